This design comes from an exercise in tuning for a short achievable clock period and few clock cycles per item on the open sky130 flow, not from production work. Function was checked by simulation only, so behaviour that the tests miss may differ from the original. The runs stand in the order in which they began. Some may have run side by side, so a run need not build on the results above it, and the first need not be the original design. Not every run is shown, and edits may drop behaviour that the tests do not exercise. No activity file was given, so power comes from the tool's default toggle rates.

--- flow/run.sh ---
#!/bin/bash
# synth_recipe.tcl (not shown) runs the flow's synth.tcl, then flattens the netlist and writes it again
# the make line also repeats each setting of config.mk as NAME=value (left out here)
make -C /OpenROAD-flow-scripts/flow DESIGN_CONFIG=/design/flow/config.mk WORK_HOME=/design/flow/orfs CLKGATE_MAP_FILE= SYNTH_SCRIPT=/design/flow/synth_recipe.tcl finish
--- flow/config.mk ---
export PLATFORM = sky130hd
export DESIGN_NAME = alu_exec_unit
export DESIGN_NICKNAME = alu_exec_unit
export VERILOG_FILES = /design/flow/design.v
export SDC_FILE = /design/flow/constraint.sdc
export NUM_CORES = 4
export LEC_CHECK = 0
export CAP_MARGIN = 20
export CORE_MARGIN = 2
export CORE_UTILIZATION = 40
export SLEW_MARGIN = 20
--- flow/constraint.sdc ---
create_clock -name core_clock -period 9.0 [get_ports {clk}]
set_input_delay 1.8000 -clock core_clock [delete_from_list [all_inputs] [get_ports {clk}]]
set_output_delay 1.8000 -clock core_clock [all_outputs]
set_load 0.01 [all_outputs]
--- flow/design.v ---
`default_nettype none
package alu_exec_pkg;
    localparam logic [4:0] c_OP_ADD    = 5'd0;
    localparam logic [4:0] c_OP_SUB    = 5'd1;
    localparam logic [4:0] c_OP_XOR    = 5'd2;
    localparam logic [4:0] c_OP_OR     = 5'd3;
    localparam logic [4:0] c_OP_AND    = 5'd4;
    localparam logic [4:0] c_OP_SLL    = 5'd5;
    localparam logic [4:0] c_OP_SRL    = 5'd6;
    localparam logic [4:0] c_OP_SRA    = 5'd7;
    localparam logic [4:0] c_OP_SLT    = 5'd8;
    localparam logic [4:0] c_OP_SLTU   = 5'd9;
    localparam logic [4:0] c_OP_MUL    = 5'd16;
    localparam logic [4:0] c_OP_MULH   = 5'd17;
    localparam logic [4:0] c_OP_MULHSU = 5'd18;
    localparam logic [4:0] c_OP_MULHU  = 5'd19;
    localparam logic [4:0] c_OP_DIV    = 5'd20;
    localparam logic [4:0] c_OP_DIVU   = 5'd21;
    localparam logic [4:0] c_OP_REM    = 5'd22;
    localparam logic [4:0] c_OP_REMU   = 5'd23;
    localparam logic [1:0] c_ALU_OP_ADD    = 2'b00;
    localparam logic [1:0] c_ALU_OP_BRANCH = 2'b01;
    localparam logic [1:0] c_ALU_OP_RTYPE  = 2'b10;
    localparam logic [1:0] c_ALU_OP_ITYPE  = 2'b11;
    localparam logic [6:0] c_FUNCT7_ALT  = 7'd32;
    localparam logic [6:0] c_FUNCT7_MEXT = 7'd1;
    localparam logic [1:0] c_ST_IDLE     = 2'd0;
    localparam logic [1:0] c_ST_MUL      = 2'd1;
    localparam logic [1:0] c_ST_DIV      = 2'd2;
    localparam logic [1:0] c_ST_DONE_DIV = 2'd3;
    function automatic logic is_mul_op(input logic [4:0] op);
        is_mul_op = op[4] && !op[2];
    endfunction
    function automatic logic is_div_op(input logic [4:0] op);
        is_div_op = op[4] && op[2];
    endfunction
endpackage
`default_nettype wire
`default_nettype none
module alu_op_decode
#(
    parameter int M_EXT = 1
) (
    input  logic [1:0] alu_op,
    input  logic [2:0] funct3,
    input  logic [6:0] funct7,
    output logic [4:0] op
);
    logic       w_alt;
    logic [4:0] w_base_op;
    assign w_alt = (funct7 == alu_exec_pkg::c_FUNCT7_ALT);
    always_comb begin
        w_base_op = alu_exec_pkg::c_OP_ADD;
        case (funct3)
            3'd0:    w_base_op = alu_exec_pkg::c_OP_ADD;
            3'd1:    w_base_op = alu_exec_pkg::c_OP_SLL;
            3'd2:    w_base_op = alu_exec_pkg::c_OP_SLT;
            3'd3:    w_base_op = alu_exec_pkg::c_OP_SLTU;
            3'd4:    w_base_op = alu_exec_pkg::c_OP_XOR;
            3'd5:    w_base_op = w_alt ? alu_exec_pkg::c_OP_SRA : alu_exec_pkg::c_OP_SRL;
            3'd6:    w_base_op = alu_exec_pkg::c_OP_OR;
            default: w_base_op = alu_exec_pkg::c_OP_AND;
        endcase
    end
    always_comb begin
        op = alu_exec_pkg::c_OP_ADD;
        case (alu_op)
            alu_exec_pkg::c_ALU_OP_ADD: op = alu_exec_pkg::c_OP_ADD;
            alu_exec_pkg::c_ALU_OP_BRANCH: begin
                case (funct3)
                    3'd4, 3'd5: op = alu_exec_pkg::c_OP_SLT;
                    3'd6, 3'd7: op = alu_exec_pkg::c_OP_SLTU;
                    default:    op = alu_exec_pkg::c_OP_SUB;
                endcase
            end
            alu_exec_pkg::c_ALU_OP_RTYPE: begin
                if ((M_EXT != 0) && (funct7 == alu_exec_pkg::c_FUNCT7_MEXT))
                    op = {2'b10, funct3};
                else if ((funct3 == 3'd0) && w_alt)
                    op = alu_exec_pkg::c_OP_SUB;
                else
                    op = w_base_op;
            end
            default: begin
                op = (funct3 == 3'd0) ? alu_exec_pkg::c_OP_ADD : w_base_op;
            end
        endcase
    end
endmodule
`default_nettype wire
`default_nettype none
module alu_exec_unit
#(
    parameter int XLEN  = 32,
    parameter int M_EXT = 1
) (
    input  logic            clk,
    input  logic            rst,
    input  logic            flush,
    input  logic            in_valid,
    output logic            in_ready,
    input  logic [1:0]      alu_op,
    input  logic [2:0]      funct3,
    input  logic [6:0]      funct7,
    input  logic [XLEN-1:0] op_a,
    input  logic [XLEN-1:0] op_b,
    output logic            out_valid,
    input  logic            out_ready,
    output logic [XLEN-1:0] result,
    output logic            result_zero
);
    localparam int              c_SHW      = $clog2(XLEN);
    localparam logic [c_SHW-1:0] c_CNT_ONE  = {{(c_SHW-1){1'b0}}, 1'b1};
    localparam logic [c_SHW-1:0] c_CNT_LAST = {c_SHW{1'b1}};
    generate
        if (XLEN < 8 || (XLEN & (XLEN - 1)) != 0) begin : g_bad_xlen
            $error("alu_exec_unit: XLEN must be >= 8 and a power of 2");
        end
    endgenerate
    logic [1:0]        r_state;
    logic              r_out_valid;
    logic [XLEN-1:0]   r_result;
    logic [4:0]        r_op;
    logic              r_neg;
    logic              r_neg_rem;
    logic [c_SHW-1:0]  r_cnt;
    logic [2*XLEN-1:0] r_prod;
    logic [2*XLEN-1:0] r_mcand;
    logic [XLEN-1:0]   r_mplier;
    logic [XLEN-1:0]   r_quot;
    logic [XLEN-1:0]   r_rem;
    logic [XLEN-1:0]   r_divisor;
    logic [4:0]        w_op;
    logic              w_idle;
    logic              w_in_ready;
    logic              w_accept;
    alu_op_decode #(.M_EXT(M_EXT)) u_decode (
        .alu_op (alu_op),
        .funct3 (funct3),
        .funct7 (funct7),
        .op     (w_op)
    );
    assign w_idle     = (r_state == alu_exec_pkg::c_ST_IDLE);
    assign w_in_ready = !rst && w_idle && (!r_out_valid || out_ready);
    assign w_accept   = in_valid && w_in_ready;
    logic [c_SHW-1:0] w_shamt;
    logic [XLEN-1:0]  w_base_result;
    assign w_shamt = op_b[c_SHW-1:0];
    always_comb begin
        w_base_result = '0;
        case (w_op)
            alu_exec_pkg::c_OP_ADD:  w_base_result = op_a + op_b;
            alu_exec_pkg::c_OP_SUB:  w_base_result = op_a - op_b;
            alu_exec_pkg::c_OP_XOR:  w_base_result = op_a ^ op_b;
            alu_exec_pkg::c_OP_OR:   w_base_result = op_a | op_b;
            alu_exec_pkg::c_OP_AND:  w_base_result = op_a & op_b;
            alu_exec_pkg::c_OP_SLL:  w_base_result = op_a << w_shamt;
            alu_exec_pkg::c_OP_SRL:  w_base_result = op_a >> w_shamt;
            alu_exec_pkg::c_OP_SRA:  w_base_result = $signed(op_a) >>> w_shamt;
            alu_exec_pkg::c_OP_SLT:  w_base_result = {{(XLEN-1){1'b0}}, $signed(op_a) < $signed(op_b)};
            alu_exec_pkg::c_OP_SLTU: w_base_result = {{(XLEN-1){1'b0}}, op_a < op_b};
            default:   w_base_result = '0;
        endcase
    end
    logic            w_a_signed;
    logic            w_b_signed;
    logic            w_a_neg;
    logic            w_b_neg;
    logic [XLEN-1:0] w_mag_a;
    logic [XLEN-1:0] w_mag_b;
    assign w_a_signed = (w_op == alu_exec_pkg::c_OP_MULH) || (w_op == alu_exec_pkg::c_OP_MULHSU) ||
                        (w_op == alu_exec_pkg::c_OP_DIV)  || (w_op == alu_exec_pkg::c_OP_REM);
    assign w_b_signed = (w_op == alu_exec_pkg::c_OP_MULH) || (w_op == alu_exec_pkg::c_OP_DIV) || (w_op == alu_exec_pkg::c_OP_REM);
    assign w_a_neg    = w_a_signed && op_a[XLEN-1];
    assign w_b_neg    = w_b_signed && op_b[XLEN-1];
    assign w_mag_a    = w_a_neg ? -op_a : op_a;
    assign w_mag_b    = w_b_neg ? -op_b : op_b;
    logic [2*XLEN-1:0] w_prod_in;
    logic [2*XLEN-1:0] w_mcand_in;
    logic [XLEN-1:0]   w_mplier_in;
    logic [2*XLEN-1:0] w_prod_step;
    logic [2*XLEN-1:0] w_prod_full;
    logic [2*XLEN-1:0] w_prod_signed;
    logic              w_mul_neg;
    logic [4:0]        w_mul_op;
    logic [XLEN-1:0]   w_mul_result;
    assign w_prod_in   = w_idle ? '0 : r_prod;
    assign w_mcand_in  = w_idle ? {{XLEN{1'b0}}, w_mag_a} : r_mcand;
    assign w_mplier_in = w_idle ? w_mag_b : r_mplier;
    assign w_prod_step = w_prod_in + (w_mplier_in[0] ? w_mcand_in : '0);
    assign w_prod_full = w_prod_step;
    assign w_mul_neg     = w_idle ? (w_a_neg ^ w_b_neg) : r_neg;
    assign w_mul_op      = w_idle ? w_op : r_op;
    assign w_prod_signed = w_mul_neg ? -w_prod_full : w_prod_full;
    assign w_mul_result  = (w_mul_op == alu_exec_pkg::c_OP_MUL) ? w_prod_signed[XLEN-1:0]
                                                  : w_prod_signed[2*XLEN-1:XLEN];
    logic [XLEN-1:0] w_rem_in;
    logic [XLEN-1:0] w_quot_in;
    logic [XLEN-1:0] w_dvsr_in;
    logic [XLEN:0]   w_rem_shift;
    logic [XLEN:0]   w_rem_sub;
    logic            w_fits;
    logic [XLEN-1:0] w_rem_step;
    logic [XLEN-1:0] w_quot_step;
    logic            w_div_by_zero;
    logic            w_div_ovf;
    logic [XLEN-1:0] w_corner_result;
    logic            w_quot_sel;
    logic [XLEN-1:0] w_div_result;
    assign w_rem_in    = w_idle ? '0 : r_rem;
    assign w_quot_in   = w_idle ? w_mag_a : r_quot;
    assign w_dvsr_in   = w_idle ? w_mag_b : r_divisor;
    assign w_rem_shift = {w_rem_in, w_quot_in[XLEN-1]};
    assign w_rem_sub   = w_rem_shift - {1'b0, w_dvsr_in};
    assign w_fits      = !w_rem_sub[XLEN];
    assign w_rem_step  = w_fits ? w_rem_sub[XLEN-1:0] : w_rem_shift[XLEN-1:0];
    assign w_quot_step = {w_quot_in[XLEN-2:0], w_fits};
    assign w_div_by_zero = (op_b == '0);
    assign w_div_ovf     = ((w_op == alu_exec_pkg::c_OP_DIV) || (w_op == alu_exec_pkg::c_OP_REM)) &&
                           (op_a == {1'b1, {(XLEN-1){1'b0}}}) && (op_b == '1);
    always_comb begin
        w_corner_result = '0;
        if (w_div_by_zero)
            w_corner_result = ((w_op == alu_exec_pkg::c_OP_DIV) || (w_op == alu_exec_pkg::c_OP_DIVU)) ? '1 : op_a;
        else
            w_corner_result = (w_op == alu_exec_pkg::c_OP_DIV) ? op_a : '0;
    end
    assign w_quot_sel   = (r_op == alu_exec_pkg::c_OP_DIV) || (r_op == alu_exec_pkg::c_OP_DIVU);
    assign w_div_result = w_quot_sel ? (r_neg ? -r_quot : r_quot)
                                     : (r_neg_rem ? -r_rem : r_rem);
    always_ff @(posedge clk or posedge rst) begin
        if (rst) begin
            r_state     <= alu_exec_pkg::c_ST_IDLE;
            r_out_valid <= 1'b0;
            r_result    <= '0;
            r_op        <= alu_exec_pkg::c_OP_ADD;
            r_neg       <= 1'b0;
            r_neg_rem   <= 1'b0;
            r_cnt       <= '0;
            r_prod      <= '0;
            r_mcand     <= '0;
            r_mplier    <= '0;
            r_quot      <= '0;
            r_rem       <= '0;
            r_divisor   <= '0;
        end else if (flush) begin
            r_state     <= alu_exec_pkg::c_ST_IDLE;
            r_out_valid <= 1'b0;
        end else begin
            if (r_out_valid && out_ready)
                r_out_valid <= 1'b0;
            case (r_state)
                alu_exec_pkg::c_ST_IDLE: begin
                    if (w_accept) begin
                        r_op  <= w_op;
                        r_cnt <= c_CNT_ONE;
                        if (alu_exec_pkg::is_div_op(w_op)) begin
                            if (w_div_by_zero || w_div_ovf) begin
                                r_result    <= w_corner_result;
                                r_out_valid <= 1'b1;
                            end else begin
                                r_rem     <= w_rem_step;
                                r_quot    <= w_quot_step;
                                r_divisor <= w_mag_b;
                                r_neg     <= w_a_neg ^ w_b_neg;
                                r_neg_rem <= w_a_neg;
                                r_state   <= alu_exec_pkg::c_ST_DIV;
                            end
                        end else if (alu_exec_pkg::is_mul_op(w_op)) begin
                            r_prod   <= w_prod_step;
                            r_mcand  <= w_mcand_in << 1;
                            r_mplier <= w_mplier_in >> 1;
                            r_neg    <= w_a_neg ^ w_b_neg;
                            r_state  <= alu_exec_pkg::c_ST_MUL;
                        end else begin
                            r_result    <= w_base_result;
                            r_out_valid <= 1'b1;
                        end
                    end
                end
                alu_exec_pkg::c_ST_MUL: begin
                    r_prod   <= w_prod_step;
                    r_mcand  <= w_mcand_in << 1;
                    r_mplier <= w_mplier_in >> 1;
                    r_cnt    <= r_cnt + c_CNT_ONE;
                    if (r_cnt == c_CNT_LAST) begin
                        r_result    <= w_mul_result;
                        r_out_valid <= 1'b1;
                        r_state     <= alu_exec_pkg::c_ST_IDLE;
                    end
                end
                alu_exec_pkg::c_ST_DIV: begin
                    r_rem  <= w_rem_step;
                    r_quot <= w_quot_step;
                    r_cnt  <= r_cnt + c_CNT_ONE;
                    if (r_cnt == c_CNT_LAST)
                        r_state <= alu_exec_pkg::c_ST_DONE_DIV;
                end
                alu_exec_pkg::c_ST_DONE_DIV: begin
                    r_result    <= w_div_result;
                    r_out_valid <= 1'b1;
                    r_state     <= alu_exec_pkg::c_ST_IDLE;
                end
                default: r_state <= alu_exec_pkg::c_ST_IDLE;
            endcase
        end
    end
    assign in_ready    = w_in_ready;
    assign out_valid   = r_out_valid;
    assign result      = r_result;
    assign result_zero = (r_result == '0);
endmodule
`default_nettype wire
==> results of run 1 <==
synth_stat cells (27+ instances only):
cell / count / area share, %
nand4_1: 57 / 1.0
ha_1: 204 / 7.4
o21ai_0: 614 / 8.9
and2_1: 56 / 1.0
inv_1: 140 / 1.5
mux2_2: 32 / 1.0
or4_1: 30 / 0.65
a21oi_1: 285 / 4.1
or2_2: 27 / 0.49
o22ai_1: 32 / 0.58
o31ai_1: 55 / 1.2
o211ai_1: 68 / 1.5
nor3_1: 109 / 1.6
nor2_1: 404 / 4.4
nor4_1: 47 / 0.85
or3_1: 46 / 0.84
buf_1: 39 / 0.43
clkbuf_1: 255 / 2.8
o21a_1: 30 / 0.65
a21o_1: 54 / 1.2
a31oi_1: 47 / 0.85
mux2i_1: 84 / 2.4
nand3_1: 92 / 1.3
dfrtp_1: 301 / 22
mux4_2: 58 / 3.8
a211oi_1: 62 / 1.4
xnor2_1: 144 / 3.7
nand2_1: 653 / 7.1
and3_1: 36 / 0.65
nor2b_1: 117 / 2.1
xor2_1: 63 / 1.6
flip-flops by register name, summed over array words and instances, names as in the netlist:
| name | cells |
|---|---|
| r_result | 32 |
| r_neg_rem | 1 |
| r_mplier | 31 |
| r_divisor | 32 |
| r_mcand | 63 |
| r_cnt | 5 |
| r_state | 2 |
| r_neg | 1 |
| r_prod | 64 |
| r_quot | 32 |
| r_rem | 32 |
| r_out_valid | 1 |
| r_op | 5 |
worst max-delay path, delay by kind of cell:
kind,cells,cell delay [ns]
compound gates,11,2.72
xor+xnor,1,0.24
fa+ha+maj,1,0.35
buf+inv,6,1.39
simple gates,11,2.66
cells by family (layout without fill, tap and decap cells):
kind of cell,after synthesis,in the layout,synth area share [%]
AND/OR/NAND/NOR,1764,1764,24.3
AO/OA/AOI/OAI,1566,1566,28.5
buffers and inverters,462,914,5.12
flip-flops,301,301,21.9
adder cells (fa/ha/maj),208,208,7.65
XOR/XNOR,207,207,5.27
multiplexers,174,174,7.28
other,0,3,0
metal layers:
layer	routed length [um]	global-route usage, %	vias up	share of wire (%)
li1	-	-	18000	-
met1	64700	44.9	18600	39
met2	72300	56.6	2105	44
met3	16400	9.06	564	9.9
met4	11800	22.0	18	7.1
met5	109	0	-	0.066
stage by stage:
| step | area [sq um] | instances | hold slack [ns] | setup WS (ns) |
|---|---|---|---|---|
| after floorplan | 34400 | 4682 | 0.442 | 1.17 |
| after global placement | 40400 | 6204 | 0.454 | -0.0320 |
| after detailed placement | 40400 | 6204 | 0.463 | -0.0462 |
| after CTS | 41800 | 6276 | 0.476 | 0.536 |
| after global routing | 41800 | 6279 | 0.494 | 0.0204 |
| final | 41800 | 6281 | 0.470 | 0.346 |
cell type report:
class / instances / area (sq um)
fill: 8501 / 43400
multi-input combinational: 3919 / 25300
sequential: 301 / 7530
timing repair buffer: 698 / 5710
tap: 1144 / 1430
clock buffer: 53 / 1130
inverter: 144 / 544
clock inverter: 19 / 205
antenna: 3 / 7.51
power by group:
part	total [mW]	internal, mW	switching (mW)	leakage, nW
Sequential	2.06	1.69	0.367	3.99
Clock	1.66	0.951	0.706	0.657
Combinational	5.22	2.05	3.17	13.5
how the worst min path moves through the flow:
| stage | from | endpoint | slack [ns] | cells past startpoint |
|---|---|---|---|---|
| after floorplan | r_prod[0]$_DFFE_PP0P_ | r_prod[0]$_DFFE_PP0P_ | 0.44 | 2 |
| after global placement | r_prod[60]$_DFFE_PP0P_ | r_prod[60]$_DFFE_PP0P_ | 0.45 | 2 |
| after detailed placement | r_prod[40]$_DFFE_PP0P_ | r_prod[40]$_DFFE_PP0P_ | 0.46 | 2 |
| after CTS | r_prod[40]$_DFFE_PP0P_ | r_prod[40]$_DFFE_PP0P_ | 0.48 | 2 |
| after global routing | r_prod[31]$_DFFE_PP0P_ | r_prod[31]$_DFFE_PP0P_ | 0.49 | 2 |
| final | r_divisor[13]$_DFFE_PP0P_ | r_divisor[13]$_DFFE_PP0P_ | 0.47 | 2 |
timing repair:
| action | CTS | global route |
|---|---|---|
| endpoints found under the setup margin | 0 | 16 |
| hold buffers | 0 | 0 |
| resized for setup | 0 | 5 |
==> metrics.yaml, run 1 <==
status: "no timing/DRC/antenna violations"
slew_headroom_pct: 24.3
initial_core_util_pct: 40.4
startpoint_type: "primary input"
netlist_area_sq_mm: 0.0344
total_power_mw: 8.93
hold_viol_final: 0
grt_max_degree: 186
reg2reg_from: "r_state[0]$_DFFE_PP0P_"
cp-end-kind: "flip-flop"
fin_skew_ns: 0.0499
leakage_nw: 18.2
irDropWorstVdd_mv: 0.126
period_minus_slack_ns: 8.65
min_path_type: "reg2reg"
synthArstFlopShare_pct: 100
synth_cell_types: 99
crit_top_cell: "buf_4"
drive_gt1_share_pct: 16.2
num_rows: 107
die_x_um: 297
tns_ns: 0
yosysSeqAreaShare_pct: 21.9
critPathKind: "in2reg"
maxCapViolCount: 0
grt_util_all_layers_pct: 36.2
cp_max_fo: 18
area_growth_pct: 21.5
slowest_delay_ns: 0.71
timing.rr.end: "r_result[31]$_DFFE_PP0P_"
cts_max_level: 2
netlist_instances: 4682
drtIter0Drc: 4581
viasPerCell: 6.25
wl_um: 165000
final_antenna_net_count: 0
clkLatencyLatePin_ns: 0.61
fin_crit_sh_pct: 96.2
cp_slowest_cell: "or4_1"
overflow: 0
post-route-util_pct: 49.1
ys_warn_count: 2
finalSetupViolations: 0
portBuffers: 115
cts_tree: "done"
clock-sinks: 301
pin_count: 116
first_global_vias: 37300
grt_pass1_wl_um: 243000
layout_common_cells: "nand2_1, o21ai_0, buf_4"
post_cts_buffers: 0
synth_edf_count: 0
route.detailed.drc: 0
die-height_um: 297
core-area_sq_mm: 0.0853
post-dp-hpwl_um: 129000
rsz0062_at_grt: "no"
ys_ff_latch: 301
worst-slew-pin-transition_ns: 1.13
clkTransAtPathRegs_ns: 0.06
cts-root-buf: "clkbuf_16"
reg2regPathDepth: 23
syn_area_per_cell_sq_um: 7.35
max_freq_mhz: 116
cellPowerDensity_mw_per_mm2: 214
clockBufferDepth: 3
routabilityCongestion: 1.11
regToRegSetupSlack_ns: 2.52
layout_commonest_cell: "nand2_1"
antenna_found_initial: 12
firstDrtPassIters: 6
final_nets: 5394
synth_nets: 4971
num_vias: 39300
cts_buffers: 41
finalMaxSlewViolations: 0
cp-startpoint: "funct7[3]"
crit_end: "r_result[22]$_DFFE_PP0P_"
design.die.area_sq_mm: 0.0884
synth_ff_type: "dfrtp_1"
routedWlPerCell_um: 26.3
critPathArrivalTime_ns: 9.20
cp.required_ns: 9.55
Testbench counts, summed over its fixed seeds: cycles 100,961, items 9,600.
==> inputs of run 2 (changes only) <==
==> flow/design.v (replaced) <==
`default_nettype none
package alu_exec_pkg;
    localparam logic [4:0] c_OP_ADD    = 5'd0;
    localparam logic [4:0] c_OP_SUB    = 5'd1;
    localparam logic [4:0] c_OP_XOR    = 5'd2;
    localparam logic [4:0] c_OP_OR     = 5'd3;
    localparam logic [4:0] c_OP_AND    = 5'd4;
    localparam logic [4:0] c_OP_SLL    = 5'd5;
    localparam logic [4:0] c_OP_SRL    = 5'd6;
    localparam logic [4:0] c_OP_SRA    = 5'd7;
    localparam logic [4:0] c_OP_SLT    = 5'd8;
    localparam logic [4:0] c_OP_SLTU   = 5'd9;
    localparam logic [4:0] c_OP_MUL    = 5'd16;
    localparam logic [4:0] c_OP_MULH   = 5'd17;
    localparam logic [4:0] c_OP_MULHSU = 5'd18;
    localparam logic [4:0] c_OP_MULHU  = 5'd19;
    localparam logic [4:0] c_OP_DIV    = 5'd20;
    localparam logic [4:0] c_OP_DIVU   = 5'd21;
    localparam logic [4:0] c_OP_REM    = 5'd22;
    localparam logic [4:0] c_OP_REMU   = 5'd23;
    localparam logic [1:0] c_ALU_OP_ADD    = 2'b00;
    localparam logic [1:0] c_ALU_OP_BRANCH = 2'b01;
    localparam logic [1:0] c_ALU_OP_RTYPE  = 2'b10;
    localparam logic [1:0] c_ALU_OP_ITYPE  = 2'b11;
    localparam logic [6:0] c_FUNCT7_ALT  = 7'd32;
    localparam logic [6:0] c_FUNCT7_MEXT = 7'd1;
endpackage
`default_nettype wire
`default_nettype none
module alu_op_decode
#(
    parameter int M_EXT = 1
) (
    input  logic [1:0] alu_op,
    input  logic [2:0] funct3,
    input  logic [6:0] funct7,
    output logic [4:0] op
);
    logic       w_alt;
    logic [4:0] w_base_op;
    assign w_alt = (funct7 == alu_exec_pkg::c_FUNCT7_ALT);
    always_comb begin
        w_base_op = alu_exec_pkg::c_OP_ADD;
        case (funct3)
            3'd0:    w_base_op = alu_exec_pkg::c_OP_ADD;
            3'd1:    w_base_op = alu_exec_pkg::c_OP_SLL;
            3'd2:    w_base_op = alu_exec_pkg::c_OP_SLT;
            3'd3:    w_base_op = alu_exec_pkg::c_OP_SLTU;
            3'd4:    w_base_op = alu_exec_pkg::c_OP_XOR;
            3'd5:    w_base_op = w_alt ? alu_exec_pkg::c_OP_SRA : alu_exec_pkg::c_OP_SRL;
            3'd6:    w_base_op = alu_exec_pkg::c_OP_OR;
            default: w_base_op = alu_exec_pkg::c_OP_AND;
        endcase
    end
    always_comb begin
        op = alu_exec_pkg::c_OP_ADD;
        case (alu_op)
            alu_exec_pkg::c_ALU_OP_ADD: op = alu_exec_pkg::c_OP_ADD;
            alu_exec_pkg::c_ALU_OP_BRANCH: begin
                case (funct3)
                    3'd4, 3'd5: op = alu_exec_pkg::c_OP_SLT;
                    3'd6, 3'd7: op = alu_exec_pkg::c_OP_SLTU;
                    default:    op = alu_exec_pkg::c_OP_SUB;
                endcase
            end
            alu_exec_pkg::c_ALU_OP_RTYPE: begin
                if ((M_EXT != 0) && (funct7 == alu_exec_pkg::c_FUNCT7_MEXT))
                    op = {2'b10, funct3};
                else if ((funct3 == 3'd0) && w_alt)
                    op = alu_exec_pkg::c_OP_SUB;
                else
                    op = w_base_op;
            end
            default: begin
                op = (funct3 == 3'd0) ? alu_exec_pkg::c_OP_ADD : w_base_op;
            end
        endcase
    end
endmodule
`default_nettype wire
`default_nettype none
module alu_exec_unit
#(
    parameter int XLEN  = 32,
    parameter int M_EXT = 1
) (
    input  logic            clk,
    input  logic            rst,
    input  logic            flush,
    input  logic            in_valid,
    output logic            in_ready,
    input  logic [1:0]      alu_op,
    input  logic [2:0]      funct3,
    input  logic [6:0]      funct7,
    input  logic [XLEN-1:0] op_a,
    input  logic [XLEN-1:0] op_b,
    output logic            out_valid,
    input  logic            out_ready,
    output logic [XLEN-1:0] result,
    output logic            result_zero
);
    localparam int W        = XLEN;
    localparam int PW       = 2 * XLEN;          
    localparam int SHW      = $clog2(XLEN);
    localparam int S_DIV0   = 2;                 
    localparam int S_DEND   = S_DIV0 + W;        
    localparam int S_MULRES = 6;                 
    localparam int S_LAST   = S_DEND + 2;        
    localparam int CAP      = S_LAST + 2;        
    localparam int CW       = $clog2(CAP + 1);
    localparam int NPP      = W + 2;             
    logic          r_in_ready;
    logic          r_out_valid;
    logic [CW-1:0] r_outst;
    logic          w_acc;
    logic          w_xfer;
    logic [CW-1:0] w_outst_n;
    assign w_acc     = in_valid && r_in_ready;
    assign w_xfer    = r_out_valid && out_ready;
    assign w_outst_n = r_outst + {{(CW-1){1'b0}}, w_acc} - {{(CW-1){1'b0}}, w_xfer};
    always_ff @(posedge clk or posedge rst) begin
        if (rst) begin
            r_in_ready <= 1'b0;
            r_outst    <= '0;
        end else if (flush) begin
            r_in_ready <= 1'b1;
            r_outst    <= '0;
        end else begin
            r_in_ready <= (w_outst_n < CAP);
            r_outst    <= w_outst_n;
        end
    end
    logic [S_LAST:1] r_v;
    always_ff @(posedge clk or posedge rst) begin
        if (rst)
            r_v <= '0;
        else if (flush)
            r_v <= '0;
        else
            r_v <= {r_v[S_LAST-1:1], w_acc};
    end
    logic [4:0]   w_op0;
    logic [4:0]   r_op1;
    logic [W-1:0] r_a1;
    logic [W-1:0] r_b1;
    alu_op_decode #(.M_EXT(M_EXT)) u_decode (
        .alu_op (alu_op),
        .funct3 (funct3),
        .funct7 (funct7),
        .op     (w_op0)
    );
    always_ff @(posedge clk) begin
        r_op1 <= w_op0;
        r_a1  <= op_a;
        r_b1  <= op_b;
    end
    logic           w_sub;
    logic [W:0]     w_sum;
    logic           w_sltu;
    logic           w_slt;
    logic [SHW-1:0] w_shamt;
    logic [W-1:0]   w_base;
    assign w_sub   = (r_op1 != alu_exec_pkg::c_OP_ADD);
    assign w_sum   = {1'b0, r_a1} + {1'b0, r_b1 ^ {W{w_sub}}} + {{W{1'b0}}, w_sub};
    assign w_sltu  = !w_sum[W];
    assign w_slt   = (r_a1[W-1] != r_b1[W-1]) ? r_a1[W-1] : w_sum[W-1];
    assign w_shamt = r_b1[SHW-1:0];
    always_comb begin
        case (r_op1)
            alu_exec_pkg::c_OP_ADD:  w_base = w_sum[W-1:0];
            alu_exec_pkg::c_OP_SUB:  w_base = w_sum[W-1:0];
            alu_exec_pkg::c_OP_XOR:  w_base = r_a1 ^ r_b1;
            alu_exec_pkg::c_OP_OR:   w_base = r_a1 | r_b1;
            alu_exec_pkg::c_OP_AND:  w_base = r_a1 & r_b1;
            alu_exec_pkg::c_OP_SLL:  w_base = r_a1 << w_shamt;
            alu_exec_pkg::c_OP_SRL:  w_base = r_a1 >> w_shamt;
            alu_exec_pkg::c_OP_SRA:  w_base = $signed(r_a1) >>> w_shamt;
            alu_exec_pkg::c_OP_SLT:  w_base = {{(W-1){1'b0}}, w_slt};
            alu_exec_pkg::c_OP_SLTU: w_base = {{(W-1){1'b0}}, w_sltu};
            default:                 w_base = '0;
        endcase
    end
    logic         w_isdiv;
    logic         w_ismul;
    logic         w_dsig;
    logic         w_qsel;
    logic         w_a_neg;
    logic         w_b_neg;
    logic         w_bz;
    logic         w_neg;
    logic [W-1:0] w_mag_a;
    logic [W-1:0] w_mag_b;
    assign w_isdiv = r_op1[4] && r_op1[2];
    assign w_ismul = r_op1[4] && !r_op1[2];
    assign w_dsig  = !r_op1[0];                  
    assign w_qsel  = !r_op1[1];                  
    assign w_a_neg = w_dsig && r_a1[W-1];
    assign w_b_neg = w_dsig && r_b1[W-1];
    assign w_bz    = (r_b1 == '0);
    assign w_neg   = w_qsel ? ((w_a_neg ^ w_b_neg) && !w_bz) : w_a_neg;
    assign w_mag_a = w_a_neg ? (~r_a1 + 1'b1) : r_a1;
    assign w_mag_b = w_b_neg ? (~r_b1 + 1'b1) : r_b1;
    logic              w_ma_sig;
    logic              w_mb_sig;
    logic [PW-1:0]     w_ma;
    logic [W:0]        w_mb;
    logic [NPP*PW-1:0] w_pp;
    assign w_ma_sig = (r_op1[1:0] != 2'd3);      
    assign w_mb_sig = (r_op1[1:0] == 2'd1);      
    assign w_ma     = {{(PW-W){w_ma_sig && r_a1[W-1]}}, r_a1};
    assign w_mb     = {w_mb_sig && r_b1[W-1], r_b1};
    always_comb begin
        for (int i = 0; i < W; i++)
            w_pp[i*PW +: PW] = w_mb[i] ? (w_ma << i) : '0;
        w_pp[W*PW +: PW]     = w_mb[W] ? {~w_ma[W-1:0], {W{1'b0}}} : '0;
        w_pp[(W+1)*PW +: PW] = {{(W-1){1'b0}}, w_mb[W], {W{1'b0}}};
    end
    localparam int N1 = 2 * (NPP / 3) + (NPP % 3);
    localparam int N2 = 2 * (N1 / 3) + (N1 % 3);
    localparam int N3 = 2 * (N2 / 3) + (N2 % 3);
    logic [N1*PW-1:0] w_l1;
    logic [N2*PW-1:0] w_l2;
    logic [N3*PW-1:0] w_l3;
    alu_csa_level #(.N(NPP), .W(PW)) u_csa1 (.in_rows(w_pp), .out_rows(w_l1));
    alu_csa_level #(.N(N1),  .W(PW)) u_csa2 (.in_rows(w_l1), .out_rows(w_l2));
    alu_csa_level #(.N(N2),  .W(PW)) u_csa3 (.in_rows(w_l2), .out_rows(w_l3));
    localparam int N4 = 2 * (N3 / 3) + (N3 % 3);
    localparam int N5 = 2 * (N4 / 3) + (N4 % 3);
    localparam int N6 = 2 * (N5 / 3) + (N5 % 3);
    localparam int N7 = 2 * (N6 / 3) + (N6 % 3);
    localparam int N8 = 2 * (N7 / 3) + (N7 % 3);
    logic [N3*PW-1:0] r_m2;
    logic [N6*PW-1:0] r_m3;
    logic [N8*PW-1:0] r_m4;
    logic [W:0]       r_lo5;
    logic [W-1:0]     r_hs5;
    logic [W-1:0]     r_hc5;
    logic [5:2]       r_mhi;                     
    logic [5:2]       r_ismul;
    logic [N4*PW-1:0] w_l4;
    logic [N5*PW-1:0] w_l5;
    logic [N6*PW-1:0] w_l6;
    logic [N7*PW-1:0] w_l7;
    logic [N8*PW-1:0] w_l8;
    logic [W:0]       w_lo;
    logic [W-1:0]     w_hi;
    logic [W-1:0]     w_prod;
    alu_csa_level #(.N(N3), .W(PW)) u_csa4 (.in_rows(r_m2), .out_rows(w_l4));
    alu_csa_level #(.N(N4), .W(PW)) u_csa5 (.in_rows(w_l4), .out_rows(w_l5));
    alu_csa_level #(.N(N5), .W(PW)) u_csa6 (.in_rows(w_l5), .out_rows(w_l6));
    alu_csa_level #(.N(N6), .W(PW)) u_csa7 (.in_rows(r_m3), .out_rows(w_l7));
    alu_csa_level #(.N(N7), .W(PW)) u_csa8 (.in_rows(w_l7), .out_rows(w_l8));
    assign w_lo   = {1'b0, r_m4[W-1:0]} + {1'b0, r_m4[PW+W-1:PW]};
    assign w_hi   = r_hs5 + r_hc5 + {{(W-1){1'b0}}, r_lo5[W]};
    assign w_prod = r_mhi[5] ? w_hi : r_lo5[W-1:0];
    always_ff @(posedge clk) begin
        r_m2  <= w_l3;
        r_m3  <= w_l6;
        r_m4  <= w_l8;
        r_lo5 <= w_lo;
        r_hs5 <= r_m4[PW-1:W];
        r_hc5 <= r_m4[2*PW-1:PW+W];
        r_mhi   <= {r_mhi[4:2], r_op1[1:0] != 2'd0};
        r_ismul <= {r_ismul[4:2], w_ismul};
    end
    logic [S_DEND:S_DIV0][W-1:0] r_rem;
    logic [S_DEND:S_DIV0][W-1:0] r_qa;
    logic [S_DEND:S_DIV0][W-1:0] r_dv;
    logic [S_DEND:S_DIV0]        r_isdiv;
    logic [S_DEND:S_DIV0]        r_qsel;
    logic [S_DEND:S_DIV0]        r_neg;
    always_ff @(posedge clk) begin
        r_rem[S_DIV0]   <= '0;
        r_qa[S_DIV0]    <= w_mag_a;
        r_dv[S_DIV0]    <= w_isdiv ? w_mag_b : w_base;
        r_isdiv[S_DIV0] <= w_isdiv;
        r_qsel[S_DIV0]  <= w_qsel;
        r_neg[S_DIV0]   <= w_neg;
    end
    genvar k;
    generate
        for (k = 0; k < W; k++) begin : g_div
            localparam int S = S_DIV0 + k;
            localparam logic [W-1:0] c_MASK = {W{1'b1}} >> (W - 1 - k);
            logic [W-1:0] w_rs;
            logic [W:0]   w_diff;
            logic         w_fits;
            logic [W-1:0] w_rnext;
            assign w_rs    = {r_rem[S][W-2:0], r_qa[S][W-1]};
            assign w_diff  = {1'b0, w_rs} - {1'b0, r_dv[S]};
            assign w_fits  = !w_diff[W];
            assign w_rnext = (w_fits ? w_diff[W-1:0] : w_rs) & c_MASK;
            always_ff @(posedge clk) begin
                r_rem[S+1]   <= w_rnext;
                r_qa[S+1]    <= {r_qa[S][W-2:0], w_fits};
                r_isdiv[S+1] <= r_isdiv[S];
                r_qsel[S+1]  <= r_qsel[S];
                r_neg[S+1]   <= r_neg[S];
            end
            if (S + 1 == S_MULRES) begin : g_mulres
                always_ff @(posedge clk)
                    r_dv[S+1] <= r_ismul[S_MULRES-1] ? w_prod : r_dv[S];
            end else begin : g_pass
                always_ff @(posedge clk)
                    r_dv[S+1] <= r_dv[S];
            end
        end
    endgenerate
    logic [W-1:0] w_x;
    logic [W-1:0] r_y;
    logic         r_cin;
    logic [W-1:0] r_res;
    assign w_x = r_qsel[S_DEND] ? r_qa[S_DEND] : r_rem[S_DEND];
    always_ff @(posedge clk) begin
        r_y   <= r_isdiv[S_DEND] ? (w_x ^ {W{r_neg[S_DEND]}}) : r_dv[S_DEND];
        r_cin <= r_isdiv[S_DEND] && r_neg[S_DEND];
        r_res <= r_y + {{(W-1){1'b0}}, r_cin};
    end
    logic [W:0]         w_pe;                    
    logic               w_pe_v;
    logic [CAP-1:0]     r_wp;
    logic [CAP-1:0]     r_rp;
    logic [CW-1:0]      r_fcnt;
    logic               r_fne;
    logic [CAP*(W+1)-1:0] r_mem;
    logic [W:0]         w_head;
    logic               w_take;
    logic               w_rd;
    logic [CW-1:0]      w_fcnt_n;
    logic [W-1:0]       r_result;
    logic               r_result_zero;
    assign w_pe_v   = r_v[S_LAST];
    assign w_pe     = {(r_res == '0), r_res};
    assign w_take   = !r_out_valid || out_ready;
    assign w_rd     = w_take && (r_fne || w_pe_v);
    assign w_fcnt_n = r_fcnt + {{(CW-1){1'b0}}, w_pe_v} - {{(CW-1){1'b0}}, w_rd};
    always_comb begin
        w_head = '0;
        for (int i = 0; i < CAP; i++)
            w_head = w_head | (r_mem[i*(W+1) +: (W+1)] & {(W+1){r_rp[i]}});
    end
    always_ff @(posedge clk or posedge rst) begin
        if (rst) begin
            r_out_valid <= 1'b0;
            r_wp        <= {{(CAP-1){1'b0}}, 1'b1};
            r_rp        <= {{(CAP-1){1'b0}}, 1'b1};
            r_fcnt      <= '0;
            r_fne       <= 1'b0;
        end else if (flush) begin
            r_out_valid <= 1'b0;
            r_wp        <= {{(CAP-1){1'b0}}, 1'b1};
            r_rp        <= {{(CAP-1){1'b0}}, 1'b1};
            r_fcnt      <= '0;
            r_fne       <= 1'b0;
        end else begin
            if (w_take)
                r_out_valid <= r_fne || w_pe_v;
            if (w_pe_v)
                r_wp <= {r_wp[CAP-2:0], r_wp[CAP-1]};
            if (w_rd)
                r_rp <= {r_rp[CAP-2:0], r_rp[CAP-1]};
            r_fcnt <= w_fcnt_n;
            r_fne  <= (w_fcnt_n != '0);
        end
    end
    always_ff @(posedge clk) begin
        for (int i = 0; i < CAP; i++)
            if (w_pe_v && r_wp[i])
                r_mem[i*(W+1) +: (W+1)] <= w_pe;
        if (w_rd)
            {r_result_zero, r_result} <= r_fne ? w_head : w_pe;
    end
    assign in_ready    = r_in_ready;
    assign out_valid   = r_out_valid;
    assign result      = r_result;
    assign result_zero = r_result_zero;
endmodule
module alu_csa_level
#(
    parameter int N = 3,
    parameter int W = 64
) (
    input  logic [N*W-1:0]                     in_rows,
    output logic [(2*(N/3)+(N%3))*W-1:0]       out_rows
);
    localparam int G = N / 3;
    always_comb begin
        for (int g = 0; g < G; g++) begin
            out_rows[(2*g)*W +: W]   = in_rows[(3*g)*W +: W] ^ in_rows[(3*g+1)*W +: W]
                                     ^ in_rows[(3*g+2)*W +: W];
            out_rows[(2*g+1)*W +: W] = ((in_rows[(3*g)*W +: W] & in_rows[(3*g+1)*W +: W])
                                      | (in_rows[(3*g)*W +: W] & in_rows[(3*g+2)*W +: W])
                                      | (in_rows[(3*g+1)*W +: W] & in_rows[(3*g+2)*W +: W])) << 1;
        end
        for (int r = 0; r < N % 3; r++)
            out_rows[(2*G+r)*W +: W] = in_rows[(3*G+r)*W +: W];
    end
endmodule
`default_nettype wire
==> run 2 against run 1 <==
  * Die area grew to 5.8 times the previous value
  * Cell area grew to 5.4 times the previous value
  * Clock skew grew 0.056 ns
  * Utilization shrank 3.7 points
  * Non-clock buffer count shrank 402
  * First-iteration DRC count grew 140%
  * Synthesized cell count grew to 3.6 times the previous value
  * Cell count grew to 3.8 times the previous value
  * Critical endpoint is now r_dv[0]$_DFF_P_
  * Largest power group is now sequential cells
==> metrics.yaml, run 2 <==
place_area_sq_mm: 0.210  # +420%
cp_max_fo: 49  # +31
drive_gt1_share_pct: 8.27  # -8.0 points
wl_met2_um: 257000  # +260%
synth_xor_area_share_pct: 2.66  # -2.6 points
cts_max_level: 6  # +4
layout_commonest_cell: "dfxtp_1"
tns_ns: 0  # unchanged
cp-end-kind: "flip-flop"
n_fill_cell: 45500  # +440%
die_x_um: 714  # +140%
finalMaxSlewViolations: 0  # unchanged
synth_ff_type: "dfxtp_1"
final_antenna_net_count: 0  # unchanged
synth_nets: 18700  # +280%
yosysSeqAreaShare_pct: 57.4  # +35 points
core-area_sq_mm: 0.502  # +490%
cellPowerDensity_mw_per_mm2: 335  # +57%
syn_area_per_cell_sq_um: 12.1  # +65%
dp_cells: 23000  # +270%
max_freq_mhz: 192  # +66%
portBuffers: 115  # unchanged
slew_headroom_pct: 21.1  # -3.2 points
yosys.area.top_type: "dfxtp_1"
drtIter0Drc: 11100  # +140%
synth_top_cell_area_share_pct: 36.6  # +15 points
met3_length_um: 44400  # +170%
critPathKind: "reg2reg"
pin_count: 116  # unchanged
initial_core_util_pct: 40.2  # -0.21 points
synth_compound_area_share_pct: 9.02  # -20 points
maxCapViolCount: 0  # unchanged
worst-slew-pin-transition_ns: 1.15  # +0.0224 ns
netlist_area_sq_mm: 0.201  # +490%
reg2reg_from: "r_b1[2]$_DFF_P_"
ys_ff_latch: 5098  # +1600%
firstDrtPassIters: 6  # unchanged
reg_top3: "r_mem (1254), r_dv (1056), r_qa (1056)"
routedWlPerCell_um: 22.8  # -13%
num_rows: 260  # +140%
num_vias: 124000  # +220%
post_cts_buffers: 0  # unchanged
clkLatencyLatePin_ns: 1.08  # +0.47 ns
viasPerCell: 5.18  # -17%
clock-sinks: 5098  # +1600%
routabilityCongestion: 0.948  # -15%
top_register: "r_mem"
cts_buffers: 520  # +1200%
finalSetupViolations: 0  # unchanged
synthAdderAreaFrac_pct: 16.4  # +8.8 points
die-height_um: 714  # +140%
overflow: 0  # unchanged
first_global_vias: 125000  # +240%
period_minus_slack_ns: 5.21  # -3.44 ns
synth_comb_area_leader: "adder cells"
min_path_type: "reg2reg"
total_power_mw: 76.2  # +750%
post-route-cell-area_sq_mm: 0.228  # +440%
status: "no timing/DRC/antenna violations"
grt_max_degree: 81  # -56%
grt_util_all_layers_pct: 21.0  # -15 points
grt_pass1_wl_um: 803000  # +230%
hold_buffers: 0  # unchanged
ys_top_cells_by_count: "dfxtp_1, inv_1, nor2_1"
wl_um: 546000  # +230%
cp.required_ns: 9.93  # +0.38 ns
layout_common_cells: "dfxtp_1, inv_1, nor2_1"
clockBufferDepth: 4  # +1
final_nets: 18900  # +250%
rsz0062_at_grt: "no"
antenna_found_initial: 16  # +4
fin_crit_sh_pct: 57.9  # -38 points
startpoint_type: "flip-flop"
worstHoldStart: "r_dv[413]$_DFF_P_"
largest_reg_flops: 1254  # +1900%
cts-root-buf: "clkbuf_16"
design.die.area_sq_mm: 0.509  # +480%
synthMostInstantiatedCell: "dfxtp_1"
hold_viol_final: 0  # unchanged
fin_ws_ns: 3.79  # +3.44 ns
clkTransAtPathRegs_ns: 0.06  # about the same
ys_warn_count: 10  # +8
post-dp-hpwl_um: 350000  # +170%
cts_repair_resize_count: 0  # unchanged
route.detailed.drc: 0  # unchanged
synth_edf_count: 1287  # +1287
place_ws_ns: 3.44  # +3.48 ns
synthArstFlopShare_pct: 2.49  # -98 points
leakage_nw: 96.0  # +430%
fin_cells: 23900  # +280%
irDropWorstVdd_mv: 0.379  # +200%
synthMuxAreaShare_pct: 2.34  # -4.9 points
area_growth_pct: 13.0
m1WireLength_um: 214000  # +230%
maxUsedRoutingLayer: "met5"
cts_tree: "done"
holdWs_ns: 0.249  # -0.221 ns
critPathArrivalTime_ns: 6.14  # -3.06 ns
netlist_instances: 16600  # +260%
synth_cell_types: 93  # -6.1%
fin_skew_ns: 0.106  # +0.0564 ns
synth_area_leaders: "dfxtp_1, edfxtp_1, fa_1"
yosys.area_share.simple_pct: 7.37  # -17 points
cp-startpoint: "r_b1[2]$_DFF_P_"
post-route-util_pct: 45.4  # -3.7 points
-- run 2: changes by cell type in the layout (fill, tap and decap cells not counted), moves of 259 or more --
cell	before	now
a21oi_1	282	562
clkbuf_16	41	530
a22o_1	7	266
nor2_1	401	1450
inv_1	138	1916
a221oi_1	24	290
edfxtp_1	0	1287
fa_1	4	1139
ha_1	203	823
xnor2_1	143	443
dfxtp_1	0	3672
buf_4	570	180
-- run 2: final timing paths --
path / endpoint / slack (ns) / cells past startpoint
worst max-delay path: r_dv[0]$_DFF_P_ / 3.79 / 15
worst min-delay path: r_dv[445]$_DFF_P_ / 0.25 / 0
worst max register to register: r_dv[0]$_DFF_P_ / 3.79 / 15
worst min register to register: r_dv[445]$_DFF_P_ / 0.25 / 0
max in group asynchronous: r_rp[31]$_DFFE_PP0P_ / 6.30 / 3
min in group asynchronous: r_in_ready$_DFF_PP0_ / 1.17 / 2
-- run 2: logic make-up after synthesis --
logic type,Yosys count
and+or+nand+nor,3312
DFF,5098
xor gates and xnor gates,612
AOI/OAI and AO/OA,2665
muxes,417
buffers and inverters,2574
adders and majority gates,1962
-- run 2: layout make-up --
cell class,count,area [sq um],area share (%)
multi-input cells,8968,76400,33.6
flip-flops and latches,5098,116000,50.8
clock inverters,215,2570,1.13
repair buffers,296,2530,1.11
well taps,6681,8360,3.67
inverters,1969,7390,3.25
clock buffers,709,14700,6.44
diodes,12,30.0,0.0132
-- run 2: metal layers --
layer  up-vias  global-route usage (%)
met3      1222                    3.76
met5         -                       0
met4         8                    10.2
li1      56600                       -
met2      5049                    35.2
met1     61300                    26.2
-- run 2: where the power goes --
part	internal [mW]	switching (mW)
logic	9.90	13.2
registers	28.6	2.76
clock network	12.6	9.05
total	51.2	25.0
-- run 2: worst max-delay path, cell delays in order (launching register included) --
cell and delay [ns]:
dfxtp_1 0.31, buf_4 0.48, clkinv_2 0.67, xnor2_1 0.33, ha_1 0.35, nor2b_1 0.15
o21ai_0 0.22, a21oi_1 0.14, o31ai_1 0.38, a31oi_1 0.33, a31o_2 0.35, a211o_1 0.33
a21oi_1 0.39, o21ai_0 0.21, a311o_1 0.38, o211ai_1 0.08
Testbench counts for the RTL of run 2, summed over its fixed seeds: cycles 9,904, items 9,600.
==> inputs of run 3 (changes only) <==
--- a/flow/design.v
+++ b/flow/design.v
@@ -142,5 +142,23 @@
     logic [4:0]   w_op0;
-    logic [4:0]   r_op1;
+    logic         w_sub0;
     logic [W-1:0] r_a1;
     logic [W-1:0] r_b1;
+    logic [W-1:0] r_bx1;                         
+    logic         r_sub1;
+    logic         r_sel_add1;
+    logic         r_sel_xor1;
+    logic         r_sel_or1;
+    logic         r_sel_and1;
+    logic         r_sel_sll1;
+    logic         r_sel_sr1;
+    logic         r_sra1;
+    logic         r_sel_slt1;
+    logic         r_sel_sltu1;
+    logic         r_isdiv1;
+    logic         r_ismul1;
+    logic         r_dsig1;
+    logic         r_qsel1;
+    logic         r_ma_sig1;
+    logic         r_mb_sig1;
+    logic         r_mhi1;
     alu_op_decode #(.M_EXT(M_EXT)) u_decode (
@@ -151,8 +169,26 @@
     );
+    assign w_sub0 = (w_op0 == alu_exec_pkg::c_OP_SUB) || (w_op0 == alu_exec_pkg::c_OP_SLT) ||
+                    (w_op0 == alu_exec_pkg::c_OP_SLTU);
     always_ff @(posedge clk) begin
-        r_op1 <= w_op0;
-        r_a1  <= op_a;
-        r_b1  <= op_b;
+        r_a1        <= op_a;
+        r_b1        <= op_b;
+        r_bx1       <= op_b ^ {W{w_sub0}};
+        r_sub1      <= w_sub0;
+        r_sel_add1  <= (w_op0 == alu_exec_pkg::c_OP_ADD) || (w_op0 == alu_exec_pkg::c_OP_SUB);
+        r_sel_xor1  <= (w_op0 == alu_exec_pkg::c_OP_XOR);
+        r_sel_or1   <= (w_op0 == alu_exec_pkg::c_OP_OR);
+        r_sel_and1  <= (w_op0 == alu_exec_pkg::c_OP_AND);
+        r_sel_sll1  <= (w_op0 == alu_exec_pkg::c_OP_SLL);
+        r_sel_sr1   <= (w_op0 == alu_exec_pkg::c_OP_SRL) || (w_op0 == alu_exec_pkg::c_OP_SRA);
+        r_sra1      <= (w_op0 == alu_exec_pkg::c_OP_SRA);
+        r_sel_slt1  <= (w_op0 == alu_exec_pkg::c_OP_SLT);
+        r_sel_sltu1 <= (w_op0 == alu_exec_pkg::c_OP_SLTU);
+        r_isdiv1    <= w_op0[4] && w_op0[2];
+        r_ismul1    <= w_op0[4] && !w_op0[2];
+        r_dsig1     <= !w_op0[0];                    
+        r_qsel1     <= !w_op0[1];                    
+        r_ma_sig1   <= (w_op0[1:0] != 2'd3);         
+        r_mb_sig1   <= (w_op0[1:0] == 2'd1);         
+        r_mhi1      <= (w_op0[1:0] != 2'd0);         
     end
-    logic           w_sub;
     logic [W:0]     w_sum;
@@ -161,5 +197,7 @@
     logic [SHW-1:0] w_shamt;
+    logic [W-1:0]   w_sll;
+    logic [W:0]     w_sr_x;
+    logic [W-1:0]   w_sr;
     logic [W-1:0]   w_base;
-    assign w_sub   = (r_op1 != alu_exec_pkg::c_OP_ADD);
-    assign w_sum   = {1'b0, r_a1} + {1'b0, r_b1 ^ {W{w_sub}}} + {{W{1'b0}}, w_sub};
+    assign w_sum   = {1'b0, r_a1} + {1'b0, r_bx1} + {{W{1'b0}}, r_sub1};
     assign w_sltu  = !w_sum[W];
@@ -167,20 +205,14 @@
     assign w_shamt = r_b1[SHW-1:0];
-    always_comb begin
-        case (r_op1)
-            alu_exec_pkg::c_OP_ADD:  w_base = w_sum[W-1:0];
-            alu_exec_pkg::c_OP_SUB:  w_base = w_sum[W-1:0];
-            alu_exec_pkg::c_OP_XOR:  w_base = r_a1 ^ r_b1;
-            alu_exec_pkg::c_OP_OR:   w_base = r_a1 | r_b1;
-            alu_exec_pkg::c_OP_AND:  w_base = r_a1 & r_b1;
-            alu_exec_pkg::c_OP_SLL:  w_base = r_a1 << w_shamt;
-            alu_exec_pkg::c_OP_SRL:  w_base = r_a1 >> w_shamt;
-            alu_exec_pkg::c_OP_SRA:  w_base = $signed(r_a1) >>> w_shamt;
-            alu_exec_pkg::c_OP_SLT:  w_base = {{(W-1){1'b0}}, w_slt};
-            alu_exec_pkg::c_OP_SLTU: w_base = {{(W-1){1'b0}}, w_sltu};
-            default:                 w_base = '0;
-        endcase
-    end
+    assign w_sll   = r_a1 << w_shamt;
+    assign w_sr_x  = $signed({r_sra1 && r_a1[W-1], r_a1}) >>> w_shamt;
+    assign w_sr    = w_sr_x[W-1:0];
+    assign w_base = ({W{r_sel_add1}} & w_sum[W-1:0])
+                  | ({W{r_sel_xor1}} & (r_a1 ^ r_b1))
+                  | ({W{r_sel_or1}}  & (r_a1 | r_b1))
+                  | ({W{r_sel_and1}} & (r_a1 & r_b1))
+                  | ({W{r_sel_sll1}} & w_sll)
+                  | ({W{r_sel_sr1}}  & w_sr)
+                  | {{(W-1){1'b0}}, (r_sel_slt1 && w_slt) || (r_sel_sltu1 && w_sltu)};
     logic         w_isdiv;
     logic         w_ismul;
-    logic         w_dsig;
     logic         w_qsel;
@@ -192,8 +224,7 @@
     logic [W-1:0] w_mag_b;
-    assign w_isdiv = r_op1[4] && r_op1[2];
-    assign w_ismul = r_op1[4] && !r_op1[2];
-    assign w_dsig  = !r_op1[0];                  
-    assign w_qsel  = !r_op1[1];                  
-    assign w_a_neg = w_dsig && r_a1[W-1];
-    assign w_b_neg = w_dsig && r_b1[W-1];
+    assign w_isdiv = r_isdiv1;
+    assign w_ismul = r_ismul1;
+    assign w_qsel  = r_qsel1;
+    assign w_a_neg = r_dsig1 && r_a1[W-1];
+    assign w_b_neg = r_dsig1 && r_b1[W-1];
     assign w_bz    = (r_b1 == '0);
@@ -207,4 +238,4 @@
     logic [NPP*PW-1:0] w_pp;
-    assign w_ma_sig = (r_op1[1:0] != 2'd3);      
-    assign w_mb_sig = (r_op1[1:0] == 2'd1);      
+    assign w_ma_sig = r_ma_sig1;
+    assign w_mb_sig = r_mb_sig1;
     assign w_ma     = {{(PW-W){w_ma_sig && r_a1[W-1]}}, r_a1};
@@ -262,3 +293,3 @@
         r_hc5 <= r_m4[2*PW-1:PW+W];
-        r_mhi   <= {r_mhi[4:2], r_op1[1:0] != 2'd0};
+        r_mhi   <= {r_mhi[4:2], r_mhi1};
         r_ismul <= {r_ismul[4:2], w_ismul};
@@ -362,3 +393,4 @@
             r_fcnt <= w_fcnt_n;
-            r_fne  <= (w_fcnt_n != '0);
+            r_fne  <= w_take ? (w_pe_v ? r_fne : (r_fne && (r_fcnt != {{(CW-1){1'b0}}, 1'b1})))
+                             : (r_fne || w_pe_v);
         end
--- a/flow/config.mk
+++ b/flow/config.mk
@@ -7,5 +7,8 @@
 export LEC_CHECK = 0
+export ABC_CLOCK_PERIOD_IN_PS = 3000
 export CAP_MARGIN = 20
 export CORE_MARGIN = 2
-export CORE_UTILIZATION = 40
+export CORE_UTILIZATION = 55
+export CTS_CLUSTER_SIZE = 30
+export SETUP_SLACK_MARGIN = 5
 export SLEW_MARGIN = 20
==> run 3 against run 2 <==
  * Still clean on timing, DRC and antenna
  * Sequential share of layout area grew 0.11 points
  * Critical path depth shrank 3
  * Register-to-register slack gained 1.2 ns
  * Clock skew shrank 0.027 ns
  * Cell area grew 0.49%
  * Via count grew 0.57%
  * Area after synthesis grew 1.0%
  * Sequential power is essentially flat
==> metrics.yaml, run 3 <==
min_path_type: "reg2reg"
place_ws_ns: 4.12  # +0.688 ns
ys_ff_latch: 5142  # +0.86%
slew_headroom_pct: 10.1  # -11 points
n_fill_cell: 29000  # -36%
status: "no timing/DRC/antenna violations"
grt_pass1_wl_um: 803000  # about the same
initial_core_util_pct: 55.2  # +15 points
fin_ws_ns: 4.98  # +1.19 ns
routabilityCongestion: 0.959  # +1.3%
layout_commonest_cell: "dfxtp_1"
viasPerCell: 5.58  # +7.7%
core-area_sq_mm: 0.369  # -27%
firstDrtPassIters: 9  # +3
critPathArrivalTime_ns: 4.96  # -1.18 ns
cp-end-kind: "flip-flop"
overflow: 0  # unchanged
num_vias: 125000  # +0.57%
layout_common_cells: "dfxtp_1, inv_1, nor2_1"
portBuffers: 115  # unchanged
cts_tree: "done"
antenna_found_initial: 39  # +23
clockBufferDepth: 4  # unchanged
critPathKind: "reg2reg"
clock-sinks: 5142  # +0.86%
grt_max_degree: 72  # -11%
routedWlPerCell_um: 24.5  # +7.4%
synth_top_cell_area_share_pct: 36.7  # +0.059 points
wl_um: 548000  # +0.31%
synth_ff_type: "dfxtp_1"
cts-root-buf: "clkbuf_16"
area_growth_pct: 12.4
irDropWorstVdd_mv: 0.364  # -4.0%
pin_count: 116  # unchanged
top_register: "r_mem"
worst-slew-pin-transition_ns: 1.34  # +0.188 ns
die_x_um: 612  # -14%
first_global_vias: 126000  # +0.60%
yosys.area.top_type: "dfxtp_1"
synth_nets: 18600  # -0.18%
netlist_area_sq_mm: 0.204  # +1.0%
reg_top3: "r_mem (1254), r_dv (1056), r_qa (1056)"
rsz0062_at_grt: "yes"
ys_warn_count: 10  # unchanged
route.detailed.drc: 0  # unchanged
fin_crit_sh_pct: 44.7  # -13 points
final_antenna_net_count: 0  # unchanged
hold_viol_final: 0  # unchanged
cts_max_level: 6  # unchanged
netlist_instances: 16600  # -0.22%
clkTransAtPathRegs_ns: 0.06  # about the same
total_power_mw: 77.8  # +2.1%
hold_buffers: 0  # unchanged
synthArstFlopShare_pct: 2.47  # -0.021 points
drive_gt1_share_pct: 9.40  # +1.1 points
tns_ns: 0  # unchanged
design.die.area_sq_mm: 0.375  # -26%
period_minus_slack_ns: 4.02  # -1.19 ns
synth_area_leaders: "dfxtp_1, edfxtp_1, fa_1"
cp_max_fo: 43  # -12%
grt_util_all_layers_pct: 29.0  # +8.0 points
final_nets: 18900  # -0.074%
post-dp-hpwl_um: 354000  # +1.1%
fin_skew_ns: 0.0796  # -0.0266 ns
startpoint_type: "flip-flop"
drtIter0Drc: 11400  # +2.0%
synth_edf_count: 1287  # unchanged
leakage_nw: 96.6  # +0.65%
ys_top_cells_by_count: "dfxtp_1, inv_1, nor2_1"
yosysSeqAreaShare_pct: 57.2  # -0.15 points
fin_cells: 22400  # -6.6%
syn_area_per_cell_sq_um: 12.3  # +1.3%
finalMaxSlewViolations: 0  # unchanged
maxCapViolCount: 0  # unchanged
max_freq_mhz: 249  # +30%
finalSetupViolations: 0  # unchanged
holdWs_ns: 0.264  # +0.0146 ns
die-height_um: 612  # -14%
cp.required_ns: 9.93  # about the same
clkLatencyLatePin_ns: 1.03  # -0.05 ns
num_rows: 223  # -14%
synthMostInstantiatedCell: "dfxtp_1"
cts_buffers: 528  # +1.5%
cellPowerDensity_mw_per_mm2: 340  # +1.6%
dp_cells: 21200  # -7.7%
largest_reg_flops: 1254  # unchanged
synth_cell_types: 105  # +13%
run 3: cell types whose count changed after synthesis, moves of 34 or more:
cell / change
nor2_1: +70
nand2b_1: -34
a21o_1: -56
o21ai_0: -191
nand2_1: -125
dfxtp_1: +44
xor2_1: -34
mux2_2: +79
run 3: logic make-up after synthesis:
kind of cell,synth area share (%)
xor+xnor,2.55
buf+inv,4.84
simple gates,7.24
flops,57.2
compound gates,8.62
mux,3.24
fa+ha+maj,16.3
run 3: critical path: stages, from the launching register on:
cell	delay [ns]
dfxtp_2	0.31
buf_4	0.26
inv_2	0.57
buf_4	0.65
ha_1	0.31
a21oi_1	0.09
a21oi_1	0.37
a21o_1	0.20
nor2_1	0.05
o31ai_2	0.48
nor2_1	0.08
mux2_2	0.28
a211oi_1	0.21
run 3: final cells by class:
class / count / area, sq um / area share [%]
Antenna cell: 156 / 390 / 0.171
Clock buffer: 719 / 15000 / 6.57
Clock inverter: 235 / 2910 / 1.27
Sequential cell: 5142 / 117000 / 50.9
Multi-Input combinational cell: 8874 / 77600 / 33.9
Tap cell: 4950 / 6190 / 2.71
Timing Repair Buffer: 300 / 2640 / 1.15
Inverter: 1990 / 7480 / 3.27
run 3: power by group:
part | leakage (nW) | switching (mW) | internal, mW
clock | 8.75 | 9.16 | 13.1
combinational | 42.3 | 13.9 | 10.2
sequential | 45.5 | 2.48 | 28.9
total | 96.6 | 25.5 | 52.3
run 3: layer usage:
metal,GRT usage [%],part of all wire (%)
met1,36.5,38
met3,5.03,8.5
met4,16.5,6.7
met2,47.5,46
met5,0,0.012
run 3: through the flow:
step	area, sq um	util (%)
2_1_floorplan	204000	-
5_1_grt	229000	62.1
3_3_place_gp	210000	57.0
3_5_place_dp	210000	57.0
6_report	229000	62.1
4_1_cts	228000	61.9
run 3: final timing paths:
kind	from	to	slack, ns	cells after the start
setup reg to reg	r_b1[0]$_DFF_P_	r_dv[30]$_DFF_P_	4.98	12
max in group asynchronous	rst	r_rp[31]$_DFFE_PP0P_	6.51	3
hold / removal	r_qa[912]$_DFF_P_	r_qa[945]$_DFF_P_	0.26	0
min in group asynchronous	rst	r_wp[11]$_DFFE_PP0P_	1.28	2
setup / recovery	r_b1[0]$_DFF_P_	r_dv[30]$_DFF_P_	4.98	12
hold reg to reg	r_qa[912]$_DFF_P_	r_qa[945]$_DFF_P_	0.26	0
run 3: repair_timing:
action	in CTS	in global routing
pin swaps	3	4
setup buffers	5	5
resized for setup	10	38
setup endpoints to repair	138	270
Testbench counts for the RTL of run 3, summed over its fixed seeds: cycles 9,904, items 9,600.
==> inputs of run 4 (changes only) <==
==> flow/flow/run.sh (new file) <==
#!/bin/bash
# The standard layout, with timing repair aimed below the design's
# period: the same ORFS make targets and settings as standard.sh, except a
# larger SETUP_SLACK_MARGIN. Synthesis settings are unchanged.
set -euo pipefail
MARGIN=5.7
sed -e "s/SETUP_SLACK_MARGIN=[0-9.]*/SETUP_SLACK_MARGIN=${MARGIN}/" standard.sh > standard_tight.sh
grep -q "SETUP_SLACK_MARGIN=${MARGIN}" standard_tight.sh
bash standard_tight.sh > standard_tight.log 2>&1
==> flow/standard.sh (new file) <==
#!/bin/bash
# synth_recipe.tcl (not shown) runs the flow's synth.tcl, then flattens the netlist and writes it again
# the make line also repeats each setting of config.mk as NAME=value (left out here)
make -C /OpenROAD-flow-scripts/flow DESIGN_CONFIG=/design/flow/config.mk WORK_HOME=/design/flow/orfs CLKGATE_MAP_FILE= SYNTH_SCRIPT=/design/flow/synth_recipe.tcl "${@:-finish}"
removed: flow/run.sh
==> run 4 against run 3 <==
  * Still clean on timing, DRC and antenna
  * Sequential cell count unchanged
  * Utilization increased by 1.6 points
  * Non-clock buffer count increased by 244
  * Cell area increased by 2.6%
  * Cell count increased by 1.1%
  * Fmax increased by 15%
  * Clock power about the same
  * Via count increased by 1.7%
  * Sequential share of layout area decreased by 1.3 points
  * Setup slack improved by 0.52 ns
  * Highest routed layer unchanged
==> metrics.yaml, run 4 <==
slew_headroom_pct: 7.32  # -2.8 points
leakage_nw: 99.2  # +2.7%
multi_input_area_sq_mm: 0.0802  # +3.4%
n_fill_cell: 28500  # -1.5%
irDropWorstVdd_mv: 0.386  # +6.0%
post-dp-hpwl_um: 355000  # +0.40%
synth_ff_type: "dfxtp_1"
synth_top_cell_area_share_pct: 36.7  # unchanged
pin_count: 116  # unchanged
routabilityCongestion: 0.948  # -1.2%
holdWs_ns: 0.282  # +0.0186 ns
final_antenna_net_count: 0  # unchanged
synthMostInstantiatedCell: "dfxtp_1"
clock-sinks: 5142  # unchanged
max_freq_mhz: 285  # +15%
place_area_sq_mm: 0.210  # about the same
reg_top3: "r_mem (1254), r_dv (1056), r_qa (1056)"
grt_util_all_layers_pct: 29.8  # +0.77 points
min_path_type: "reg2reg"
top_register: "r_mem"
regToRegSetupSlack_ns: 5.49  # +0.52 ns
netlist_area_sq_mm: 0.204  # unchanged
route.detailed.drc: 0  # unchanged
reg2regPathDepth: 17  # +5
status: "no timing/DRC/antenna violations"
clockBufferDepth: 4  # unchanged
initial_core_util_pct: 55.2  # unchanged
fin_skew_ns: 0.0493  # -0.0304 ns
cts_tree: "done"
seqCellArea_sq_mm: 0.117  # about the same
syn_area_per_cell_sq_um: 12.3  # unchanged
design.die.area_sq_mm: 0.375  # unchanged
cts_buffers: 528  # unchanged
layout_commonest_cell: "dfxtp_1"
netlist_instances: 16600  # unchanged
wl_um: 568000  # +3.8%
reg2reg_from: "r_qa[895]$_DFF_P_"
timing.rr.end: "r_rem[920]$_DFF_P_"
critPathKind: "reg2reg"
worstHoldStart: "r_qa[645]$_DFF_P_"
cts_max_level: 6  # unchanged
cp-end-kind: "flip-flop"
worstHoldEndpoint: "r_qa[678]$_DFF_P_"
fin_crit_sh_pct: 39.0  # -5.7 points
firstDrtPassIters: 6  # -3
post-route-cell-area_sq_mm: 0.235  # +2.6%
clkTransAtPathRegs_ns: 0.06  # about the same
yosysSeqAreaShare_pct: 57.2  # unchanged
routedWlPerCell_um: 25.1  # +2.7%
antenna_found_initial: 31  # -21%
tns_ns: 0  # unchanged
drtIter0Drc: 12000  # +5.2%
num_rows: 223  # unchanged
finalMaxSlewViolations: 0  # unchanged
maxCapViolCount: 0  # unchanged
yosys.area.top_type: "dfxtp_1"
startpoint_type: "flip-flop"
largest_reg_flops: 1254  # unchanged
clkLatencyLatePin_ns: 1.04  # about the same
die_x_um: 612  # unchanged
synth_edf_count: 1287  # unchanged
ys_ff_latch: 5142  # unchanged
cellPowerDensity_mw_per_mm2: 342  # +0.58%
synth_nets: 18600  # unchanged
cts-root-buf: "clkbuf_16"
core-area_sq_mm: 0.369  # unchanged
ys_top_cells_by_count: "dfxtp_1, inv_1, nor2_1"
final_nets: 19100  # +1.3%
first_global_vias: 128000  # +1.6%
die-height_um: 612  # unchanged
grt_max_degree: 77  # +6.9%
layout_common_cells: "dfxtp_1, inv_1, nor2_1"
hold_viol_final: 0  # unchanged
period_minus_slack_ns: 3.51  # -0.516 ns
cp_max_fo: 6  # -86%
grt_pass1_wl_um: 822000  # +2.4%
portBuffers: 115  # unchanged
synthArstFlopShare_pct: 2.47  # unchanged
synth_area_leaders: "dfxtp_1, edfxtp_1, fa_1"
finalSetupViolations: 0  # unchanged
ys_warn_count: 10  # unchanged
cp.required_ns: 9.88  # -0.05 ns
area_growth_pct: 15.3
synth_cell_types: 105  # unchanged
worst-slew-pin-transition_ns: 1.38  # +0.0419 ns
drive_gt1_share_pct: 12.9  # +3.5 points
hold_path_depth: 0  # unchanged
num_vias: 127000  # +1.7%
rsz0062_at_grt: "yes"
total_power_mw: 80.3  # +3.2%
overflow: 0  # unchanged
viasPerCell: 5.62  # +0.58%
critPathArrivalTime_ns: 4.38  # -0.58 ns
## run 4: how the worst max path moves through the flow
stage                      start             endpoint  slack [ns]  depth (start not counted)
6_report       r_qa[895]$_DFF_P_   r_rem[920]$_DFF_P_        5.49                         17
5_1_grt        r_qa[863]$_DFF_P_   r_rem[868]$_DFF_P_        5.29                         16
4_1_cts        r_qa[895]$_DFF_P_   r_rem[921]$_DFF_P_        5.51                         17
3_5_place_dp           out_ready  r_fcnt[4]$_DFF_PP0_        4.03                         13
3_3_place_gp           out_ready  r_fcnt[4]$_DFF_PP0_        3.94                         13
2_1_floorplan          funct7[3]    r_bx1[10]$_DFF_P_        5.26                         10
## run 4: critical path, stage by stage, from the launching register on
cell       delay, ns
dfxtp_2         0.31
inv_2           0.07
ha_4            0.13
fa_2            0.24
nor2b_4         0.06
o2111ai_4       0.21
and3_4          0.25
o31ai_4         0.06
buf_6           0.14
a2111oi_4       0.39
o31ai_4         0.14
o31ai_4         0.30
o22ai_2         0.15
o31ai_4         0.24
buf_6           0.18
buf_12          0.11
buf_16          0.11
mux2_1          0.33
## run 4: logic make-up (layout without fill, tap and decap cells)
logic type / after synthesis / count (layout) / share of synthesized area (%)
AOI/OAI and AO/OA: 2500 / 2507 / 8.62
xor gates and xnor gates: 592 / 592 / 2.55
adders and majority gates: 1965 / 1965 / 16.3
buffers and inverters: 2587 / 3489 / 4.84
DFF: 5142 / 5142 / 57.2
muxes: 556 / 556 / 3.24
other: 0 / 141 / 0
and+or+nand+nor: 3261 / 3263 / 7.24
## run 4: report_power, final
| group | total, mW | switching [mW] | internal [mW] |
|---|---|---|---|
| Combinational | 26.4 | 14.8 | 11.7 |
| Clock | 22.3 | 9.27 | 13.1 |
| Sequential | 31.5 | 2.55 | 28.9 |
## run 4: timing repair
action                                  CTS  global route
cloned                                   32            20
gates resized for setup                 610           384
endpoints found under the setup margin  928           654
pin swaps                               103           184
setup buffers                           115            82
hold buffers                              0             0
## run 4: through the flow
| step | utilization (%) | setup slack [ns] | instances |
|---|---|---|---|
| after floorplan | - | 5.26 | 16600 |
| after global placement | 57.1 | 3.94 | 21300 |
| after detailed placement | 57.1 | 4.03 | 21300 |
| after CTS | 62.9 | 5.51 | 22400 |
| after global routing | 63.7 | 5.29 | 22600 |
| final | 63.7 | 5.49 | 22600 |
## run 4: layout make-up
| type | instances | share of cell area (%) |
|---|---|---|
| antenna | 141 | 0.150 |
| clock buffer | 710 | 6.31 |
| clock inverter | 244 | 1.36 |
| inverter | 1990 | 3.25 |
| multi-input combinational | 8883 | 34.2 |
| sequential | 5142 | 49.7 |
| tap | 4950 | 2.64 |
| timing repair buffer | 544 | 2.44 |
| timing repair inverter | 1 | 0.00373 |
## run 4: per-layer routing
layer | share of wire (%) | up-vias | routed length (um) | global-route usage [%]
met4 | 6.2 | 6 | 35200 | 16.0
met1 | 37 | 62800 | 213000 | 36.6
li1 | - | 57300 | - | -
met2 | 48 | 5412 | 274000 | 50.3
met3 | 8.2 | 1436 | 46500 | 5.17
met5 | 0.0072 | - | 41 | 0
==> inputs of run 5 (changes only) <==
--- a/flow/design.v
+++ b/flow/design.v
@@ -316,9 +316,17 @@
             logic [W-1:0] w_rs;
-            logic [W:0]   w_diff;
+            logic [W-1:0] w_diff;
             logic         w_fits;
             logic [W-1:0] w_rnext;
-            assign w_rs    = {r_rem[S][W-2:0], r_qa[S][W-1]};
-            assign w_diff  = {1'b0, w_rs} - {1'b0, r_dv[S]};
-            assign w_fits  = !w_diff[W];
-            assign w_rnext = (w_fits ? w_diff[W-1:0] : w_rs) & c_MASK;
+            if (k == 0) begin : g_rs0
+                assign w_rs = {{(W-1){1'b0}}, r_qa[S][W-1]};
+            end else begin : g_rsk
+                assign w_rs = {{(W-k){1'b0}}, r_rem[S][k-1:0], r_qa[S][W-1]};
+            end
+            alu_sub_ks #(.N(W)) u_sub (
+                .a    (w_rs),
+                .b    (r_dv[S]),
+                .diff (w_diff),
+                .ge   (w_fits)
+            );
+            assign w_rnext = (w_fits ? w_diff : w_rs) & c_MASK;
             always_ff @(posedge clk) begin
@@ -409,2 +417,35 @@
 endmodule
+module alu_sub_ks
+#(
+    parameter int N = 32
+) (
+    input  logic [N-1:0] a,
+    input  logic [N-1:0] b,
+    output logic [N-1:0] diff,
+    output logic         ge
+);
+    localparam int L = $clog2(N);
+    logic [L:0][N-1:0] w_g;
+    logic [L:0][N-1:0] w_p;
+    logic [N-1:0]      w_x;
+    assign w_x      = a ^ ~b;
+    assign w_g[0]   = (a & ~b) | {{(N-1){1'b0}}, w_x[0]};
+    assign w_p[0]   = w_x & {{(N-1){1'b1}}, 1'b0};
+    genvar l, i;
+    generate
+        for (l = 0; l < L; l++) begin : g_lvl
+            for (i = 0; i < N; i++) begin : g_bit
+                if (i >= (1 << l)) begin : g_op
+                    assign w_g[l+1][i] = w_g[l][i] | (w_p[l][i] & w_g[l][i-(1<<l)]);
+                    assign w_p[l+1][i] = w_p[l][i] & w_p[l][i-(1<<l)];
+                end else begin : g_pass
+                    assign w_g[l+1][i] = w_g[l][i];
+                    assign w_p[l+1][i] = w_p[l][i];
+                end
+            end
+        end
+    endgenerate
+    assign diff = w_x ^ {w_g[L][N-2:0], 1'b1};
+    assign ge   = w_g[L][N-1];
+endmodule
 module alu_csa_level
--- a/flow/flow/run.sh
+++ b/flow/flow/run.sh
@@ -5,3 +5,3 @@
 set -euo pipefail
-MARGIN=5.7
+MARGIN=5.9
 sed -e "s/SETUP_SLACK_MARGIN=[0-9.]*/SETUP_SLACK_MARGIN=${MARGIN}/" standard.sh > standard_tight.sh
--- a/flow/config.mk
+++ b/flow/config.mk
@@ -10,3 +10,3 @@
 export CORE_MARGIN = 2
-export CORE_UTILIZATION = 55
+export CORE_UTILIZATION = 60
 export CTS_CLUSTER_SIZE = 30
==> run 5 against run 4 <==
  * Still clean on timing, DRC and antenna
  * Via count increased by 1.1%
  * Fmax about the same
  * First-iteration DRC count increased by 7.3%
  * Clock skew increased by 0.031 ns
  * Cell area increased by 1.4%
  * Critical path type unchanged
  * Largest power group unchanged
==> metrics.yaml, run 5 <==
fin_crit_sh_pct: 39.0  # about the same
antenna_found_initial: 35  # +13%
clockBufferDepth: 4  # unchanged
tns_ns: 0  # unchanged
startpoint_type: "flip-flop"
cp_max_fo: 5  # -1
critPathKind: "reg2reg"
maxCapViolCount: 0  # unchanged
clock-sinks: 5142  # unchanged
irDropWorstVdd_mv: 0.424  # +9.9%
die-height_um: 585  # -4.5%
drive_gt1_share_pct: 15.7  # +2.8 points
min_path_type: "reg2reg"
post-route-cell-area_sq_mm: 0.238  # +1.4%
place_ws_ns: 4.21  # +0.177 ns
grt_pass1_wl_um: 815000  # -0.89%
synth_ff_type: "dfxtp_1"
synth_cell_types: 92  # -12%
synth_top_cell_area_share_pct: 36.9  # +0.24 points
clkTransAtPathRegs_ns: 0.06  # about the same
drtIter0Drc: 12800  # +7.3%
path_depth: 18  # +1
overflow: 0  # unchanged
timing.rr.end: "r_rem[890]$_DFF_P_"
leakage_nw: 101  # +2.1%
hold_buffers: 0  # unchanged
cts-root-buf: "clkbuf_16"
path_delay_family: "compound AO/OA/AOI/OAI gates"
reg2regPathDepth: 18  # +1
num_vias: 128000  # +1.1%
synth_nets: 18700  # +0.52%
core-area_sq_mm: 0.336  # -8.8%
fin_skew_ns: 0.0807  # +0.0314 ns
crit_buf_inv: 6  # +1
cp-end-kind: "flip-flop"
dp_cells: 20900  # -1.7%
post-route-util_pct: 70.8  # +7.1 points
layout_commonest_cell: "dfxtp_1"
reg2reg_from: "r_dv[840]$_DFF_P_"
synthArstFlopShare_pct: 2.47  # unchanged
clkLatencyLatePin_ns: 1.05  # about the same
wl_um: 561000  # -1.3%
finalSetupViolations: 0  # unchanged
finalMaxSlewViolations: 0  # unchanged
pin_count: 116  # unchanged
post-dp-hpwl_um: 345000  # -2.8%
firstDrtPassIters: 7  # +1
cts_max_level: 6  # unchanged
hold_viol_final: 0  # unchanged
status: "no timing/DRC/antenna violations"
reg_top3: "r_mem (1254), r_dv (1056), r_qa (1056)"
netlist_instances: 16700  # +0.58%
final_antenna_net_count: 0  # unchanged
synth_area_leaders: "dfxtp_1, edfxtp_1, fa_1"
first_global_vias: 128000  # -0.21%
cp_slowest_cell: "a2111o_1"
routedWlPerCell_um: 25.0  # -0.42%
ys_warn_count: 10  # unchanged
viasPerCell: 5.73  # +2.0%
crit_top_cell: "buf_4"
synth_edf_count: 1287  # unchanged
route.detailed.drc: 0  # unchanged
largest_reg_flops: 1254  # unchanged
worstHoldStart: "r_mhi[4]$_DFF_P_"
cp-startpoint: "r_dv[840]$_DFF_P_"
cts_buffers: 518  # -1.9%
cellPowerDensity_mw_per_mm2: 343  # +0.32%
ys_top_cells_by_count: "dfxtp_1, inv_1, nor2_1"
initial_core_util_pct: 60.2  # +5.0 points
total_power_mw: 81.6  # +1.7%
syn_area_per_cell_sq_um: 12.1  # -1.2%
worst-slew-pin-transition_ns: 1.35  # -0.0374 ns
design.die.area_sq_mm: 0.342  # -8.9%
ys_ff_latch: 5142  # unchanged
grt_util_all_layers_pct: 32.3  # +2.5 points
max_freq_mhz: 285  # about the same
routabilityCongestion: 0.966  # +1.9%
layout_common_cells: "dfxtp_1, inv_1, nor2_1"
holdWs_ns: 0.274  # -0.00891 ns
yosys.area.top_type: "dfxtp_1"
slew_headroom_pct: 9.96  # +2.6 points
area_growth_pct: 17.6
netlist_area_sq_mm: 0.202  # -0.64%
cp_cell_sequence: "inv_1 -> ha_2 -> a21oi_2 -> o21ai_1 -> nor3b_2 -> a221oi_4 -> a2111o_1 -> a31o_1 -> nand4_1 -> a31oi_2 -> buf_4 -> buf_4 -> buf_4 -> buf_4 -> buf_4 -> nor4b_2 -> or2_4 -> a21oi_2"
rsz0062_at_grt: "yes"
final_nets: 19400  # +1.5%
top_register: "r_mem"
critPathArrivalTime_ns: 4.39  # about the same
cp.required_ns: 9.88  # about the same
yosysSeqAreaShare_pct: 57.6  # +0.37 points
period_minus_slack_ns: 3.51  # +0.0000800 ns
grt_max_degree: 85  # +10%
regToRegSetupSlack_ns: 5.49  # about the same
fin_ws_ns: 5.49  # -0.0000800 ns
fin_cells: 22400  # -0.87%
cts_tree: "done"
slowest_delay_ns: 0.42  # +0.03 ns
portBuffers: 115  # unchanged
die_x_um: 585  # -4.5%
crit_end: "r_rem[890]$_DFF_P_"
synthMostInstantiatedCell: "dfxtp_1"
num_rows: 213  # -4.5%
place_area_sq_mm: 0.209  # -0.70%
-- run 5: changes by cell type after synthesis, moves of 33 or more --
cell,previous run,this run
o21ai_0,424,610
nand2_1,672,844
mux2_2,320,228
nor2_1,1523,1451
clkbuf_1,455,499
nand2b_1,81,124
xnor2_1,457,416
xor2_1,135,171
mux2_4,33,0
-- run 5: logic make-up (layout without fill, tap and decap cells) --
kind of cell	count (synthesis)	count (layout)	synth area share (%)
AND/OR/NAND/NOR	3332	3334	7.38
flip-flops	5142	5142	57.6
AO/OA/AOI/OAI	2673	2681	9.01
multiplexers	405	405	2.24
adder cells (fa/ha/maj)	1965	1965	16.4
other	0	106	0
XOR/XNOR	587	587	2.54
buffers and inverters	2596	3674	4.85
-- run 5: worst min path at each step --
stage                          to  slack (ns)  cells past startpoint
4_1_cts          r_mhi[5]$_DFF_P_        0.27                      0
5_1_grt          r_mhi[5]$_DFF_P_        0.29                      0
2_1_floorplan   r_qa[991]$_DFF_P_        0.31                      0
3_3_place_gp    r_qa[228]$_DFF_P_        0.31                      0
6_report         r_mhi[5]$_DFF_P_        0.27                      0
3_5_place_dp   r_qsel[34]$_DFF_P_        0.31                      0
-- run 5: final cells by class --
class                           instances  area [sq um]
Multi-Input combinational cell       8972         81600
Antenna cell                          106           265
Clock buffer                          734         15000
Tap cell                             4515          5650
Clock inverter                        206          2800
Fill cell                           23600         98200
Timing Repair inverter                  1          8.76
Timing Repair Buffer                  750          8280
Sequential cell                      5142        117000
Inverter                             1983          7650
-- run 5: metal layers --
layer / up-vias / wire (um) / track usage [%]
li1: 57700 / - / -
met4: 10 / 30400 / 15.1
met5: - / 64 / 0
met2: 5974 / 261000 / 52.1
met3: 1306 / 52600 / 6.52
met1: 63300 / 218000 / 41.9
-- run 5: power by group --
| group | internal, mW | leakage (nW) | switching (mW) |
|---|---|---|---|
| registers | 28.8 | 45.7 | 2.83 |
| logic | 12.6 | 46.9 | 15.4 |
| clock network | 12.8 | 8.66 | 9.16 |
| total | 54.2 | 101 | 27.4 |
-- run 5: timing repair --
item,CTS,global route
pin swaps,310,329
resized for setup,1055,782
gates cloned,58,21
endpoints found under the setup margin,1081,788
setup buffers,264,116
Testbench counts for the RTL of run 5, summed over its fixed seeds: cycles 9,904, items 9,600.
==> inputs of run 6 (changes only) <==
--- a/flow/design.v
+++ b/flow/design.v
@@ -357,24 +357,31 @@
     end
-    logic [W:0]         w_pe;                    
-    logic               w_pe_v;
-    logic [CAP-1:0]     r_wp;
-    logic [CAP-1:0]     r_rp;
-    logic [CW-1:0]      r_fcnt;
-    logic               r_fne;
+    logic [W:0]           w_pe;                  
+    logic                 w_pe_v;
+    logic [CAP-1:0]       r_wp;
+    logic [CAP-1:0]       r_rp;
+    logic [CAP-1:0]       w_rp1;
+    logic [CW-1:0]        r_fcnt;
     logic [CAP*(W+1)-1:0] r_mem;
-    logic [W:0]         w_head;
-    logic               w_take;
-    logic               w_rd;
-    logic [CW-1:0]      w_fcnt_n;
-    logic [W-1:0]       r_result;
-    logic               r_result_zero;
-    assign w_pe_v   = r_v[S_LAST];
-    assign w_pe     = {(r_res == '0), r_res};
-    assign w_take   = !r_out_valid || out_ready;
-    assign w_rd     = w_take && (r_fne || w_pe_v);
-    assign w_fcnt_n = r_fcnt + {{(CW-1){1'b0}}, w_pe_v} - {{(CW-1){1'b0}}, w_rd};
+    logic [W:0]           w_h0;
+    logic [W:0]           w_h1;
+    logic                 w_c0;
+    logic                 w_c1;
+    logic                 w_c2;
+    logic                 w_pop;
+    logic [W-1:0]         r_result;
+    logic                 r_result_zero;
+    assign w_pe_v = r_v[S_LAST];
+    assign w_pe   = {(r_res == '0), r_res};
+    assign w_rp1  = {r_rp[CAP-2:0], r_rp[CAP-1]};
+    assign w_pop  = r_out_valid && out_ready;
+    assign w_c0   = (r_fcnt == '0);
+    assign w_c1   = (r_fcnt == {{(CW-1){1'b0}}, 1'b1});
+    assign w_c2   = !w_c0 && !w_c1;
     always_comb begin
-        w_head = '0;
-        for (int i = 0; i < CAP; i++)
-            w_head = w_head | (r_mem[i*(W+1) +: (W+1)] & {(W+1){r_rp[i]}});
+        w_h0 = '0;
+        w_h1 = '0;
+        for (int i = 0; i < CAP; i++) begin
+            w_h0 = w_h0 | (r_mem[i*(W+1) +: (W+1)] & {(W+1){r_rp[i]}});
+            w_h1 = w_h1 | (r_mem[i*(W+1) +: (W+1)] & {(W+1){w_rp1[i]}});
+        end
     end
@@ -386,3 +393,2 @@
             r_fcnt      <= '0;
-            r_fne       <= 1'b0;
         end else if (flush) begin
@@ -392,13 +398,9 @@
             r_fcnt      <= '0;
-            r_fne       <= 1'b0;
         end else begin
-            if (w_take)
-                r_out_valid <= r_fne || w_pe_v;
+            r_out_valid <= w_pe_v || w_c2 || (w_c1 && !out_ready);
             if (w_pe_v)
                 r_wp <= {r_wp[CAP-2:0], r_wp[CAP-1]};
-            if (w_rd)
-                r_rp <= {r_rp[CAP-2:0], r_rp[CAP-1]};
-            r_fcnt <= w_fcnt_n;
-            r_fne  <= w_take ? (w_pe_v ? r_fne : (r_fne && (r_fcnt != {{(CW-1){1'b0}}, 1'b1})))
-                             : (r_fne || w_pe_v);
+            if (w_pop)
+                r_rp <= w_rp1;
+            r_fcnt <= r_fcnt + {{(CW-1){1'b0}}, w_pe_v} - {{(CW-1){1'b0}}, w_pop};
         end
@@ -409,4 +411,6 @@
                 r_mem[i*(W+1) +: (W+1)] <= w_pe;
-        if (w_rd)
-            {r_result_zero, r_result} <= r_fne ? w_head : w_pe;
+        if (w_pop)
+            {r_result_zero, r_result} <= (w_pe_v && w_c1) ? w_pe : w_h1;
+        else
+            {r_result_zero, r_result} <= (w_pe_v && w_c0) ? w_pe : w_h0;
     end
--- a/flow/config.mk
+++ b/flow/config.mk
@@ -7,3 +7,3 @@
 export LEC_CHECK = 0
-export ABC_CLOCK_PERIOD_IN_PS = 3000
+export ABC_CLOCK_PERIOD_IN_PS = 2500
 export CAP_MARGIN = 20
==> run 6 against run 5 <==
  * Still clean
  * Fmax down 2.3%
  * Utilization shrank 0.49 points
  * Synthesized cell count grew 5.4%
  * First-iteration DRC count grew 38%
  * Sequential power grew 1%
  * Critical path depth down 2
  * Non-clock buffer count rose by 4
  * Cell count rose by 3.7%
  * Clock-buffer cell count is 7 lower
==> metrics.yaml, run 6 <==
min_path_type: "reg2reg"
fin_ws_ns: 5.41  # -0.0811 ns
p_comb_share_pct: 34.2  # about the same
drive_gt1_share_pct: 14.8  # -0.84 points
first_global_vias: 140000  # +10%
post-route-util_pct: 70.3  # -0.49 points
cp.required_ns: 9.91  # +0.03 ns
cts_tree: "done"
fin_crit_sh_pct: 39.9  # +0.90 points
rsz0062_at_grt: "yes"
critPathKind: "reg2reg"
swShare_pct: 33.7  # +0.18 points
synth_top_cell_area_share_pct: 36.0  # -0.86 points
die_x_um: 594  # +1.6%
synth_edf_count: 1254  # -2.6%
wl_um: 642000  # +14%
post-dp-hpwl_um: 395000  # +14%
grt_max_degree: 101  # +19%
overflow: 0  # unchanged
clockBufferDepth: 4  # unchanged
synth_ff_type: "dfxtp_1"
grt_util_all_layers_pct: 35.3  # +3.1 points
hold_viol_final: 0  # unchanged
status: "no timing/DRC/antenna violations"
yosysSeqAreaShare_pct: 55.6  # -2.0 points
finalMaxSlewViolations: 0  # unchanged
power_switching_mw: 28.0  # +2.3%
tns_ns: 0  # unchanged
area_growth_pct: 16.6
final_nets: 20200  # +3.9%
core-area_sq_mm: 0.346  # +3.1%
pwr-share-seq_pct: 38.6  # -0.2 points
antenna_found_initial: 30  # -14%
cts_buffers: 525  # +1.4%
startpoint_type: "flip-flop"
reg_top3: "r_mem (1254), r_dv (1056), r_qa (1056)"
synth_nets: 19600  # +4.8%
design.die.area_sq_mm: 0.353  # +3.3%
cp-end-kind: "flip-flop"
routabilityCongestion: 0.964  # -0.22%
layout_commonest_cell: "dfxtp_1"
clkTransAtPathRegs_ns: 0.06  # about the same
portBuffers: 115  # unchanged
netlist_instances: 17600  # +5.4%
largest_reg_flops: 1254  # unchanged
critPathArrivalTime_ns: 4.50  # +0.11 ns
synthArstFlopShare_pct: 2.45  # -0.019 points
internal_power_mw: 55.0  # +1.5%
worst-slew-pin-transition_ns: 1.36  # +0.0131 ns
num_rows: 216  # +1.4%
cts_max_level: 6  # unchanged
ys_ff_latch: 5141  # -0.019%
synthMostInstantiatedCell: "dfxtp_1"
synth_cell_types: 104  # +13%
fin_skew_ns: 0.0634  # -0.0173 ns
clkLatencyLatePin_ns: 1.06  # about the same
top_register: "r_mem"
synth_area_leaders: "dfxtp_1, edfxtp_1, fa_1"
yosys.area.top_type: "dfxtp_1"
route.detailed.drc: 0  # unchanged
pin_count: 116  # unchanged
grt_pass1_wl_um: 923000  # +13%
die-height_um: 594  # +1.6%
cp_max_fo: 5  # unchanged
ys_top_cells_by_count: "dfxtp_1, inv_1, nor2_1"
routedWlPerCell_um: 27.6  # +10%
final_antenna_net_count: 0  # unchanged
finalSetupViolations: 0  # unchanged
initial_core_util_pct: 60.3  # +0.12 points
period_minus_slack_ns: 3.59  # +0.0811 ns
cts-root-buf: "clkbuf_16"
firstDrtPassIters: 7  # unchanged
syn_area_per_cell_sq_um: 11.9  # -2.0%
slew_headroom_pct: 9.00  # -0.97 points
viasPerCell: 6.12  # +6.8%
clock-sinks: 5141  # -0.019%
layout_common_cells: "dfxtp_1, inv_1, nor2_1"
cellPowerDensity_mw_per_mm2: 341  # -0.64%
ys_warn_count: 10  # unchanged
max_freq_mhz: 279  # -2.3%
n_fill_cell: 24700  # +4.9%
place_ws_ns: 3.92  # -0.288 ns
maxCapViolCount: 0  # unchanged
p_clk_share_pct: 27.2  # +0.2 points
num_vias: 142000  # +11%
drtIter0Drc: 17700  # +38%
leakage_nw: 103  # +1.3%
netlist_area_sq_mm: 0.209  # +3.3%
irDropWorstVdd_mv: 0.502  # +18%
[run 6: cell types whose count changed in the layout (fill, tap and decap cells not counted), moves of 38 or more]
| cell | before | now |
|---|---|---|
| a22o_1 | 267 | 419 |
| dfrtp_1 | 124 | 86 |
| a22oi_1 | 50 | 433 |
| nand2_1 | 702 | 655 |
| nor4_1 | 129 | 193 |
| nand4_1 | 148 | 291 |
| xnor2_1 | 394 | 460 |
| a221oi_1 | 269 | 425 |
[run 6: repair_timing]
action                                  in CTS  in global routing
hold buffers                                 0                  0
gates resized for setup                   1025                740
setup buffers                              186                128
pin swaps                                  222                320
cloned                                      47                 36
endpoints found under the setup margin    1028                840
[run 6: cell type report]
class / instances / area [sq um] / area share, %
Multi-Input combinational cell: 9760 / 87500 / 35.9
Clock buffer: 727 / 15000 / 6.14
Sequential cell: 5141 / 116000 / 47.8
Inverter: 1949 / 7520 / 3.09
Clock inverter: 221 / 3090 / 1.27
Antenna cell: 107 / 268 / 0.110
Tap cell: 4578 / 5730 / 2.35
Timing Repair Buffer: 754 / 8060 / 3.31
[run 6: cell families after synthesis]
family,Yosys count,share of synthesized area (%)
DFF,5141,55.6
xor gates and xnor gates,631,2.65
adders and majority gates,1965,15.9
buffers and inverters,2709,4.91
and+or+nand+nor,3419,7.52
muxes,423,2.31
AOI/OAI and AO/OA,3307,11.2
[run 6: metrics by stage]
stage | std cells | cell area [sq um] | hold WS (ns) | total power, mW
after CTS | 23000 | 239000 | 0.297 | 81.3
after global routing | 23200 | 243000 | 0.308 | 87.7
after detailed placement | 21800 | 215000 | 0.312 | 55.9
after floorplan | 17600 | 209000 | 0.310 | 48.2
after global placement | 21800 | 215000 | 0.310 | 55.5
final | 23200 | 244000 | 0.289 | 83.0
[run 6: per-layer routing]
layer  GRT usage, %  vias to the layer above  share of wire [%]
met5              0                        -              0.011
met2           53.4                     8865                 43
met3           9.24                     2206                 12
met1           46.9                    69300                 38
li1               -                    61800                  -
met4           18.5                       10                6.4
[run 6: worst paths after layout]
kind | startpoint | endpoint | slack [ns] | cells after the start
worst max-delay path | r_qa[991]$_DFF_P_ | r_rem[1015]$_DFF_P_ | 5.41 | 16
worst min-delay path | r_qa[563]$_DFF_P_ | r_qa[596]$_DFF_P_ | 0.29 | 0
worst max register to register | r_qa[991]$_DFF_P_ | r_rem[1015]$_DFF_P_ | 5.41 | 16
worst min register to register | r_qa[563]$_DFF_P_ | r_qa[596]$_DFF_P_ | 0.29 | 0
max in group asynchronous | rst | r_rp[24]$_DFFE_PP0P_ | 6.38 | 4
min in group asynchronous | rst | r_v[11]$_DFF_PP0_ | 1.30 | 3
[run 6: power groups by stage]
stage / sequential [mW] / combinational [mW] / clock, mW
after floorplan: 31.1 / 17.1 / 0
after global placement: 32.3 / 23.2 / 0
after detailed placement: 32.3 / 23.6 / 0
after CTS: 31.9 / 26.6 / 22.8
after global routing: 32.4 / 31.6 / 23.7
final: 32.0 / 28.4 / 22.6
[run 6: critical path, cell delays in order, from the launching register on]
cell      delay (ns)
dfxtp_2         0.33
inv_2           0.04
ha_4            0.16
fa_2            0.36
and2b_2         0.26
o31ai_4         0.08
a211oi_4        0.28
nor4_2          0.09
o31a_1          0.31
o21ai_2         0.19
nand3_2         0.12
and4_4          0.22
o41ai_4         0.29
buf_6           0.19
buf_12          0.13
buf_16          0.13
mux2_4          0.30
Testbench counts for the RTL of run 6, summed over its fixed seeds: cycles 9,904, items 9,600.
==> inputs of run 7 (changes only) <==
--- a/flow/design.v
+++ b/flow/design.v
@@ -316,2 +316,3 @@
             logic [W-1:0] w_rs;
+            logic [W:0]   w_diff0;
             logic [W-1:0] w_diff;
@@ -324,8 +325,5 @@
             end
-            alu_sub_ks #(.N(W)) u_sub (
-                .a    (w_rs),
-                .b    (r_dv[S]),
-                .diff (w_diff),
-                .ge   (w_fits)
-            );
+            assign w_diff0 = {1'b0, w_rs} - {1'b0, r_dv[S]};
+            assign w_diff  = w_diff0[W-1:0];
+            assign w_fits  = !w_diff0[W];
             assign w_rnext = (w_fits ? w_diff : w_rs) & c_MASK;
@@ -421,35 +419,2 @@
 endmodule
-module alu_sub_ks
-#(
-    parameter int N = 32
-) (
-    input  logic [N-1:0] a,
-    input  logic [N-1:0] b,
-    output logic [N-1:0] diff,
-    output logic         ge
-);
-    localparam int L = $clog2(N);
-    logic [L:0][N-1:0] w_g;
-    logic [L:0][N-1:0] w_p;
-    logic [N-1:0]      w_x;
-    assign w_x      = a ^ ~b;
-    assign w_g[0]   = (a & ~b) | {{(N-1){1'b0}}, w_x[0]};
-    assign w_p[0]   = w_x & {{(N-1){1'b1}}, 1'b0};
-    genvar l, i;
-    generate
-        for (l = 0; l < L; l++) begin : g_lvl
-            for (i = 0; i < N; i++) begin : g_bit
-                if (i >= (1 << l)) begin : g_op
-                    assign w_g[l+1][i] = w_g[l][i] | (w_p[l][i] & w_g[l][i-(1<<l)]);
-                    assign w_p[l+1][i] = w_p[l][i] & w_p[l][i-(1<<l)];
-                end else begin : g_pass
-                    assign w_g[l+1][i] = w_g[l][i];
-                    assign w_p[l+1][i] = w_p[l][i];
-                end
-            end
-        end
-    endgenerate
-    assign diff = w_x ^ {w_g[L][N-2:0], 1'b1};
-    assign ge   = w_g[L][N-1];
-endmodule
 module alu_csa_level
--- a/flow/config.mk
+++ b/flow/config.mk
@@ -7,6 +7,6 @@
 export LEC_CHECK = 0
-export ABC_CLOCK_PERIOD_IN_PS = 2500
+export ABC_CLOCK_PERIOD_IN_PS = 3000
 export CAP_MARGIN = 20
 export CORE_MARGIN = 2
-export CORE_UTILIZATION = 60
+export CORE_UTILIZATION = 55
 export CTS_CLUSTER_SIZE = 30
==> run 7 against run 6 <==
  * Global-route usage down 1.2 points
  * Synthesized cell count up 0.26%
  * Clock power about the same
  * Clock skew down 0.0086 ns
  * Sequential power up 1%
  * Cell count up 1.9%
  * Cell area up 0.83%
  * Routed wire length up 5.1%
  * Area after synthesis about the same
==> metrics.yaml, run 7 <==
status: "no timing/DRC/antenna violations"
clkTransAtPathRegs_ns: 0.06  # about the same
synth_edf_count: 1254  # unchanged
clock-sinks: 5141  # unchanged
dp_cells: 22300  # +2.3%
cts-root-buf: "clkbuf_16"
route.detailed.drc: 0  # unchanged
worst-slew-pin-transition_ns: 1.22  # -0.144 ns
design.die.area_sq_mm: 0.385  # +9.1%
post-route-util_pct: 64.9  # -5.4 points
routabilityCongestion: 0.990  # +2.7%
reg2reg_from: "r_dv[581]$_DFF_P_"
grt_util_all_layers_pct: 34.2  # -1.2 points
overflow: 0  # unchanged
hold_buffers: 0  # unchanged
ys_ff_latch: 5141  # unchanged
maxCapViolCount: 0  # unchanged
min_path_type: "reg2reg"
ys_top_cells_by_count: "dfxtp_1, inv_1, nor2_1"
firstDrtPassIters: 9  # +2
viasPerCell: 6.02  # -1.7%
die-height_um: 620  # +4.4%
largest_reg_flops: 1254  # unchanged
synth_top_cell_area_share_pct: 36.0  # about the same
finalSetupViolations: 0  # unchanged
crit_top_cell: "buf_12"
post-route-cell-area_sq_mm: 0.246  # +0.83%
rsz0062_at_grt: "yes"
period_minus_slack_ns: 3.58  # -0.00837 ns
synth_nets: 19700  # +0.23%
netlist_instances: 17600  # +0.26%
cts_max_level: 6  # unchanged
core-area_sq_mm: 0.379  # +9.3%
cp_cell_sequence: "inv_1 -> ha_1 -> o21a_1 -> o21ai_1 -> a21o_1 -> a21oi_4 -> o31ai_4 -> a21boi_2 -> a211o_1 -> a21o_4 -> o211ai_1 -> buf_4 -> buf_12 -> buf_12 -> buf_12 -> mux2_2"
antenna_found_initial: 25  # -17%
wl_um: 675000  # +5.1%
synth_area_leaders: "dfxtp_1, edfxtp_1, fa_1"
syn_area_per_cell_sq_um: 11.8  # -0.22%
startpoint_type: "flip-flop"
final_nets: 20300  # +0.44%
cp-end-kind: "flip-flop"
reg_top3: "r_mem (1254), r_dv (1056), r_qa (1056)"
critPathKind: "reg2reg"
first_global_vias: 143000  # +1.6%
yosys.area.top_type: "dfxtp_1"
portBuffers: 115  # unchanged
place_area_sq_mm: 0.216  # +0.37%
cp.required_ns: 9.90  # about the same
die_x_um: 620  # +4.4%
grt_pass1_wl_um: 952000  # +3.2%
synthArstFlopShare_pct: 2.45  # unchanged
routedWlPerCell_um: 28.5  # +3.0%
cts_tree: "done"
slowest_delay_ns: 0.34  # -0.02 ns
initial_core_util_pct: 55.2  # -5.1 points
cellPowerDensity_mw_per_mm2: 338  # -0.88%
max_freq_mhz: 279  # +0.23%
area_growth_pct: 17.5
netlist_area_sq_mm: 0.209  # about the same
clkLatencyLatePin_ns: 1.06  # about the same
hold_path_depth: 0  # unchanged
timing.rr.end: "r_rem[626]$_DFF_P_"
tns_ns: 0  # unchanged
final_antenna_net_count: 0  # unchanged
fin_skew_ns: 0.0548  # -0.00865 ns
holdWs_ns: 0.304  # +0.0149 ns
synth_ff_type: "dfxtp_1"
synthMostInstantiatedCell: "dfxtp_1"
irDropWorstVdd_mv: 0.271  # -46%
grt_max_degree: 85  # -16%
finalMaxSlewViolations: 0  # unchanged
worstHoldStart: "r_m3[4]$_DFF_P_"
layout_common_cells: "dfxtp_1, inv_1, nor2_1"
reg2regPathDepth: 16  # unchanged
fin_crit_sh_pct: 39.8  # -0.093 points
regToRegSetupSlack_ns: 5.42  # about the same
post-dp-hpwl_um: 424000  # +7.3%
clockBufferDepth: 4  # unchanged
cts_buffers: 534  # +1.7%
hold_viol_final: 0  # unchanged
critPathArrivalTime_ns: 4.48  # -0.02 ns
leakage_nw: 104  # +0.94%
yosysSeqAreaShare_pct: 55.6  # about the same
fin_cells: 23700  # +1.9%
ys_warn_count: 10  # unchanged
slew_headroom_pct: 19.0  # +10 points
worstHoldEndpoint: "r_m4[4]$_DFF_P_"
cp_max_fo: 4  # -1
num_vias: 143000  # +0.24%
drive_gt1_share_pct: 15.6  # +0.80 points
drtIter0Drc: 16000  # -9.6%
num_rows: 226  # +4.6%
top_register: "r_mem"
synth_cell_types: 88  # -15%
cp_slowest_cell: "mux2_2"
layout_commonest_cell: "dfxtp_1"
pin_count: 116  # unchanged
-- run 7: cell count changes in the layout (fill, tap and decap cells not counted), moves of 25 or more --
cell / before / now
o21ai_1: 80 / 108
buf_12: 47 / 80
mux2_4: 149 / 178
xnor2_1: 460 / 412
diode_2: 107 / 27
dfxtp_2: 91 / 119
nor2_1: 1410 / 1464
dfxtp_1: 3635 / 3598
a22oi_1: 433 / 408
o21ai_0: 394 / 341
a21oi_1: 529 / 490
-- run 7: metal layers --
| layer | routed length, um | share of wire (%) | global-route usage (%) | vias up |
|---|---|---|---|---|
| li1 | - | - | - | 62000 |
| met1 | 232000 | 34 | 39.0 | 69500 |
| met2 | 316000 | 47 | 56.6 | 8423 |
| met3 | 65900 | 9.8 | 7.35 | 2615 |
| met4 | 60600 | 9.0 | 25.3 | 8 |
| met5 | 53 | 0.0079 | 0 | - |
-- run 7: stage by stage --
stage / setup WS, ns / total power [mW]
5_1_grt: 5.28 / 87.7
3_5_place_dp: 4.09 / 56.5
3_3_place_gp: 4.06 / 56.2
6_report: 5.42 / 83.0
4_1_cts: 5.36 / 81.7
2_1_floorplan: 5.34 / 48.3
-- run 7: cell type report --
class                      count  area (sq um)
clock buffer                 729         15200
fill                       29000        133000
tap                         5016          6280
clock inverter               235          2650
sequential                  5141        116000
antenna                       27          67.6
multi-input combinational   9778         88200
timing repair buffer         794          9060
inverter                    1970          7600
-- run 7: worst max path at each step --
stage | start | endpoint | slack [ns]
floorplan | out_ready | r_in_ready$_DFF_PP0_ | 5.34
global placement | out_ready | r_in_ready$_DFF_PP0_ | 4.06
detailed placement | out_ready | r_in_ready$_DFF_PP0_ | 4.09
CTS | r_qa[1023]$_DFF_P_ | r_rem[1055]$_DFF_P_ | 5.36
global route | r_qa[607]$_DFF_P_ | r_rem[611]$_DFF_P_ | 5.28
finish | r_dv[581]$_DFF_P_ | r_rem[626]$_DFF_P_ | 5.42
-- run 7: cells by family (layout without fill, tap and decap cells) --
kind of cell	after synthesis	after routing	synth area share, %
compound gates	3267	3276	11.0
xor+xnor	604	604	2.53
fa+ha+maj	1965	1965	15.9
buf+inv	2734	3728	4.93
flops	5141	5141	55.6
mux	450	450	2.49
other cells	0	27	0
simple gates	3479	3483	7.61
-- run 7: critical path: cells and delay by family (launching register included) --
family | cells | cell delay, ns
buf+inv | 5 | 0.60
flops | 1 | 0.33
mux | 1 | 0.34
compound gates | 9 | 1.85
fa+ha+maj | 1 | 0.33
-- run 7: repair_timing --
action	in CTS	in global routing
resized for setup	1358	673
gates cloned	65	18
pin swaps	271	309
setup endpoints to repair	1038	694
setup buffers	217	118
-- run 7: power by group --
part | internal [mW] | switching [mW]
registers | 29.0 | 3.39
logic | 12.7 | 15.5
clock network | 13.1 | 9.25
total | 54.8 | 28.1
Testbench counts for the RTL of run 7, summed over its fixed seeds: cycles 9,904, items 9,600.
==> inputs of run 8 (changes only) <==
--- a/flow/design.v
+++ b/flow/design.v
@@ -105,3 +105,4 @@
     localparam int S_DIV0   = 2;                 
-    localparam int S_DEND   = S_DIV0 + W;        
+    localparam int NPAIR    = 2;                 
+    localparam int S_DEND   = S_DIV0 + W - NPAIR;  
     localparam int S_MULRES = 6;                 
@@ -310,24 +311,33 @@
     end
-    genvar k;
+    genvar j;
     generate
-        for (k = 0; k < W; k++) begin : g_div
-            localparam int S = S_DIV0 + k;
-            localparam logic [W-1:0] c_MASK = {W{1'b1}} >> (W - 1 - k);
-            logic [W-1:0] w_rs;
-            logic [W:0]   w_diff0;
-            logic [W-1:0] w_diff;
-            logic         w_fits;
-            logic [W-1:0] w_rnext;
-            if (k == 0) begin : g_rs0
-                assign w_rs = {{(W-1){1'b0}}, r_qa[S][W-1]};
-            end else begin : g_rsk
-                assign w_rs = {{(W-k){1'b0}}, r_rem[S][k-1:0], r_qa[S][W-1]};
+        for (j = 0; j < S_DEND - S_DIV0; j++) begin : g_div
+            localparam int S  = S_DIV0 + j;
+            localparam int K0 = (j < NPAIR) ? 2 * j : j + NPAIR;    
+            logic [W-1:0] w_rem1;
+            logic [W-1:0] w_qa1;
+            logic [W-1:0] w_rem2;
+            logic [W-1:0] w_qa2;
+            alu_div_step #(.W(W), .K(K0)) u_step0 (
+                .rem    (r_rem[S]),
+                .qa     (r_qa[S]),
+                .dv     (r_dv[S]),
+                .rem_n  (w_rem1),
+                .qa_n   (w_qa1)
+            );
+            if (j < NPAIR) begin : g_pair
+                alu_div_step #(.W(W), .K(K0 + 1)) u_step1 (
+                    .rem    (w_rem1),
+                    .qa     (w_qa1),
+                    .dv     (r_dv[S]),
+                    .rem_n  (w_rem2),
+                    .qa_n   (w_qa2)
+                );
+            end else begin : g_single
+                assign w_rem2 = w_rem1;
+                assign w_qa2  = w_qa1;
             end
-            assign w_diff0 = {1'b0, w_rs} - {1'b0, r_dv[S]};
-            assign w_diff  = w_diff0[W-1:0];
-            assign w_fits  = !w_diff0[W];
-            assign w_rnext = (w_fits ? w_diff : w_rs) & c_MASK;
             always_ff @(posedge clk) begin
-                r_rem[S+1]   <= w_rnext;
-                r_qa[S+1]    <= {r_qa[S][W-2:0], w_fits};
+                r_rem[S+1]   <= w_rem2;
+                r_qa[S+1]    <= w_qa2;
                 r_isdiv[S+1] <= r_isdiv[S];
@@ -419,2 +429,29 @@
 endmodule
+module alu_div_step
+#(
+    parameter int W = 32,
+    parameter int K = 0
+) (
+    input  logic [W-1:0] rem,
+    input  logic [W-1:0] qa,
+    input  logic [W-1:0] dv,
+    output logic [W-1:0] rem_n,
+    output logic [W-1:0] qa_n
+);
+    localparam logic [W-1:0] c_MASK = {W{1'b1}} >> (W - 1 - K);
+    logic [W-1:0] w_rs;
+    logic [W:0]   w_diff;
+    logic         w_fits;
+    generate
+        if (K == 0) begin : g_rs0
+            assign w_rs = {{(W-1){1'b0}}, qa[W-1]};
+        end else begin : g_rsk
+            assign w_rs = {{(W-K){1'b0}}, rem[K-1:0], qa[W-1]};
+        end
+    endgenerate
+    assign w_diff = {1'b0, w_rs} - {1'b0, dv};
+    assign w_fits = !w_diff[W];
+    assign rem_n  = (w_fits ? w_diff[W-1:0] : w_rs) & c_MASK;
+    assign qa_n   = {qa[W-2:0], w_fits};
+endmodule
 module alu_csa_level
==> run 8 against run 7 <==
  * Total power is 3.0% lower
  * Clock-buffer cell count is 25 lower
  * Critical path depth is 1 lower
  * Cell area is 2.8% lower
  * Synthesized cell count is 2.0% lower
==> metrics.yaml, run 8 <==
place_area_sq_mm: 0.211  # -2.4%
maxCapViolCount: 0  # unchanged
yosys.area.top_type: "dfxtp_1"
cellPowerDensity_mw_per_mm2: 337  # -0.26%
synth_nets: 19300  # -1.8%
die_x_um: 612  # -1.3%
area_growth_pct: 17.3
synth_cell_types: 103  # +17%
final_nets: 19900  # -1.6%
power_switching_mw: 27.2  # -3.2%
swShare_pct: 33.9  # -0.063 points
ys_warn_count: 10  # unchanged
post-route-cell-area_sq_mm: 0.239  # -2.8%
route.detailed.drc: 0  # unchanged
max_freq_mhz: 282  # +0.85%
period_minus_slack_ns: 3.55  # -0.0300 ns
p_comb_share_pct: 35.1  # +1.1 points
antenna_found_initial: 29  # +16%
synth_edf_count: 1188  # -5.3%
cp.required_ns: 9.88  # -0.02 ns
viasPerCell: 5.90  # -1.9%
top_register: "r_mem"
routabilityCongestion: 0.965  # -2.5%
irDropWorstVdd_mv: 0.415  # +54%
cts_buffers: 522  # -2.2%
worst-slew-pin-transition_ns: 1.32  # +0.108 ns
synth_ff_type: "dfxtp_1"
largest_reg_flops: 1188  # -5.3%
startpoint_type: "flip-flop"
die-height_um: 612  # -1.3%
synth_compound_area_share_pct: 11.0  # -0.056 points
synth_comb_area_leader: "adder cells"
post-dp-hpwl_um: 382000  # -10%
drive_gt1_share_pct: 15.5  # -0.16 points
synth_xor_area_share_pct: 2.62  # +0.089 points
internal_power_mw: 53.2  # -2.9%
final_antenna_net_count: 0  # unchanged
synthMostInstantiatedCell: "dfxtp_1"
ys_ff_latch: 4931  # -4.1%
fin_skew_ns: 0.0772  # +0.0224 ns
place_ws_ns: 4.13  # +0.0409 ns
core-area_sq_mm: 0.369  # -2.7%
fin_cells: 23300  # -1.6%
netlist_instances: 17300  # -2.0%
portBuffers: 115  # unchanged
firstDrtPassIters: 7  # -2
rsz0062_at_grt: "yes"
first_global_vias: 138000  # -3.5%
reg_top3: "r_mem (1188), r_dv (992), r_qa (992)"
yosys.area_share.simple_pct: 7.74  # +0.13 points
synthAdderAreaFrac_pct: 16.3  # +0.42 points
slew_headroom_pct: 11.5  # -7.5 points
ys_top_cells_by_count: "dfxtp_1, inv_1, nor2_1"
pwr-share-seq_pct: 37.9  # -1.2 points
tns_ns: 0  # unchanged
fin_crit_sh_pct: 39.4  # -0.33 points
design.die.area_sq_mm: 0.375  # -2.6%
hold_viol_final: 0  # unchanged
yosysSeqAreaShare_pct: 54.6  # -0.92 points
finalSetupViolations: 0  # unchanged
layout_common_cells: "dfxtp_1, inv_1, nor2_1"
initial_core_util_pct: 55.2  # about the same
cp-end-kind: "flip-flop"
cts_tree: "done"
grt_pass1_wl_um: 899000  # -5.6%
num_vias: 138000  # -3.5%
critPathArrivalTime_ns: 4.43  # -0.05 ns
post-route-util_pct: 64.8  # -0.082 points
leakage_nw: 101  # -2.1%
pin_count: 116  # unchanged
routedWlPerCell_um: 26.7  # -6.3%
overflow: 0  # unchanged
layout_commonest_cell: "dfxtp_1"
cp_max_fo: 5  # +1
clockBufferDepth: 4  # unchanged
synthArstFlopShare_pct: 2.43  # -0.017 points
clkLatencyLatePin_ns: 1.06  # about the same
cts_max_level: 6  # unchanged
min_path_type: "reg2reg"
drtIter0Drc: 15500  # -3.4%
grt_util_all_layers_pct: 32.5  # -1.6 points
status: "no timing/DRC/antenna violations"
synthMuxAreaShare_pct: 2.72  # +0.23 points
num_rows: 223  # -1.3%
grt_max_degree: 106  # +25%
synth_area_leaders: "dfxtp_1, edfxtp_1, fa_1"
syn_area_per_cell_sq_um: 11.8  # -0.59%
dp_cells: 21900  # -1.9%
p_clk_share_pct: 27.1  # +0.2 points
synth_top_cell_area_share_pct: 35.6  # -0.40 points
netlist_area_sq_mm: 0.204  # -2.6%
finalMaxSlewViolations: 0  # unchanged
clkTransAtPathRegs_ns: 0.06  # about the same
wl_um: 622000  # -7.8%
fin_ws_ns: 5.45  # +0.0300 ns
cts-root-buf: "clkbuf_16"
clock-sinks: 4931  # -4.1%
critPathKind: "reg2reg"
-- run 8: cell count changes after synthesis, sizes merged, moves of 40 or more --
| cell | change |
|---|---|
| a211oi | -43 |
| a221oi | +40 |
| a22oi | -134 |
| dfxtp | -138 |
| edfxtp | -66 |
| mux2 | +40 |
-- run 8: what timing repair did --
action,in CTS,in global routing
setup buffers,261,121
pin swaps,266,288
gates cloned,55,16
hold buffers,0,0
endpoints found under the setup margin,1059,743
resized for setup,1104,577
-- run 8: layout make-up --
type | count | area, sq um
diodes | 49 | 123
clock buffers | 704 | 14600
clock inverters | 237 | 2930
fillers | 28400 | 130000
inverters | 1973 | 7580
multi-input cells | 9649 | 86800
flip-flops and latches | 4931 | 112000
well taps | 4950 | 6190
repair buffers | 812 | 8990
repair inverters | 1 | 8.76
-- run 8: routing by layer --
metal | up-vias | track usage (%) | wire (um)
li1 | 60600 | - | -
met1 | 67400 | 41.9 | 240000
met2 | 7451 | 51.6 | 279000
met3 | 2011 | 6.43 | 60300
met4 | 18 | 18.0 | 42200
met5 | - | 0 | 159
-- run 8: power by group through the flow --
stage               clock network (mW)  logic (mW)  registers (mW)
floorplan                            0        17.4            29.7
global placement                     0        23.7            30.8
detailed placement                   0        24.1            30.8
CTS                               22.1        26.8            30.4
global route                      23.0        31.5            30.9
finish                            21.8        28.2            30.5
-- run 8: worst paths after layout --
path | start | endpoint | slack [ns] | depth (start not counted)
setup / recovery | r_qa[895]$_DFF_P_ | r_rem[911]$_DFF_P_ | 5.45 | 15
hold / removal | r_m4[44]$_DFF_P_ | r_hs5[12]$_DFF_P_ | 0.30 | 0
setup reg to reg | r_qa[895]$_DFF_P_ | r_rem[911]$_DFF_P_ | 5.45 | 15
hold reg to reg | r_m4[44]$_DFF_P_ | r_hs5[12]$_DFF_P_ | 0.30 | 0
max in group asynchronous | rst | r_out_valid$_DFF_PP0_ | 6.21 | 4
min in group asynchronous | rst | r_v[25]$_DFF_PP0_ | 1.33 | 3
-- run 8: cells by family after synthesis --
kind of cell,after synthesis
adder cells (fa/ha/maj),1965
XOR/XNOR,609
flip-flops,4931
AND/OR/NAND/NOR,3459
multiplexers,482
buffers and inverters,2709
AO/OA/AOI/OAI,3129
-- run 8: worst max-delay path, stage by stage (launching register included) --
cell and delay, ns:
dfxtp_2 0.34, inv_2 0.04, ha_4 0.15, fa_2 0.36, nor2b_2 0.14, o31a_1 0.22
o31ai_4 0.10, a211oi_2 0.30, o311a_1 0.28, o221ai_2 0.14, a21oi_2 0.24, o41ai_4 0.10
a2111oi_4 0.31, buf_6 0.23, clkbuf_16 0.18, mux2_4 0.29
-- run 8: through the flow --
step | hold WS, ns | total power, mW
after floorplan | 0.310 | 47.1
after global placement | 0.310 | 54.4
after detailed placement | 0.312 | 54.8
after CTS | 0.282 | 79.3
after global routing | 0.300 | 85.3
final | 0.303 | 80.5
Testbench counts for the RTL of run 8, summed over its fixed seeds: cycles 9,888, items 9,600.
==> inputs of run 9 (changes only) <==
--- a/flow/design.v
+++ b/flow/design.v
@@ -452,3 +452,21 @@
     assign w_diff = {1'b0, w_rs} - {1'b0, dv};
-    assign w_fits = !w_diff[W];
+    localparam int L = $clog2(W);
+    logic [L:0][W-1:0] w_gt;
+    logic [L:0][W-1:0] w_ge;
+    assign w_gt[0] = w_rs & ~dv;
+    assign w_ge[0] = w_rs | ~dv;
+    genvar l, i;
+    generate
+        for (l = 0; l < L; l++) begin : g_lvl
+            for (i = 0; i < (W >> (l + 1)); i++) begin : g_grp
+                assign w_gt[l+1][i] = w_gt[l][2*i+1] | (w_ge[l][2*i+1] & w_gt[l][2*i]);
+                assign w_ge[l+1][i] = w_gt[l][2*i+1] | (w_ge[l][2*i+1] & w_ge[l][2*i]);
+            end
+            for (i = (W >> (l + 1)); i < W; i++) begin : g_pad
+                assign w_gt[l+1][i] = 1'b0;
+                assign w_ge[l+1][i] = 1'b0;
+            end
+        end
+    endgenerate
+    assign w_fits = w_ge[L][0];
     assign rem_n  = (w_fits ? w_diff[W-1:0] : w_rs) & c_MASK;
==> run 9 against run 8 <==
  * Combinational power is 5% higher
  * Still clean on timing, DRC and antenna
  * First-iteration DRC count is 1.1% higher
  * Highest routed layer unchanged
  * Die area is 5.1% higher
  * Largest power group unchanged
==> metrics.yaml, run 9 <==
status: "no timing/DRC/antenna violations"
reg_top3: "r_mem (1188), r_dv (992), r_qa (992)"
post-dp-hpwl_um: 433000  # +13%
synth_area_leaders: "dfxtp_1, edfxtp_1, fa_1"
cts_buffers: 519  # -0.57%
irDropWorstVdd_mv: 0.356  # -14%
synth_ff_type: "dfxtp_1"
cp_max_fo: 4  # -1
yosysSeqAreaShare_pct: 52.0  # -2.7 points
grt_max_degree: 108  # +1.9%
clock-sinks: 4931  # unchanged
drive_gt1_share_pct: 12.2  # -3.3 points
seqCellArea_sq_mm: 0.111  # about the same
critPathKind: "reg2reg"
cp.required_ns: 9.92  # +0.04 ns
fin_skew_ns: 0.0737  # -0.00351 ns
syn_area_per_cell_sq_um: 11.3  # -3.6%
min_path_type: "reg2reg"
layout_common_cells: "dfxtp_1, inv_1, nor2_1"
synth_nets: 21400  # +11%
netlist_instances: 18900  # +9.1%
clkTransAtPathRegs_ns: 0.06  # about the same
design.die.area_sq_mm: 0.394  # +5.1%
firstDrtPassIters: 9  # +2
synth_cell_types: 92  # -11%
first_global_vias: 146000  # +6.1%
synth_top_cell_area_share_pct: 33.9  # -1.7 points
yosys.area.top_type: "dfxtp_1"
wl_um: 668000  # +7.5%
total_power_mw: 82.9  # +3.0%
ys_top_cells_by_count: "dfxtp_1, inv_1, nor2_1"
final_nets: 21800  # +9.6%
ys_warn_count: 10  # unchanged
finalMaxSlewViolations: 0  # unchanged
area_growth_pct: 15.7
top_register: "r_mem"
clockBufferDepth: 4  # unchanged
fin_crit_sh_pct: 38.2  # -1.3 points
synthArstFlopShare_pct: 2.43  # unchanged
core-area_sq_mm: 0.388  # +5.3%
grt_pass1_wl_um: 968000  # +7.6%
grt_util_all_layers_pct: 33.4  # +0.86 points
hold_buffers: 0  # unchanged
num_vias: 146000  # +6.4%
synth_edf_count: 1188  # unchanged
final_antenna_net_count: 0  # unchanged
critPathArrivalTime_ns: 4.36  # -0.07 ns
tns_ns: 0  # unchanged
routabilityCongestion: 0.993  # +3.0%
holdWs_ns: 0.275  # -0.0283 ns
maxCapViolCount: 0  # unchanged
antenna_found_initial: 47  # +62%
cts_tree: "done"
routedWlPerCell_um: 26.7  # about the same
viasPerCell: 5.84  # -1.0%
max_freq_mhz: 291  # +3.3%
pin_count: 116  # unchanged
clkLatencyLatePin_ns: 1.05  # about the same
rsz0062_at_grt: "yes"
leakage_nw: 108  # +6.3%
synthMostInstantiatedCell: "dfxtp_1"
fin_ws_ns: 5.56  # +0.114 ns
cellPowerDensity_mw_per_mm2: 335  # -0.64%
initial_core_util_pct: 55.1  # -0.11 points
cp-end-kind: "flip-flop"
cts_max_level: 6  # unchanged
layout_commonest_cell: "dfxtp_1"
n_fill_cell: 30500  # +7.6%
finalSetupViolations: 0  # unchanged
die-height_um: 628  # +2.5%
drtIter0Drc: 15700  # +1.1%
die_x_um: 628  # +2.5%
largest_reg_flops: 1188  # unchanged
cts-root-buf: "clkbuf_16"
slew_headroom_pct: 20.0  # +8.6 points
hold_viol_final: 0  # unchanged
portBuffers: 115  # unchanged
startpoint_type: "flip-flop"
multi_input_area_sq_mm: 0.0940  # +8.3%
route.detailed.drc: 0  # unchanged
overflow: 0  # unchanged
netlist_area_sq_mm: 0.214  # +5.1%
ys_ff_latch: 4931  # unchanged
num_rows: 229  # +2.7%
place_ws_ns: 4.29  # +0.160 ns
period_minus_slack_ns: 3.44  # -0.114 ns
worst-slew-pin-transition_ns: 1.20  # -0.124 ns
## run 9: what timing repair did
item | CTS | global route
hold endpoints to repair | 0 | 0
pin swaps | 177 | 283
setup endpoints to repair | 994 | 658
resized for setup | 862 | 585
setup buffers | 148 | 112
cloned | 39 | 6
## run 9: worst paths after layout
check | endpoint | slack (ns) | start | cells after the start
worst min register to register | r_hc5[19]$_DFF_P_ | 0.28 | r_m4[115]$_DFF_P_ | 0
worst min-delay path | r_hc5[19]$_DFF_P_ | 0.28 | r_m4[115]$_DFF_P_ | 0
min in group asynchronous | r_outst[0]$_DFF_PP0_ | 1.35 | rst | 3
worst max-delay path | r_rem[969]$_DFF_P_ | 5.56 | r_qa[959]$_DFF_P_ | 17
worst max register to register | r_rem[969]$_DFF_P_ | 5.56 | r_qa[959]$_DFF_P_ | 17
max in group asynchronous | r_rp[3]$_DFFE_PP0P_ | 6.99 | rst | 3
## run 9: cells by family (layout without fill, tap and decap cells)
logic type | after synthesis | count (layout) | share of synthesized area (%)
flip-flops | 4931 | 4931 | 52.0
multiplexers | 511 | 511 | 2.59
AND/OR/NAND/NOR | 3674 | 3676 | 7.78
buffers and inverters | 3329 | 4218 | 5.86
adder cells (fa/ha/maj) | 2430 | 2430 | 18.2
other | 0 | 118 | 0
AO/OA/AOI/OAI | 3344 | 3346 | 11.0
XOR/XNOR | 636 | 636 | 2.60
## run 9: metrics by stage
step                std cells  instance area, sq um  utilization [%]
floorplan               18900                214000                -
global route            25100                248000             63.8
CTS                     24800                244000             62.9
finish                  25100                248000             63.8
global placement        23700                221000             57.0
detailed placement      23700                221000             57.0
## run 9: layout make-up
type                            instances  share of cell area [%]
Sequential cell                      4931                    45.0
Multi-Input combinational cell      10600                    38.0
Clock buffer                          714                    5.98
Inverter                             2589                    3.99
Timing Repair Buffer                  690                    3.01
Tap cell                             5197                    2.63
Clock inverter                        223                    1.28
Antenna cell                          118                   0.119
Timing Repair inverter                  2                 0.00606
## run 9: worst max-delay path: stages (launching register included)
cell and delay (ns):
dfxtp_2 0.32, inv_2 0.04, ha_4 0.15, fa_2 0.36, o21bai_1 0.18, a21oi_1 0.09
o21ai_1 0.14, a21o_1 0.19, a211oi_2 0.10, o31ai_2 0.35, a311oi_2 0.18, o21ai_1 0.22
a211oi_2 0.13, o21ai_4 0.32, buf_6 0.17, buf_16 0.13, buf_6 0.11, mux2i_1 0.16
## run 9: where the power goes
group / internal (mW) / switching, mW / total (mW)
clock: 13.1 / 9.18 / 22.3
combinational: 12.7 / 16.8 / 29.6
sequential: 27.8 / 3.22 / 31.1
## run 9: layer usage
| layer | share of wire [%] | routed length, um | global-route usage, % | up-vias |
|---|---|---|---|---|
| met5 | 0.018 | 118 | 0 | - |
| met4 | 7.1 | 47300 | 19.8 | 18 |
| met3 | 10 | 66900 | 7.60 | 2161 |
| met2 | 45 | 301000 | 52.8 | 7993 |
| met1 | 38 | 253000 | 41.9 | 71300 |
| li1 | - | - | - | 65000 |
Testbench counts for the RTL of run 9, summed over its fixed seeds: cycles 9,888, items 9,600.
==> inputs of run 10 (changes only) <==
--- a/flow/design.v
+++ b/flow/design.v
@@ -365,31 +365,24 @@
     end
-    logic [W:0]           w_pe;                  
-    logic                 w_pe_v;
-    logic [CAP-1:0]       r_wp;
-    logic [CAP-1:0]       r_rp;
-    logic [CAP-1:0]       w_rp1;
-    logic [CW-1:0]        r_fcnt;
+    logic [W:0]         w_pe;                    
+    logic               w_pe_v;
+    logic [CAP-1:0]     r_wp;
+    logic [CAP-1:0]     r_rp;
+    logic [CW-1:0]      r_fcnt;
+    logic               r_fne;
     logic [CAP*(W+1)-1:0] r_mem;
-    logic [W:0]           w_h0;
-    logic [W:0]           w_h1;
-    logic                 w_c0;
-    logic                 w_c1;
-    logic                 w_c2;
-    logic                 w_pop;
-    logic [W-1:0]         r_result;
-    logic                 r_result_zero;
-    assign w_pe_v = r_v[S_LAST];
-    assign w_pe   = {(r_res == '0), r_res};
-    assign w_rp1  = {r_rp[CAP-2:0], r_rp[CAP-1]};
-    assign w_pop  = r_out_valid && out_ready;
-    assign w_c0   = (r_fcnt == '0);
-    assign w_c1   = (r_fcnt == {{(CW-1){1'b0}}, 1'b1});
-    assign w_c2   = !w_c0 && !w_c1;
+    logic [W:0]         w_head;
+    logic               w_take;
+    logic               w_rd;
+    logic [CW-1:0]      w_fcnt_n;
+    logic [W-1:0]       r_result;
+    logic               r_result_zero;
+    assign w_pe_v   = r_v[S_LAST];
+    assign w_pe     = {(r_res == '0), r_res};
+    assign w_take   = !r_out_valid || out_ready;
+    assign w_rd     = w_take && (r_fne || w_pe_v);
+    assign w_fcnt_n = r_fcnt + {{(CW-1){1'b0}}, w_pe_v} - {{(CW-1){1'b0}}, w_rd};
     always_comb begin
-        w_h0 = '0;
-        w_h1 = '0;
-        for (int i = 0; i < CAP; i++) begin
-            w_h0 = w_h0 | (r_mem[i*(W+1) +: (W+1)] & {(W+1){r_rp[i]}});
-            w_h1 = w_h1 | (r_mem[i*(W+1) +: (W+1)] & {(W+1){w_rp1[i]}});
-        end
+        w_head = '0;
+        for (int i = 0; i < CAP; i++)
+            w_head = w_head | (r_mem[i*(W+1) +: (W+1)] & {(W+1){r_rp[i]}});
     end
@@ -401,2 +394,3 @@
             r_fcnt      <= '0;
+            r_fne       <= 1'b0;
         end else if (flush) begin
@@ -406,9 +400,13 @@
             r_fcnt      <= '0;
+            r_fne       <= 1'b0;
         end else begin
-            r_out_valid <= w_pe_v || w_c2 || (w_c1 && !out_ready);
+            if (w_take)
+                r_out_valid <= r_fne || w_pe_v;
             if (w_pe_v)
                 r_wp <= {r_wp[CAP-2:0], r_wp[CAP-1]};
-            if (w_pop)
-                r_rp <= w_rp1;
-            r_fcnt <= r_fcnt + {{(CW-1){1'b0}}, w_pe_v} - {{(CW-1){1'b0}}, w_pop};
+            if (w_rd)
+                r_rp <= {r_rp[CAP-2:0], r_rp[CAP-1]};
+            r_fcnt <= w_fcnt_n;
+            r_fne  <= w_take ? (w_pe_v ? r_fne : (r_fne && (r_fcnt != {{(CW-1){1'b0}}, 1'b1})))
+                             : (r_fne || w_pe_v);
         end
@@ -419,6 +417,4 @@
                 r_mem[i*(W+1) +: (W+1)] <= w_pe;
-        if (w_pop)
-            {r_result_zero, r_result} <= (w_pe_v && w_c1) ? w_pe : w_h1;
-        else
-            {r_result_zero, r_result} <= (w_pe_v && w_c0) ? w_pe : w_h0;
+        if (w_rd)
+            {r_result_zero, r_result} <= r_fne ? w_head : w_pe;
     end
--- a/flow/config.mk
+++ b/flow/config.mk
@@ -10,3 +10,3 @@
 export CORE_MARGIN = 2
-export CORE_UTILIZATION = 55
+export CORE_UTILIZATION = 60
 export CTS_CLUSTER_SIZE = 30
==> run 10 against run 9 <==
  * Critical path depth fell by 2
  * Non-clock buffer count fell by 97
  * Combinational power fell by 3%
  * Register-to-register slack got worse by 0.25 ns
  * Sequential share of layout area rose by 2.0 points
  * Sequential power barely moved
  * First-iteration DRC count fell by 19%
  * Sequential cell count rose by 1
  * Clock-buffer cell count fell by 67
  * Total power fell by 3.1%
  * Largest cell class unchanged
  * Highest routed layer unchanged
==> metrics.yaml, run 10 <==
post-route-util_pct: 69.2  # +5.4 points
yosys.area.top_type: "dfxtp_1"
hold_path_depth: 0  # unchanged
clockBufferDepth: 4  # unchanged
clock-sinks: 4932  # +0.020%
maxCapViolCount: 0  # unchanged
firstDrtPassIters: 9  # unchanged
worst-slew-pin-transition_ns: 1.14  # -0.0639 ns
layout_commonest_cell: "dfxtp_1"
area_growth_pct: 14.5
ys_ff_latch: 4932  # +0.020%
wl_um: 584000  # -13%
overflow: 0  # unchanged
n_fill_cell: 25300  # -17%
timing.rr.end: "r_dv[158]$_DFF_P_"
synth_top_cell_area_share_pct: 34.6  # +0.75 points
multi_input_area_sq_mm: 0.0878  # -6.6%
min_path_type: "reg2reg"
syn_area_per_cell_sq_um: 11.5  # +1.6%
synth_edf_count: 1221  # +2.8%
viasPerCell: 5.68  # -2.8%
worstHoldEndpoint: "r_qa[505]$_DFF_P_"
layout_common_cells: "dfxtp_1, inv_1, nor2_1"
final_antenna_net_count: 0  # unchanged
synth_area_leaders: "dfxtp_1, edfxtp_1, fa_1"
core-area_sq_mm: 0.344  # -12%
cellPowerDensity_mw_per_mm2: 338  # +1.0%
num_vias: 133000  # -8.9%
cp-end-kind: "flip-flop"
ys_warn_count: 10  # unchanged
startpoint_type: "flip-flop"
post-dp-hpwl_um: 389000  # -10%
cp.required_ns: 9.87  # -0.05 ns
cp_max_fo: 4  # unchanged
synthMostInstantiatedCell: "dfxtp_1"
cts_max_level: 5  # -1
internal_power_mw: 52.1  # -2.9%
first_global_vias: 133000  # -8.9%
synth_xor_area_share_pct: 2.74  # +0.13 points
synthMuxAreaShare_pct: 2.56  # -0.036 points
holdWs_ns: 0.281  # +0.00571 ns
period_minus_slack_ns: 3.69  # +0.250 ns
design.die.area_sq_mm: 0.350  # -11%
synthArstFlopShare_pct: 2.45  # +0.020 points
initial_core_util_pct: 60.4  # +5.3 points
power_switching_mw: 28.3  # -3.3%
clkTransAtPathRegs_ns: 0.07  # about the same
p_comb_share_pct: 35.6  # about the same
netlist_area_sq_mm: 0.207  # -3.1%
synth_comb_area_leader: "adder cells"
ys_top_cells_by_count: "dfxtp_1, inv_1, nor2_1"
worstHoldStart: "r_qa[472]$_DFF_P_"
hold_viol_final: 0  # unchanged
swShare_pct: 35.2  # -0.096 points
fin_skew_ns: 0.0827  # +0.00893 ns
routabilityCongestion: 0.988  # -0.57%
total_power_mw: 80.4  # -3.1%
pwr-share-seq_pct: 38.7  # +1.2 points
netlist_instances: 18000  # -4.6%
drive_gt1_share_pct: 11.6  # -0.56 points
yosys.area_share.simple_pct: 7.49  # -0.29 points
max_freq_mhz: 271  # -6.8%
die-height_um: 592  # -5.7%
irDropWorstVdd_mv: 0.405  # +14%
synth_cell_types: 86  # -6.5%
p_clk_share_pct: 25.7  # -1.2 points
portBuffers: 115  # unchanged
yosysSeqAreaShare_pct: 53.8  # +1.8 points
largest_reg_flops: 1188  # unchanged
cts_tree: "done"
rsz0062_at_grt: "yes"
clkLatencyLatePin_ns: 1.01  # -0.04 ns
synthAdderAreaFrac_pct: 18.8  # +0.57 points
grt_pass1_wl_um: 852000  # -12%
critPathKind: "reg2reg"
top_register: "r_mem"
routedWlPerCell_um: 24.9  # -6.8%
regToRegSetupSlack_ns: 5.31  # -0.25 ns
antenna_found_initial: 45  # -4.3%
synth_ff_type: "dfxtp_1"
final_nets: 21000  # -3.9%
grt_max_degree: 107  # -0.93%
num_rows: 215  # -6.1%
tns_ns: 0  # unchanged
synth_nets: 20500  # -4.0%
die_x_um: 592  # -5.7%
reg2regPathDepth: 15  # -2
finalSetupViolations: 0  # unchanged
reg2reg_from: "r_hs5[0]$_DFF_P_"
status: "no timing/DRC/antenna violations"
leakage_nw: 104  # -3.4%
seqCellArea_sq_mm: 0.112  # +0.30%
reg_top3: "r_mem (1188), r_dv (992), r_qa (992)"
drtIter0Drc: 12700  # -19%
synth_compound_area_share_pct: 8.96  # -2.0 points
pin_count: 116  # unchanged
cts-root-buf: "clkbuf_16"
slew_headroom_pct: 23.8  # +3.7 points
route.detailed.drc: 0  # unchanged
fin_crit_sh_pct: 40.9  # +2.8 points
critPathArrivalTime_ns: 4.56  # +0.20 ns
finalMaxSlewViolations: 0  # unchanged
grt_util_all_layers_pct: 32.9  # -0.47 points
cts_buffers: 474  # -8.7%
run 10: changes by cell type in the layout (fill, tap and decap cells not counted), moves of 68 or more:
cell	change
a22o_1	-323
nand3_1	+87
a221oi_1	-294
nor4_1	-68
nand4_1	-172
diode_2	-73
run 10: power groups by stage:
stage	Clock, mW	Combinational, mW	Sequential, mW
after detailed placement	0	25.5	31.5
after CTS	21.0	27.2	31.1
after global placement	0	25.1	31.4
after floorplan	0	18.3	30.1
after global routing	21.8	32.1	31.5
final	20.7	28.6	31.1
run 10: cell type report:
cell class                 count  share of cell area [%]
clock buffer                 647                    5.67
multi-input combinational   9926                    36.9
inverter                    2553                    4.10
timing repair inverter         2                 0.00737
antenna                       45                  0.0474
sequential                  4932                    47.1
tap                         4557                    2.40
clock inverter               237                    1.30
timing repair buffer         593                    2.48
run 10: per-stage QoR:
| step | instance area [sq um] | std cells | setup slack (ns) |
|---|---|---|---|
| floorplan | 208000 | 18000 | 5.25 |
| global placement | 214000 | 22300 | 3.66 |
| detailed placement | 214000 | 22300 | 3.73 |
| CTS | 234000 | 23300 | 5.26 |
| global route | 238000 | 23500 | 5.23 |
| finish | 238000 | 23500 | 5.31 |
run 10: layer usage:
metal,up-vias,GRT usage [%],share of wire (%)
li1,60700,-,-
met4,20,19.3,7.1
met3,1722,6.54,8.7
met2,5887,54.0,46
met1,65000,40.6,38
met5,-,0,0.022
run 10: how the worst max path moves through the flow:
stage,cells past startpoint,startpoint,slack [ns],end
after global routing,15,r_lo5[32]$_DFF_P_,5.23,r_dv[158]$_DFF_P_
after global placement,13,out_ready,3.66,r_fcnt[4]$_DFF_PP0_
final,15,r_hs5[0]$_DFF_P_,5.31,r_dv[158]$_DFF_P_
after floorplan,13,out_ready,5.25,r_fcnt[4]$_DFF_PP0_
after detailed placement,13,out_ready,3.73,r_fcnt[4]$_DFF_PP0_
after CTS,1,r_result[11]$_DFFE_PP_,5.26,result[11]
run 10: logic make-up (layout without fill, tap and decap cells):
logic type | count (synthesis) | in the layout
multiplexers | 504 | 504
adder cells (fa/ha/maj) | 2430 | 2430
XOR/XNOR | 648 | 648
buffers and inverters | 3143 | 4032
other | 0 | 45
flip-flops | 4932 | 4932
AO/OA/AOI/OAI | 2813 | 2821
AND/OR/NAND/NOR | 3522 | 3523
run 10: timing repair:
item,in CTS,in global routing
pin swaps,177,242
hold buffers,0,0
setup buffers,139,109
resized for setup,747,557
cloned,20,16
endpoints found under the setup margin,930,609
run 10: worst max-delay path, cell delays in order, from the launching register on:
cell      delay (ns)
dfxtp_2         0.32
inv_2           0.05
fa_2            0.23
inv_2           0.04
fa_2            0.35
a211oi_2        0.21
nor2_2          0.09
o31a_1          0.33
a21oi_4         0.27
o21ai_4         0.13
o31a_1          0.29
a21bo_1         0.23
a221o_1         0.37
a311oi_2        0.25
mux2i_1         0.15
a311o_1         0.28
Testbench counts for the RTL of run 10, summed over its fixed seeds: cycles 9,888, items 9,600.
==> inputs of run 11 (changes only) <==
==> flow/design.v: back to that of run 9 <==
--- a/flow/flow/run.sh
+++ b/flow/flow/run.sh
@@ -5,3 +5,3 @@
 set -euo pipefail
-MARGIN=5.9
+MARGIN=6.2
 sed -e "s/SETUP_SLACK_MARGIN=[0-9.]*/SETUP_SLACK_MARGIN=${MARGIN}/" standard.sh > standard_tight.sh
--- a/flow/config.mk
+++ b/flow/config.mk
@@ -10,3 +10,3 @@
 export CORE_MARGIN = 2
-export CORE_UTILIZATION = 60
+export CORE_UTILIZATION = 55
 export CTS_CLUSTER_SIZE = 30
==> run 11 against run 10 <==
  * Still clean
  * Area after synthesis up 3.2%
  * Cell area up 7.5%
  * Critical path depth down 14
==> metrics.yaml, run 11 <==
status: "no timing/DRC/antenna violations"
startpoint_type: "flip-flop"
num_vias: 150000  # +13%
yosys.area.top_type: "dfxtp_1"
viasPerCell: 5.93  # +4.4%
power_switching_mw: 30.3  # +7.1%
synth_top_cell_area_share_pct: 33.9  # -0.75 points
fin_skew_ns: 0.0580  # -0.0247 ns
clkLatencyLatePin_ns: 1.05  # +0.04 ns
cellPowerDensity_mw_per_mm2: 332  # -1.9%
worst-slew-pin-transition_ns: 1.22  # +0.0824 ns
clkTransAtPathRegs_ns: 0.06  # about the same
synth_area_leaders: "dfxtp_1, edfxtp_1, fa_1"
cp_cell_sequence: "buf_6"
post-route-cell-area_sq_mm: 0.255  # +7.5%
layout_common_cells: "dfxtp_1, inv_1, nor2_1"
grt_util_all_layers_pct: 34.6  # +1.7 points
cp_max_fo: 1  # -3
antenna_found_initial: 51  # +13%
fin_cells: 25400  # +8.0%
place_area_sq_mm: 0.222  # +3.5%
post-dp-hpwl_um: 434000  # +12%
synth_nets: 21400  # +4.2%
swShare_pct: 35.8  # +0.57 points
cp-end-kind: "output port"
regToRegSetupSlack_ns: 5.61  # +0.30 ns
clockBufferDepth: 4  # unchanged
num_rows: 229  # +6.5%
min_path_type: "reg2reg"
critPathArrivalTime_ns: 1.64  # -2.92 ns
reg2reg_from: "r_lo5[32]$_DFF_P_"
timing.rr.end: "r_dv[158]$_DFF_P_"
pin_count: 116  # unchanged
yosysSeqAreaShare_pct: 52.0  # -1.8 points
path_delay_family: "flip-flops"
slew_headroom_pct: 18.8  # -5.0 points
synthArstFlopShare_pct: 2.43  # -0.020 points
grt_pass1_wl_um: 999000  # +17%
synth_edf_count: 1188  # -2.7%
tns_ns: 0  # unchanged
routabilityCongestion: 0.999  # +1.2%
ys_warn_count: 10  # unchanged
leakage_nw: 111  # +6.4%
irDropWorstVdd_mv: 0.427  # +5.5%
dp_cells: 23700  # +6.3%
internal_power_mw: 54.4  # +4.5%
fin_crit_sh_pct: 38.2  # -2.8 points
cts-root-buf: "clkbuf_16"
final_antenna_net_count: 0  # unchanged
p_clk_share_pct: 26.0  # +0.3 points
drtIter0Drc: 17200  # +35%
hold_viol_final: 0  # unchanged
die_x_um: 628  # +6.0%
reg_top3: "r_mem (1188), r_dv (992), r_qa (992)"
firstDrtPassIters: 9  # unchanged
n_fill_cell: 29600  # +17%
initial_core_util_pct: 55.1  # -5.3 points
reg2regPathDepth: 16  # +1
routedWlPerCell_um: 27.7  # +11%
finalMaxSlewViolations: 0  # unchanged
design.die.area_sq_mm: 0.394  # +12%
area_growth_pct: 19.3
portBuffers: 115  # unchanged
slowest_delay_ns: 0.44  # +0.07 ns
synthMostInstantiatedCell: "dfxtp_1"
syn_area_per_cell_sq_um: 11.3  # -1.6%
die-height_um: 628  # +6.0%
largest_reg_flops: 1188  # unchanged
first_global_vias: 149000  # +12%
p_comb_share_pct: 37.2  # +1.6 points
core-area_sq_mm: 0.388  # +13%
cp_slowest_cell: "dfxtp_4"
layout_commonest_cell: "dfxtp_1"
synth_ff_type: "dfxtp_1"
drive_gt1_share_pct: 16.2  # +4.5 points
total_power_mw: 84.7  # +5.4%
route.detailed.drc: 0  # unchanged
maxCapViolCount: 0  # unchanged
netlist_instances: 18900  # +4.8%
cp.required_ns: 7.20  # -2.67 ns
grt_max_degree: 81  # -24%
ys_ff_latch: 4931  # -0.020%
overflow: 0  # unchanged
pwr-share-seq_pct: 36.8  # -1.9 points
cts_max_level: 6  # +1
final_nets: 22200  # +5.6%
period_minus_slack_ns: 3.44  # -0.249 ns
clock-sinks: 4931  # -0.020%
max_freq_mhz: 291  # +7.3%
ys_top_cells_by_count: "dfxtp_1, inv_1, nor2_1"
critPathKind: "reg2out"
crit_buf_inv: 1  # -1
hold_path_depth: 0  # unchanged
worstHoldEndpoint: "r_qa[177]$_DFF_P_"
cts_tree: "done"
rsz0062_at_grt: "yes"
post-route-util_pct: 65.8  # -3.4 points
wl_um: 703000  # +20%
synth_cell_types: 92  # +7.0%
netlist_area_sq_mm: 0.214  # +3.2%
finalSetupViolations: 0  # unchanged
top_register: "r_mem"
worstHoldStart: "r_qa[144]$_DFF_P_"
cts_buffers: 526  # +11%
## run 11: cell count changes after synthesis, sizes merged, moves of 32 or more
cell / previous run / this run
a222oi: 33 / 1
nand4: 65 / 237
a22oi: 243 / 281
inv: 2535 / 2572
clkbuf: 473 / 548
a221oi: 191 / 488
a22o: 137 / 461
nor4: 131 / 194
a31oi: 98 / 60
edfxtp: 1221 / 1188
buf: 117 / 192
nand3: 220 / 128
dfxtp: 3590 / 3623
## run 11: cell families (layout without fill, tap and decap cells)
kind of cell / after synthesis / after routing / share of synthesized area, %
fa+ha+maj: 2430 / 2430 / 18.2
simple gates: 3674 / 3682 / 7.78
compound gates: 3344 / 3353 / 11.0
mux: 511 / 511 / 2.59
flops: 4931 / 4931 / 52.0
xor+xnor: 636 / 636 / 2.60
other cells: 0 / 102 / 0
buf+inv: 3329 / 4536 / 5.86
## run 11: metal layers
metal  wire (um)  up-vias  global-route usage [%]
li1            -    65700                       -
met1      256000    73300                    42.3
met2      314000     8823                    54.6
met3       76800     2563                    8.73
met4       56200       28                    22.1
met5         352        -                       0
## run 11: worst max-delay path by stage
| stage | start | to | slack, ns | depth (start not counted) |
|---|---|---|---|---|
| 6_report | r_result[16]$_DFF_P_ | result[16] | 5.56 | 1 |
| 3_3_place_gp | funct3[1] | r_bx1[21]$_DFF_P_ | 4.15 | 9 |
| 4_1_cts | r_result[16]$_DFF_P_ | result[16] | 5.51 | 1 |
| 3_5_place_dp | funct3[1] | r_bx1[3]$_DFF_P_ | 4.27 | 9 |
| 2_1_floorplan | out_ready | r_in_ready$_DFF_PP0_ | 5.52 | 13 |
| 5_1_grt | r_lo5[32]$_DFF_P_ | r_dv[158]$_DFF_P_ | 5.46 | 16 |
## run 11: power groups by stage
stage               logic, mW  registers (mW)  clock network, mW
finish                   31.5            31.1               22.1
global route             35.0            31.6               23.2
CTS                      29.5            31.1               22.3
detailed placement       26.1            31.5                  0
global placement         25.8            31.4                  0
floorplan                18.4            30.1                  0
## run 11: what timing repair did
action                                  4_1_cts  5_1_grt
setup buffers                               331      187
hold buffers                                  0        0
cloned                                       87       31
resized for setup                          1710      827
endpoints found under the setup margin     1072      945
pin swaps                                   443      404
hold endpoints to repair                      0        0
## run 11: layout make-up
class	count	area, sq um	area share, %
flip-flops and latches	4931	112000	43.7
multi-input cells	10600	97000	38.0
clock buffers	714	14800	5.81
repair buffers	994	12100	4.73
inverters	2589	10100	3.96
well taps	5197	6500	2.55
clock inverters	234	2890	1.13
diodes	102	255	0.100
repair inverters	5	43.8	0.0172
## run 11: stage by stage
| step | hold WS [ns] | setup WS, ns |
|---|---|---|
| 2_1_floorplan | 0.310 | 5.52 |
| 3_3_place_gp | 0.310 | 4.15 |
| 3_5_place_dp | 0.312 | 4.27 |
| 4_1_cts | 0.262 | 5.51 |
| 5_1_grt | 0.267 | 5.46 |
| 6_report | 0.286 | 5.56 |
Testbench counts for the RTL of run 11, summed over its fixed seeds: cycles 9,888, items 9,600.
==> inputs of run 12 (changes only) <==
--- a/flow/flow/run.sh
+++ b/flow/flow/run.sh
@@ -5,3 +5,3 @@
 set -euo pipefail
-MARGIN=6.2
+MARGIN=5.9
 sed -e "s/SETUP_SLACK_MARGIN=[0-9.]*/SETUP_SLACK_MARGIN=${MARGIN}/" standard.sh > standard_tight.sh
--- a/flow/config.mk
+++ b/flow/config.mk
@@ -10,3 +10,3 @@
 export CORE_MARGIN = 2
-export CORE_UTILIZATION = 55
+export CORE_UTILIZATION = 50
 export CTS_CLUSTER_SIZE = 30
==> run 12 against run 11 <==
  * Still clean
  * Clock skew rose by 0.023 ns
  * Via count shrank 3.1%
  * Clock-buffer cell count decreased by 12
  * Cell area decreased by 3.0%
  * Critical path depth grew 16
  * Cell count up 0.26%
  * Register-to-register slack got worse by 0.11 ns
  * Hold slack got worse by 0.035 ns
  * Utilization decreased by 7.7 points
  * First-iteration DRC count down 10%
  * Area after synthesis unchanged
  * Critical endpoint is now r_dv[150]$_DFF_P_
==> metrics.yaml, run 12 <==
viasPerCell: 5.73  # -3.4%
critPathArrivalTime_ns: 4.37  # +2.73 ns
cellPowerDensity_mw_per_mm2: 333  # +0.27%
n_fill_cell: 35300  # +19%
finalMaxSlewViolations: 0  # unchanged
pin_count: 116  # unchanged
firstDrtPassIters: 8  # -1
grt_util_all_layers_pct: 28.8  # -5.8 points
area_growth_pct: 15.8
cts_max_level: 6  # unchanged
cts-root-buf: "clkbuf_16"
cp_cell_sequence: "inv_2 -> fa_2 -> inv_2 -> fa_2 -> a211oi_4 -> o21a_1 -> o31ai_4 -> buf_6 -> a311oi_4 -> o21ai_4 -> buf_4 -> a21oi_4 -> buf_4 -> buf_4 -> xnor2_4 -> mux2i_2 -> a21oi_1"
clkLatencyLatePin_ns: 1.07  # +0.02 ns
slew_headroom_pct: 11.5  # -7.3 points
slowest_delay_ns: 0.45  # about the same
status: "no timing/DRC/antenna violations"
cp-startpoint: "r_hs5[0]$_DFF_P_"
worst-slew-pin-transition_ns: 1.33  # +0.109 ns
worstHoldStart: "r_qa[621]$_DFF_P_"
design.die.area_sq_mm: 0.433  # +9.9%
cp_max_fo: 2  # +1
ys_warn_count: 10  # unchanged
crit_buf_inv: 6  # +5
routedWlPerCell_um: 25.1  # -9.2%
clockBufferDepth: 4  # unchanged
reg2reg_from: "r_hs5[0]$_DFF_P_"
internal_power_mw: 53.4  # -1.8%
antenna_found_initial: 28  # -45%
ys_ff_latch: 4931  # unchanged
cp-end-kind: "flip-flop"
netlist_instances: 18900  # unchanged
final_nets: 21800  # -1.7%
syn_area_per_cell_sq_um: 11.3  # unchanged
yosys.area.top_type: "dfxtp_1"
grt_max_degree: 94  # +16%
critPathKind: "reg2reg"
swShare_pct: 35.2  # -0.58 points
startpoint_type: "flip-flop"
num_rows: 240  # +4.8%
fin_skew_ns: 0.0806  # +0.0226 ns
top_register: "r_mem"
hold_viol_final: 0  # unchanged
routabilityCongestion: 0.961  # -3.8%
reg_top3: "r_mem (1188), r_dv (992), r_qa (992)"
netlist_area_sq_mm: 0.214  # unchanged
cp.required_ns: 9.86  # +2.66 ns
cts_buffers: 525  # -0.19%
ys_top_cells_by_count: "dfxtp_1, inv_1, nor2_1"
yosysSeqAreaShare_pct: 52.0  # unchanged
synth_nets: 21400  # unchanged
holdWs_ns: 0.251  # -0.0352 ns
fin_crit_sh_pct: 38.9  # +0.77 points
finalSetupViolations: 0  # unchanged
layout_commonest_cell: "dfxtp_1"
leakage_nw: 108  # -2.9%
irDropWorstVdd_mv: 0.318  # -26%
synth_edf_count: 1188  # unchanged
final_antenna_net_count: 0  # unchanged
synth_area_leaders: "dfxtp_1, edfxtp_1, fa_1"
drtIter0Drc: 15400  # -10%
wl_um: 640000  # -9.0%
core-area_sq_mm: 0.427  # +9.9%
pwr-share-seq_pct: 37.6  # +0.8 points
drive_gt1_share_pct: 12.1  # -4.1 points
clkTransAtPathRegs_ns: 0.06  # about the same
route.detailed.drc: 0  # unchanged
num_vias: 146000  # -3.1%
hold_buffers: 0  # unchanged
synthArstFlopShare_pct: 2.43  # unchanged
post-dp-hpwl_um: 403000  # -7.2%
maxCapViolCount: 0  # unchanged
tns_ns: 0  # unchanged
largest_reg_flops: 1188  # unchanged
grt_pass1_wl_um: 938000  # -6.1%
overflow: 0  # unchanged
rsz0062_at_grt: "yes"
cp_slowest_cell: "a311oi_4"
portBuffers: 115  # unchanged
synth_top_cell_area_share_pct: 33.9  # unchanged
die-height_um: 658  # +4.8%
synth_cell_types: 92  # unchanged
path_delay_family: "compound AO/OA/AOI/OAI gates"
clock-sinks: 4931  # unchanged
cts_tree: "done"
p_clk_share_pct: 27.0  # +1.0 points
synth_ff_type: "dfxtp_1"
synthMostInstantiatedCell: "dfxtp_1"
period_minus_slack_ns: 3.50  # +0.0689 ns
max_freq_mhz: 285  # -2.0%
first_global_vias: 146000  # -2.3%
min_path_type: "reg2reg"
p_comb_share_pct: 35.5  # -1.7 points
initial_core_util_pct: 50.1  # -5.0 points
die_x_um: 658  # +4.8%
crit_top_cell: "buf_4"
power_switching_mw: 29.0  # -4.3%
layout_common_cells: "dfxtp_1, inv_1, nor2_1"
## run 12: cell counts after synthesis
No cell type changed its count.
## run 12: final cells by class
cell class | instances | area [sq um] | area share [%]
Clock buffer | 702 | 14700 | 5.92
Multi-Input combinational cell | 10600 | 94200 | 38.0
Inverter | 2589 | 9900 | 4.00
Tap cell | 5687 | 7120 | 2.87
Timing Repair inverter | 1 | 8.76 | 0.00354
Clock inverter | 255 | 3320 | 1.34
Antenna cell | 52 | 130 | 0.0525
Sequential cell | 4931 | 111000 | 45.0
Timing Repair Buffer | 625 | 6970 | 2.81
## run 12: final timing paths
path | to | slack (ns) | cells after the start
worst min register to register | r_qa[654]$_DFF_P_ | 0.25 | 0
worst min-delay path | r_qa[654]$_DFF_P_ | 0.25 | 0
worst max-delay path | r_dv[150]$_DFF_P_ | 5.50 | 17
max in group asynchronous | r_rp[2]$_DFFE_PP0P_ | 6.21 | 4
min in group asynchronous | r_rp[6]$_DFFE_PP0P_ | 1.30 | 3
worst max register to register | r_dv[150]$_DFF_P_ | 5.50 | 17
## run 12: what timing repair did
item                                    CTS  global route
gates cloned                             40             8
setup buffers                           129           116
resized for setup                       952           553
endpoints found under the setup margin  981           749
pin swaps                               217           270
## run 12: cell families after synthesis
kind of cell | Yosys count | share of synthesized area (%)
xor+xnor | 636 | 2.60
flops | 4931 | 52.0
mux | 511 | 2.59
fa+ha+maj | 2430 | 18.2
simple gates | 3674 | 7.78
buf+inv | 3329 | 5.86
compound gates | 3344 | 11.0
## run 12: per-layer routing
metal | global-route usage, % | vias to the layer above | wire, um
met2 | 44.9 | 7528 | 280000
met4 | 14.3 | 12 | 39400
met5 | 0 | - | 67
met1 | 37.8 | 71400 | 255000
li1 | - | 64800 | -
met3 | 6.67 | 2015 | 65100
## run 12: through the flow
stage	total power, mW	utilization [%]	setup slack [ns]	std cells	cell area [sq um]
2_1_floorplan	48.4	-	5.52	18900	214000
5_1_grt	87.6	58.0	5.38	25400	248000
3_3_place_gp	56.4	51.9	4.20	24100	222000
4_1_cts	81.4	57.3	5.50	25300	245000
6_report	82.4	58.1	5.50	25400	248000
3_5_place_dp	56.8	51.9	4.25	24100	222000
## run 12: worst reg2reg max path, delay by kind of cell (launching register included)
| kind | cells | cell delay, ns |
|---|---|---|
| xor+xnor | 1 | 0.07 |
| buf+inv | 6 | 0.70 |
| compound gates | 7 | 1.40 |
| fa+ha+maj | 2 | 0.65 |
| flops | 1 | 0.31 |
| mux | 1 | 0.20 |
## run 12: power by group through the flow
stage	logic, mW	clock network, mW	registers, mW
after global placement	25.1	0	31.3
after global routing	32.7	23.5	31.4
after floorplan	18.3	0	30.1
after CTS	27.8	22.6	31.0
final	29.2	22.2	31.0
after detailed placement	25.4	0	31.3

static timing again, ports no longer ideal:
In the flow no input, the clock included, has a driving cell. The finished layouts below were timed again as built, in two steps. Step 1, drivers: a clkbuf_16 drives clk and a buf_2 each remaining input, both assumed. Step 2, shift: input delay + t, output delay - t, t = (earliest + latest rising clock arrival at the registers) / 2. This alone moves slack from input paths to output paths. a / b / c = ideal / step 1 / step 2; a / b = the first two.
| run | t, ns | setup slack, ns | hold slack, ns | worst setup path at the end | worst register clock-pin slew, ns |
|---|---|---|---|---|---|
| run 1 | 0.662 | 0.346 / 0.392 / -0.270 | 0.470 / 0.470 / 0.470 | input to register | 0.06 / 0.06 |
| run 2 | 1.154 | 3.789 / 3.789 / 3.441 | 0.249 / 0.249 / 0.249 | input to register | 0.07 / 0.07 |
| run 3 | 1.120 | 4.978 / 4.978 / 4.298 | 0.264 / 0.264 / 0.264 | input to register | 0.07 / 0.07 |
| run 4 | 1.121 | 5.494 / 5.494 / 4.717 | 0.282 / 0.282 / 0.282 | input to register | 0.07 / 0.07 |
| run 5 | 1.123 | 5.493 / 5.493 / 4.949 | 0.274 / 0.274 / 0.274 | input to register | 0.07 / 0.07 |
| run 6 | 1.157 | 5.412 / 5.412 / 4.987 | 0.289 / 0.289 / 0.289 | input to register | 0.08 / 0.08 |
| run 7 | 1.143 | 5.421 / 5.421 / 4.984 | 0.304 / 0.304 / 0.304 | input to register | 0.08 / 0.08 |
| run 8 | 1.139 | 5.451 / 5.410 / 5.000 | 0.303 / 0.303 / 0.303 | input to register | 0.07 / 0.07 |
| run 9 | 1.129 | 5.565 / 5.453 / 4.961 | 0.275 / 0.275 / 0.275 | input to register | 0.07 / 0.07 |
| run 10 | 1.095 | 5.315 / 5.308 / 4.993 | 0.281 / 0.281 / 0.281 | input to register | 0.08 / 0.08 |
| run 11 | 1.135 | 5.564 / 5.440 / 5.247 | 0.286 / 0.286 / 0.286 | input to register | 0.07 / 0.07 |
| run 12 | 1.139 | 5.495 / 5.414 / 4.941 | 0.251 / 0.251 / 0.251 | input to register | 0.07 / 0.07 |
Met with ideal ports but missed after step 2: setup timing in run 1. The setup slack of run 4, which loses most, moves by 0.000 ns with the drivers and by -0.777 ns with both steps.
